From an optimization exercise on the open Yosys and OpenROAD flow, aimed at small area, a short achievable clock period and few clock cycles per item; shortcuts taken in it are not production practice. Where RTL was checked, it was by simulation tests only, not by an equivalence proof against the original. The runs stand in the order in which they began. Some may have run side by side, so a run need not build on the results above it, and the first need not be the original design. Some runs may be left out. An edit can pass the tests and still lose a function that they never use. The RTL of run 6 was laid out without a check of its function.

[design/flow/design.v]
`timescale 1ns / 1ps
`default_nettype none
package stns_pkg;
   localparam int MAX_KEEP_DEF = 16;
   localparam int ID_BITS_DEF  = 15;
   localparam int SCORE_W      = 16;
   localparam int TOP_N_W      = 5;
   localparam logic [TOP_N_W-1:0] TOP_N_RST = TOP_N_W'(3);
   localparam logic signed [SCORE_W:0] SCORE_START = {2'b01, {(SCORE_W-1){1'b0}}};
   typedef struct packed {
      logic load_item;
      logic scan_init;
      logic scan_run;
      logic inv_mode;
      logic commit;
      logic emit_init;
      logic emit_load;
   } stns_cmd_type;
   typedef struct packed {
      logic scan_done;
      logic item_last;
      logic overflowed;
      logic out_free;
      logic emit_last;
   } stns_status_type;
endpackage
`default_nettype wire
`timescale 1ns / 1ps
`default_nettype none
module stns_ctrl (
   input  logic                      clock,
   input  logic                      reset,
   input  logic                      req_valid,
   output logic                      req_ready,
   input  stns_pkg::stns_status_type status,
   output stns_pkg::stns_cmd_type    cmd
);
   typedef enum logic [6:0] {
      ST_IDLE   = 7'b0000001,
      ST_SCAN   = 7'b0000010,
      ST_COMMIT = 7'b0000100,
      ST_INVERT = 7'b0001000,
      ST_EADDR  = 7'b0010000,
      ST_ESLOT  = 7'b0100000,
      ST_ELOAD  = 7'b1000000
   } state_type;
   state_type state_ff;
   state_type state_in;
   always_ff @(posedge clock) begin
      if (reset) begin
         state_ff <= ST_IDLE;
      end else begin
         state_ff <= state_in;
      end
   end
   always_comb begin
      state_in  = state_ff;
      cmd       = '0;
      req_ready = 1'b0;
      unique case (state_ff)
         ST_IDLE: begin
            req_ready = 1'b1;
            if (req_valid) begin
               cmd.load_item = 1'b1;
               cmd.scan_init = 1'b1;
               state_in      = ST_SCAN;
            end
         end
         ST_SCAN: begin
            cmd.scan_run = 1'b1;
            if (status.scan_done) begin
               state_in = ST_COMMIT;
            end
         end
         ST_COMMIT: begin
            cmd.commit = 1'b1;
            if (!status.item_last) begin
               state_in = ST_IDLE;
            end else if (status.overflowed) begin
               cmd.emit_init = 1'b1;
               state_in      = ST_EADDR;
            end else begin
               cmd.scan_init = 1'b1;
               state_in      = ST_INVERT;
            end
         end
         ST_INVERT: begin
            cmd.scan_run = 1'b1;
            cmd.inv_mode = 1'b1;
            if (status.scan_done) begin
               cmd.emit_init = 1'b1;
               state_in      = ST_EADDR;
            end
         end
         ST_EADDR: begin
            state_in = ST_ESLOT;
         end
         ST_ESLOT: begin
            state_in = ST_ELOAD;
         end
         ST_ELOAD: begin
            cmd.emit_load = 1'b1;
            if (status.out_free) begin
               state_in = status.emit_last ? ST_IDLE : ST_EADDR;
            end
         end
         default: begin
            state_in = ST_IDLE;
         end
      endcase
   end
endmodule
`default_nettype wire
`timescale 1ns / 1ps
`default_nettype none
module stns_dpath #(
   parameter int MAX_KEEP = stns_pkg::MAX_KEEP_DEF,
   parameter int ID_BITS  = stns_pkg::ID_BITS_DEF
) (
   input  logic                               clock,
   input  logic                               reset,
   input  logic                               csr_we,
   input  logic [stns_pkg::TOP_N_W-1:0]       csr_wdata,
   input  logic [ID_BITS-1:0]                 in_owner,
   input  logic [ID_BITS-1:0]                 in_nb,
   input  logic signed [stns_pkg::SCORE_W-1:0] in_score,
   input  logic                               in_last,
   input  stns_pkg::stns_cmd_type             cmd,
   output stns_pkg::stns_status_type          status,
   output logic                               out_valid,
   input  logic                               out_ready,
   output logic [ID_BITS-1:0]                 out_owner,
   output logic [ID_BITS-1:0]                 out_nb,
   output logic signed [stns_pkg::SCORE_W-1:0] out_score,
   output logic                               out_last
);
   localparam int SLOT_W    = (MAX_KEEP > 1) ? $clog2(MAX_KEEP) : 1;
   localparam int CNT_W     = $clog2(MAX_KEEP + 1);
   localparam int MEM_DEPTH = 1 << SLOT_W;
   localparam int CMP_W     = (CNT_W > stns_pkg::TOP_N_W) ? CNT_W : stns_pkg::TOP_N_W;
   logic [ID_BITS-1:0]        nb_mem   [MEM_DEPTH];
   logic signed [stns_pkg::SCORE_W-1:0] sc_mem   [MEM_DEPTH];
   logic [SLOT_W-1:0]         rank_mem [MEM_DEPTH];   
   logic [SLOT_W-1:0]         inv_mem  [MEM_DEPTH];   
   logic [ID_BITS-1:0]        nb_rd_ff;
   logic signed [stns_pkg::SCORE_W-1:0] sc_rd_ff;
   logic [SLOT_W-1:0]         rank_rd_ff;
   logic [SLOT_W-1:0]         inv_rd_ff;
   logic [stns_pkg::TOP_N_W-1:0] top_n_ff;
   logic [CNT_W-1:0]   fill_ff;
   logic               ovf_ff;
   logic               p_vld_ff;
   logic               out_valid_ff;
   logic [ID_BITS-1:0]        run_owner_ff;
   logic [ID_BITS-1:0]        item_nb_ff;
   logic signed [stns_pkg::SCORE_W-1:0] item_sc_ff;
   logic                      item_last_ff;
   logic                      mode_fill_ff;
   logic [CNT_W-1:0]          i_ff;
   logic [SLOT_W-1:0]         p_idx_ff;
   logic [SLOT_W-1:0]         cnt_ff;
   logic signed [stns_pkg::SCORE_W:0]   lo_ff;
   logic [SLOT_W-1:0]         lo_idx_ff;
   logic [CNT_W-1:0]          j_ff;
   logic [ID_BITS-1:0]        out_owner_ff;
   logic [ID_BITS-1:0]        out_nb_ff;
   logic signed [stns_pkg::SCORE_W-1:0] out_sc_ff;
   logic                      out_last_ff;
   logic                      can_fill;
   logic                      issue;
   logic                      proc;
   logic                      out_free;
   logic                      out_load;
   logic                      emit_last;
   logic                      sc_lt_item;
   logic                      sc_lt_lo;
   logic                      item_gt_lo;
   logic signed [stns_pkg::SCORE_W:0]   sc_ext;
   logic signed [stns_pkg::SCORE_W:0]   item_ext;
   logic [SLOT_W-1:0]         slot_addr;
   logic [SLOT_W-1:0]         sc_addr;
   logic [SLOT_W-1:0]         fill_addr;
   logic                      rank_we;
   logic [SLOT_W-1:0]         rank_wa;
   logic [SLOT_W-1:0]         rank_wd;
   logic                      slot_we;
   logic [SLOT_W-1:0]         slot_wa;
   assign can_fill = (fill_ff < CNT_W'(MAX_KEEP)) &&
                     ((CMP_W'(fill_ff) < CMP_W'(top_n_ff)) ||
                      ((top_n_ff == '0) && (fill_ff == '0)));
   assign fill_addr  = fill_ff[SLOT_W-1:0];
   assign issue      = cmd.scan_run && (i_ff != fill_ff);
   assign proc       = cmd.scan_run && p_vld_ff;
   assign sc_ext     = {sc_rd_ff[stns_pkg::SCORE_W-1], sc_rd_ff};
   assign item_ext   = {item_sc_ff[stns_pkg::SCORE_W-1], item_sc_ff};
   assign sc_lt_item = sc_rd_ff < item_sc_ff;
   assign sc_lt_lo   = sc_ext < lo_ff;
   assign item_gt_lo = item_ext > lo_ff;
   assign out_free  = !out_valid_ff || out_ready;
   assign out_load  = cmd.emit_load && out_free;
   assign emit_last = (j_ff + CNT_W'(1)) == fill_ff;
   assign slot_addr = ovf_ff ? j_ff[SLOT_W-1:0] : inv_rd_ff;
   assign sc_addr   = cmd.scan_run ? i_ff[SLOT_W-1:0] : slot_addr;
   always_comb begin
      rank_we = 1'b0;
      rank_wa = fill_addr;
      rank_wd = cnt_ff;
      if (cmd.commit && mode_fill_ff) begin
         rank_we = 1'b1;
      end else if (proc && !cmd.inv_mode && mode_fill_ff && !sc_lt_item) begin
         rank_we = 1'b1;
         rank_wa = p_idx_ff;
         rank_wd = rank_rd_ff + SLOT_W'(1);
      end
   end
   assign slot_we = cmd.commit && (mode_fill_ff || item_gt_lo);
   assign slot_wa = mode_fill_ff ? fill_addr : lo_idx_ff;
   always_ff @(posedge clock) begin
      if (slot_we) begin
         nb_mem[slot_wa] <= item_nb_ff;
         sc_mem[slot_wa] <= item_sc_ff;
      end
      if (rank_we) begin
         rank_mem[rank_wa] <= rank_wd;
      end
      if (proc && cmd.inv_mode) begin
         inv_mem[rank_rd_ff] <= p_idx_ff;
      end
      nb_rd_ff   <= nb_mem[slot_addr];
      sc_rd_ff   <= sc_mem[sc_addr];
      rank_rd_ff <= rank_mem[i_ff[SLOT_W-1:0]];
      inv_rd_ff  <= inv_mem[j_ff[SLOT_W-1:0]];
   end
   always_ff @(posedge clock) begin
      if (reset) begin
         top_n_ff     <= stns_pkg::TOP_N_RST;
         fill_ff      <= '0;
         ovf_ff       <= 1'b0;
         p_vld_ff     <= 1'b0;
         out_valid_ff <= 1'b0;
         run_owner_ff <= '0;
      end else begin
         if (csr_we) begin
            top_n_ff <= csr_wdata;
         end
         if (cmd.load_item && (fill_ff == '0) && !ovf_ff) begin
            run_owner_ff <= in_owner;
         end
         p_vld_ff <= issue;
         if (out_load && emit_last) begin
            fill_ff <= '0;
            ovf_ff  <= 1'b0;
         end else begin
            if (cmd.load_item && !can_fill) begin
               ovf_ff <= 1'b1;
            end
            if (cmd.commit && mode_fill_ff) begin
               fill_ff <= fill_ff + CNT_W'(1);
            end
         end
         if (out_load) begin
            out_valid_ff <= 1'b1;
         end else if (out_ready) begin
            out_valid_ff <= 1'b0;
         end
      end
   end
   always_ff @(posedge clock) begin
      if (cmd.load_item) begin
         item_nb_ff   <= in_nb;
         item_sc_ff   <= in_score;
         item_last_ff <= in_last;
         mode_fill_ff <= can_fill;
      end
      p_idx_ff <= i_ff[SLOT_W-1:0];
      if (cmd.scan_init) begin
         i_ff      <= '0;
         cnt_ff    <= '0;
         lo_ff     <= stns_pkg::SCORE_START;
         lo_idx_ff <= '0;
      end else begin
         if (issue) begin
            i_ff <= i_ff + CNT_W'(1);
         end
         if (proc && !cmd.inv_mode) begin
            if (mode_fill_ff) begin
               if (sc_lt_item) begin
                  cnt_ff <= cnt_ff + SLOT_W'(1);
               end
            end else if (sc_lt_lo) begin
               lo_ff     <= sc_ext;
               lo_idx_ff <= p_idx_ff;
            end
         end
      end
      if (cmd.emit_init) begin
         j_ff <= '0;
      end else if (out_load) begin
         j_ff <= j_ff + CNT_W'(1);
      end
      if (out_load) begin
         out_owner_ff <= run_owner_ff;
         out_nb_ff    <= nb_rd_ff;
         out_sc_ff    <= sc_rd_ff;
         out_last_ff  <= emit_last;
      end
   end
   assign status.scan_done  = (i_ff == fill_ff) && !p_vld_ff;
   assign status.item_last  = item_last_ff;
   assign status.overflowed = ovf_ff;
   assign status.out_free   = out_free;
   assign status.emit_last  = emit_last;
   assign out_valid = out_valid_ff;
   assign out_owner = out_owner_ff;
   assign out_nb    = out_nb_ff;
   assign out_score = out_sc_ff;
   assign out_last  = out_last_ff;
endmodule
`default_nettype wire
`timescale 1ns / 1ps
`default_nettype none
module streaming_top_n_selector #(
   parameter int MAX_KEEP = stns_pkg::MAX_KEEP_DEF,
   parameter int ID_BITS  = stns_pkg::ID_BITS_DEF
) (
   input  logic                                                 clock,
   input  logic                                                 reset,
   input  logic                                                 csr_we,
   input  logic [stns_pkg::TOP_N_W-1:0]                         csr_wdata,   
   input  logic                                                 req_tvalid,
   output logic                                                 req_tready,
   input  logic [((2*ID_BITS+stns_pkg::SCORE_W+7)/8)*8-1:0]     req_tdata,
   input  logic                                                 req_tlast,
   output logic                                                 rsp_tvalid,
   input  logic                                                 rsp_tready,
   output logic [((2*ID_BITS+stns_pkg::SCORE_W+7)/8)*8-1:0]     rsp_tdata,
   output logic                                                 rsp_tlast
);
   localparam int DATA_W = ((2*ID_BITS+stns_pkg::SCORE_W+7)/8)*8;
   stns_pkg::stns_cmd_type    cmd;
   stns_pkg::stns_status_type status;
   logic [ID_BITS-1:0]        in_owner;
   logic [ID_BITS-1:0]        in_nb;
   logic signed [stns_pkg::SCORE_W-1:0] in_score;
   logic [ID_BITS-1:0]        out_owner;
   logic [ID_BITS-1:0]        out_nb;
   logic signed [stns_pkg::SCORE_W-1:0] out_score;
   assign in_owner = req_tdata[ID_BITS-1:0];
   assign in_nb    = req_tdata[2*ID_BITS-1:ID_BITS];
   assign in_score = $signed(req_tdata[2*ID_BITS+stns_pkg::SCORE_W-1:2*ID_BITS]);
   stns_ctrl u_ctrl (
      .clock     (clock),
      .reset     (reset),
      .req_valid (req_tvalid),
      .req_ready (req_tready),
      .status    (status),
      .cmd       (cmd)
   );
   stns_dpath #(
      .MAX_KEEP (MAX_KEEP),
      .ID_BITS  (ID_BITS)
   ) u_dpath (
      .clock     (clock),
      .reset     (reset),
      .csr_we    (csr_we),
      .csr_wdata (csr_wdata),
      .in_owner  (in_owner),
      .in_nb     (in_nb),
      .in_score  (in_score),
      .in_last   (req_tlast),
      .cmd       (cmd),
      .status    (status),
      .out_valid (rsp_tvalid),
      .out_ready (rsp_tready),
      .out_owner (out_owner),
      .out_nb    (out_nb),
      .out_score (out_score),
      .out_last  (rsp_tlast)
   );
   assign rsp_tdata = DATA_W'({out_score, out_nb, out_owner});
endmodule
`default_nettype wire
[design/flow/constraint.sdc]
create_clock -name core_clock -period 6.0 [get_ports {clock}]
set_input_delay 1.2000 -clock core_clock [delete_from_list [all_inputs] [get_ports {clock}]]
set_output_delay 1.2000 -clock core_clock [all_outputs]
set_load 0.01 [all_outputs]
[design/flow/config.mk]
export PLATFORM = sky130hd
export DESIGN_NAME = streaming_top_n_selector
export DESIGN_NICKNAME = streaming_top_n_selector
export VERILOG_FILES = /design/flow/design.v
export SDC_FILE = /design/flow/constraint.sdc
export NUM_CORES = 4
export LEC_CHECK = 0
export CAP_MARGIN = 20
export CORE_MARGIN = 2
export CORE_UTILIZATION = 40
export SLEW_MARGIN = 20
[design/flow/run.sh]
#!/bin/bash
# synth_recipe.tcl (not shown) runs the flow's synth.tcl, then flattens the netlist and writes it again
# the make line also repeats each setting of config.mk as NAME=value (left out here)
make -C /OpenROAD-flow-scripts/flow DESIGN_CONFIG=/design/flow/config.mk WORK_HOME=/design/flow/orfs CLKGATE_MAP_FILE= SYNTH_SCRIPT=/design/flow/synth_recipe.tcl finish
==> out/qor.log, run 1 <==
[run_status] run status timing/DRC/antenna clean
[floorplan] die height 287 um
[drt] drc violations 0
[synthesis] post-synthesis instance area 32100 um2
[drt] iteration-0 DRC count of the detailed router 1366
[layout] layout-stage area growth over the synthesis result 16.9%
[hold_path] number of stages on the worst hold path 0
[layout] number of antenna repair diodes 0
[sta] Final TNS setup 0 ps
[placed_design] post-placement cell area 34700 um2
[sta] Max Clock Skew 20.5 ps
[clock_network] clock-pin slew on the worst setup and hold paths 60 ps
[hold_path] Min-Delay Startpoint u_dpath.nb_rd_ff[8]
[drt] Total Routed Length 72.1 mm
[layout] net count reported at finish 2141
[sta] Peak Freq 225 MHz
[setup_path] sum of buffers and inverters on the critical path 1
[floorplan] I/O pin total 110
[floorplan] Die ar. 82600 um2
[placed_design] placer's final routability congestion estimate 0.830
[global_route] first-pass GRT wire length 108 mm
[global_route] number of global-route vias before repair 17407
[synthesis] per-instance average area after synthesis 17.3 um2
[setup_path] worst reg2reg path endpoint u_dpath.rank_mem[14][3]
[hold_path] kind of path behind the tightest hold check reg2reg
[global_route] total global routing track utilization 17.6%
[sta] final-report setup violation count 0
[synthesis] synthesized instance count 1862
[clock_network] clock latency on the worst-skew pair 640 ps
[synthesis] cell type with the highest aggregate area in the netlist sky130_fd_sc_hd__edfxtp_1
[clock_network] H-tree level count 3
[setup_path] start of the worst register-to-register path u_dpath.item_sc_ff[13]
[global_route] total global routing overflow 0
[run] maxcap violations 0
[sta] Worst Max-Slew Pin Slew 1070 ps
[setup_path] crit-path cells inv_1, ha_1, and4_1, nand2_1, o41ai_1, a22oi_1, a211oi_1, nor2_2, o32ai_1
[floorplan] row cnt 103
[synthesis] Unique masters post-synth 63
[drt] number of antenna-violating nets in the routed design 0
[synthesis] dominant cells by area after synthesis sky130_fd_sc_hd__edfxtp_1 (66%), sky130_fd_sc_hd__dfxtp_1 (7.0%), sky130_fd_sc_hd__mux4_2 (7.0%)
[clock_network] clock tree from TritonCTS built
[setup_path] crit path capture type flop
[floorplan] width of the die 287 um
[setup_path] R2R cell count 9
[drt] average wire per cell in the routed design 22.9 um
[synthesis] synthesis-stage register bit count 817
[sta] unrepaired setup endpoints after global routing false
[clock_network] quantity of gates resized following cts 0
[setup_path] endpoint required time on the critical path 6250 ps
[clock_network] count of clock tree sinks 817
[layout] ratio of cells with drive above 1 in the final layout 16.1%
[synthesis] sequential area share after synthesis 72.8%
[sta] max-slew violation total from the final report 0
[sta] final critical delay including setup and external delays 4440 ps
[drt] number of detailed-routing iterations run before antenna repair 5
[setup_path] master of the slowest instance on the critical path sky130_fd_sc_hd__o32ai_1
[sta] Period Utilization, post-route 74.0%
[floorplan] Std-Cell Core Area 79300 um2
[synthesis] dominant synthesized flop cell sky130_fd_sc_hd__edfxtp_1
[global_route] largest net degree at the start of global routing 63
[drt] via count 16987
[sta] number of hold violations in the final report 0
[global_route] antenna violations before repair 1
[hold_path] hold-critical path endpoint u_dpath.out_nb_ff[8]
[setup_path] slowest stage delay, CP 840 ps
[setup_path] critical path fanouts, max 18
[placed_design] post-detail-place hpwl 43.4 mm
[synthesis] Synth warnings 2
[setup_path] Top Family by Delay on Critical Path compound AO/OA/AOI/OAI gates
[placed_design] number of port buffers 105
[setup_path] startpoint type of the worst setup path flop
[layout] leading cell types in the layout, fill and taps excluded sky130_fd_sc_hd__edfxtp_1 (704), sky130_fd_sc_hd__mux2i_1 (156), sky130_fd_sc_hd__dfxtp_1 (113), sky130_fd_sc_hd__clkdlybuf4s50_1 (104), sky130_fd_sc_hd__mux4_2 (100)
[clock_network] setup bufs post-CTS 0
[layout] final non-filler cell area 37600 um2
[clock_network] # hold bufs at CTS 0
[floorplan] initial core utilization 40.6%
[drt] ratio of routed vias to standard cells 5.40
[clock_network] Clk Tree Root Cell sky130_fd_sc_hd__clkbuf_16
[synthesis] EDFF count, synth 704
[synthesis] Synth top area share 65.8%
[setup_path] worst-case register-to-register setup slack 1560 ps
[clock_network] number of CTS-inserted buffers 86
[synthesis] share of synthesized flip-flops with an asynchronous set or reset 0%
[setup_path] Worst Path Class, Setup reg2reg
[sta] Max transition margin 28.4%
[setup_path] endpoint arrival time on the critical path 4690 ps
[clock_network] CTS max path bufs 3
[layout] most common cell after layout, fill and taps aside sky130_fd_sc_hd__edfxtp_1
## registers in the layout, summed over array words and instances, names as in the netlist, 16 cells and up
name                flops
u_dpath.rank_mem       64
u_dpath.item_sc_ff     16
u_dpath.inv_mem        64
u_dpath.sc_mem        256
u_dpath.sc_rd_ff       16
u_dpath.nb_mem        240
u_dpath.out_sc_ff      16
u_dpath.lo_ff          17
## worst max-delay path by stage
| stage | from | to | slack (ps) | cells past startpoint |
|---|---|---|---|---|
| floorplan | u_ctrl.state_ff[6] | u_dpath.nb_mem[10][0] | 1410 | 7 |
| global placement | u_dpath.item_sc_ff[13] | u_dpath.rank_mem[0][2] | 1570 | 9 |
| detailed placement | u_dpath.item_sc_ff[13] | u_dpath.rank_mem[14][2] | 1390 | 9 |
| CTS | u_dpath.item_sc_ff[13] | u_dpath.rank_mem[14][2] | 1330 | 9 |
| global route | u_dpath.item_sc_ff[13] | u_dpath.rank_mem[1][3] | 1250 | 9 |
| finish | u_dpath.item_sc_ff[13] | u_dpath.rank_mem[14][3] | 1560 | 9 |
## Yosys cell counts (6+ instances only)
cell	instances
sky130_fd_sc_hd__edfxtp_1	704
sky130_fd_sc_hd__mux2i_1	158
sky130_fd_sc_hd__dfxtp_1	113
sky130_fd_sc_hd__mux4_2	100
sky130_fd_sc_hd__nor2_1	93
sky130_fd_sc_hd__nand2_1	82
sky130_fd_sc_hd__o22ai_1	67
sky130_fd_sc_hd__ha_1	61
sky130_fd_sc_hd__inv_1	59
sky130_fd_sc_hd__clkbuf_1	40
sky130_fd_sc_hd__nor3_1	28
sky130_fd_sc_hd__a21oi_1	26
sky130_fd_sc_hd__buf_2	26
sky130_fd_sc_hd__mux2_2	22
sky130_fd_sc_hd__a211oi_1	21
sky130_fd_sc_hd__a31oi_1	20
sky130_fd_sc_hd__o21ai_0	20
sky130_fd_sc_hd__or4_1	18
sky130_fd_sc_hd__and2_1	17
sky130_fd_sc_hd__nand3_1	17
sky130_fd_sc_hd__xor2_1	15
sky130_fd_sc_hd__a21o_1	13
sky130_fd_sc_hd__o32ai_1	13
sky130_fd_sc_hd__buf_1	12
sky130_fd_sc_hd__nand4_1	12
sky130_fd_sc_hd__xnor2_1	11
sky130_fd_sc_hd__nand2b_1	9
sky130_fd_sc_hd__buf_4	6
sky130_fd_sc_hd__nor2b_1	6
sky130_fd_sc_hd__nor3b_1	6
## worst reg2reg max path, delay by kind of cell (launching register included)
family	cells	cell delay (ps)
AND/OR/NAND/NOR	3	650
flip-flops	1	730
adder cells (fa/ha/maj)	1	310
AO/OA/AOI/OAI	4	2270
buffers and inverters	1	100
## per-layer routing
| metal | global-route usage [%] | routed length [um] |
|---|---|---|
| met2 | 28.3 | 34100 |
| met1 | 24.4 | 32100 |
| met4 | 5.40 | 1920 |
| met3 | 3.04 | 3940 |
| met5 | 0 | 0 |
## per-stage QoR
step                utilization (%)  hold slack (ps)  std cells  worst slack [ps]
finish                         47.4              403       3145              1560
global route                   47.4              408       3145              1250
CTS                            47.4              404       3145              1330
detailed placement             43.8              389       2983              1390
global placement               43.7              388       2983              1570
floorplan                         -              329       1863              1410
## final cells by class
type,instances,area [um2]
clock inverter,51,576
clock buffer,111,2320
multi-input combinational,900,8310
timing repair buffer,157,1440
sequential,817,23400
inverter,59,221
tap,1050,1310
fill,6656,41700
## cells by family (layout without fill, tap and decap cells)
family	after synthesis	after routing	synth area share, %
AO/OA/AOI/OAI	217	217	4.71
flip-flops	817	817	72.8
buffers and inverters	146	378	1.95
AND/OR/NAND/NOR	314	314	4.75
adder cells (fa/ha/maj)	61	61	2.37
multiplexers	280	280	12.7
XOR/XNOR	26	26	0.708
other	1	2	0.0117
Testbench counts, summed over its fixed seeds: cycles 59,481, items 5,341.
Power of run 1 is not shown: the default activity estimate is doubtful for this run.
==> run 2, diff against run 1 <==
==> design/flow/design.v (replaced) <==
`timescale 1ns / 1ps
`default_nettype none
package stns_pkg;
   localparam int MAX_KEEP_DEF = 16;
   localparam int ID_BITS_DEF  = 15;
   localparam int SCORE_W      = 16;
   localparam int TOP_N_W      = 5;
   localparam logic [TOP_N_W-1:0] TOP_N_RST = TOP_N_W'(3);
endpackage
`default_nettype wire
`timescale 1ns / 1ps
`default_nettype none
module stns_cmp (
   input  logic [15:0] a,
   input  logic [15:0] b,
   output logic        lt,
   output logic        eq
);
   logic [15:0] aa, bb, g0, e0;
   logic [7:0]  g1, e1;
   logic [3:0]  g2, e2;
   logic [1:0]  g3, e3;
   assign aa = {~a[15], a[14:0]};
   assign bb = {~b[15], b[14:0]};
   assign g0 = ~aa & bb;
   assign e0 = ~(aa ^ bb);
   for (genvar i = 0; i < 8; i++) begin : g_l1
      assign g1[i] = g0[2*i+1] | (e0[2*i+1] & g0[2*i]);
      assign e1[i] = e0[2*i+1] & e0[2*i];
   end
   for (genvar i = 0; i < 4; i++) begin : g_l2
      assign g2[i] = g1[2*i+1] | (e1[2*i+1] & g1[2*i]);
      assign e2[i] = e1[2*i+1] & e1[2*i];
   end
   for (genvar i = 0; i < 2; i++) begin : g_l3
      assign g3[i] = g2[2*i+1] | (e2[2*i+1] & g2[2*i]);
      assign e3[i] = e2[2*i+1] & e2[2*i];
   end
   assign lt = g3[1] | (e3[1] & g3[0]);
   assign eq = e3[1] & e3[0];
endmodule
`default_nettype wire
`timescale 1ns / 1ps
`default_nettype none
module stns_dpath (
   input  logic        clock,
   input  logic        reset,
   input  logic        csr_we,
   input  logic [4:0]  csr_wdata,
   input  logic        in_valid,
   output logic        in_ready,
   input  logic [14:0] in_owner,
   input  logic [14:0] in_nb,
   input  logic [15:0] in_score,
   input  logic        in_last,
   output logic        out_valid,
   input  logic        out_ready,
   output logic [14:0] out_owner,
   output logic [14:0] out_nb,
   output logic [15:0] out_score,
   output logic        out_last
);
   localparam int N = 16;
   logic [4:0]  top_n_ff;
   logic [4:0]  fill_ff;       
   logic        ovf_ff;        
   logic        em_ff;         
   logic        em_last_ff;    
   logic [3:0]  pos_ff;        
   logic [15:0] x_sc;
   logic [14:0] x_nb;
   logic        x_last;
   logic [4:0]  x_k;           
   logic [14:0] run_own;
   logic [N-1:0] sel_ff;       
   logic [15:0] sc [N];
   logic [14:0] nb [N];
   logic [3:0]  tg [N];        
   logic [N-1:0] tp;           
   logic        fin;
   logic        first;
   logic        proc;
   logic [4:0]  fe;
   logic        can_fill;
   logic [4:0]  fill_nx;
   logic        ovf_nx;
   logic [4:0]  k_in;
   logic [N-1:0] valid;        
   logic [N-1:0] inrun;        
   logic [N-1:0] lt;           
   logic [N-1:0] eq;           
   logic [N-1:0] bef;          
   logic [N-1:0] head;         
   logic [N-1:0] later;        
   logic [N-1:0] vic;          
   logic [N-1:0] upto;         
   logic [N-1:0] lim;          
   logic [3:0]  tg_v;
   logic [3:0]  tx;            
   logic        rep;
   logic        ins;           
   logic        rpl;           
   logic [N-1:0] we;
   logic [N-1:0] m_up;         
   logic [N-1:0] m_x;          
   logic [N-1:0] tp_nx;
   logic [N-1:0] tgt;          
   logic [N-1:0] sel_start;
   logic [N-1:0] sel_next;
   assign k_in = (top_n_ff == 5'd0) ? 5'd1 : (top_n_ff > 5'd16) ? 5'd16 : top_n_ff;
   assign x_sc   = in_score;
   assign x_nb   = in_nb;
   assign x_last = in_last;
   assign x_k    = k_in;
   assign fin      = em_ff && out_ready && em_last_ff;
   assign first    = em_ff || (fill_ff == 5'd0);
   assign in_ready = !em_ff || fin;
   assign proc     = in_valid && in_ready;
   assign fe       = em_ff ? 5'd0 : fill_ff;
   assign can_fill = fe < x_k;
   assign fill_nx  = can_fill ? fe + 5'd1 : fe;
   assign ovf_nx   = !em_ff && (ovf_ff || !can_fill);
   for (genvar i = 0; i < N; i++) begin : g_pos_dec
      assign inrun[i] = 5'(i) < fill_ff;
      assign valid[i] = !em_ff && inrun[i];
      assign tgt[i]   = 5'(i) == fe;
      assign head[i]  = inrun[i] && !tp[i];
   end
   always_comb begin
      later[N-1] = 1'b0;
      for (int i = N - 2; i >= 0; i--) begin
         later[i] = later[i+1] | head[i+1];
      end
   end
   assign vic = head & ~later;
   always_comb begin
      upto[N-1] = vic[N-1];
      for (int i = N - 2; i >= 0; i--) begin
         upto[i] = upto[i+1] | vic[i];
      end
   end
   always_comb begin
      tg_v = '0;
      for (int i = 0; i < N; i++) begin
         tg_v = tg_v | (vic[i] ? tg[i] : 4'd0);
      end
   end
   assign tx = can_fill ? fe[3:0] : tg_v;
   for (genvar i = 0; i < N; i++) begin : g_cmp
      logic lt_i, eq_i;
      stns_cmp u_cmp (.a(sc[i]), .b(x_sc), .lt(lt_i), .eq(eq_i));
      assign lt[i]  = lt_i;
      assign eq[i]  = eq_i;
      assign bef[i] = valid[i] && !(can_fill ? lt_i : (vic[i] || !upto[i] || lt_i || (eq_i && (tg[i] > tx))));
      assign lim[i] = can_fill ? (5'(i) <= fe) : upto[i];
   end
   assign rep = |(vic & lt);
   assign ins = proc && can_fill;
   assign rpl = proc && !can_fill && rep;
   always_comb begin
      for (int i = 0; i < N; i++) begin
         m_x[i]  = (ins || rpl) && lim[i] && !bef[i] && ((i == 0) || bef[i == 0 ? 0 : i-1]);
         m_up[i] = (ins || rpl) && lim[i] && !bef[i] && (i != 0) && !bef[i == 0 ? 0 : i-1];
      end
      for (int i = 0; i < N; i++) begin
         if (i == 0) begin
            tp_nx[i] = 1'b0;
         end else if (m_x[i]) begin
            tp_nx[i] = eq[i-1];
         end else if (m_up[i]) begin
            tp_nx[i] = m_up[i-1] ? tp[i-1] : eq[i-1];
         end else if (rpl && vic[i-1]) begin
            tp_nx[i] = 1'b0;
         end else begin
            tp_nx[i] = tp[i];
         end
      end
   end
   assign we = m_up | m_x;
   for (genvar i = 0; i < N; i++) begin : g_pos
      localparam int LO = (i == 0) ? 0 : i - 1;
      always_ff @(posedge clock) begin
         if (we[i]) begin
            sc[i] <= m_x[i] ? x_sc : sc[LO];
            nb[i] <= m_x[i] ? x_nb : nb[LO];
            tg[i] <= m_x[i] ? tx : tg[LO];
         end
         if (proc) begin
            tp[i] <= tp_nx[i];
         end
      end
   end
   always_comb begin
      for (int i = 0; i < N; i++) begin
         sel_start[i] = ovf_nx ? ((5'(i) < fill_nx) && ((m_x[i] ? tx : m_up[i] ? tg[i == 0 ? 0 : i-1] : tg[i]) == 4'd0))
                               : tgt[i];
         sel_next[i]  = ovf_ff ? (inrun[i] && (tg[i] == pos_ff + 4'd1))
                               : ((i == N - 1) ? 1'b0 : sel_ff[i == N - 1 ? N - 1 : i+1]);
      end
   end
   always_ff @(posedge clock) begin
      if (reset) begin
         top_n_ff   <= stns_pkg::TOP_N_RST;
         fill_ff    <= '0;
         ovf_ff     <= 1'b0;
         em_ff      <= 1'b0;
         em_last_ff <= 1'b0;
         pos_ff     <= '0;
      end else begin
         if (csr_we) begin
            top_n_ff <= csr_wdata;
         end
         if (proc) begin
            fill_ff <= fill_nx;
            ovf_ff  <= ovf_nx;
         end else if (fin) begin
            fill_ff <= '0;
            ovf_ff  <= 1'b0;
         end
         if (proc && x_last) begin
            em_ff      <= 1'b1;
            pos_ff     <= '0;
            em_last_ff <= (fill_nx == 5'd1);
         end else if (em_ff && out_ready) begin
            if (em_last_ff) begin
               em_ff <= 1'b0;
            end
            pos_ff     <= pos_ff + 4'd1;
            em_last_ff <= (5'(pos_ff) + 5'd2 == fill_ff);
         end
      end
   end
   always_ff @(posedge clock) begin
      if (proc && first) begin
         run_own <= in_owner;
      end
      if (proc && x_last) begin
         sel_ff <= sel_start;
      end else if (em_ff && out_ready) begin
         sel_ff <= sel_next;
      end
   end
   always_comb begin
      out_nb    = '0;
      out_score = '0;
      for (int i = 0; i < N; i++) begin
         out_nb    = out_nb | (sel_ff[i] ? nb[i] : 15'd0);
         out_score = out_score | (sel_ff[i] ? sc[i] : 16'd0);
      end
   end
   assign out_valid = em_ff;
   assign out_last  = em_last_ff;
   assign out_owner = run_own;
endmodule
`default_nettype wire
`timescale 1ns / 1ps
`default_nettype none
module streaming_top_n_selector (
   input  logic        clock,
   input  logic        reset,
   input  logic        csr_we,
   input  logic [4:0]  csr_wdata,
   input  logic        req_tvalid,
   output logic        req_tready,
   input  logic [47:0] req_tdata,
   input  logic        req_tlast,
   output logic        rsp_tvalid,
   input  logic        rsp_tready,
   output logic [47:0] rsp_tdata,
   output logic        rsp_tlast
);
   logic [14:0] out_owner;
   logic [14:0] out_nb;
   logic [15:0] out_score;
   stns_dpath u_dpath (
      .clock      (clock),
      .reset      (reset),
      .csr_we     (csr_we),
      .csr_wdata  (csr_wdata),
      .in_valid   (req_tvalid),
      .in_ready   (req_tready),
      .in_owner   (req_tdata[14:0]),
      .in_nb      (req_tdata[29:15]),
      .in_score   (req_tdata[45:30]),
      .in_last    (req_tlast),
      .out_valid  (rsp_tvalid),
      .out_ready  (rsp_tready),
      .out_owner  (out_owner),
      .out_nb     (out_nb),
      .out_score  (out_score),
      .out_last   (rsp_tlast)
   );
   assign rsp_tdata = {2'b00, out_score, out_nb, out_owner};
endmodule
`default_nettype wire
==> out/qor.log, run 2 <==
[run_status] run status timing/DRC/antenna clean
[synthesis] dominant synthesized flop cell sky130_fd_sc_hd__edfxtp_1
[floorplan] I/O pin total 110 [unchanged]
[placed_design] number of port buffers 105 [unchanged]
[setup_path] start of the worst register-to-register path u_dpath.fill_ff[3]
[drt] number of antenna-violating nets in the routed design 0 [unchanged]
[setup_path] startpoint type of the worst setup path flop
[synthesis] cell type with the highest aggregate area in the netlist sky130_fd_sc_hd__edfxtp_1
[layout] ratio of cells with drive above 1 in the final layout 24.8% [+8.6 points]
[drt] ratio of routed vias to standard cells 6.46 [+20%]
[clock_network] number of CTS-inserted buffers 76 [-12%]
[sta] number of hold violations in the final report 0 [unchanged]
[synthesis] Synth top area share 44.9% [-21 points]
[sta] final-report setup violation count 0 [unchanged]
[clock_network] setup bufs post-CTS 0 [unchanged]
[floorplan] row cnt 116 [+13%]
[sta] Period Utilization, post-route 96.6% [+23 points]
[setup_path] crit path capture type flop
[synthesis] synthesis-stage register bit count 623 [-24%]
[sta] worst hold slack 537 ps [+134 ps]
[synthesis] synthesized instance count 3518 [+89%]
[sta] max-slew violation total from the final report 0 [unchanged]
[setup_path] critical path fanouts, max 10 [-8]
[global_route] total global routing overflow 0 [unchanged]
[clock_network] clock latency on the worst-skew pair 660 ps [+20 ps]
[setup_path] slowest stage delay, CP 760 ps [-80 ps]
[hold_path] Min-Delay Startpoint u_dpath.top_n_ff[4]
[sta] worst-case setup margin in the final layout 203 ps [-1350 ps]
[synthesis] post-synthesis instance area 40500 um2 [+26%]
[clock_network] H-tree level count 3 [unchanged]
[synthesis] EDFF count, synth 606 [-14%]
[clock_network] count of clock tree sinks 623 [-24%]
[layout] fill cell instance count of the final layout 9251 [+39%]
[setup_path] Worst Path Class, Setup reg2reg
[synthesis] most instantiated library cell after synthesis sky130_fd_sc_hd__edfxtp_1
[hold_path] kind of path behind the tightest hold check reg2reg
[drt] average wire per cell in the routed design 32.1 um [+40%]
[sta] Final TNS setup 0 ps [unchanged]
[global_route] total global routing track utilization 31.6% [+14 points]
[floorplan] Die ar. 104000 um2 [+26%]
[run] maxcap violations 0 [unchanged]
[floorplan] width of the die 322 um [+12%]
[synthesis] share of synthesized flip-flops with an asynchronous set or reset 0% [unchanged]
[sta] Peak Freq 173 MHz [-23%]
[floorplan] die height 322 um [+12%]
[layout] leading cell types in the layout, fill and taps excluded sky130_fd_sc_hd__edfxtp_1 (606), sky130_fd_sc_hd__mux2_2 (454), sky130_fd_sc_hd__ha_1 (323), sky130_fd_sc_hd__inv_1 (294), sky130_fd_sc_hd__buf_4 (219)
[setup_path] endpoint required time on the critical path 6400 ps [+150 ps]
[synthesis] dominant cells by area after synthesis sky130_fd_sc_hd__edfxtp_1 (45%), sky130_fd_sc_hd__mux2_2 (13%), sky130_fd_sc_hd__ha_1 (10%)
[floorplan] Std-Cell Core Area 100000 um2 [+27%]
[global_route] first-pass GRT wire length 235 mm [+120%]
[layout] final core utilization 47.7% [+0.33 points]
[drt] via count 33636 [+98%]
[synthesis] per-instance average area after synthesis 11.5 um2 [-33%]
[setup_path] worst-case register-to-register setup slack 200 ps [-1350 ps]
[global_route] largest net degree at the start of global routing 46 [-27%]
[drt] Total Routed Length 167 mm [+130%]
[global_route] number of global-route vias before repair 32190 [+85%]
[clock_network] # hold bufs at CTS 0 [unchanged]
[layout] max reg flops 256 [unchanged]
[setup_path] master of the slowest instance on the critical path sky130_fd_sc_hd__a211oi_1
[hold_path] number of stages on the worst hold path 2 [+2]
[layout] net count reported at finish 4169 [+95%]
[drt] number of detailed-routing iterations run before antenna repair 6 [+1]
[sta] Max transition margin 11.7% [-17 points]
[synthesis] sequential area share after synthesis 45.8% [-27 points]
[setup_path] worst reg2reg path endpoint u_dpath.nb[4][10]
[sta] Worst Max-Slew Pin Slew 1320 ps [+250 ps]
[global_route] antenna violations before repair 7 [+6]
[synthesis] Unique masters post-synth 96 [+52%]
[layout] layout-stage area growth over the synthesis result 18.2%
[clock_network] clock-pin slew on the worst setup and hold paths 60 ps [about the same]
[clock_network] clock tree from TritonCTS built
[drt] drc violations 0 [unchanged]
[setup_path] R2R cell count 22 [+13]
[drt] iteration-0 DRC count of the detailed router 4476 [+230%]
[synthesis] commonest cells in the synthesized netlist sky130_fd_sc_hd__edfxtp_1 (606), sky130_fd_sc_hd__mux2_2 (454), sky130_fd_sc_hd__ha_1 (324)
[placed_design] placer's final routability congestion estimate 0.980 [+18%]
[setup_path] crit-path cells buf_4, a31oi_1, or2_2, nand2_2, a211oi_1, a311oi_1, a32oi_1, inv_2, buf_4, ha_1, nor2b_1, o21a_1, o21a_1, o2111a_1, nor4_1, o22ai_1, and2_1, o21ai_1, clkinvlp_4, nand2_4, buf_12, mux2_2
[layout] Largest Register u_dpath.sc
[placed_design] post-detail-place hpwl 113 mm [+160%]
[sta] final critical delay including setup and external delays 5800 ps [+1350 ps]
[sta] Max Clock Skew 28.5 ps [+7.96 ps]
[layout] most common cell after layout, fill and taps aside sky130_fd_sc_hd__edfxtp_1
[hold_path] hold-critical path endpoint u_dpath.top_n_ff[4]
[floorplan] initial core utilization 40.4% [-0.16 points]
[synthesis] Synth warnings 7 [+5]
[layout] biggest registers after layout u_dpath.sc: 256 flops, u_dpath.nb: 240 flops, u_dpath.tg: 64 flops
[placed_design] DP Worst Slack -146 ps [-1530 ps]
[setup_path] endpoint arrival time on the critical path 6200 ps [+1510 ps]
[clock_network] CTS max path bufs 3 [unchanged]
[clock_network] Clk Tree Root Cell sky130_fd_sc_hd__clkbuf_16
[sta] unrepaired setup endpoints after global routing false
[run 2: how the worst max path moves through the flow]
| stage | endpoint | depth (start not counted) | slack (ps) | startpoint |
|---|---|---|---|---|
| 2_1_floorplan | u_dpath.nb[8][0] | 24 | 6 | u_dpath.fill_ff[1] |
| 3_3_place_gp | u_dpath.nb[1][5] | 15 | -110 | req_tdata[33] |
| 3_5_place_dp | u_dpath.tg[1][1] | 15 | -150 | req_tdata[33] |
| 4_1_cts | u_dpath.nb[4][10] | 24 | 280 | u_dpath.fill_ff[1] |
| 5_1_grt | u_dpath.sc[4][3] | 24 | 20 | u_dpath.fill_ff[1] |
| 6_report | u_dpath.nb[4][10] | 22 | 200 | u_dpath.fill_ff[3] |
[run 2: final cells by class]
class | count | area [um2] | area share [%]
clock buffer | 89 | 1970 | 4.12
tap | 1357 | 1700 | 3.55
timing repair buffer | 388 | 3980 | 8.31
multi-input combinational | 2393 | 20100 | 42.0
clock inverter | 48 | 413 | 0.862
sequential | 623 | 18500 | 38.7
antenna | 1 | 2.50 | 0.00523
inverter | 304 | 1150 | 2.40
[run 2: cells by family (layout without fill, tap and decap cells)]
logic type | after synthesis | count (layout) | synth area share, %
AOI/OAI and AO/OA | 819 | 819 | 14.6
xor gates and xnor gates | 78 | 78 | 1.69
adders and majority gates | 324 | 324 | 10.0
buffers and inverters | 503 | 829 | 5.12
DFF | 623 | 623 | 45.8
muxes | 507 | 507 | 14.3
other | 1 | 3 | 0.00926
and+or+nand+nor | 663 | 663 | 8.54
[run 2: metal layers]
| metal | wire length [um] | share of wire, % | vias to the layer above | global-route usage (%) |
|---|---|---|---|---|
| li1 | - | - | 14174 | - |
| met1 | 67000 | 40 | 16842 | 42.6 |
| met2 | 73500 | 44 | 2190 | 48.6 |
| met3 | 19300 | 12 | 422 | 7.84 |
| met4 | 7290 | 4.4 | 8 | 12.7 |
| met5 | 57 | 0.034 | - | 0 |
[run 2: critical path: cells and delay by family, from the launching register on]
kind                     cells  cell delay [ps]
flip-flops                   1              320
AO/OA/AOI/OAI                9             2470
buffers and inverters        5              830
AND/OR/NAND/NOR              6             1230
adder cells (fa/ha/maj)      1              310
multiplexers                 1              350
[run 2: what timing repair did]
item | in CTS | in global routing
endpoints found under the setup margin | 0 | 36
endpoints found under the hold margin | 0 | 0
resized for setup | 0 | 2
[run 2: per-stage QoR]
step	instance area, um2	std cells
2_1_floorplan	40700	3519
3_3_place_gp	45500	5065
3_5_place_dp	45500	5065
4_1_cts	47900	5202
5_1_grt	47900	5202
6_report	47900	5203
Testbench counts for the RTL of run 2, summed over its fixed seeds: cycles 7,666, items 5,341.
Power of run 2 is not shown: the default activity estimate is doubtful for this run.
==> run 3, diff against run 2 <==
--- a/design/flow/design.v
+++ b/design/flow/design.v
@@ -74,4 +74,6 @@
    logic [14:0] run_own;
    logic [N-1:0] sel_ff;       
+   logic        room_ff;       
+   logic [3:0]  tg_v;          
    logic [15:0] sc [N];
    logic [14:0] nb [N];
@@ -96,5 +98,4 @@
    logic [N-1:0] upto;         
    logic [N-1:0] lim;          
-   logic [3:0]  tg_v;
    logic [3:0]  tx;            
    logic        rep;
@@ -113,4 +114,7 @@
    assign x_last = in_last;
    assign x_k    = k_in;
+   logic [4:0]  fill_d;
+   logic [4:0]  topn_d;
+   logic [4:0]  k_d;
    assign fin      = em_ff && out_ready && em_last_ff;
    assign first    = em_ff || (fill_ff == 5'd0);
@@ -118,5 +122,5 @@
    assign proc     = in_valid && in_ready;
    assign fe       = em_ff ? 5'd0 : fill_ff;
-   assign can_fill = fe < x_k;
+   assign can_fill = em_ff || room_ff;
    assign fill_nx  = can_fill ? fe + 5'd1 : fe;
    assign ovf_nx   = !em_ff && (ovf_ff || !can_fill);
@@ -140,10 +144,4 @@
       end
    end
-   always_comb begin
-      tg_v = '0;
-      for (int i = 0; i < N; i++) begin
-         tg_v = tg_v | (vic[i] ? tg[i] : 4'd0);
-      end
-   end
    assign tx = can_fill ? fe[3:0] : tg_v;
    for (genvar i = 0; i < N; i++) begin : g_cmp
@@ -156,4 +154,58 @@
    end
    assign rep = |(vic & lt);
+   logic [N-1:0] lastpos;      
+   logic [N-1:0] nxt;          
+   logic [N-1:0] prv;          
+   logic [N-1:0] hb;           
+   logic [N-1:0] hb_later;
+   logic [N-1:0] gs;           
+   logic        x_lt_min;
+   logic        tp_next;
+   logic        has_g;
+   logic        g_lt;
+   logic        g_eq;
+   logic [3:0]  tg_q1;
+   logic [3:0]  tg_s;
+   logic [3:0]  tg_v_nx;
+   always_comb begin
+      for (int i = 0; i < N; i++) begin
+         lastpos[i] = inrun[i] && ((i == N - 1) || !inrun[i == N - 1 ? N - 1 : i+1]);
+         nxt[i]     = (i == 0) ? 1'b0 : vic[i == 0 ? 0 : i-1];
+         prv[i]     = (i == N - 1) ? 1'b0 : vic[i == N - 1 ? N - 1 : i+1];
+         hb[i]      = head[i] && upto[i] && !vic[i];
+      end
+      hb_later[N-1] = 1'b0;
+      for (int i = N - 2; i >= 0; i--) begin
+         hb_later[i] = hb_later[i+1] | hb[i+1];
+      end
+      gs       = hb & ~hb_later;
+      has_g    = |hb;
+      x_lt_min = !(|(lastpos & lt)) && !(|(lastpos & eq));
+      tp_next  = |(nxt & tp & inrun);
+      g_lt     = |(prv & lt);
+      g_eq     = |(prv & eq);
+      tg_q1    = '0;
+      tg_s     = '0;
+      for (int i = 0; i < N; i++) begin
+         tg_q1 = tg_q1 | (nxt[i] ? tg[i] : 4'd0);
+         tg_s  = tg_s | (gs[i] ? tg[i] : 4'd0);
+      end
+      tg_v_nx = tg_v;
+      if (first) begin
+         tg_v_nx = 4'd0;
+      end else if (can_fill) begin
+         if (x_lt_min) tg_v_nx = fe[3:0];
+      end else if (rep) begin
+         if (tp_next) begin
+            tg_v_nx = tg_q1;
+         end else if (has_g) begin
+            if (g_lt) begin
+               tg_v_nx = tg_s;
+            end else if (g_eq && (tg_s < tg_v)) begin
+               tg_v_nx = tg_s;
+            end
+         end
+      end
+   end
    assign ins = proc && can_fill;
    assign rpl = proc && !can_fill && rep;
@@ -199,6 +251,13 @@
       end
    end
+   assign topn_d = csr_we ? csr_wdata : top_n_ff;
+   assign k_d    = (topn_d == 5'd0) ? 5'd1 : (topn_d > 5'd16) ? 5'd16 : topn_d;
+   assign fill_d = proc ? fill_nx : fin ? 5'd0 : fill_ff;
    always_ff @(posedge clock) begin
+      if (proc) begin
+         tg_v <= tg_v_nx;
+      end
       if (reset) begin
+         room_ff    <= 1'b1;
          top_n_ff   <= stns_pkg::TOP_N_RST;
          fill_ff    <= '0;
@@ -211,4 +270,5 @@
             top_n_ff <= csr_wdata;
          end
+         room_ff <= fill_d < k_d;
          if (proc) begin
             fill_ff <= fill_nx;
==> out/qor.log, run 3 <==
[hold_path] kind of path behind the tightest hold check reg2reg
[drt] average wire per cell in the routed design 33.9 um [+5.5%]
[run] maxcap violations 0 [unchanged]
[setup_path] most repeated library cell on the critical path sky130_fd_sc_hd__buf_4
[synthesis] most instantiated library cell after synthesis sky130_fd_sc_hd__edfxtp_1
[setup_path] endpoint required time on the critical path 6410 ps [about the same]
[clock_network] # hold bufs at CTS 0 [unchanged]
[drt] via count 36072 [+7.2%]
[layout] leading cell types in the layout, fill and taps excluded sky130_fd_sc_hd__edfxtp_1 (610), sky130_fd_sc_hd__mux2_2 (407), sky130_fd_sc_hd__ha_1 (328), sky130_fd_sc_hd__inv_1 (300), sky130_fd_sc_hd__nand2_1 (250)
[synthesis] share of synthesized flip-flops with an asynchronous set or reset 0% [unchanged]
[synthesis] sequential area share after synthesis 44.5% [-1.2 points]
[clock_network] number of CTS-inserted buffers 78 [+2.6%]
[floorplan] Die ar. 107000 um2 [+3.5%]
[drt] Total Routed Length 187 mm [+12%]
[layout] max reg flops 256 [unchanged]
[placed_design] number of port buffers 105 [unchanged]
[sta] final-report setup violation count 0 [unchanged]
[sta] Peak Freq 175 MHz [+1.4%]
[hold_path] number of stages on the worst hold path 2 [unchanged]
[synthesis] Synth top area share 43.7% [-1.3 points]
[floorplan] row cnt 118 [+1.7%]
[clock_network] quantity of gates resized following cts 0 [unchanged]
[drt] ratio of routed vias to standard cells 6.55 [+1.2%]
[clock_network] count of clock tree sinks 628 [+0.80%]
[synthesis] per-instance average area after synthesis 11.0 um2 [-4.1%]
[layout] area of combinational cells with multiple inputs 21200 um2 [+5.3%]
[synthesis] EDFF count, synth 610 [+0.66%]
[floorplan] width of the die 328 um [+1.7%]
[setup_path] crit-path cells nand2b_1, o211ai_1, buf_4, or3_1, buf_4, nor3_2, a222oi_1, nand4_2, nor2_1, buf_4, or3_1, nor2_4, buf_12, mux2_2
[global_route] total global routing track utilization 34.0% [+2.4 points]
[synthesis] commonest cells in the synthesized netlist sky130_fd_sc_hd__edfxtp_1 (610), sky130_fd_sc_hd__mux2_2 (407), sky130_fd_sc_hd__ha_1 (328)
[sta] Final TNS setup 0 ps [unchanged]
[sta] max-slew violation total from the final report 0 [unchanged]
[setup_path] Top Family by Delay on Critical Path simple AND/OR/NAND/NOR gates
[clock_network] Clk Tree Root Cell sky130_fd_sc_hd__clkbuf_16
[drt] number of detailed-routing iterations run before antenna repair 6 [unchanged]
[setup_path] critical path fanouts, max 23 [+13]
[setup_path] WP depth 14 [-36%]
[sta] Max Clock Skew 35.6 ps [+7.14 ps]
[synthesis] synthesis-stage register bit count 628 [+0.80%]
[setup_path] crit path capture type flop
[setup_path] startpoint type of the worst setup path flop
[layout] ratio of cells with drive above 1 in the final layout 22.0% [-2.7 points]
[global_route] number of global-route vias before repair 34491 [+7.1%]
[drt] drc violations 0 [unchanged]
[clock_network] clock tree from TritonCTS built
[setup_path] slowest stage delay, CP 830 ps [+70 ps]
[global_route] largest net degree at the start of global routing 40 [-13%]
[floorplan] I/O pin total 110 [unchanged]
[placed_design] post-detail-place hpwl 132 mm [+16%]
[sta] unrepaired setup endpoints after global routing false
[synthesis] synthesized instance count 3798 [+8.0%]
[layout] net count reported at finish 4456 [+6.9%]
[synthesis] post-synthesis instance area 42000 um2 [+3.6%]
[clock_network] H-tree level count 3 [unchanged]
[sta] number of hold violations in the final report 0 [unchanged]
[clock_network] CTS max path bufs 3 [unchanged]
[sta] Max transition margin 13.8% [+2.1 points]
[global_route] first-pass GRT wire length 260 mm [+11%]
[synthesis] Unique masters post-synth 95 [-1.0%]
[sta] final critical delay including setup and external delays 5720 ps [-77.2 ps]
[setup_path] Worst Path Class, Setup reg2reg
[layout] area of all sequential standard cells 18700 um2 [+0.74%]
[global_route] total global routing overflow 0 [unchanged]
[clock_network] setup bufs post-CTS 0 [unchanged]
[layout] layout-stage area growth over the synthesis result 17.9%
[run_status] run status timing/DRC/antenna clean
[setup_path] sum of buffers and inverters on the critical path 4 [-1]
[floorplan] Std-Cell Core Area 104000 um2 [+3.5%]
[clock_network] clock-pin slew on the worst setup and hold paths 60 ps [about the same]
[placed_design] placer's final routability congestion estimate 1.05 [+7.5%]
[floorplan] initial core utilization 40.4% [about the same]
[global_route] antenna violations before repair 1 [-6]
[drt] iteration-0 DRC count of the detailed router 5390 [+20%]
[clock_network] clock latency on the worst-skew pair 690 ps [+30 ps]
[setup_path] master of the slowest instance on the critical path sky130_fd_sc_hd__nor3_2
[layout] fill cell instance count of the final layout 9542 [+3.1%]
[setup_path] R2R cell count 14 [-36%]
[layout] final core utilization 47.6% [-0.094 points]
[layout] most common cell after layout, fill and taps aside sky130_fd_sc_hd__edfxtp_1
[drt] number of antenna-violating nets in the routed design 0 [unchanged]
[layout] biggest registers after layout u_dpath.sc: 256 flops, u_dpath.nb: 240 flops, u_dpath.tg: 64 flops
[synthesis] dominant cells by area after synthesis sky130_fd_sc_hd__edfxtp_1 (44%), sky130_fd_sc_hd__mux2_2 (11%), sky130_fd_sc_hd__ha_1 (9.8%)
[sta] worst hold slack 488 ps [-49.6 ps]
[floorplan] die height 328 um [+1.7%]
[synthesis] dominant synthesized flop cell sky130_fd_sc_hd__edfxtp_1
[layout] Largest Register u_dpath.sc
[synthesis] cell type with the highest aggregate area in the netlist sky130_fd_sc_hd__edfxtp_1
[sta] Period Utilization, post-route 95.3% [-1.3 points]
[setup_path] endpoint arrival time on the critical path 6130 ps [-70 ps]
[synthesis] Synth warnings 7 [unchanged]
[sta] Worst Max-Slew Pin Slew 1290 ps [-31.0 ps]
==> run 3: cell families after synthesis <==
family / synth area share (%)
flops: 44.5
simple gates: 9.97
other cells: 0.00894
compound gates: 15.4
buf+inv: 5.18
mux: 13.5
fa+ha+maj: 9.78
xor+xnor: 1.67
==> run 3: final timing paths <==
check	to	slack, ps	startpoint
worst max-delay path	u_dpath.sc[4][0]	280	u_dpath.fill_ff[4]
worst min-delay path	u_dpath.top_n_ff[0]	490	u_dpath.top_n_ff[0]
worst max register to register	u_dpath.sc[4][0]	280	u_dpath.fill_ff[4]
worst min register to register	u_dpath.top_n_ff[0]	490	u_dpath.top_n_ff[0]
==> run 3: area by class of cell <==
cell class | count | area share [%]
multi-input cells | 2642 | 42.9
clock buffers | 101 | 4.16
flip-flops and latches | 628 | 37.8
clock inverters | 40 | 0.850
diodes | 1 | 0.00506
well taps | 1380 | 3.49
inverters | 314 | 2.38
repair buffers | 405 | 8.47
==> run 3: worst register-to-register path, stage by stage, from the launching register on <==
cell	delay [ps]
sky130_fd_sc_hd__dfxtp_1	710
sky130_fd_sc_hd__nand2b_1	540
sky130_fd_sc_hd__o211ai_1	280
sky130_fd_sc_hd__buf_4	230
sky130_fd_sc_hd__or3_1	480
sky130_fd_sc_hd__buf_4	220
sky130_fd_sc_hd__nor3_2	830
sky130_fd_sc_hd__a222oi_1	320
sky130_fd_sc_hd__nand4_2	240
sky130_fd_sc_hd__nor2_1	100
sky130_fd_sc_hd__buf_4	190
sky130_fd_sc_hd__or3_1	440
sky130_fd_sc_hd__nor2_4	190
sky130_fd_sc_hd__buf_12	240
sky130_fd_sc_hd__mux2_2	460
==> run 3: stage by stage <==
stage	instance area, um2	cells	setup WS (ps)
finish	49500	5511	281
global route	49500	5511	285
CTS	49400	5509	523
detailed placement	46900	5368	-20.5
global placement	46900	5366	58.0
floorplan	42000	3799	161
==> run 3: layer usage <==
metal | GRT usage, % | wire length [um] | vias to the layer above
met3 | 6.88 | 19700 | 539
li1 | - | - | 15237
met5 | 0 | 0 | -
met1 | 44.6 | 72800 | 17905
met4 | 19.6 | 12000 | 0
met2 | 52.2 | 82200 | 2391
Testbench counts for the RTL of run 3, summed over its fixed seeds: cycles 7,666, items 5,341.
Power of run 3 is not shown: the default activity estimate is doubtful for this run.
==> run 4, diff against run 3 <==
--- a/design/flow/config.mk
+++ b/design/flow/config.mk
@@ -9,3 +9,4 @@
 export CORE_MARGIN = 2
 export CORE_UTILIZATION = 40
+export SETUP_SLACK_MARGIN = 1.0
 export SLEW_MARGIN = 20
==> out/qor.log, run 4 <==
[sta] Max Clock Skew 34.4 ps [-1.17 ps]
[placed_design] number of port buffers 105 [unchanged]
[synthesis] EDFF count, synth 610 [unchanged]
[synthesis] commonest cells in the synthesized netlist sky130_fd_sc_hd__edfxtp_1 (610), sky130_fd_sc_hd__mux2_2 (407), sky130_fd_sc_hd__ha_1 (328)
[hold_path] kind of path behind the tightest hold check reg2reg
[setup_path] startpoint type of the worst setup path flop
[synthesis] per-instance average area after synthesis 11.0 um2 [unchanged]
[global_route] number of global-route vias before repair 34638 [+0.43%]
[layout] leading cell types in the layout, fill and taps excluded sky130_fd_sc_hd__edfxtp_1 (610), sky130_fd_sc_hd__mux2_2 (406), sky130_fd_sc_hd__ha_1 (326), sky130_fd_sc_hd__inv_1 (297), sky130_fd_sc_hd__buf_4 (264)
[synthesis] share of synthesized flip-flops with an asynchronous set or reset 0% [unchanged]
[drt] number of antenna-violating nets in the routed design 0 [unchanged]
[run_status] run status timing/DRC/antenna clean
[clock_network] count of clock tree sinks 628 [unchanged]
[synthesis] Synth top area share 43.7% [unchanged]
[sta] Final TNS setup 0 ps [unchanged]
[synthesis] most instantiated library cell after synthesis sky130_fd_sc_hd__edfxtp_1
[floorplan] I/O pin total 110 [unchanged]
[placed_design] post-detail-place hpwl 132 mm [about the same]
[clock_network] Clk Tree Root Cell sky130_fd_sc_hd__clkbuf_16
[clock_network] CTS max path bufs 3 [unchanged]
[floorplan] initial core utilization 40.4% [unchanged]
[sta] final-report setup violation count 0 [unchanged]
[layout] ratio of cells with drive above 1 in the final layout 24.4% [+2.4 points]
[drt] Total Routed Length 187 mm [about the same]
[global_route] antenna violations before repair 5 [+4]
[setup_path] crit path capture type flop
[layout] count of placed standard cells in the final layout, fillers left out 5564 [+0.96%]
[setup_path] endpoint required time on the critical path 6410 ps [about the same]
[layout] max reg flops 256 [unchanged]
[layout] Largest Register u_dpath.sc
[setup_path] endpoint arrival time on the critical path 5450 ps [-680 ps]
[drt] average wire per cell in the routed design 33.6 um [-0.88%]
[synthesis] synthesized instance count 3798 [unchanged]
[floorplan] Std-Cell Core Area 104000 um2 [unchanged]
[clock_network] # hold bufs at CTS 0 [unchanged]
[setup_path] worst-case register-to-register setup slack 960 ps [+680 ps]
[drt] iteration-0 DRC count of the detailed router 5546 [+2.9%]
[layout] net count reported at finish 4506 [+1.1%]
[layout] fill cell instance count of the final layout 9442 [-1.0%]
[sta] Worst Max-Slew Pin Slew 1310 ps [+20.3 ps]
[synthesis] synthesis-stage register bit count 628 [unchanged]
[sta] max-slew violation total from the final report 0 [unchanged]
[setup_path] critical path fanouts, max 10 [-57%]
[synthesis] Synth warnings 7 [unchanged]
[drt] via count 36643 [+1.6%]
[sta] unrepaired setup endpoints after global routing false
[clock_network] clock-pin slew on the worst setup and hold paths 60 ps [about the same]
[run] maxcap violations 0 [unchanged]
[drt] drc violations 0 [unchanged]
[clock_network] clock latency on the worst-skew pair 680 ps [about the same]
[setup_path] Worst Path Class, Setup reg2reg
[sta] Max transition margin 12.4% [-1.4 points]
[placed_design] number of placed cells counting well taps 5375 [+0.13%]
[drt] number of detailed-routing iterations run before antenna repair 6 [unchanged]
[global_route] largest net degree at the start of global routing 42 [+5.0%]
[synthesis] Unique masters post-synth 95 [unchanged]
[hold_path] hold-critical path endpoint u_dpath.top_n_ff[0]
[global_route] first-pass GRT wire length 258 mm [-0.59%]
[layout] biggest registers after layout u_dpath.sc: 256 flops, u_dpath.nb: 240 flops, u_dpath.tg: 64 flops
[setup_path] worst reg2reg path endpoint u_dpath.sc[9][13]
[clock_network] H-tree level count 3 [unchanged]
[setup_path] CP startpoint u_dpath.fill_ff[1]
[synthesis] dominant cells by area after synthesis sky130_fd_sc_hd__edfxtp_1 (44%), sky130_fd_sc_hd__mux2_2 (11%), sky130_fd_sc_hd__ha_1 (9.8%)
[floorplan] width of the die 328 um [unchanged]
[floorplan] Die ar. 107000 um2 [unchanged]
[global_route] total global routing overflow 0 [unchanged]
[floorplan] row cnt 118 [unchanged]
[synthesis] post-synthesis instance area 42000 um2 [unchanged]
[synthesis] sequential area share after synthesis 44.5% [unchanged]
[sta] Period Utilization, post-route 84.0% [-11 points]
[hold_path] Min-Delay Startpoint u_dpath.top_n_ff[0]
[layout] layout-stage area growth over the synthesis result 20.2%
[synthesis] cell type with the highest aggregate area in the netlist sky130_fd_sc_hd__edfxtp_1
[placed_design] placer's final routability congestion estimate 1.06 [+1.1%]
[drt] ratio of routed vias to standard cells 6.59 [+0.62%]
[setup_path] R2R cell count 15 [+1]
[layout] most common cell after layout, fill and taps aside sky130_fd_sc_hd__edfxtp_1
[synthesis] dominant synthesized flop cell sky130_fd_sc_hd__edfxtp_1
[sta] Peak Freq 199 MHz [+14%]
[clock_network] clock tree from TritonCTS built
[floorplan] die height 328 um [unchanged]
[hold_path] number of stages on the worst hold path 2 [unchanged]
[layout] final non-filler cell area 50400 um2 [+1.9%]
[global_route] total global routing track utilization 33.7% [-0.31 points]
[sta] final critical delay including setup and external delays 5040 ps [-682 ps]
[clock_network] number of CTS-inserted buffers 77 [-1.3%]
[placed_design] post-placement cell area 47000 um2 [about the same]
[setup_path] start of the worst register-to-register path u_dpath.fill_ff[1]
[sta] number of hold violations in the final report 0 [unchanged]
==> run 4: kinds of logic after synthesis <==
kind of cell	share of synthesized area [%]
fa+ha+maj	9.78
flops	44.5
simple gates	9.97
compound gates	15.4
xor+xnor	1.67
other cells	0.00894
buf+inv	5.18
mux	13.5
==> run 4: critical path, stage by stage (launching register included) <==
cell and delay (ps):
sky130_fd_sc_hd__dfxtp_1 430, sky130_fd_sc_hd__a311oi_1 1090, sky130_fd_sc_hd__o32a_1 370, sky130_fd_sc_hd__nand2_1 120
sky130_fd_sc_hd__nor3_4 540, sky130_fd_sc_hd__a222oi_1 220, sky130_fd_sc_hd__buf_4 190, sky130_fd_sc_hd__nand4_2 130
sky130_fd_sc_hd__buf_4 150, sky130_fd_sc_hd__nor2_4 40, sky130_fd_sc_hd__or3_1 470, sky130_fd_sc_hd__buf_4 190
sky130_fd_sc_hd__nor2_4 120, sky130_fd_sc_hd__buf_12 150, sky130_fd_sc_hd__buf_12 180, sky130_fd_sc_hd__mux2_2 360
==> run 4: what timing repair did <==
action                     in CTS  in global routing
pin swaps                      18                 12
gates cloned                    5                  3
setup buffers                  16                 20
setup endpoints to repair    1040                423
resized for setup              51                 49
==> run 4: worst max-delay path by stage <==
stage | cells after the start | end | slack [ps]
floorplan | 14 | u_dpath.sel_ff[9] | 1000
global placement | 15 | u_dpath.sc[6][15] | -150
detailed placement | 15 | u_dpath.sc[6][15] | -150
CTS | 15 | u_dpath.sc[9][13] | 990
global route | 19 | u_dpath.sc[5][10] | 1000
finish | 15 | u_dpath.sc[9][13] | 960
==> run 4: layer usage <==
metal / vias to the layer above / GRT usage, % / wire (um)
met1: 18111 / 43.8 / 71300
met3: 595 / 7.43 / 20900
met2: 2585 / 51.6 / 82000
li1: 15350 / - / -
met5: - / 0 / 11
met4: 2 / 19.7 / 12500
==> run 4: per-stage QoR <==
stage	util, %	setup WS (ps)	hold WS (ps)
2_1_floorplan	-	1000	436
3_3_place_gp	45.2	-148	461
3_5_place_dp	45.3	-147	483
4_1_cts	48.2	987	497
5_1_grt	48.6	997	564
6_report	48.6	962	484
==> run 4: area by class of cell <==
class,instances,area (um2),share of cell area (%)
multi-input cells,2642,21500,42.6
clock buffers,95,2040,4.04
well taps,1380,1730,3.42
inverters,314,1190,2.36
flip-flops and latches,628,18700,37.1
repair buffers,456,4770,9.47
diodes,6,15.0,0.0298
clock inverters,43,487,0.965
Power of run 4 is not shown: the default activity estimate is doubtful for this run.
==> run 5, diff against run 4 <==
==> design/flow/design.v (replaced) <==
`timescale 1ns / 1ps
`default_nettype none
package stns_pkg;
   localparam int MAX_KEEP_DEF = 16;
   localparam int ID_BITS_DEF  = 15;
   localparam int SCORE_W      = 16;
   localparam int TOP_N_W      = 5;
   localparam logic [TOP_N_W-1:0] TOP_N_RST = TOP_N_W'(3);
endpackage
`default_nettype wire
`timescale 1ns / 1ps
`default_nettype none
module stns_cmp (
   input  logic [15:0] a,
   input  logic [15:0] b,
   output logic        lt,
   output logic        eq
);
   logic [15:0] aa, bb, g0, e0;
   logic [7:0]  g1, e1;
   logic [3:0]  g2, e2;
   logic [1:0]  g3, e3;
   assign aa = {~a[15], a[14:0]};
   assign bb = {~b[15], b[14:0]};
   assign g0 = ~aa & bb;
   assign e0 = ~(aa ^ bb);
   for (genvar i = 0; i < 8; i++) begin : g_l1
      assign g1[i] = g0[2*i+1] | (e0[2*i+1] & g0[2*i]);
      assign e1[i] = e0[2*i+1] & e0[2*i];
   end
   for (genvar i = 0; i < 4; i++) begin : g_l2
      assign g2[i] = g1[2*i+1] | (e1[2*i+1] & g1[2*i]);
      assign e2[i] = e1[2*i+1] & e1[2*i];
   end
   for (genvar i = 0; i < 2; i++) begin : g_l3
      assign g3[i] = g2[2*i+1] | (e2[2*i+1] & g2[2*i]);
      assign e3[i] = e2[2*i+1] & e2[2*i];
   end
   assign lt = g3[1] | (e3[1] & g3[0]);
   assign eq = e3[1] & e3[0];
endmodule
`default_nettype wire
`timescale 1ns / 1ps
`default_nettype none
module stns_dpath (
   input  logic        clock,
   input  logic        reset,
   input  logic        csr_we,
   input  logic [4:0]  csr_wdata,
   input  logic        in_valid,
   output logic        in_ready,
   input  logic [14:0] in_owner,
   input  logic [14:0] in_nb,
   input  logic [15:0] in_score,
   input  logic        in_last,
   output logic        out_valid,
   input  logic        out_ready,
   output logic [14:0] out_owner,
   output logic [14:0] out_nb,
   output logic [15:0] out_score,
   output logic        out_last
);
   localparam int N = 16;
   logic [4:0]  top_n_ff;
   logic        room_ff;       
   logic [N-1:0] b_in;         
   logic [4:0]  b_fill;
   logic        b_ovf;
   logic        b_done;        
   logic [14:0] b_own;
   logic [3:0]  tg_v;          
   logic        e_on;
   logic        e_ovf;
   logic        e_last;
   logic [N-1:0] e_mask;
   logic [N-1:0] e_sel;
   logic [3:0]  e_pos;
   logic [4:0]  e_rem;
   logic [14:0] e_own;
   logic [15:0] sc [N];
   logic [14:0] nb [N];
   logic [3:0]  tg [N];
   logic [N-1:0] tp;           
   logic [N-1:0] lt_p, eq_p;
   logic [N-1:0] lt, eq, tpl, valid, inrun, inrun_nx, tgt, head, later, vic, upto, bef, lim;
   logic [3:0]  tgl [N];
   logic [3:0]  tgl_nx [N];
   logic [N-1:0] m_x, m_up, tp_nx, st_l;
   logic        first, can_fill, ovf_nx, rep, ins, rpl, proc, b_fin, prom;
   logic [4:0]  fe, fill_nx;
   logic [3:0]  tx;
   logic [4:0]  k_in, fill_d, topn_d, k_d;
   logic [N-1:0] comp, we, e_bot, ge_p, le_p, z, z_nx, sel_nx, mask_st;
   logic        emit, e_fin, edge_ok;
   assign k_in = (top_n_ff == 5'd0) ? 5'd1 : (top_n_ff > 5'd16) ? 5'd16 : top_n_ff;
   for (genvar i = 0; i < N; i++) begin : g_cmp
      stns_cmp u_cmp (.a(sc[i]), .b(in_score), .lt(lt_p[i]), .eq(eq_p[i]));
      assign lt[i]  = lt_p[i];
      assign eq[i]  = eq_p[i];
      assign tpl[i] = tp[i];
      assign tgl[i] = tg[i];
   end
   assign first    = !b_in[0];
   assign can_fill = room_ff;
   assign fe       = b_fill;
   assign fill_nx  = can_fill ? fe + 5'd1 : fe;
   assign ovf_nx   = b_ovf || !can_fill;
   assign inrun    = b_in;
   assign valid    = b_in;
   assign inrun_nx = can_fill ? {b_in[N-2:0], 1'b1} : b_in;
   for (genvar i = 0; i < N; i++) begin : g_pos_dec
      if (i == 0) begin : g_t0
         assign tgt[i] = !b_in[0];
      end else begin : g_ti
         assign tgt[i] = b_in[i-1] && !b_in[i];
      end
      assign head[i] = inrun[i] && !tpl[i];
   end
   always_comb begin
      later[N-1] = 1'b0;
      for (int i = N - 2; i >= 0; i--) begin
         later[i] = later[i+1] | head[i+1];
      end
   end
   assign vic = head & ~later;
   always_comb begin
      upto[N-1] = vic[N-1];
      for (int i = N - 2; i >= 0; i--) begin
         upto[i] = upto[i+1] | vic[i];
      end
   end
   assign tx = can_fill ? fe[3:0] : tg_v;
   for (genvar i = 0; i < N; i++) begin : g_bef
      assign bef[i] = valid[i] && !(can_fill ? lt[i] : (vic[i] || !upto[i] || lt[i] || (eq[i] && (tgl[i] > tx))));
      assign lim[i] = can_fill ? (inrun[i] || tgt[i]) : upto[i];
   end
   assign rep = |(vic & lt);
   logic [N-1:0] lastpos, nxt, prv, hb, hb_later, gs;
   logic        x_lt_min, tp_next, has_g, g_lt, g_eq;
   logic [3:0]  tg_q1, tg_s, tg_v_nx;
   always_comb begin
      for (int i = 0; i < N; i++) begin
         lastpos[i] = inrun[i] && ((i == N - 1) || !inrun[i == N - 1 ? N - 1 : i+1]);
         nxt[i]     = (i == 0) ? 1'b0 : vic[i == 0 ? 0 : i-1];
         prv[i]     = (i == N - 1) ? 1'b0 : vic[i == N - 1 ? N - 1 : i+1];
         hb[i]      = head[i] && upto[i] && !vic[i];
      end
      hb_later[N-1] = 1'b0;
      for (int i = N - 2; i >= 0; i--) begin
         hb_later[i] = hb_later[i+1] | hb[i+1];
      end
      gs       = hb & ~hb_later;
      has_g    = |hb;
      x_lt_min = !(|(lastpos & lt)) && !(|(lastpos & eq));
      tp_next  = |(nxt & tpl & inrun);
      g_lt     = |(prv & lt);
      g_eq     = |(prv & eq);
      tg_q1    = '0;
      tg_s     = '0;
      for (int i = 0; i < N; i++) begin
         tg_q1 = tg_q1 | (nxt[i] ? tgl[i] : 4'd0);
         tg_s  = tg_s | (gs[i] ? tgl[i] : 4'd0);
      end
      tg_v_nx = tg_v;
      if (first) begin
         tg_v_nx = 4'd0;
      end else if (can_fill) begin
         if (x_lt_min) tg_v_nx = fe[3:0];
      end else if (rep) begin
         if (tp_next) begin
            tg_v_nx = tg_q1;
         end else if (has_g) begin
            if (g_lt) begin
               tg_v_nx = tg_s;
            end else if (g_eq && (tg_s < tg_v)) begin
               tg_v_nx = tg_s;
            end
         end
      end
   end
   assign ins = proc && can_fill;
   assign rpl = proc && !can_fill && rep;
   always_comb begin
      for (int i = 0; i < N; i++) begin
         m_x[i]  = (ins || rpl) && lim[i] && !bef[i] && ((i == 0) || bef[i == 0 ? 0 : i-1]);
         m_up[i] = (ins || rpl) && lim[i] && !bef[i] && (i != 0) && !bef[i == 0 ? 0 : i-1];
      end
      for (int i = 0; i < N; i++) begin
         if (i == 0) begin
            tp_nx[i] = 1'b0;
         end else if (m_x[i]) begin
            tp_nx[i] = eq[i-1];
         end else if (m_up[i]) begin
            tp_nx[i] = m_up[i-1] ? tpl[i-1] : eq[i-1];
         end else if (rpl && vic[i-1]) begin
            tp_nx[i] = 1'b0;
         end else begin
            tp_nx[i] = tpl[i];
         end
         tgl_nx[i] = m_x[i] ? tx : m_up[i] ? tgl[i == 0 ? 0 : i-1] : tgl[i];
      end
   end
   always_comb begin
      for (int i = 0; i < N; i++) begin
         if (b_done) begin
            st_l[i] = b_ovf ? (inrun[i] && (tgl[i] == 4'd0))
                            : (inrun[i] && ((i == N - 1) || !inrun[i == N - 1 ? N - 1 : i+1]));
         end else begin
            st_l[i] = ovf_nx ? (inrun_nx[i] && (tgl_nx[i] == 4'd0)) : tgt[i];
         end
      end
   end
   always_comb begin
      for (int i = 0; i < N; i++) begin
         e_bot[i] = e_mask[i] && ((i == 0) || !e_mask[i == 0 ? 0 : i-1]);
         mask_st[i] = b_done ? inrun[i] : inrun_nx[i];
      end
      ge_p[0] = e_sel[0];
      for (int i = 1; i < N; i++) begin
         ge_p[i] = ge_p[i-1] | e_sel[i];
      end
      le_p[N-1] = e_sel[N-1];
      for (int i = N - 2; i >= 0; i--) begin
         le_p[i] = le_p[i+1] | e_sel[i];
      end
      for (int i = 0; i < N; i++) begin
         comp[i] = emit && e_mask[i] && le_p[i] && (i != 0) && e_mask[i == 0 ? 0 : i-1];
         z[i]    = e_mask[i] && (tg[i] == e_pos + 4'd1);
      end
      for (int i = 0; i < N; i++) begin
         z_nx[i]   = ((i != 0) && z[i == 0 ? 0 : i-1] && !ge_p[i == 0 ? 0 : i-1])
                     || (z[i] && ge_p[i] && !e_sel[i]);
         sel_nx[i] = e_ovf ? z_nx[i] : e_sel[i];
      end
   end
   assign emit     = e_on && out_ready;
   assign e_fin    = emit && e_last;
   assign edge_ok  = !(|(tgt & e_mask)) || (emit && (|(tgt & e_bot)));
   assign in_ready = !b_done && (!can_fill || edge_ok);
   assign proc     = in_valid && in_ready;
   assign b_fin    = proc && in_last;
   assign prom     = (b_fin || b_done) && (!e_on || e_fin);
   assign we = m_x | m_up | comp;
   for (genvar i = 0; i < N; i++) begin : g_pos
      localparam int LO = (i == 0) ? 0 : i - 1;
      logic up, hold;
      assign up   = m_up[i] || comp[i];
      assign hold = !we[i];
      always_ff @(posedge clock) begin
         sc[i] <= ({16{m_x[i]}} & in_score) | ({16{up}} & sc[LO]) | ({16{hold}} & sc[i]);
         nb[i] <= ({15{m_x[i]}} & in_nb) | ({15{up}} & nb[LO]) | ({15{hold}} & nb[i]);
         tg[i] <= ({4{m_x[i]}} & tx) | ({4{up}} & tg[LO]) | ({4{hold}} & tg[i]);
         if (proc) begin
            tp[i] <= tp_nx[i];
         end
      end
   end
   assign topn_d = csr_we ? csr_wdata : top_n_ff;
   assign k_d    = (topn_d == 5'd0) ? 5'd1 : (topn_d > 5'd16) ? 5'd16 : topn_d;
   assign fill_d = prom ? 5'd0 : proc ? fill_nx : b_fill;
   always_ff @(posedge clock) begin
      if (proc) begin
         tg_v <= tg_v_nx;
      end
      if (proc && first) begin
         b_own <= in_owner;
      end
      if (reset) begin
         top_n_ff <= stns_pkg::TOP_N_RST;
         room_ff  <= 1'b1;
         b_in     <= '0;
         b_fill   <= '0;
         b_ovf    <= 1'b0;
         b_done   <= 1'b0;
         e_on     <= 1'b0;
         e_mask   <= '0;
      end else begin
         if (csr_we) begin
            top_n_ff <= csr_wdata;
         end
         room_ff <= fill_d < k_d;
         if (prom) begin
            b_in   <= '0;
            b_fill <= '0;
            b_ovf  <= 1'b0;
            b_done <= 1'b0;
            e_on   <= 1'b1;
            e_mask <= mask_st;
            e_sel  <= st_l;
            e_pos  <= '0;
            e_ovf  <= b_done ? b_ovf : ovf_nx;
            e_rem  <= b_done ? b_fill : fill_nx;
            e_last <= (b_done ? b_fill : fill_nx) == 5'd1;
            e_own  <= (b_fin && first) ? in_owner : b_own;
         end else begin
            if (proc) begin
               b_in   <= inrun_nx;
               b_fill <= fill_nx;
               b_ovf  <= ovf_nx;
               if (in_last) begin
                  b_done <= 1'b1;
               end
            end
            if (emit) begin
               if (e_last) begin
                  e_on   <= 1'b0;
                  e_mask <= '0;
               end else begin
                  e_mask <= e_mask & ~e_bot;
                  e_sel  <= sel_nx;
                  e_pos  <= e_pos + 4'd1;
                  e_rem  <= e_rem - 5'd1;
                  e_last <= e_rem == 5'd2;
               end
            end
         end
      end
   end
   always_comb begin
      out_nb    = '0;
      out_score = '0;
      for (int i = 0; i < N; i++) begin
         out_nb    = out_nb | (e_sel[i] ? nb[i] : 15'd0);
         out_score = out_score | (e_sel[i] ? sc[i] : 16'd0);
      end
   end
   assign out_valid = e_on;
   assign out_last  = e_last;
   assign out_owner = e_own;
endmodule
`default_nettype wire
`timescale 1ns / 1ps
`default_nettype none
module streaming_top_n_selector (
   input  logic        clock,
   input  logic        reset,
   input  logic        csr_we,
   input  logic [4:0]  csr_wdata,
   input  logic        req_tvalid,
   output logic        req_tready,
   input  logic [47:0] req_tdata,
   input  logic        req_tlast,
   output logic        rsp_tvalid,
   input  logic        rsp_tready,
   output logic [47:0] rsp_tdata,
   output logic        rsp_tlast
);
   logic [14:0] out_owner;
   logic [14:0] out_nb;
   logic [15:0] out_score;
   stns_dpath u_dpath (
      .clock      (clock),
      .reset      (reset),
      .csr_we     (csr_we),
      .csr_wdata  (csr_wdata),
      .in_valid   (req_tvalid),
      .in_ready   (req_tready),
      .in_owner   (req_tdata[14:0]),
      .in_nb      (req_tdata[29:15]),
      .in_score   (req_tdata[45:30]),
      .in_last    (req_tlast),
      .out_valid  (rsp_tvalid),
      .out_ready  (rsp_tready),
      .out_owner  (out_owner),
      .out_nb     (out_nb),
      .out_score  (out_score),
      .out_last   (rsp_tlast)
   );
   assign rsp_tdata = {2'b00, out_score, out_nb, out_owner};
endmodule
`default_nettype wire
--- a/design/flow/config.mk
+++ b/design/flow/config.mk
@@ -6,4 +6,5 @@
 export NUM_CORES = 4
 export LEC_CHECK = 0
+export ABC_AREA = 1
 export CAP_MARGIN = 20
 export CORE_MARGIN = 2
==> out/qor.log, run 5 <==
[setup_path] startpoint type of the worst setup path flop
[setup_path] worst-case register-to-register setup slack 1120 ps [+160 ps]
[placed_design] post-detail-place hpwl 127 mm [-3.8%]
[drt] iteration-0 DRC count of the detailed router 4799 [-13%]
[synthesis] commonest cells in the synthesized netlist sky130_fd_sc_hd__nand2_1 (1794), sky130_fd_sc_hd__dfxtp_1 (575), sky130_fd_sc_hd__inv_1 (561)
[sta] Final TNS setup 0 ps [unchanged]
[setup_path] crit path capture type output port
[synthesis] share of synthesized flip-flops with an asynchronous set or reset 0% [unchanged]
[floorplan] width of the die 329 um [+0.47%]
[synthesis] multiplexer share of the synthesized area 0.422% [-13 points]
[synthesis] dominant cells by area after synthesis sky130_fd_sc_hd__dfxtp_1 (27%), sky130_fd_sc_hd__nand2_1 (16%), sky130_fd_sc_hd__ha_1 (9.7%)
[layout] most common cell after layout, fill and taps aside sky130_fd_sc_hd__nand2_1
[synthesis] Synth top area share 27.2% [-16 points]
[drt] number of antenna-violating nets in the routed design 0 [unchanged]
[layout] leading cell types in the layout, fill and taps excluded sky130_fd_sc_hd__nand2_1 (1787), sky130_fd_sc_hd__dfxtp_1 (574), sky130_fd_sc_hd__inv_1 (559), sky130_fd_sc_hd__nand3_1 (395), sky130_fd_sc_hd__ha_1 (327)
[synthesis] post-synthesis instance area 42400 um2 [+0.96%]
[synthesis] post-synthesis share of cell area spent on and, or, nand and nor gates 28.0% [+18 points]
[setup_path] start of the worst register-to-register path u_dpath.b_in[12]
[global_route] first-pass GRT wire length 255 mm [-1.1%]
[drt] via count 43153 [+18%]
[floorplan] die height 329 um [+0.47%]
[synthesis] per-instance average area after synthesis 7.28 um2 [-34%]
[drt] average wire per cell in the routed design 23.5 um [-30%]
[global_route] total global routing track utilization 31.1% [-2.6 points]
[setup_path] Critical Path Sink rsp_tdata[24]
[sta] Max Clock Skew 27.1 ps [-7.29 ps]
[layout] net count reported at finish 6302 [+40%]
[hold_path] kind of path behind the tightest hold check reg2reg
[global_route] antenna violations before repair 4 [-1]
[sta] Worst Max-Slew Pin Slew 1100 ps [-216 ps]
[clock_network] clock latency on the worst-skew pair 700 ps [+20 ps]
[global_route] total global routing overflow 0 [unchanged]
[placed_design] placer's final routability congestion estimate 1.00 [-5.9%]
[setup_path] endpoint required time on the critical path 4800 ps [-1610 ps]
[drt] Total Routed Length 174 mm [-7.1%]
[clock_network] Clk Tree Root Cell sky130_fd_sc_hd__clkbuf_16
[sta] final-report setup violation count 0 [unchanged]
[synthesis] Unique masters post-synth 67 [-29%]
[setup_path] critical path fanouts, max 15 [+5]
[drt] drc violations 0 [unchanged]
[layout] area of all sequential standard cells 14700 um2 [-21%]
[global_route] number of global-route vias before repair 39356 [+14%]
[synthesis] most instantiated library cell after synthesis sky130_fd_sc_hd__nand2_1
[clock_network] clock tree from TritonCTS built
[setup_path] R2R cell count 20 [+5]
[sta] final critical delay including setup and external delays 4960 ps [-76.3 ps]
[sta] Peak Freq 202 MHz [+1.5%]
[floorplan] Std-Cell Core Area 105000 um2 [+1.3%]
[sta] unrepaired setup endpoints after global routing true
[clock_network] # hold bufs at CTS 0 [unchanged]
[clock_network] count of clock tree sinks 682 [+8.6%]
[layout] area of combinational cells with multiple inputs 24500 um2 [+14%]
[clock_network] H-tree level count 3 [unchanged]
[setup_path] worst reg2reg path endpoint u_dpath.tg_v[3]
[setup_path] Worst Path Class, Setup reg2out
[run_status] run status timing/DRC/antenna clean
[floorplan] Die ar. 109000 um2 [+0.94%]
[synthesis] synthesis-stage register bit count 682 [+8.6%]
[floorplan] row cnt 119 [+0.85%]
[sta] Period Utilization, post-route 82.7% [-1.3 points]
[clock_network] clock-pin slew on the worst setup and hold paths 60 ps [about the same]
[floorplan] initial core utilization 40.3% [-0.13 points]
[layout] layout-stage area growth over the synthesis result 15.1%
[sta] number of hold violations in the final report 0 [unchanged]
[placed_design] number of port buffers 105 [unchanged]
[drt] number of detailed-routing iterations run before antenna repair 6 [unchanged]
[synthesis] EDFF count, synth 107 [-82%]
[layout] max reg flops 240 [-6.3%]
[synthesis] xor/xnor cell area share of the yosys netlist 0.744% [-0.93 points]
[global_route] largest net degree at the start of global routing 50 [+19%]
[floorplan] I/O pin total 110 [unchanged]
[synthesis] synthesized instance count 5821 [+53%]
[synthesis] sequential area share after synthesis 34.8% [-9.8 points]
[synthesis] dominant synthesized flop cell sky130_fd_sc_hd__dfxtp_1
[layout] ratio of cells with drive above 1 in the final layout 9.39% [-15 points]
[run] maxcap violations 0 [unchanged]
[setup_path] endpoint arrival time on the critical path 3760 ps [-1690 ps]
[setup_path] CP startpoint u_dpath.e_sel[0]
[sta] Max transition margin 26.8% [+14 points]
[clock_network] number of CTS-inserted buffers 83 [+7.8%]
[synthesis] area fraction in compound gates after synthesis 17.9% [+2.5 points]
[layout] biggest registers after layout u_dpath.sc: 240 flops, u_dpath.nb: 225 flops, u_dpath.tg: 64 flops
[layout] fill cell instance count of the final layout 10544 [+12%]
[synthesis] Synth warnings 11 [+4]
[synthesis] cell type with the highest aggregate area in the netlist sky130_fd_sc_hd__dfxtp_1
[synthesis] post-synthesis adder-cell area fraction 9.66% [-0.12 points]
[layout] Largest Register u_dpath.sc
[drt] ratio of routed vias to standard cells 5.85 [-11%]
[synthesis] dominant combinational cell family by area after synthesis simple AND/OR/NAND/NOR gates
[sta] max-slew violation total from the final report 0 [unchanged]
[clock_network] CTS max path bufs 3 [unchanged]
## run 5: worst min-delay path by stage
stage                        start                   to  slack, ps  depth (start not counted)
2_1_floorplan  u_dpath.top_n_ff[0]  u_dpath.top_n_ff[0]        420                          2
3_3_place_gp     u_dpath.sc[14][6]    u_dpath.sc[15][6]        430                          2
3_5_place_dp   u_dpath.top_n_ff[0]  u_dpath.top_n_ff[0]        440                          2
4_1_cts          u_dpath.tg[15][2]    u_dpath.tg[15][2]        460                          2
5_1_grt          u_dpath.nb[14][3]    u_dpath.nb[14][3]        480                          2
6_report         u_dpath.tg[15][2]    u_dpath.tg[15][2]        450                          2
## run 5: critical path, cell delays in order, from the launching register on
cell and delay [ps]:
sky130_fd_sc_hd__edfxtp_1 360, sky130_fd_sc_hd__buf_4 190, sky130_fd_sc_hd__buf_4 230, sky130_fd_sc_hd__buf_6 220, sky130_fd_sc_hd__nand2_1 80, sky130_fd_sc_hd__nand4_1 80
sky130_fd_sc_hd__a221oi_1 230, sky130_fd_sc_hd__nand3_1 190, sky130_fd_sc_hd__a221oi_2 250, sky130_fd_sc_hd__nand2_1 110, sky130_fd_sc_hd__a221oi_1 300, sky130_fd_sc_hd__nand4_1 250
sky130_fd_sc_hd__clkdlybuf4s50_1 550
## run 5: area by class of cell
type | count | share of cell area [%]
Clock inverter | 23 | 0.513
Tap cell | 1391 | 3.57
Antenna cell | 2 | 0.0103
Inverter | 609 | 4.76
Sequential cell | 682 | 30.2
Clock buffer | 130 | 5.17
Timing Repair Buffer | 280 | 5.42
Multi-Input combinational cell | 4260 | 50.3
## run 5: cell families after synthesis
kind of cell    count (synthesis)
buf+inv                       881
flops                         682
compound gates               1077
other cells                     1
fa+ha+maj                     327
mux                            16
xor+xnor                       36
simple gates                 2801
## run 5: per-stage QoR
stage	util, %	hold slack, ps	cells	cell area (um2)	worst slack, ps
2_1_floorplan	-	424	5822	42400	1220
3_3_place_gp	43.2	432	7217	45400	416
3_5_place_dp	43.2	445	7217	45400	437
4_1_cts	46.1	455	7372	48500	915
6_report	46.4	451	7377	48700	1040
5_1_grt	46.4	479	7376	48700	835
## run 5: repair_timing
item / 4_1_cts / 5_1_grt
gates resized for setup: 48 / 62
endpoints found under the setup margin: 26 / 450
gates cloned: 0 / 1
pin swaps: 6 / 11
setup buffers: 2 / 2
## run 5: routing by layer
layer,global-route usage [%],wire [um]
met1,44.1,78000
met2,46.3,73000
met3,6.47,16300
met4,11.1,6310
met5,0,22
Testbench counts for the RTL of run 5, summed over its fixed seeds: cycles 6,077, items 5,341.
Power of run 5 is not shown: the default activity estimate is doubtful for this run.
==> run 6, diff against run 5 <==
--- a/design/flow/design.v
+++ b/design/flow/design.v
@@ -76,5 +76,4 @@
    logic [N-1:0] e_sel;
    logic [3:0]  e_pos;
-   logic [4:0]  e_rem;
    logic [14:0] e_own;
    logic [15:0] sc [N];
@@ -290,5 +289,4 @@
             e_pos  <= '0;
             e_ovf  <= b_done ? b_ovf : ovf_nx;
-            e_rem  <= b_done ? b_fill : fill_nx;
             e_last <= (b_done ? b_fill : fill_nx) == 5'd1;
             e_own  <= (b_fin && first) ? in_owner : b_own;
@@ -310,6 +308,5 @@
                   e_sel  <= sel_nx;
                   e_pos  <= e_pos + 4'd1;
-                  e_rem  <= e_rem - 5'd1;
-                  e_last <= e_rem == 5'd2;
+                  e_last <= !(|(e_mask & ~e_bot & ((e_mask & ~e_bot) << 1)));
                end
             end
--- a/design/flow/config.mk
+++ b/design/flow/config.mk
@@ -10,4 +10,4 @@
 export CORE_MARGIN = 2
 export CORE_UTILIZATION = 40
-export SETUP_SLACK_MARGIN = 1.0
+export SETUP_SLACK_MARGIN = 1.5
 export SLEW_MARGIN = 20
==> out/qor.log, run 6 <==
[run_status] run status timing/DRC/antenna clean
[layout] area of combinational cells with multiple inputs 25100 um2 [+2.4%]
[global_route] total global routing overflow 0 [unchanged]
[placed_design] placer's final routability congestion estimate 1.02 [+1.4%]
[drt] number of detailed-routing iterations run before antenna repair 6 [unchanged]
[clock_network] H-tree level count 3 [unchanged]
[layout] Largest Register u_dpath.sc
[setup_path] crit-path cells inv_1, nor2_4, nand2_1, o22ai_1, a211oi_1, nand4_1, nand2_1, nand2_1, nand2_1, inv_1, clkdlybuf4s50_1
[layout] fill cell instance count of the final layout 10278 [-2.5%]
[drt] via count 42970 [-0.42%]
[placed_design] post-detail-place hpwl 131 mm [+3.7%]
[global_route] largest net degree at the start of global routing 50 [unchanged]
[synthesis] Synth top area share 27.4% [+0.24 points]
[floorplan] initial core utilization 40.5% [+0.16 points]
[setup_path] critical path fanouts, max 7 [-8]
[synthesis] commonest cells in the synthesized netlist sky130_fd_sc_hd__nand2_1 (1769), sky130_fd_sc_hd__dfxtp_1 (575), sky130_fd_sc_hd__inv_1 (564)
[synthesis] EDFF count, synth 102 [-4.7%]
[synthesis] synthesized instance count 5805 [-0.27%]
[drt] drc violations 0 [unchanged]
[setup_path] slowest stage delay, CP 530 ps [-20 ps]
[floorplan] I/O pin total 110 [unchanged]
[setup_path] worst-case register-to-register setup slack 1690 ps [+570 ps]
[synthesis] share of synthesized flip-flops with an asynchronous set or reset 0% [unchanged]
[synthesis] synthesis-stage register bit count 677 [-0.73%]
[global_route] first-pass GRT wire length 256 mm [+0.17%]
[drt] number of antenna-violating nets in the routed design 0 [unchanged]
[sta] Period Utilization, post-route 76.0% [-6.7 points]
[sta] Worst Max-Slew Pin Slew 1150 ps [+56.0 ps]
[floorplan] Std-Cell Core Area 104000 um2 [-1.3%]
[clock_network] number of CTS-inserted buffers 82 [-1.2%]
[layout] layout-stage area growth over the synthesis result 18.4%
[synthesis] most instantiated library cell after synthesis sky130_fd_sc_hd__nand2_1
[setup_path] master of the slowest instance on the critical path sky130_fd_sc_hd__a211oi_1
[synthesis] per-instance average area after synthesis 7.23 um2 [-0.60%]
[sta] final critical delay including setup and external delays 4560 ps [-400 ps]
[drt] iteration-0 DRC count of the detailed router 4990 [+4.0%]
[setup_path] endpoint required time on the critical path 4800 ps [about the same]
[layout] leading cell types in the layout, fill and taps excluded sky130_fd_sc_hd__nand2_1 (1753), sky130_fd_sc_hd__dfxtp_1 (568), sky130_fd_sc_hd__inv_1 (553), sky130_fd_sc_hd__nand3_1 (378), sky130_fd_sc_hd__ha_1 (324)
[synthesis] cell type with the highest aggregate area in the netlist sky130_fd_sc_hd__dfxtp_1
[clock_network] CTS max path bufs 3 [unchanged]
[floorplan] Die ar. 108000 um2 [-0.86%]
[clock_network] clock latency on the worst-skew pair 670 ps [-30 ps]
[global_route] number of global-route vias before repair 39661 [+0.77%]
[layout] net count reported at finish 6344 [+0.67%]
[sta] Peak Freq 219 MHz [+8.8%]
[synthesis] dominant synthesized flop cell sky130_fd_sc_hd__dfxtp_1
[layout] ratio of cells with drive above 1 in the final layout 13.1% [+3.7 points]
[clock_network] count of clock tree sinks 677 [-0.73%]
[placed_design] post-placement cell area 45100 um2 [-0.72%]
[sta] Max transition margin 23.0% [-3.8 points]
[hold_path] kind of path behind the tightest hold check reg2reg
[clock_network] Clk Tree Root Cell sky130_fd_sc_hd__clkbuf_16
[sta] max-slew violation total from the final report 0 [unchanged]
[run] maxcap violations 0 [unchanged]
[floorplan] die height 328 um [-0.43%]
[setup_path] Top Family by Delay on Critical Path buffers and inverters
[synthesis] Synth warnings 11 [unchanged]
[layout] area of all sequential standard cells 14600 um2 [-0.95%]
[setup_path] Worst Path Class, Setup reg2out
[global_route] total global routing track utilization 31.4% [+0.29 points]
[drt] average wire per cell in the routed design 23.7 um [+0.86%]
[synthesis] sequential area share after synthesis 34.7% [-0.052 points]
[sta] Final TNS setup 0 ps [unchanged]
[setup_path] endpoint arrival time on the critical path 3360 ps [-400 ps]
[setup_path] most repeated library cell on the critical path sky130_fd_sc_hd__nand2_1
[floorplan] width of the die 328 um [-0.43%]
[synthesis] Unique masters post-synth 69 [+3.0%]
[setup_path] sum of buffers and inverters on the critical path 3 [-1]
[drt] Total Routed Length 176 mm [+1.3%]
[setup_path] startpoint type of the worst setup path flop
[sta] final-report setup violation count 0 [unchanged]
[layout] max reg flops 240 [unchanged]
[layout] final non-filler cell area 49700 um2 [+2.0%]
[layout] most common cell after layout, fill and taps aside sky130_fd_sc_hd__nand2_1
[sta] Max Clock Skew 25.7 ps [-1.49 ps]
[floorplan] row cnt 118 [-0.84%]
[layout] biggest registers after layout u_dpath.sc: 240 flops, u_dpath.nb: 225 flops, u_dpath.tg: 64 flops
[setup_path] crit path capture type output port
[global_route] antenna violations before repair 4 [unchanged]
[synthesis] dominant cells by area after synthesis sky130_fd_sc_hd__dfxtp_1 (27%), sky130_fd_sc_hd__nand2_1 (16%), sky130_fd_sc_hd__ha_1 (9.7%)
[sta] number of hold violations in the final report 0 [unchanged]
[drt] ratio of routed vias to standard cells 5.80 [-0.84%]
[synthesis] post-synthesis instance area 42000 um2 [-0.87%]
[clock_network] clock-pin slew on the worst setup and hold paths 60 ps [about the same]
[placed_design] number of port buffers 105 [unchanged]
[sta] worst hold slack 448 ps [-2.94 ps]
[sta] unrepaired setup endpoints after global routing true
[clock_network] clock tree from TritonCTS built
[run 6: what timing repair did]
item | in CTS | in global routing
cloned | 6 | 5
setup endpoints to repair | 651 | 632
hold buffers | 0 | 0
pin swaps | 24 | 61
setup buffers | 15 | 28
resized for setup | 283 | 157
[run 6: per-layer routing]
metal  share of wire, %  vias up  GRT usage (%)
met5              0.016        -              0
met4                4.7        4           14.2
met3                8.4      396           5.14
met2                 42     1895           47.5
met1                 44    20301           43.6
li1                   -    20374              -
[run 6: kinds of logic after synthesis]
| family | synth area share [%] |
|---|---|
| AO/OA/AOI/OAI | 18.2 |
| XOR/XNOR | 0.668 |
| adder cells (fa/ha/maj) | 9.69 |
| buffers and inverters | 8.48 |
| flip-flops | 34.7 |
| multiplexers | 0.426 |
| other | 0.00893 |
| AND/OR/NAND/NOR | 27.8 |
[run 6: cell type report]
type                       count  share of cell area, %
clock inverter                27                  0.577
inverter                     611                   4.84
timing repair buffer         340                   6.16
tap                         1380                   3.47
sequential                   677                   29.4
timing repair inverter         4                 0.0604
multi-input combinational   4244                   50.6
clock buffer                 124                   4.96
antenna                        1                0.00504
[run 6: worst paths after layout]
check / start / endpoint / cells past startpoint
worst max-delay path: u_dpath.b_in[3] / req_tready / 11
worst min-delay path: u_dpath.top_n_ff[0] / u_dpath.top_n_ff[0] / 2
worst min register to register: u_dpath.top_n_ff[0] / u_dpath.top_n_ff[0] / 2
worst max register to register: u_dpath.room_ff / u_dpath.e_sel[6] / 20
[run 6: worst reg2reg max path, stage by stage (launching register included)]
cell	delay, ps
sky130_fd_sc_hd__dfxtp_4	480
sky130_fd_sc_hd__nand2_1	90
sky130_fd_sc_hd__inv_1	120
sky130_fd_sc_hd__a21oi_1	70
sky130_fd_sc_hd__buf_4	200
sky130_fd_sc_hd__inv_1	320
sky130_fd_sc_hd__buf_4	360
sky130_fd_sc_hd__ha_1	290
sky130_fd_sc_hd__a21oi_1	150
sky130_fd_sc_hd__nand3_1	160
sky130_fd_sc_hd__and3_1	220
sky130_fd_sc_hd__nand2_1	250
sky130_fd_sc_hd__inv_1	130
sky130_fd_sc_hd__a221oi_1	380
sky130_fd_sc_hd__nand2_4	140
sky130_fd_sc_hd__nor2_4	220
sky130_fd_sc_hd__nand2_1	120
sky130_fd_sc_hd__nand3_1	130
sky130_fd_sc_hd__o21ai_0	90
sky130_fd_sc_hd__nand2_1	100
sky130_fd_sc_hd__nand2_1	60
[run 6: metrics by stage]
stage	std cells	util, %	worst slack [ps]
global route	7408	47.9	1400
finish	7408	47.9	1440
detailed placement	7202	43.5	9.56
floorplan	5806	-	1510
CTS	7374	47.2	1340
global placement	7202	43.5	54.9
Power of run 6 is not shown: the default activity estimate is doubtful for this run.
==> run 7, diff against run 6 <==
--- a/design/flow/design.v
+++ b/design/flow/design.v
@@ -77,4 +77,9 @@
    logic [3:0]  e_pos;
    logic [14:0] e_own;
+   logic        w_on;
+   logic        w_ovf;
+   logic        w_one;         
+   logic [N-1:0] w_mask;
+   logic [14:0] w_own;
    logic [15:0] sc [N];
    logic [14:0] nb [N];
@@ -92,4 +97,6 @@
    logic [N-1:0] comp, we, e_bot, ge_p, le_p, z, z_nx, sel_nx, mask_st;
    logic        emit, e_fin, edge_ok;
+   logic [N-1:0] occ, occ_bot, w_top, w_start;
+   logic        e_free, bfd, case_a, case_b, case_c, case_d, b_reset;
    assign k_in = (top_n_ff == 5'd0) ? 5'd1 : (top_n_ff > 5'd16) ? 5'd16 : top_n_ff;
    for (genvar i = 0; i < N; i++) begin : g_cmp
@@ -224,5 +231,6 @@
       end
       for (int i = 0; i < N; i++) begin
-         comp[i] = emit && e_mask[i] && le_p[i] && (i != 0) && e_mask[i == 0 ? 0 : i-1];
+         comp[i] = emit && (i != 0) && ((e_mask[i] && le_p[i] && e_mask[i == 0 ? 0 : i-1]) ||
+                                        w_mask[i == 0 ? 0 : i-1]);
          z[i]    = e_mask[i] && (tg[i] == e_pos + 4'd1);
       end
@@ -235,9 +243,24 @@
    assign emit     = e_on && out_ready;
    assign e_fin    = emit && e_last;
-   assign edge_ok  = !(|(tgt & e_mask)) || (emit && (|(tgt & e_bot)));
+   assign occ = e_mask | w_mask;
+   always_comb begin
+      for (int i = 0; i < N; i++) begin
+         occ_bot[i] = occ[i] && ((i == 0) || !occ[i == 0 ? 0 : i-1]);
+         w_top[i]   = w_mask[i] && ((i == N - 1) || !w_mask[i == N - 1 ? N - 1 : i+1]);
+         w_start[i] = w_ovf ? (w_mask[i] && (tg[i] == 4'd0)) : w_top[i];
+      end
+   end
+   assign edge_ok  = !(|(tgt & occ)) || (emit && (|(tgt & occ_bot)));
    assign in_ready = !b_done && (!can_fill || edge_ok);
    assign proc     = in_valid && in_ready;
    assign b_fin    = proc && in_last;
-   assign prom     = (b_fin || b_done) && (!e_on || e_fin);
+   assign e_free   = !e_on || e_fin;
+   assign bfd      = b_fin || b_done;
+   assign case_a   = e_free && w_on;                  
+   assign case_b   = e_free && !w_on && bfd;          
+   assign case_c   = !e_free && !w_on && b_fin;       
+   assign case_d   = !e_free && w_on && b_fin;        
+   assign b_reset  = case_b || case_c || (case_a && bfd);
+   assign prom     = case_b;
    assign we = m_x | m_up | comp;
    for (genvar i = 0; i < N; i++) begin : g_pos
@@ -257,5 +280,5 @@
    assign topn_d = csr_we ? csr_wdata : top_n_ff;
    assign k_d    = (topn_d == 5'd0) ? 5'd1 : (topn_d > 5'd16) ? 5'd16 : topn_d;
-   assign fill_d = prom ? 5'd0 : proc ? fill_nx : b_fill;
+   assign fill_d = b_reset ? 5'd0 : proc ? fill_nx : b_fill;
    always_ff @(posedge clock) begin
       if (proc) begin
@@ -274,4 +297,6 @@
          e_on     <= 1'b0;
          e_mask   <= '0;
+         w_on     <= 1'b0;
+         w_mask   <= '0;
       end else begin
          if (csr_we) begin
@@ -279,9 +304,38 @@
          end
          room_ff <= fill_d < k_d;
-         if (prom) begin
+         if (b_reset) begin
             b_in   <= '0;
             b_fill <= '0;
             b_ovf  <= 1'b0;
             b_done <= 1'b0;
+         end else if (proc) begin
+            b_in   <= inrun_nx;
+            b_fill <= fill_nx;
+            b_ovf  <= ovf_nx;
+            if (in_last) begin
+               b_done <= 1'b1;
+            end
+         end
+         if (case_c || (case_a && bfd)) begin
+            w_on   <= 1'b1;
+            w_mask <= b_done ? inrun : inrun_nx;
+            w_ovf  <= b_done ? b_ovf : ovf_nx;
+            w_one  <= (b_done ? b_fill : fill_nx) == 5'd1;
+            w_own  <= (b_fin && first) ? in_owner : b_own;
+         end else if (case_a) begin
+            w_on   <= 1'b0;
+            w_mask <= '0;
+         end else if (emit) begin
+            w_mask <= w_mask << 1;
+         end
+         if (case_a) begin
+            e_on   <= 1'b1;
+            e_mask <= w_mask << 1;
+            e_sel  <= w_start << 1;
+            e_pos  <= '0;
+            e_ovf  <= w_ovf;
+            e_last <= w_one;
+            e_own  <= w_own;
+         end else if (case_b) begin
             e_on   <= 1'b1;
             e_mask <= mask_st;
@@ -291,23 +345,13 @@
             e_last <= (b_done ? b_fill : fill_nx) == 5'd1;
             e_own  <= (b_fin && first) ? in_owner : b_own;
-         end else begin
-            if (proc) begin
-               b_in   <= inrun_nx;
-               b_fill <= fill_nx;
-               b_ovf  <= ovf_nx;
-               if (in_last) begin
-                  b_done <= 1'b1;
-               end
-            end
-            if (emit) begin
-               if (e_last) begin
-                  e_on   <= 1'b0;
-                  e_mask <= '0;
-               end else begin
-                  e_mask <= e_mask & ~e_bot;
-                  e_sel  <= sel_nx;
-                  e_pos  <= e_pos + 4'd1;
-                  e_last <= !(|(e_mask & ~e_bot & ((e_mask & ~e_bot) << 1)));
-               end
+         end else if (emit) begin
+            if (e_last) begin
+               e_on   <= 1'b0;
+               e_mask <= '0;
+            end else begin
+               e_mask <= e_mask & ~e_bot;
+               e_sel  <= sel_nx;
+               e_pos  <= e_pos + 4'd1;
+               e_last <= !(|(e_mask & ~e_bot & ((e_mask & ~e_bot) << 1)));
             end
          end
==> out/qor.log, run 7 <==
[drt] drc violations 0 [unchanged]
[floorplan] initial core utilization 40.3% [-0.12 points]
[setup_path] WP depth 11 [unchanged]
[layout] Largest Register u_dpath.sc
[global_route] antenna violations before repair 9 [+5]
[synthesis] synthesis-stage register bit count 711 [+5.0%]
[synthesis] Synth top area share 27.0% [-0.42 points]
[clock_network] clock tree from TritonCTS built
[drt] iteration-0 DRC count of the detailed router 6548 [+31%]
[drt] ratio of routed vias to standard cells 6.04 [+4.2%]
[sta] number of hold violations in the final report 0 [unchanged]
[drt] average wire per cell in the routed design 25.7 um [+8.3%]
[synthesis] EDFF count, synth 119 [+17%]
[clock_network] CTS max path bufs 3 [unchanged]
[setup_path] sum of buffers and inverters on the critical path 4 [+1]
[placed_design] post-placement cell area 47300 um2 [+4.8%]
[setup_path] crit path capture type output port
[clock_network] number of CTS-inserted buffers 87 [+6.1%]
[synthesis] cell type with the highest aggregate area in the netlist sky130_fd_sc_hd__dfxtp_1
[synthesis] commonest cells in the synthesized netlist sky130_fd_sc_hd__nand2_1 (1858), sky130_fd_sc_hd__inv_1 (611), sky130_fd_sc_hd__dfxtp_1 (592)
[placed_design] placer's final routability congestion estimate 1.04 [+2.1%]
[setup_path] worst-case register-to-register setup slack 1410 ps [-280 ps]
[floorplan] I/O pin total 110 [unchanged]
[synthesis] post-synthesis instance area 43900 um2 [+4.6%]
[clock_network] H-tree level count 3 [unchanged]
[placed_design] post-detail-place hpwl 138 mm [+5.3%]
[setup_path] master of the slowest instance on the critical path sky130_fd_sc_hd__edfxtp_1
[global_route] largest net degree at the start of global routing 51 [+2.0%]
[drt] number of antenna-violating nets in the routed design 0 [unchanged]
[placed_design] number of port buffers 105 [unchanged]
[setup_path] worst reg2reg path endpoint u_dpath.tg_v[2]
[synthesis] sequential area share after synthesis 35.1% [+0.42 points]
[global_route] first-pass GRT wire length 284 mm [+11%]
[drt] number of detailed-routing iterations run before antenna repair 9 [+3]
[layout] biggest registers after layout u_dpath.sc: 240 flops, u_dpath.nb: 225 flops, u_dpath.tg: 64 flops
[layout] max reg flops 240 [unchanged]
[setup_path] Top Family by Delay on Critical Path compound AO/OA/AOI/OAI gates
[sta] unrepaired setup endpoints after global routing true
[floorplan] die height 335 um [+2.2%]
[setup_path] Worst Path Class, Setup reg2out
[clock_network] # hold bufs at CTS 0 [unchanged]
[clock_network] Clk Tree Root Cell sky130_fd_sc_hd__clkbuf_16
[setup_path] CP startpoint u_dpath.e_sel[1]
[synthesis] most instantiated library cell after synthesis sky130_fd_sc_hd__nand2_1
[setup_path] crit-path cells clkinvlp_4, buf_4, buf_4, o221ai_1, a221oi_2, o2111ai_2, a221oi_2, o2111ai_2, a21oi_2, o221ai_1, clkdlybuf4s15_2
[drt] via count 47225 [+9.9%]
[setup_path] endpoint required time on the critical path 4800 ps [about the same]
[sta] Worst Max-Slew Pin Slew 1110 ps [-43.5 ps]
[global_route] number of global-route vias before repair 42796 [+7.9%]
[run] maxcap violations 0 [unchanged]
[layout] count of placed standard cells in the final layout, fillers left out 7814 [+5.5%]
[layout] ratio of cells with drive above 1 in the final layout 12.7% [-0.35 points]
[synthesis] Synth warnings 11 [unchanged]
[setup_path] Critical Path Sink rsp_tdata[34]
[sta] final critical delay including setup and external delays 4630 ps [+66.1 ps]
[setup_path] R2R cell count 15 [-25%]
[drt] Total Routed Length 201 mm [+14%]
[sta] Period Utilization, post-route 77.1% [+1.1 points]
[synthesis] per-instance average area after synthesis 7.17 um2 [-0.88%]
[setup_path] slowest stage delay, CP 430 ps [-100 ps]
[synthesis] synthesized instance count 6124 [+5.5%]
[floorplan] Std-Cell Core Area 109000 um2 [+4.9%]
[setup_path] start of the worst register-to-register path u_dpath.b_in[15]
[setup_path] startpoint type of the worst setup path flop
[clock_network] clock-pin slew on the worst setup and hold paths 60 ps [about the same]
[layout] layout-stage area growth over the synthesis result 20.7%
[floorplan] width of the die 335 um [+2.2%]
[layout] net count reported at finish 6708 [+5.7%]
[synthesis] dominant cells by area after synthesis sky130_fd_sc_hd__dfxtp_1 (27%), sky130_fd_sc_hd__nand2_1 (16%), sky130_fd_sc_hd__ha_1 (9.3%)
[run_status] run status timing/DRC/antenna clean
[sta] final-report setup violation count 0 [unchanged]
[global_route] total global routing track utilization 33.7% [+2.3 points]
[clock_network] clock latency on the worst-skew pair 690 ps [+20 ps]
[synthesis] share of synthesized flip-flops with an asynchronous set or reset 0% [unchanged]
[clock_network] count of clock tree sinks 711 [+5.0%]
[layout] most common cell after layout, fill and taps aside sky130_fd_sc_hd__nand2_1
[sta] Peak Freq 216 MHz [-1.4%]
[sta] Max Clock Skew 33.2 ps [+7.51 ps]
[floorplan] Die ar. 112000 um2 [+4.5%]
[placed_design] number of placed cells counting well taps 7546 [+4.8%]
[hold_path] kind of path behind the tightest hold check reg2reg
[sta] max-slew violation total from the final report 0 [unchanged]
[setup_path] endpoint arrival time on the critical path 3430 ps [+70 ps]
[layout] final non-filler cell area 53000 um2 [+6.6%]
[global_route] total global routing overflow 0 [unchanged]
[layout] leading cell types in the layout, fill and taps excluded sky130_fd_sc_hd__nand2_1 (1833), sky130_fd_sc_hd__inv_1 (599), sky130_fd_sc_hd__dfxtp_1 (589), sky130_fd_sc_hd__nand3_1 (342), sky130_fd_sc_hd__ha_1 (325)
[synthesis] dominant synthesized flop cell sky130_fd_sc_hd__dfxtp_1
[sta] Max transition margin 25.9% [+2.9 points]
[floorplan] row cnt 121 [+2.5%]
[setup_path] critical path fanouts, max 3 [-4]
[synthesis] Unique masters post-synth 65 [-5.8%]
## run 7: worst min-delay path by stage
stage | endpoint | cells past startpoint | slack, ps | start
CTS | u_dpath.nb[15][5] | 2 | 460 | u_dpath.nb[15][5]
global placement | u_dpath.top_n_ff[1] | 2 | 440 | u_dpath.top_n_ff[1]
finish | u_dpath.tg[15][2] | 2 | 450 | u_dpath.tg[15][2]
detailed placement | u_dpath.top_n_ff[1] | 2 | 440 | u_dpath.top_n_ff[1]
floorplan | u_dpath.top_n_ff[1] | 2 | 420 | u_dpath.top_n_ff[1]
global route | u_dpath.nb[15][5] | 2 | 470 | u_dpath.nb[15][5]
## run 7: final cells by class
class	count	area, um2
Antenna cell	3	7.51
Clock buffer	122	2530
Clock inverter	40	430
Fill cell	10807	55900
Inverter	658	2550
Multi-Input combinational cell	4463	26100
Sequential cell	711	15400
Tap cell	1414	1770
Timing Repair Buffer	402	4150
Timing Repair inverter	1	5.00
## run 7: cell families (layout without fill, tap and decap cells)
| logic type | Yosys count | in the layout | synth area share (%) |
|---|---|---|---|
| AOI/OAI and AO/OA | 1260 | 1260 | 19.1 |
| muxes | 1 | 1 | 0.0228 |
| and+or+nand+nor | 2846 | 2851 | 27.2 |
| buffers and inverters | 956 | 1223 | 8.77 |
| xor gates and xnor gates | 24 | 24 | 0.479 |
| DFF | 711 | 711 | 35.1 |
| adders and majority gates | 325 | 325 | 9.26 |
| other | 1 | 5 | 0.00854 |
## run 7: worst min-delay path: stages (launching register included)
cell and delay (ps):
sky130_fd_sc_hd__dfxtp_1 310, sky130_fd_sc_hd__nand2_1 60, sky130_fd_sc_hd__nand2_1 40
## run 7: repair_timing
action                     in CTS  in global routing
setup buffers                  43                 35
setup endpoints to repair     639                622
resized for setup             222                245
gates cloned                    7                 18
pin swaps                      40                 69
## run 7: stage by stage
stage	hold WS [ps]	setup slack, ps	util [%]	TNS [ps]
6_report	454	1370	48.7	0
5_1_grt	468	1280	48.7	0
4_1_cts	459	1270	47.3	0
3_5_place_dp	440	-10.3	43.4	-10.3
3_3_place_gp	438	41.9	43.4	0
2_1_floorplan	424	1510	-	0
## run 7: routing by layer
| layer | part of all wire [%] | vias to the layer above | track usage, % |
|---|---|---|---|
| met1 | 41 | 22400 | 46.7 |
| met3 | 11 | 518 | 7.23 |
| met5 | 0.016 | - | 0 |
| li1 | - | 21575 | - |
| met2 | 41 | 2728 | 48.8 |
| met4 | 6.2 | 4 | 17.7 |
Testbench counts for the RTL of run 7, summed over its fixed seeds: cycles 5,636, items 5,341.
Power of run 7 is not shown: the default activity estimate is doubtful for this run.
==> run 8, diff against run 7 <==
--- a/design/flow/config.mk
+++ b/design/flow/config.mk
@@ -10,4 +10,5 @@
 export CORE_MARGIN = 2
 export CORE_UTILIZATION = 40
+export CTS_BUF_LIST = sky130_fd_sc_hd__clkbuf_8
 export SETUP_SLACK_MARGIN = 1.5
 export SLEW_MARGIN = 20
==> out/qor.log, run 8 <==
[clock_network] # hold bufs at CTS 0 [unchanged]
[floorplan] width of the die 335 um [unchanged]
[sta] Worst Max-Slew Pin Slew 1130 ps [+17.7 ps]
[drt] number of antenna-violating nets in the routed design 0 [unchanged]
[sta] final critical delay including setup and external delays 4770 ps [+141 ps]
[setup_path] endpoint required time on the critical path 4800 ps [about the same]
[synthesis] per-instance average area after synthesis 7.17 um2 [unchanged]
[sta] max-slew violation total from the final report 0 [unchanged]
[setup_path] startpoint type of the worst setup path flop
[setup_path] crit path capture type output port
[floorplan] die height 335 um [unchanged]
[global_route] number of global-route vias before repair 43157 [+0.84%]
[drt] drc violations 0 [unchanged]
[synthesis] Synth warnings 11 [unchanged]
[synthesis] synthesized instance count 6124 [unchanged]
[floorplan] initial core utilization 40.3% [unchanged]
[synthesis] sequential area share after synthesis 35.1% [unchanged]
[setup_path] endpoint arrival time on the critical path 3570 ps [+140 ps]
[drt] iteration-0 DRC count of the detailed router 6373 [-2.7%]
[layout] Largest Register u_dpath.sc
[drt] via count 47370 [+0.31%]
[global_route] largest net degree at the start of global routing 51 [unchanged]
[placed_design] post-detail-place hpwl 138 mm [unchanged]
[global_route] total global routing overflow 0 [unchanged]
[clock_network] Clk Tree Root Cell sky130_fd_sc_hd__clkbuf_8
[floorplan] Die ar. 112000 um2 [unchanged]
[clock_network] count of clock tree sinks 711 [unchanged]
[synthesis] dominant cells by area after synthesis sky130_fd_sc_hd__dfxtp_1 (27%), sky130_fd_sc_hd__nand2_1 (16%), sky130_fd_sc_hd__ha_1 (9.3%)
[floorplan] I/O pin total 110 [unchanged]
[sta] Final TNS setup 0 ps [unchanged]
[synthesis] most instantiated library cell after synthesis sky130_fd_sc_hd__nand2_1
[synthesis] EDFF count, synth 119 [unchanged]
[drt] number of detailed-routing iterations run before antenna repair 6 [-3]
[layout] area of combinational cells with multiple inputs 26000 um2 [-0.35%]
[setup_path] critical path fanouts, max 14 [+11]
[layout] fill cell instance count of the final layout 10897 [+0.83%]
[layout] biggest registers after layout u_dpath.sc: 240 flops, u_dpath.nb: 225 flops, u_dpath.tg: 64 flops
[synthesis] share of synthesized flip-flops with an asynchronous set or reset 0% [unchanged]
[clock_network] CTS max path bufs 3 [unchanged]
[sta] number of hold violations in the final report 0 [unchanged]
[global_route] first-pass GRT wire length 284 mm [-0.20%]
[floorplan] Std-Cell Core Area 109000 um2 [unchanged]
[layout] leading cell types in the layout, fill and taps excluded sky130_fd_sc_hd__nand2_1 (1829), sky130_fd_sc_hd__inv_1 (654), sky130_fd_sc_hd__dfxtp_1 (583), sky130_fd_sc_hd__nand3_1 (345), sky130_fd_sc_hd__ha_1 (325)
[clock_network] clock-pin slew on the worst setup and hold paths 60 ps [about the same]
[sta] final-report setup violation count 0 [unchanged]
[clock_network] clock latency on the worst-skew pair 880 ps [+190 ps]
[synthesis] cell type with the highest aggregate area in the netlist sky130_fd_sc_hd__dfxtp_1
[placed_design] number of port buffers 105 [unchanged]
[sta] unrepaired setup endpoints after global routing true
[drt] Total Routed Length 199 mm [-1.1%]
[layout] ratio of cells with drive above 1 in the final layout 12.8% [+0.12 points]
[layout] area of all sequential standard cells 15400 um2 [about the same]
[hold_path] kind of path behind the tightest hold check reg2reg
[drt] ratio of routed vias to standard cells 6.01 [-0.56%]
[synthesis] Unique masters post-synth 65 [unchanged]
[synthesis] synthesis-stage register bit count 711 [unchanged]
[drt] average wire per cell in the routed design 25.2 um [-2.0%]
[sta] Peak Freq 210 MHz [-3.0%]
[synthesis] post-synthesis instance area 43900 um2 [unchanged]
[synthesis] commonest cells in the synthesized netlist sky130_fd_sc_hd__nand2_1 (1858), sky130_fd_sc_hd__inv_1 (611), sky130_fd_sc_hd__dfxtp_1 (592)
[run_status] run status timing/DRC/antenna clean
[clock_network] clock tree from TritonCTS built
[sta] Max Clock Skew 89.3 ps [+56.1 ps]
[global_route] antenna violations before repair 12 [+3]
[layout] layout-stage area growth over the synthesis result 19.4%
[placed_design] placer's final routability congestion estimate 1.04 [unchanged]
[global_route] total global routing track utilization 33.6% [-0.073 points]
[synthesis] dominant synthesized flop cell sky130_fd_sc_hd__dfxtp_1
[run] maxcap violations 0 [unchanged]
[clock_network] H-tree level count 4 [+1]
[floorplan] row cnt 121 [unchanged]
[clock_network] number of CTS-inserted buffers 136 [+56%]
[sta] Max transition margin 24.7% [-1.2 points]
[layout] max reg flops 240 [unchanged]
[setup_path] Worst Path Class, Setup reg2out
[layout] most common cell after layout, fill and taps aside sky130_fd_sc_hd__nand2_1
[sta] Period Utilization, post-route 79.5% [+2.4 points]
[layout] net count reported at finish 6732 [+0.36%]
[layout] final core utilization 48.2% [-0.51 points]
[synthesis] Synth top area share 27.0% [unchanged]
run 8: cell type report:
| type | instances | area share [%] |
|---|---|---|
| diodes | 7 | 0.0334 |
| clock buffers | 165 | 4.33 |
| clock inverters | 86 | 1.10 |
| inverters | 658 | 4.89 |
| multi-input cells | 4463 | 49.6 |
| flip-flops and latches | 711 | 29.5 |
| well taps | 1414 | 3.38 |
| repair buffers | 377 | 7.20 |
| repair inverters | 1 | 0.00955 |
run 8: critical path, cell delays in order, from the launching register on:
cell and delay, ps:
sky130_fd_sc_hd__edfxtp_1 480, sky130_fd_sc_hd__buf_12 230, sky130_fd_sc_hd__nand2_1 90, sky130_fd_sc_hd__o2111ai_1 190, sky130_fd_sc_hd__a221oi_2 360, sky130_fd_sc_hd__o2111ai_2 240, sky130_fd_sc_hd__a21oi_2 280, sky130_fd_sc_hd__o2111ai_4 200
sky130_fd_sc_hd__a21oi_2 190, sky130_fd_sc_hd__o221ai_1 150, sky130_fd_sc_hd__dlygate4sd2_1 310
run 8: path summary, 6_finish.rpt:
path                     start                 to  slack [ps]  cells after the start
max           u_dpath.e_sel[0]      rsp_tdata[33]        1230                     10
min          u_dpath.nb[1][13]  u_dpath.nb[2][13]         440                      2
min reg2reg  u_dpath.nb[1][13]  u_dpath.nb[2][13]         440                      2
max reg2reg   u_dpath.b_in[10]    u_dpath.tg_v[3]        1710                     19
run 8: layer usage:
layer	routed length (um)	track usage, %	share of wire, %
met5	27	0	0.014
met1	83200	46.7	42
met4	11900	17.9	6.0
met3	22700	7.16	11
met2	80700	48.4	41
run 8: per-stage QoR:
stage               hold slack, ps  cell area [um2]  instances  setup slack, ps
floorplan                      424            43900       6125             1510
global placement               438            47200       7545             41.9
detailed placement             440            47300       7546            -10.3
CTS                            441            51300       7839             1250
global route                   469            52400       7880             1210
finish                         440            52400       7882             1230
run 8: timing repair:
item,CTS,global route
setup buffers,38,24
endpoints found under the setup margin,580,614
gates resized for setup,221,219
gates cloned,4,12
pin swaps,35,59
run 8: cells by family after synthesis:
logic type	share of synthesized area (%)
flops	35.1
buf+inv	8.77
fa+ha+maj	9.26
xor+xnor	0.479
other cells	0.00854
simple gates	27.2
mux	0.0228
compound gates	19.1
Power of run 8 is not shown: the default activity estimate is doubtful for this run.
==> run 9, diff against run 8 <==
--- a/design/flow/config.mk
+++ b/design/flow/config.mk
@@ -10,5 +10,5 @@
 export CORE_MARGIN = 2
 export CORE_UTILIZATION = 40
-export CTS_BUF_LIST = sky130_fd_sc_hd__clkbuf_8
+export CTS_BUF_LIST = sky130_fd_sc_hd__clkbuf_4
 export SETUP_SLACK_MARGIN = 1.5
 export SLEW_MARGIN = 20
==> out/qor.log, run 9 <==
[run_status] run status timing/DRC/antenna clean
[setup_path] Worst Path Class, Setup reg2out
[synthesis] post-synthesis adder-cell area fraction 9.26% [unchanged]
[layout] fill cell instance count of the final layout 10957 [+0.55%]
[setup_path] start of the worst register-to-register path u_dpath.room_ff
[sta] Worst Max-Slew Pin Slew 1270 ps [+140 ps]
[clock_network] clock-pin slew on the worst setup and hold paths 60 ps [about the same]
[synthesis] sequential area share after synthesis 35.1% [unchanged]
[setup_path] startpoint type of the worst setup path flop
[sta] max-slew violation total from the final report 0 [unchanged]
[clock_network] clock tree from TritonCTS built
[setup_path] endpoint arrival time on the critical path 3720 ps [+150 ps]
[drt] Total Routed Length 198 mm [-0.15%]
[layout] leading cell types in the layout, fill and taps excluded sky130_fd_sc_hd__nand2_1 (1828), sky130_fd_sc_hd__inv_1 (600), sky130_fd_sc_hd__dfxtp_1 (578), sky130_fd_sc_hd__nand3_1 (338), sky130_fd_sc_hd__ha_1 (325)
[setup_path] crit path capture type output port
[sta] number of hold violations in the final report 0 [unchanged]
[synthesis] per-instance average area after synthesis 7.17 um2 [unchanged]
[synthesis] xor/xnor cell area share of the yosys netlist 0.479% [unchanged]
[sta] Peak Freq 203 MHz [-3.1%]
[setup_path] worst-case register-to-register setup slack 1590 ps [-120 ps]
[synthesis] most instantiated library cell after synthesis sky130_fd_sc_hd__nand2_1
[synthesis] dominant combinational cell family by area after synthesis simple AND/OR/NAND/NOR gates
[global_route] met2 Track Usage GR 49.7% [+1.2 points]
[layout] ratio of cells with drive above 1 in the final layout 15.3% [+2.5 points]
[placed_design] number of port buffers 105 [unchanged]
[global_route] met3 usage in global routing 9.04% [+1.9 points]
[clock_network] number of CTS-inserted buffers 203 [+49%]
[clock_network] clock latency on the worst-skew pair 1210 ps [+330 ps]
[clock_network] count of clock tree sinks 711 [unchanged]
[layout] layout-stage area growth over the synthesis result 19.3%
[global_route] layer with the highest usage after global routing met2
[layout] net count reported at finish 6809 [+1.1%]
[global_route] first-pass GRT wire length 288 mm [+1.7%]
[hold_path] Min-Delay Startpoint u_dpath.nb[4][12]
[layout] biggest registers after layout u_dpath.sc: 240 flops, u_dpath.nb: 225 flops, u_dpath.tg: 64 flops
[sta] final critical delay including setup and external delays 4920 ps [+155 ps]
[floorplan] Die ar. 112000 um2 [unchanged]
[sta] Max Clock Skew 125 ps [+35.3 ps]
[setup_path] endpoint required time on the critical path 4800 ps [about the same]
[layout] max reg flops 240 [unchanged]
[synthesis] EDFF count, synth 119 [unchanged]
[layout] area of all sequential standard cells 15400 um2 [about the same]
[global_route] total global routing track utilization 34.3% [+0.72 points]
[global_route] total global routing overflow 0 [unchanged]
[clock_network] H-tree level count 4 [unchanged]
[synthesis] area fraction in compound gates after synthesis 19.1% [unchanged]
[sta] Final TNS setup 0 ps [unchanged]
[synthesis] dominant cells by area after synthesis sky130_fd_sc_hd__dfxtp_1 (27%), sky130_fd_sc_hd__nand2_1 (16%), sky130_fd_sc_hd__ha_1 (9.3%)
[global_route] largest net degree at the start of global routing 51 [unchanged]
[hold_path] kind of path behind the tightest hold check reg2reg
[placed_design] placer's final routability congestion estimate 1.04 [unchanged]
[sta] Max transition margin 15.4% [-9.3 points]
[sta] worst-case setup margin in the final layout 1080 ps [-155 ps]
[floorplan] Std-Cell Core Area 109000 um2 [unchanged]
[layout] most common cell after layout, fill and taps aside sky130_fd_sc_hd__nand2_1
[drt] iteration-0 DRC count of the detailed router 6105 [-4.2%]
[drt] average wire per cell in the routed design 24.8 um [-1.6%]
[synthesis] synthesis-stage register bit count 711 [unchanged]
[global_route] antenna violations before repair 11 [-1]
[synthesis] post-synthesis share of cell area spent on and, or, nand and nor gates 27.2% [unchanged]
[synthesis] cell type with the highest aggregate area in the netlist sky130_fd_sc_hd__dfxtp_1
[setup_path] worst reg2reg path endpoint u_dpath.nb[2][13]
[synthesis] dominant synthesized flop cell sky130_fd_sc_hd__dfxtp_1
[floorplan] I/O pin total 110 [unchanged]
[drt] number of detailed-routing iterations run before antenna repair 6 [unchanged]
[global_route] number of global-route vias before repair 43931 [+1.8%]
[synthesis] synthesized instance count 6124 [unchanged]
[setup_path] CP startpoint u_dpath.e_sel[0]
[drt] via count 47507 [+0.29%]
[global_route] met1 routing resource usage after global routing 46.4% [-0.26 points]
[sta] Period Utilization, post-route 82.1% [+2.6 points]
[synthesis] share of synthesized flip-flops with an asynchronous set or reset 0% [unchanged]
[sta] unrepaired setup endpoints after global routing true
[synthesis] Unique masters post-synth 65 [unchanged]
[synthesis] multiplexer share of the synthesized area 0.0228% [unchanged]
[placed_design] post-detail-place hpwl 138 mm [unchanged]
[synthesis] Synth top area share 27.0% [unchanged]
[drt] ratio of routed vias to standard cells 5.94 [-1.2%]
[clock_network] Clk Tree Root Cell sky130_fd_sc_hd__clkbuf_4
[synthesis] post-synthesis instance area 43900 um2 [unchanged]
[run] maxcap violations 0 [unchanged]
[placed_design] DP Worst Slack -10.3 ps [unchanged]
[clock_network] # hold bufs at CTS 0 [unchanged]
[floorplan] row cnt 121 [unchanged]
[synthesis] commonest cells in the synthesized netlist sky130_fd_sc_hd__nand2_1 (1858), sky130_fd_sc_hd__inv_1 (611), sky130_fd_sc_hd__dfxtp_1 (592)
[floorplan] die height 335 um [unchanged]
[layout] area of combinational cells with multiple inputs 26100 um2 [+0.36%]
[clock_network] CTS max path bufs 3 [unchanged]
[setup_path] R2R cell count 19 [unchanged]
[floorplan] initial core utilization 40.3% [unchanged]
[sta] final-report setup violation count 0 [unchanged]
[floorplan] width of the die 335 um [unchanged]
[drt] number of antenna-violating nets in the routed design 0 [unchanged]
[drt] drc violations 0 [unchanged]
[synthesis] Synth warnings 11 [unchanged]
[setup_path] Critical Path Sink rsp_tdata[45]
[layout] Largest Register u_dpath.sc
[setup_path] critical path fanouts, max 3 [-11]
==> run 9: cell counts after synthesis <==
No cell type changed its count.
==> run 9: cells by family after synthesis <==
| family | count (synthesis) |
|---|---|
| simple gates | 2846 |
| compound gates | 1260 |
| buf+inv | 956 |
| flops | 711 |
| fa+ha+maj | 325 |
| xor+xnor | 24 |
| other cells | 1 |
| mux | 1 |
==> run 9: repair_timing <==
item	4_1_cts	5_1_grt
pin swaps	61	72
setup endpoints to repair	374	549
endpoints found under the hold margin	0	0
setup buffers	52	27
cloned	9	0
gates resized for setup	339	160
==> run 9: cell type report <==
cell class              count  share of cell area, %
inverters                 658                   4.87
well taps                1414                   3.38
clock buffers             311                   4.46
multi-input cells        4462                   49.8
repair buffers            389                   7.38
clock inverters            45                  0.530
diodes                      9                 0.0430
flip-flops and latches    711                   29.5
==> run 9: layer usage <==
metal	routed length [um]	vias to the layer above
met4	11600	6
met1	82200	22322
li1	-	21883
met3	23500	532
met2	81000	2764
met5	46	-
==> run 9: worst min-delay path by stage <==
| stage | end | depth (start not counted) | slack, ps |
|---|---|---|---|
| 2_1_floorplan | u_dpath.top_n_ff[1] | 2 | 420 |
| 3_3_place_gp | u_dpath.top_n_ff[1] | 2 | 440 |
| 3_5_place_dp | u_dpath.top_n_ff[1] | 2 | 440 |
| 4_1_cts | u_dpath.nb[3][9] | 2 | 420 |
| 5_1_grt | u_dpath.nb[5][4] | 2 | 470 |
| 6_report | u_dpath.nb[5][12] | 2 | 450 |
==> run 9: critical path, cell delays in order (launching register included) <==
cell	delay [ps]
sky130_fd_sc_hd__edfxtp_1	460
sky130_fd_sc_hd__buf_6	140
sky130_fd_sc_hd__clkinvlp_4	270
sky130_fd_sc_hd__buf_4	250
sky130_fd_sc_hd__buf_6	110
sky130_fd_sc_hd__buf_6	100
sky130_fd_sc_hd__buf_6	100
sky130_fd_sc_hd__buf_6	100
sky130_fd_sc_hd__buf_4	130
sky130_fd_sc_hd__buf_12	120
sky130_fd_sc_hd__o22ai_4	260
sky130_fd_sc_hd__a221oi_2	70
sky130_fd_sc_hd__nand4_1	290
sky130_fd_sc_hd__buf_2	200
==> run 9: stage by stage <==
step,area (um2),hold slack [ps],utilization [%],instances
2_1_floorplan,43900,424,-,6125
3_3_place_gp,47200,438,43.4,7545
3_5_place_dp,47300,440,43.4,7546
4_1_cts,51600,420,47.4,7963
5_1_grt,52400,470,48.1,7998
6_report,52400,445,48.1,7999
Power of run 9 is not shown: the default activity estimate is doubtful for this run.
==> run 10, diff against run 9 <==
--- a/design/flow/config.mk
+++ b/design/flow/config.mk
@@ -9,6 +9,5 @@
 export CAP_MARGIN = 20
 export CORE_MARGIN = 2
-export CORE_UTILIZATION = 40
-export CTS_BUF_LIST = sky130_fd_sc_hd__clkbuf_4
+export CORE_UTILIZATION = 55
 export SETUP_SLACK_MARGIN = 1.5
 export SLEW_MARGIN = 20
==> out/qor.log, run 10 <==
[sta] worst-case setup margin in the final layout 1370 ps [+295 ps]
[setup_path] crit-path cells buf_4, clkbuf_16, nand2_1, nand3_1, a221oi_2, nand4_1, a221oi_2, nand3_1, a221oi_2, nand3_1, dlygate4sd2_1
[synthesis] share of synthesized flip-flops with an asynchronous set or reset 0% [unchanged]
[synthesis] dominant synthesized flop cell sky130_fd_sc_hd__dfxtp_1
[placed_design] placer's final routability congestion estimate 1.09 [+4.8%]
[clock_network] count of clock tree sinks 711 [unchanged]
[sta] Peak Freq 216 MHz [+6.4%]
[drt] Total Routed Length 194 mm [-2.3%]
[synthesis] synthesized instance count 6124 [unchanged]
[synthesis] EDFF count, synth 119 [unchanged]
[synthesis] cell type with the highest aggregate area in the netlist sky130_fd_sc_hd__dfxtp_1
[clock_network] number of CTS-inserted buffers 83 [-59%]
[global_route] antenna violations before repair 5 [-6]
[setup_path] sum of buffers and inverters on the critical path 3 [-7]
[synthesis] commonest cells in the synthesized netlist sky130_fd_sc_hd__nand2_1 (1858), sky130_fd_sc_hd__inv_1 (611), sky130_fd_sc_hd__dfxtp_1 (592)
[global_route] total global routing overflow 0 [unchanged]
[synthesis] synthesis-stage register bit count 711 [unchanged]
[global_route] largest net degree at the start of global routing 51 [unchanged]
[synthesis] per-instance average area after synthesis 7.17 um2 [unchanged]
[clock_network] CTS max path bufs 3 [unchanged]
[setup_path] slowest stage delay, CP 490 ps [+30 ps]
[floorplan] Die ar. 82100 um2 [-27%]
[setup_path] endpoint arrival time on the critical path 3430 ps [-290 ps]
[floorplan] I/O pin total 110 [unchanged]
[clock_network] clock latency on the worst-skew pair 670 ps [-540 ps]
[floorplan] die height 287 um [-15%]
[clock_network] clock tree from TritonCTS built
[layout] Largest Register u_dpath.sc
[synthesis] Synth top area share 27.0% [unchanged]
[run_status] run status timing/DRC/antenna clean
[layout] ratio of cells with drive above 1 in the final layout 12.8% [-2.5 points]
[sta] unrepaired setup endpoints after global routing true
[synthesis] Unique masters post-synth 65 [unchanged]
[hold_path] kind of path behind the tightest hold check reg2reg
[sta] worst hold slack 455 ps [+9.42 ps]
[placed_design] number of port buffers 105 [unchanged]
[floorplan] width of the die 287 um [-15%]
[run] maxcap violations 0 [unchanged]
[setup_path] WP depth 11 [-2]
[layout] layout-stage area growth over the synthesis result 21.1%
[drt] average wire per cell in the routed design 25.8 um [+3.9%]
[floorplan] initial core utilization 55.6% [+15 points]
[sta] Max Clock Skew 38.2 ps [-86.4 ps]
[synthesis] most instantiated library cell after synthesis sky130_fd_sc_hd__nand2_1
[drt] ratio of routed vias to standard cells 6.45 [+8.6%]
[drt] iteration-0 DRC count of the detailed router 7345 [+20%]
[synthesis] sequential area share after synthesis 35.1% [unchanged]
[drt] via count 48472 [+2.0%]
[layout] net count reported at finish 6778 [-0.46%]
[global_route] first-pass GRT wire length 280 mm [-2.9%]
[layout] max reg flops 240 [unchanged]
[hold_path] number of stages on the worst hold path 2 [unchanged]
[clock_network] clock-pin slew on the worst setup and hold paths 60 ps [about the same]
[layout] final non-filler cell area 53200 um2 [+1.5%]
[layout] most common cell after layout, fill and taps aside sky130_fd_sc_hd__nand2_1
[setup_path] critical path fanouts, max 13 [+10]
[drt] drc violations 0 [unchanged]
[floorplan] row cnt 103 [-15%]
[synthesis] post-synthesis instance area 43900 um2 [unchanged]
[global_route] total global routing track utilization 45.1% [+11 points]
[sta] max-slew violation total from the final report 0 [unchanged]
[setup_path] Top Family by Delay on Critical Path compound AO/OA/AOI/OAI gates
[placed_design] DP Worst Slack 411 ps [+421 ps]
[synthesis] Synth warnings 11 [unchanged]
[clock_network] Clk Tree Root Cell sky130_fd_sc_hd__clkbuf_16
[clock_network] # hold bufs at CTS 0 [unchanged]
[sta] final critical delay including setup and external delays 4630 ps [-295 ps]
[setup_path] Worst Path Class, Setup reg2out
[sta] number of hold violations in the final report 0 [unchanged]
[global_route] number of global-route vias before repair 43860 [-0.16%]
[sta] Max transition margin 23.3% [+7.9 points]
[layout] biggest registers after layout u_dpath.sc: 240 flops, u_dpath.nb: 225 flops, u_dpath.tg: 64 flops
[synthesis] dominant cells by area after synthesis sky130_fd_sc_hd__dfxtp_1 (27%), sky130_fd_sc_hd__nand2_1 (16%), sky130_fd_sc_hd__ha_1 (9.3%)
[setup_path] master of the slowest instance on the critical path sky130_fd_sc_hd__edfxtp_1
[sta] final-report setup violation count 0 [unchanged]
[sta] Period Utilization, post-route 77.1% [-4.9 points]
[drt] number of antenna-violating nets in the routed design 0 [unchanged]
[setup_path] startpoint type of the worst setup path flop
[setup_path] R2R cell count 19 [unchanged]
[placed_design] post-placement cell area 47900 um2 [+1.4%]
[sta] Worst Max-Slew Pin Slew 1140 ps [-127 ps]
[setup_path] crit path capture type output port
[placed_design] post-detail-place hpwl 134 mm [-3.2%]
[layout] leading cell types in the layout, fill and taps excluded sky130_fd_sc_hd__nand2_1 (1842), sky130_fd_sc_hd__inv_1 (599), sky130_fd_sc_hd__dfxtp_1 (590), sky130_fd_sc_hd__nand3_1 (350), sky130_fd_sc_hd__ha_1 (324)
[sta] Final TNS setup 0 ps [unchanged]
[clock_network] H-tree level count 3 [-1]
[drt] number of detailed-routing iterations run before antenna repair 19 [+13]
[setup_path] endpoint required time on the critical path 4800 ps [about the same]
[floorplan] Std-Cell Core Area 79000 um2 [-27%]
run 10: cell counts after synthesis:
Identical to the previous run, type by type.
run 10: cell families after synthesis:
kind of cell	Yosys count	synth area share (%)
and+or+nand+nor	2846	27.2
other	1	0.00854
AOI/OAI and AO/OA	1260	19.1
muxes	1	0.0228
buffers and inverters	956	8.77
adders and majority gates	325	9.26
xor gates and xnor gates	24	0.479
DFF	711	35.1
run 10: area by class of cell:
| cell class | count | area, um2 |
|---|---|---|
| diodes | 4 | 10.0 |
| clock buffers | 116 | 2410 |
| clock inverters | 38 | 414 |
| fillers | 6905 | 25800 |
| inverters | 658 | 2560 |
| multi-input cells | 4460 | 25700 |
| flip-flops and latches | 711 | 15400 |
| well taps | 1050 | 1310 |
| repair buffers | 477 | 5340 |
| repair inverters | 3 | 21.3 |
run 10: per-layer routing:
layer | part of all wire [%] | wire length [um] | track usage (%)
met1 | 38 | 74300 | 60.9
met2 | 40 | 77900 | 64.5
met3 | 14 | 27700 | 12.6
met4 | 7.1 | 13700 | 25.4
met5 | 0 | 0 | 0
run 10: worst register-to-register path, cell delays in order (launching register included):
cell	delay, ps
sky130_fd_sc_hd__dfxtp_2	590
sky130_fd_sc_hd__inv_1	110
sky130_fd_sc_hd__nand2_1	80
sky130_fd_sc_hd__nand2_1	550
sky130_fd_sc_hd__buf_12	440
sky130_fd_sc_hd__ha_1	210
sky130_fd_sc_hd__nor2_1	100
sky130_fd_sc_hd__nor2_1	40
sky130_fd_sc_hd__o21ai_0	370
sky130_fd_sc_hd__a311oi_1	170
sky130_fd_sc_hd__nand2_1	200
sky130_fd_sc_hd__inv_1	100
sky130_fd_sc_hd__a31oi_1	390
sky130_fd_sc_hd__nand3_2	240
sky130_fd_sc_hd__nor2_1	180
sky130_fd_sc_hd__nor2_1	60
sky130_fd_sc_hd__nand3_1	140
sky130_fd_sc_hd__nand2_1	80
sky130_fd_sc_hd__nand2_1	80
sky130_fd_sc_hd__nand2_1	50
run 10: per-stage QoR:
stage	cells	utilization [%]
final	7517	67.3
after global routing	7513	67.3
after CTS	7469	66.0
after detailed placement	7260	60.6
after global placement	7260	60.6
after floorplan	6125	-
run 10: worst paths after layout:
check / endpoint / slack (ps) / from
setup / recovery: rsp_tdata[16] / 1370 / u_dpath.e_sel[2]
hold / removal: u_dpath.tg[15][3] / 450 / u_dpath.tg[15][3]
setup reg to reg: u_dpath.e_sel[6] / 1560 / u_dpath.room_ff
hold reg to reg: u_dpath.tg[15][3] / 450 / u_dpath.tg[15][3]
run 10: timing repair:
action	in CTS	in global routing
pin swaps	18	55
setup endpoints to repair	627	637
gates cloned	19	7
setup buffers	36	37
gates resized for setup	167	203
Power of run 10 is not shown: the default activity estimate is doubtful for this run.
==> run 11, diff against run 10 <==
--- a/design/flow/config.mk
+++ b/design/flow/config.mk
@@ -9,5 +9,5 @@
 export CAP_MARGIN = 20
 export CORE_MARGIN = 2
-export CORE_UTILIZATION = 55
-export SETUP_SLACK_MARGIN = 1.5
+export CORE_UTILIZATION = 40
+export SETUP_SLACK_MARGIN = 1.4
 export SLEW_MARGIN = 20
==> out/qor.log, run 11 <==
[clock_network] Clk Tree Root Cell sky130_fd_sc_hd__clkbuf_16
[sta] max-slew violation total from the final report 0 [unchanged]
[synthesis] Synth top area share 27.0% [unchanged]
[sta] unrepaired setup endpoints after global routing true
[synthesis] post-synthesis instance area 43900 um2 [unchanged]
[run] maxcap violations 0 [unchanged]
[hold_path] hold-critical path endpoint u_dpath.nb[2][11]
[sta] Worst Max-Slew Pin Slew 1150 ps [+8.31 ps]
[synthesis] Unique masters post-synth 65 [unchanged]
[clock_network] clock tree from TritonCTS built
[sta] Final TNS setup 0 ps [unchanged]
[floorplan] I/O pin total 110 [unchanged]
[placed_design] placer's final routability congestion estimate 1.06 [-2.5%]
[global_route] total global routing overflow 0 [unchanged]
[sta] number of hold violations in the final report 0 [unchanged]
[hold_path] Min-Delay Startpoint u_dpath.nb[1][11]
[drt] number of detailed-routing iterations run before antenna repair 6 [-13]
[layout] most common cell after layout, fill and taps aside sky130_fd_sc_hd__nand2_1
[sta] Period Utilization, post-route 78.0% [+0.89 points]
[layout] biggest registers after layout u_dpath.sc: 240 flops, u_dpath.nb: 225 flops, u_dpath.tg: 64 flops
[global_route] number of global-route vias before repair 42953 [-2.1%]
[sta] final critical delay including setup and external delays 4680 ps [+53.4 ps]
[setup_path] endpoint arrival time on the critical path 3480 ps [+50 ps]
[clock_network] count of clock tree sinks 711 [unchanged]
[setup_path] crit-path cells clkinvlp_4, buf_4, buf_6, buf_4, o221ai_1, a221oi_2, o2111ai_2, a221oi_4, o2111ai_4, a21oi_2, o221ai_2, buf_2
[setup_path] Worst Path Class, Setup reg2out
[sta] Max transition margin 22.7% [-0.56 points]
[floorplan] row cnt 121 [+17%]
[synthesis] xor/xnor cell area share of the yosys netlist 0.479% [unchanged]
[synthesis] dominant combinational cell family by area after synthesis simple AND/OR/NAND/NOR gates
[layout] Largest Register u_dpath.sc
[setup_path] sum of buffers and inverters on the critical path 5 [+2]
[layout] max reg flops 240 [unchanged]
[placed_design] DP Worst Slack 191 ps [-219 ps]
[setup_path] critical path fanouts, max 4 [-9]
[synthesis] synthesized instance count 6124 [unchanged]
[run_status] run status timing/DRC/antenna clean
[sta] final-report setup violation count 0 [unchanged]
[setup_path] R2R cell count 17 [-2]
[placed_design] number of port buffers 105 [unchanged]
[floorplan] initial core utilization 40.3% [-15 points]
[floorplan] Std-Cell Core Area 109000 um2 [+38%]
[clock_network] clock latency on the worst-skew pair 720 ps [+50 ps]
[synthesis] EDFF count, synth 119 [unchanged]
[synthesis] sequential area share after synthesis 35.1% [unchanged]
[setup_path] Top Family by Delay on Critical Path compound AO/OA/AOI/OAI gates
[layout] layout-stage area growth over the synthesis result 17.9%
[global_route] largest net degree at the start of global routing 51 [unchanged]
[drt] average wire per cell in the routed design 25.5 um [-0.88%]
[clock_network] # hold bufs at CTS 0 [unchanged]
[synthesis] synthesis-stage register bit count 711 [unchanged]
[sta] Peak Freq 214 MHz [-1.1%]
[floorplan] Die ar. 112000 um2 [+37%]
[drt] number of antenna-violating nets in the routed design 0 [unchanged]
[clock_network] number of CTS-inserted buffers 85 [+2.4%]
[clock_network] CTS max path bufs 3 [unchanged]
[setup_path] slowest stage delay, CP 460 ps [-30 ps]
[synthesis] Synth warnings 11 [unchanged]
[synthesis] share of synthesized flip-flops with an asynchronous set or reset 0% [unchanged]
[setup_path] worst reg2reg path endpoint u_dpath.e_sel[13]
[synthesis] post-synthesis adder-cell area fraction 9.26% [unchanged]
[synthesis] dominant cells by area after synthesis sky130_fd_sc_hd__dfxtp_1 (27%), sky130_fd_sc_hd__nand2_1 (16%), sky130_fd_sc_hd__ha_1 (9.3%)
[global_route] total global routing track utilization 33.7% [-11 points]
[placed_design] post-detail-place hpwl 139 mm [+4.1%]
[layout] leading cell types in the layout, fill and taps excluded sky130_fd_sc_hd__nand2_1 (1845), sky130_fd_sc_hd__inv_1 (602), sky130_fd_sc_hd__dfxtp_1 (590), sky130_fd_sc_hd__nand3_1 (347)
[setup_path] start of the worst register-to-register path u_dpath.room_ff
[hold_path] number of stages on the worst hold path 2 [unchanged]
[clock_network] clock-pin slew on the worst setup and hold paths 60 ps [about the same]
[global_route] first-pass GRT wire length 285 mm [+1.7%]
[setup_path] worst-case register-to-register setup slack 1540 ps [-20 ps]
[floorplan] die height 335 um [+17%]
[synthesis] dominant synthesized flop cell sky130_fd_sc_hd__dfxtp_1
[setup_path] most repeated library cell on the critical path sky130_fd_sc_hd__buf_4
[hold_path] kind of path behind the tightest hold check reg2reg
[sta] worst hold slack 451 ps [-3.89 ps]
[setup_path] crit path capture type output port
[drt] drc violations 0 [unchanged]
[global_route] antenna violations before repair 6 [+1]
[synthesis] most instantiated library cell after synthesis sky130_fd_sc_hd__nand2_1
[synthesis] commonest cells in the synthesized netlist sky130_fd_sc_hd__nand2_1 (1858), sky130_fd_sc_hd__inv_1 (611), sky130_fd_sc_hd__dfxtp_1 (592)
[floorplan] width of the die 335 um [+17%]
[drt] via count 46583 [-3.9%]
[synthesis] cell type with the highest aggregate area in the netlist sky130_fd_sc_hd__dfxtp_1
[clock_network] H-tree level count 3 [unchanged]
[layout] net count reported at finish 6656 [-1.8%]
[drt] iteration-0 DRC count of the detailed router 6274 [-15%]
[synthesis] per-instance average area after synthesis 7.17 um2 [unchanged]
[synthesis] post-synthesis share of cell area spent on and, or, nand and nor gates 27.2% [unchanged]
[drt] Total Routed Length 198 mm [+2.3%]
[synthesis] multiplexer share of the synthesized area 0.0228% [unchanged]
[sta] Max Clock Skew 83.8 ps [+45.6 ps]
[setup_path] endpoint required time on the critical path 4800 ps [about the same]
[sta] worst-case setup margin in the final layout 1320 ps [-53.4 ps]
[setup_path] master of the slowest instance on the critical path sky130_fd_sc_hd__edfxtp_1
[setup_path] startpoint type of the worst setup path flop
[layout] ratio of cells with drive above 1 in the final layout 10.4% [-2.4 points]
[drt] ratio of routed vias to standard cells 6.00 [-6.9%]
[synthesis] area fraction in compound gates after synthesis 19.1% [unchanged]
[run 11: worst max-delay path by stage]
stage,startpoint,to,slack [ps],cells after the start
3_5_place_dp,req_tdata[45],u_dpath.sc[5][8],190,25
4_1_cts,u_dpath.e_sel[0],rsp_tdata[32],1170,12
5_1_grt,u_dpath.e_sel[1],rsp_tdata[35],1240,12
6_report,u_dpath.e_sel[1],rsp_tdata[34],1320,12
2_1_floorplan,req_tdata[45],u_dpath.e_sel[0],1470,25
3_3_place_gp,req_tdata[45],u_dpath.sc[14][10],250,23
[run 11: kinds of logic after synthesis]
| group | count (synthesis) |
|---|---|
| compound gates | 1260 |
| xor+xnor | 24 |
| fa+ha+maj | 325 |
| buf+inv | 956 |
| flops | 711 |
| mux | 1 |
| other cells | 1 |
| simple gates | 2846 |
[run 11: stage by stage]
step	cell area (um2)	cells	utilization, %
floorplan	43900	6125	-
global placement	47100	7540	43.3
detailed placement	47100	7540	43.3
CTS	51000	7726	46.8
global route	51700	7758	47.5
finish	51700	7758	47.5
[run 11: area by class of cell]
class | instances | area (um2)
inverter | 658 | 2540
timing repair inverter | 2 | 15.0
multi-input combinational | 4461 | 25500
sequential | 711 | 15400
clock buffer | 128 | 2450
antenna | 3 | 7.51
fill | 10765 | 57100
clock inverter | 28 | 484
timing repair buffer | 353 | 3530
tap | 1414 | 1770
[run 11: timing repair]
item                                    CTS  global route
setup buffers                            23            21
gates resized for setup                 157           121
endpoints found under the hold margin     0             0
endpoints found under the setup margin  603           614
gates cloned                              7             8
pin swaps                                26            37
[run 11: tightest hold or removal path, cell delays in order (launching register included)]
cell and delay [ps]:
sky130_fd_sc_hd__dfxtp_1 320, sky130_fd_sc_hd__nand2_1 60, sky130_fd_sc_hd__nand3_1 50
[run 11: per-layer routing]
layer	wire (um)	GRT usage, %	vias to the layer above	part of all wire (%)
met5	0	0	-	0
met4	12500	17.7	0	6.3
met3	21300	6.31	468	11
met2	81000	49.0	2536	41
met1	83200	47.1	22131	42
li1	-	-	21448	-
Power of run 11 is not shown: the default activity estimate is doubtful for this run.
==> run 12, diff against run 11 <==
--- a/design/flow/config.mk
+++ b/design/flow/config.mk
@@ -10,4 +10,4 @@
 export CORE_MARGIN = 2
 export CORE_UTILIZATION = 40
-export SETUP_SLACK_MARGIN = 1.4
+export SETUP_SLACK_MARGIN = 1.6
 export SLEW_MARGIN = 20
==> out/qor.log, run 12 <==
[layout] Largest Register u_dpath.sc
[global_route] first-pass GRT wire length 294 mm [+3.3%]
[synthesis] area fraction in compound gates after synthesis 19.1% [unchanged]
[sta] final critical delay including setup and external delays 4580 ps [-102 ps]
[setup_path] Top Family by Delay on Critical Path compound AO/OA/AOI/OAI gates
[sta] number of hold violations in the final report 0 [unchanged]
[drt] average wire per cell in the routed design 26.4 um [+3.5%]
[clock_network] clock tree from TritonCTS built
[setup_path] endpoint required time on the critical path 4800 ps [about the same]
[setup_path] endpoint arrival time on the critical path 3380 ps [-100 ps]
[floorplan] Die ar. 112000 um2 [unchanged]
[clock_network] CTS max path bufs 3 [unchanged]
[synthesis] dominant synthesized flop cell sky130_fd_sc_hd__dfxtp_1
[setup_path] worst-case register-to-register setup slack 1690 ps [+150 ps]
[clock_network] clock-pin slew on the worst setup and hold paths 60 ps [about the same]
[floorplan] I/O pin total 110 [unchanged]
[synthesis] post-synthesis instance area 43900 um2 [unchanged]
[sta] Final TNS setup 0 ps [unchanged]
[setup_path] critical path fanouts, max 6 [+2]
[synthesis] per-instance average area after synthesis 7.17 um2 [unchanged]
[layout] biggest registers after layout u_dpath.sc: 240 flops, u_dpath.nb: 225 flops, u_dpath.tg: 64 flops
[global_route] total global routing overflow 0 [unchanged]
[synthesis] Synth top area share 27.0% [unchanged]
[setup_path] crit-path cells buf_6, buf_12, nand2_1, o2111ai_2, a221oi_2, o2111ai_2, a21oi_2, o2111ai_2, a21oi_2, o221ai_1, buf_2
[synthesis] commonest cells in the synthesized netlist sky130_fd_sc_hd__nand2_1 (1858), sky130_fd_sc_hd__inv_1 (611), sky130_fd_sc_hd__dfxtp_1 (592)
[clock_network] count of clock tree sinks 711 [unchanged]
[synthesis] multiplexer share of the synthesized area 0.0228% [unchanged]
[hold_path] Min-Delay Startpoint u_dpath.tg[15][2]
[clock_network] number of CTS-inserted buffers 86 [+1.2%]
[layout] layout-stage area growth over the synthesis result 21.0%
[synthesis] Unique masters post-synth 65 [unchanged]
[layout] ratio of cells with drive above 1 in the final layout 13.0% [+2.5 points]
[global_route] largest net degree at the start of global routing 51 [unchanged]
[layout] max reg flops 240 [unchanged]
[floorplan] row cnt 121 [unchanged]
[drt] drc violations 0 [unchanged]
[drt] ratio of routed vias to standard cells 6.06 [+0.90%]
[sta] unrepaired setup endpoints after global routing true
[placed_design] number of port buffers 105 [unchanged]
[sta] Max transition margin 18.9% [-3.8 points]
[synthesis] synthesis-stage register bit count 711 [unchanged]
[setup_path] CP startpoint u_dpath.e_sel[1]
[global_route] number of global-route vias before repair 43229 [+0.64%]
[floorplan] width of the die 335 um [unchanged]
[synthesis] dominant cells by area after synthesis sky130_fd_sc_hd__dfxtp_1 (27%), sky130_fd_sc_hd__nand2_1 (16%), sky130_fd_sc_hd__ha_1 (9.3%)
[synthesis] synthesized instance count 6124 [unchanged]
[setup_path] slowest stage delay, CP 430 ps [-30 ps]
[global_route] antenna violations before repair 5 [-1]
[synthesis] share of synthesized flip-flops with an asynchronous set or reset 0% [unchanged]
[sta] Max Clock Skew 28.2 ps [-55.6 ps]
[sta] Period Utilization, post-route 76.3% [-1.7 points]
[sta] Peak Freq 218 MHz [+2.2%]
[layout] leading cell types in the layout, fill and taps excluded sky130_fd_sc_hd__nand2_1 (1829), sky130_fd_sc_hd__inv_1 (596), sky130_fd_sc_hd__dfxtp_1 (585), sky130_fd_sc_hd__nand3_1 (336), sky130_fd_sc_hd__ha_1 (325)
[setup_path] start of the worst register-to-register path u_dpath.room_ff
[setup_path] most repeated library cell on the critical path sky130_fd_sc_hd__o2111ai_2
[synthesis] post-synthesis share of cell area spent on and, or, nand and nor gates 27.2% [unchanged]
[setup_path] startpoint type of the worst setup path flop
[setup_path] master of the slowest instance on the critical path sky130_fd_sc_hd__edfxtp_1
[synthesis] dominant combinational cell family by area after synthesis simple AND/OR/NAND/NOR gates
[placed_design] placer's final routability congestion estimate 1.02 [-4.0%]
[floorplan] die height 335 um [unchanged]
[run_status] run status timing/DRC/antenna clean
[clock_network] H-tree level count 3 [unchanged]
[synthesis] Synth warnings 11 [unchanged]
[global_route] total global routing track utilization 35.1% [+1.4 points]
[sta] max-slew violation total from the final report 0 [unchanged]
[clock_network] clock latency on the worst-skew pair 690 ps [-30 ps]
[synthesis] cell type with the highest aggregate area in the netlist sky130_fd_sc_hd__dfxtp_1
[synthesis] EDFF count, synth 119 [unchanged]
[run] maxcap violations 0 [unchanged]
[clock_network] Clk Tree Root Cell sky130_fd_sc_hd__clkbuf_16
[synthesis] sequential area share after synthesis 35.1% [unchanged]
[setup_path] sum of buffers and inverters on the critical path 3 [-2]
[floorplan] Std-Cell Core Area 109000 um2 [unchanged]
[drt] via count 47265 [+1.5%]
[synthesis] post-synthesis adder-cell area fraction 9.26% [unchanged]
[drt] number of detailed-routing iterations run before antenna repair 8 [+2]
[placed_design] post-detail-place hpwl 141 mm [+0.86%]
[setup_path] crit path capture type output port
[drt] iteration-0 DRC count of the detailed router 6281 [+0.11%]
[drt] number of antenna-violating nets in the routed design 0 [unchanged]
[setup_path] Worst Path Class, Setup reg2out
[synthesis] most instantiated library cell after synthesis sky130_fd_sc_hd__nand2_1
[sta] Worst Max-Slew Pin Slew 1210 ps [+61.3 ps]
[layout] net count reported at finish 6701 [+0.68%]
[layout] most common cell after layout, fill and taps aside sky130_fd_sc_hd__nand2_1
[drt] Total Routed Length 206 mm [+4.1%]
[sta] final-report setup violation count 0 [unchanged]
[hold_path] kind of path behind the tightest hold check reg2reg
[floorplan] initial core utilization 40.3% [unchanged]
[synthesis] xor/xnor cell area share of the yosys netlist 0.479% [unchanged]
run 12: changes by cell type in the layout (fill, tap and decap cells not counted), sizes merged, moves of 3 or more:
cell	before	now
buf	241	292
clkdlybuf4s50	73	63
clkinvlp	6	16
clkbuf	142	151
dlymetal6s2s	12	3
bufbuf	2	10
dlygate4sd2	9	2
bufinv	8	2
inv	648	644
clkinv	26	29
run 12: final timing paths:
path,to,depth (start not counted)
worst max-delay path,rsp_tdata[33],11
worst min-delay path,u_dpath.tg[15][2],2
worst max register to register,u_dpath.sc[14][10],19
worst min register to register,u_dpath.tg[15][2],2
run 12: tightest hold or removal path, cell delays in order (launching register included):
cell	delay, ps
sky130_fd_sc_hd__dfxtp_1	310
sky130_fd_sc_hd__nand2_1	60
sky130_fd_sc_hd__nand2_1	50
run 12: timing repair:
action                                  CTS  global route
setup buffers                            46            25
cloned                                   19             7
hold buffers                              0             0
resized for setup                       311           196
pin swaps                                54            67
endpoints found under the setup margin  652           648
run 12: routing by layer:
metal	vias up	track usage [%]	wire length [um]
met1	22561	48.4	85300
met5	-	0	7
met3	519	6.89	22200
li1	21539	-	-
met4	2	17.7	12800
met2	2644	52.0	85900
run 12: kinds of logic after synthesis:
| family | after synthesis |
|---|---|
| flip-flops | 711 |
| buffers and inverters | 956 |
| AO/OA/AOI/OAI | 1260 |
| other | 1 |
| AND/OR/NAND/NOR | 2846 |
| adder cells (fa/ha/maj) | 325 |
| XOR/XNOR | 24 |
| multiplexers | 1 |
run 12: area by class of cell:
| type | count | area (um2) |
|---|---|---|
| clock inverters | 31 | 302 |
| fillers | 10722 | 55700 |
| diodes | 1 | 2.50 |
| repair inverters | 2 | 15.0 |
| repair buffers | 396 | 4410 |
| clock buffers | 126 | 2540 |
| well taps | 1414 | 1770 |
| flip-flops and latches | 711 | 15400 |
| inverters | 658 | 2550 |
| multi-input cells | 4462 | 26100 |
run 12: through the flow:
stage	setup slack, ps	instance area (um2)	hold WS (ps)	cells	utilization (%)
6_report	1420	53100	456	7801	48.8
5_1_grt	1380	53100	470	7800	48.8
4_1_cts	1440	52300	463	7768	48.0
3_5_place_dp	121	47500	447	7546	43.7
3_3_place_gp	144	47500	435	7546	43.7
2_1_floorplan	1640	43900	424	6125	-
Power of run 12 is not shown: the default activity estimate is doubtful for this run.
==> run 13, diff against run 12 <==
--- a/design/flow/config.mk
+++ b/design/flow/config.mk
@@ -10,4 +10,5 @@
 export CORE_MARGIN = 2
 export CORE_UTILIZATION = 40
-export SETUP_SLACK_MARGIN = 1.6
+export SETUP_SLACK_MARGIN = 1.5
 export SLEW_MARGIN = 20
+export TNS_END_PERCENT = 30
==> out/qor.log, run 13 <==
[drt] Total Routed Length 200 mm [-3.1%]
[setup_path] Worst Path Class, Setup reg2out
[layout] leading cell types in the layout, fill and taps excluded sky130_fd_sc_hd__nand2_1 (1836), sky130_fd_sc_hd__inv_1 (600), sky130_fd_sc_hd__dfxtp_1 (589), sky130_fd_sc_hd__nand3_1 (345), sky130_fd_sc_hd__ha_1 (325)
[global_route] total global routing overflow 0 [unchanged]
[floorplan] initial core utilization 40.3% [unchanged]
[layout] final non-filler cell area 52500 um2 [-1.3%]
[sta] final-report setup violation count 0 [unchanged]
[synthesis] dominant cells by area after synthesis sky130_fd_sc_hd__dfxtp_1 (27%), sky130_fd_sc_hd__nand2_1 (16%), sky130_fd_sc_hd__ha_1 (9.3%)
[clock_network] clock latency on the worst-skew pair 690 ps [about the same]
[sta] Final TNS setup 0 ps [unchanged]
[sta] final critical delay including setup and external delays 4730 ps [+146 ps]
[global_route] number of global-route vias before repair 42767 [-1.1%]
[layout] most common cell after layout, fill and taps aside sky130_fd_sc_hd__nand2_1
[setup_path] crit path capture type output port
[sta] Max Clock Skew 33.6 ps [+5.37 ps]
[clock_network] CTS max path bufs 3 [unchanged]
[layout] ratio of cells with drive above 1 in the final layout 11.7% [-1.3 points]
[setup_path] crit-path cells clkinvlp_4, buf_4, buf_4, o221ai_1, a221oi_2, o2111ai_2, a221oi_2, o2111ai_2, a21oi_2, o221ai_1, clkdlybuf4s15_2
[clock_network] Clk Tree Root Cell sky130_fd_sc_hd__clkbuf_16
[drt] ratio of routed vias to standard cells 6.05 [-0.18%]
[drt] drc violations 0 [unchanged]
[layout] Largest Register u_dpath.sc
[synthesis] most instantiated library cell after synthesis sky130_fd_sc_hd__nand2_1
[sta] Period Utilization, post-route 78.8% [+2.4 points]
[synthesis] sequential area share after synthesis 35.1% [unchanged]
[drt] number of antenna-violating nets in the routed design 0 [unchanged]
[clock_network] count of clock tree sinks 711 [unchanged]
[synthesis] commonest cells in the synthesized netlist sky130_fd_sc_hd__nand2_1 (1858), sky130_fd_sc_hd__inv_1 (611), sky130_fd_sc_hd__dfxtp_1 (592)
[sta] Max transition margin 25.0% [+6.1 points]
[sta] max-slew violation total from the final report 0 [unchanged]
[floorplan] row cnt 121 [unchanged]
[floorplan] Die ar. 112000 um2 [unchanged]
[synthesis] Synth top area share 27.0% [unchanged]
[global_route] antenna violations before repair 10 [+5]
[clock_network] clock-pin slew on the worst setup and hold paths 60 ps [about the same]
[layout] fill cell instance count of the final layout 10847 [+1.2%]
[synthesis] share of synthesized flip-flops with an asynchronous set or reset 0% [unchanged]
[synthesis] dominant synthesized flop cell sky130_fd_sc_hd__dfxtp_1
[floorplan] I/O pin total 110 [unchanged]
[layout] max reg flops 240 [unchanged]
[floorplan] width of the die 335 um [unchanged]
[synthesis] Unique masters post-synth 65 [unchanged]
[global_route] total global routing track utilization 33.7% [-1.4 points]
[sta] Peak Freq 212 MHz [-3.1%]
[synthesis] post-synthesis instance area 43900 um2 [unchanged]
[sta] number of hold violations in the final report 0 [unchanged]
[hold_path] kind of path behind the tightest hold check reg2reg
[placed_design] number of port buffers 105 [unchanged]
[global_route] largest net degree at the start of global routing 51 [unchanged]
[placed_design] post-detail-place hpwl 138 mm [-1.6%]
[setup_path] endpoint arrival time on the critical path 3530 ps [+150 ps]
[drt] average wire per cell in the routed design 25.6 um [-3.1%]
[clock_network] number of CTS-inserted buffers 87 [+1.2%]
[layout] net count reported at finish 6690 [-0.16%]
[run] maxcap violations 0 [unchanged]
[setup_path] master of the slowest instance on the critical path sky130_fd_sc_hd__edfxtp_1
[setup_path] endpoint required time on the critical path 4800 ps [about the same]
[sta] unrepaired setup endpoints after global routing true
[placed_design] post-placement cell area 47300 um2 [-0.61%]
[setup_path] slowest stage delay, CP 430 ps [about the same]
[synthesis] cell type with the highest aggregate area in the netlist sky130_fd_sc_hd__dfxtp_1
[synthesis] EDFF count, synth 119 [unchanged]
[synthesis] per-instance average area after synthesis 7.17 um2 [unchanged]
[floorplan] Std-Cell Core Area 109000 um2 [unchanged]
[floorplan] die height 335 um [unchanged]
[sta] Worst Max-Slew Pin Slew 1120 ps [-86.5 ps]
[layout] final core utilization 48.2% [-0.62 points]
[setup_path] startpoint type of the worst setup path flop
[synthesis] Synth warnings 11 [unchanged]
[clock_network] # hold bufs at CTS 0 [unchanged]
[clock_network] clock tree from TritonCTS built
[layout] layout-stage area growth over the synthesis result 19.5%
[drt] via count 47167 [-0.21%]
[layout] biggest registers after layout u_dpath.sc: 240 flops, u_dpath.nb: 225 flops, u_dpath.tg: 64 flops
[global_route] first-pass GRT wire length 284 mm [-3.4%]
[synthesis] synthesized instance count 6124 [unchanged]
[clock_network] H-tree level count 3 [unchanged]
[drt] iteration-0 DRC count of the detailed router 6221 [-0.96%]
[setup_path] critical path fanouts, max 5 [-1]
[placed_design] placer's final routability congestion estimate 1.04 [+2.0%]
[sta] worst hold slack 454 ps [-1.98 ps]
[drt] number of detailed-routing iterations run before antenna repair 8 [unchanged]
[synthesis] synthesis-stage register bit count 711 [unchanged]
[run_status] run status timing/DRC/antenna clean
## run 13: path summary, 6_finish.rpt
path | depth (start not counted) | start | slack (ps) | to
worst min register to register | 2 | u_dpath.tg[15][2] | 450 | u_dpath.tg[15][2]
worst max-delay path | 11 | u_dpath.e_sel[1] | 1270 | rsp_tdata[34]
worst max register to register | 15 | u_dpath.b_in[14] | 1630 | u_dpath.tg_v[2]
worst min-delay path | 2 | u_dpath.tg[15][2] | 450 | u_dpath.tg[15][2]
## run 13: timing repair
item / 4_1_cts / 5_1_grt
gates cloned: 7 / 12
setup buffers: 41 / 25
pin swaps: 37 / 43
setup endpoints to repair: 639 / 626
resized for setup: 200 / 170
## run 13: kinds of logic after synthesis
logic type / after synthesis / synth area share, %
and+or+nand+nor: 2846 / 27.2
AOI/OAI and AO/OA: 1260 / 19.1
xor gates and xnor gates: 24 / 0.479
muxes: 1 / 0.0228
DFF: 711 / 35.1
buffers and inverters: 956 / 8.77
other: 1 / 0.00854
adders and majority gates: 325 / 9.26
## run 13: layer usage
layer	vias up	track usage, %	share of wire, %
li1	21539	-	-
met1	22362	46.7	41
met2	2740	48.7	41
met3	524	7.27	11
met4	2	17.9	6.3
met5	-	0	0.0090
## run 13: metrics by stage
step                std cells  setup WS (ps)
floorplan                6125           1510
global placement         7545           41.9
detailed placement       7546          -10.3
CTS                      7756           1270
global route             7796           1220
finish                   7799           1270
## run 13: cell type report
class                   count  area [um2]  area share [%]
multi-input cells        4463       25800            49.1
flip-flops and latches    711       15400            29.4
repair buffers            385        3960            7.55
inverters                 658        2540            4.85
clock buffers             122        2530            4.82
well taps                1414        1770            3.37
clock inverters            40         430           0.820
diodes                      6        15.0          0.0286
## run 13: worst max-delay path, delay by kind of cell, from the launching register on
family	cells	cell delay, ps
flops	1	430
buf+inv	4	740
compound gates	7	1670
Power of run 13 is not shown: the default activity estimate is doubtful for this run.
==> run 14, diff against run 13 <==
--- a/design/flow/config.mk
+++ b/design/flow/config.mk
@@ -10,5 +10,4 @@
 export CORE_MARGIN = 2
 export CORE_UTILIZATION = 40
-export SETUP_SLACK_MARGIN = 1.5
+export SETUP_SLACK_MARGIN = 1.75
 export SLEW_MARGIN = 20
-export TNS_END_PERCENT = 30
==> out/qor.log, run 14 <==
[sta] Worst Max-Slew Pin Slew 1130 ps [+11.2 ps]
[layout] Largest Register u_dpath.sc
[floorplan] initial core utilization 40.3% [unchanged]
[layout] ratio of cells with drive above 1 in the final layout 15.0% [+3.4 points]
[layout] count of placed standard cells in the final layout, fillers left out 7863 [+0.82%]
[drt] routed wire length on met3 23.2 mm [+1.2%]
[synthesis] most instantiated library cell after synthesis sky130_fd_sc_hd__nand2_1
[placed_design] number of placed cells counting well taps 7543 [-0.040%]
[floorplan] row cnt 121 [unchanged]
[hold_path] kind of path behind the tightest hold check reg2reg
[global_route] number of global-route vias before repair 43734 [+2.3%]
[setup_path] endpoint arrival time on the critical path 3340 ps [-190 ps]
[synthesis] dominant cells by area after synthesis sky130_fd_sc_hd__dfxtp_1 (27%), sky130_fd_sc_hd__nand2_1 (16%), sky130_fd_sc_hd__ha_1 (9.3%)
[sta] Max Clock Skew 64.5 ps [+30.9 ps]
[drt] Total Routed Length 207 mm [+3.8%]
[sta] unrepaired setup endpoints after global routing true
[synthesis] dominant combinational cell family by area after synthesis simple AND/OR/NAND/NOR gates
[setup_path] CP startpoint u_dpath.e_sel[1]
[setup_path] most repeated library cell on the critical path sky130_fd_sc_hd__a21oi_2
[synthesis] post-synthesis adder-cell area fraction 9.26% [unchanged]
[global_route] total global routing overflow 0 [unchanged]
[layout] area of all sequential standard cells 15400 um2 [about the same]
[synthesis] Synth top area share 27.0% [unchanged]
[placed_design] number of port buffers 105 [unchanged]
[layout] leading cell types in the layout, fill and taps excluded sky130_fd_sc_hd__nand2_1 (1804), sky130_fd_sc_hd__inv_1 (594), sky130_fd_sc_hd__dfxtp_1 (580), sky130_fd_sc_hd__nand3_1 (334), sky130_fd_sc_hd__ha_1 (307)
[floorplan] I/O pin total 110 [unchanged]
[drt] number of antenna-violating nets in the routed design 0 [unchanged]
[layout] biggest registers after layout u_dpath.sc: 240 flops, u_dpath.nb: 225 flops, u_dpath.tg: 64 flops
[drt] average wire per cell in the routed design 26.4 um [+3.0%]
[sta] final critical delay including setup and external delays 4540 ps [-188 ps]
[sta] Final TNS setup 0 ps [unchanged]
[synthesis] cell type with the highest aggregate area in the netlist sky130_fd_sc_hd__dfxtp_1
[hold_path] Min-Delay Startpoint u_dpath.tg[15][2]
[setup_path] startpoint type of the worst setup path flop
[layout] fill cell instance count of the final layout 10529 [-2.9%]
[clock_network] Clk Tree Root Cell sky130_fd_sc_hd__clkbuf_16
[synthesis] Synth warnings 11 [unchanged]
[sta] Max transition margin 23.6% [-1.4 points]
[synthesis] per-instance average area after synthesis 7.17 um2 [unchanged]
[synthesis] sequential area share after synthesis 35.1% [unchanged]
[setup_path] R2R cell count 16 [+1]
[drt] WL met2 86.4 mm [+5.7%]
[clock_network] clock latency on the worst-skew pair 710 ps [+20 ps]
[drt] iteration-0 DRC count of the detailed router 6457 [+3.8%]
[setup_path] master of the slowest instance on the critical path sky130_fd_sc_hd__edfxtp_1
[layout] layout-stage area growth over the synthesis result 24.2%
[setup_path] slowest stage delay, CP 460 ps [+30 ps]
[placed_design] placer's final routability congestion estimate 1.03 [-1.1%]
[synthesis] post-synthesis instance area 43900 um2 [unchanged]
[floorplan] Die ar. 112000 um2 [unchanged]
[sta] max-slew violation total from the final report 0 [unchanged]
[run] maxcap violations 0 [unchanged]
[setup_path] endpoint required time on the critical path 4800 ps [about the same]
[synthesis] post-synthesis share of cell area spent on and, or, nand and nor gates 27.2% [unchanged]
[setup_path] Worst Path Class, Setup reg2out
[drt] Metal-1 WL 85.4 mm [+3.7%]
[drt] uppermost layer routed met5
[synthesis] synthesized instance count 6124 [unchanged]
[sta] Peak Freq 220 MHz [+4.1%]
[synthesis] dominant synthesized flop cell sky130_fd_sc_hd__dfxtp_1
[layout] net count reported at finish 6760 [+1.0%]
[global_route] first-pass GRT wire length 298 mm [+4.7%]
[global_route] antenna violations before repair 8 [-2]
[global_route] total global routing track utilization 35.6% [+1.9 points]
[floorplan] width of the die 335 um [unchanged]
[setup_path] crit-path cells buf_6, clkinvlp_4, buf_6, o21ai_4, a221oi_2, o211ai_1, a21oi_2, o221ai_2, a21oi_2, o2111ai_4, a21oi_2, o221ai_2, buf_2
[layout] max reg flops 240 [unchanged]
[clock_network] count of clock tree sinks 711 [unchanged]
[sta] Period Utilization, post-route 75.6% [-3.1 points]
[synthesis] EDFF count, synth 119 [unchanged]
[synthesis] multiplexer share of the synthesized area 0.0228% [unchanged]
[synthesis] commonest cells in the synthesized netlist sky130_fd_sc_hd__nand2_1 (1858), sky130_fd_sc_hd__inv_1 (611), sky130_fd_sc_hd__dfxtp_1 (592)
[setup_path] critical path fanouts, max 3 [-2]
[clock_network] CTS max path bufs 3 [unchanged]
[drt] ratio of routed vias to standard cells 6.08 [+0.49%]
[setup_path] crit path capture type output port
[placed_design] post-detail-place hpwl 141 mm [+1.7%]
[layout] area of combinational cells with multiple inputs 26800 um2 [+4.0%]
[setup_path] start of the worst register-to-register path u_dpath.tp[15]
[drt] via count 47789 [+1.3%]
[run_status] run status timing/DRC/antenna clean
[synthesis] area fraction in compound gates after synthesis 19.1% [unchanged]
[sta] number of hold violations in the final report 0 [unchanged]
[clock_network] clock-pin slew on the worst setup and hold paths 70 ps [about the same]
[global_route] largest net degree at the start of global routing 51 [unchanged]
[sta] final-report setup violation count 0 [unchanged]
[floorplan] die height 335 um [unchanged]
[synthesis] synthesis-stage register bit count 711 [unchanged]
[clock_network] number of CTS-inserted buffers 85 [-2.3%]
[layout] most common cell after layout, fill and taps aside sky130_fd_sc_hd__nand2_1
[drt] drc violations 0 [unchanged]
[floorplan] Std-Cell Core Area 109000 um2 [unchanged]
[hold_path] number of stages on the worst hold path 2 [unchanged]
[synthesis] Unique masters post-synth 65 [unchanged]
[synthesis] share of synthesized flip-flops with an asynchronous set or reset 0% [unchanged]
[clock_network] clock tree from TritonCTS built
[drt] number of detailed-routing iterations run before antenna repair 8 [unchanged]
[synthesis] xor/xnor cell area share of the yosys netlist 0.479% [unchanged]
[clock_network] H-tree level count 3 [unchanged]
run 14: final cells by class:
class | instances | share of cell area [%]
multi-input combinational | 4463 | 49.2
tap | 1414 | 3.24
clock buffer | 125 | 4.57
antenna | 2 | 0.00918
timing repair buffer | 455 | 9.05
sequential | 711 | 28.3
inverter | 658 | 4.79
timing repair inverter | 2 | 0.0688
clock inverter | 33 | 0.755
run 14: timing repair:
action,CTS,global route
resized for setup,479,228
hold buffers,0,0
endpoints found under the setup margin,722,661
setup buffers,97,31
pin swaps,83,87
cloned,29,3
run 14: final timing paths:
check                      end  slack (ps)
min          u_dpath.tg[15][2]         450
max reg2reg    u_dpath.tg_v[2]        1650
min reg2reg  u_dpath.tg[15][2]         450
max              rsp_tdata[32]        1460
run 14: stage by stage:
step | hold slack, ps | util [%] | area (um2) | setup slack (ps)
3_3_place_gp | 437 | 43.6 | 47400 | 152
4_1_cts | 459 | 49.0 | 53400 | 1580
6_report | 454 | 50.1 | 54500 | 1460
5_1_grt | 477 | 50.1 | 54500 | 1430
2_1_floorplan | 424 | - | 44100 | 1750
3_5_place_dp | 444 | 43.6 | 47400 | 47.5
run 14: layer usage:
metal	vias up	GRT usage, %
li1	21686	-
met1	22667	48.2
met2	2874	52.5
met3	558	8.13
met4	4	18.4
met5	-	0
run 14: cells by family after synthesis:
group,Yosys count
adders and majority gates,325
and+or+nand+nor,2846
AOI/OAI and AO/OA,1260
xor gates and xnor gates,24
muxes,1
other,1
DFF,711
buffers and inverters,956
run 14: critical path: cells and delay by family, from the launching register on:
family	cells	cell delay (ps)
AOI/OAI and AO/OA	9	1510
buffers and inverters	4	700
DFF	1	460
Power of run 14 is not shown: the default activity estimate is doubtful for this run.

## static timing again, ports no longer ideal
Ports are ideal in the flow. The routed layouts listed here were re-timed in OpenROAD.
Step 1: set_driving_cell puts a clkbuf_16 on clock and a buf_2 on each other input, an assumption about the parent block.
Step 2 adds t to the input delays and takes it off the output delays; t is the mean of the earliest and latest rising clock arrival at the registers after step 1. Input paths then give back, and output paths get back, about the clock's delay inside the block.
Slacks: no drivers / after step 1 / after step 2; pairs: no drivers / after step 1.
run	shift t [ns]	setup slack, ns	worst slew at a driven data input, ns	cell pins on the clock port's net
run 1	0.695	1.557 / 1.557 / 1.557	0.05	1
run 2	0.718	0.203 / 0.203 / -0.227	0.07	1
run 3	0.736	0.281 / 0.281 / -0.170	0.06	1
run 4	0.729	0.962 / 0.962 / 0.360	0.07	1
run 5	0.752	1.039 / 0.969 / 0.436	0.10	1
run 6	0.734	1.438 / 1.366 / 0.895	0.09	1
run 7	0.756	1.372 / 1.295 / 0.843	0.10	1
run 8	0.904	1.231 / 1.159 / 0.667	0.10	1
run 9	1.222	1.076 / 1.003 / 0.197	0.10	1
run 10	0.720	1.371 / 1.300 / 0.816	0.06	1
run 11	0.748	1.318 / 1.247 / 0.692	0.09	1
run 12	0.748	1.420 / 1.348 / 0.924	0.08	1
run 13	0.751	1.273 / 1.198 / 0.851	0.09	1
run 14	0.748	1.461 / 1.388 / 1.103	0.08	1
Met with ideal ports but missed after step 2: setup timing in run 2 and run 3. The setup slack of run 9, which loses most, moves by -0.073 ns with the drivers and by -0.879 ns with both steps.
